This design comes from an exercise in tuning for small area on the open sky130 flow, not from production work. Only simulation tests tie the RTL to the original design; equivalence was not proved. The runs stand in the order in which they began. Some may have run side by side, so a run need not build on the results above it, and the first need not be the original design. Some runs may be left out. An edit can pass the tests and still lose a function that they never use.

==> design/flow/design.v <==
module sequential_store #(
  parameter int unsigned NR_LANES       = 4,
  parameter int unsigned DLEN           = 64,
  parameter int unsigned AXI_DATA_WIDTH = 128,
  parameter int unsigned AXI_ADDR_WIDTH = 64
) (
  input  logic                          clk_i,
  input  logic                          rst_ni,
  input  logic                          rx_shfu_valid_i,
  output logic                          rx_shfu_ready_o,
  input  logic [DLEN*NR_LANES-1:0]      rx_shfu_nb_i,
  input  logic [DLEN/4*NR_LANES-1:0]    rx_shfu_en_i,
  input  logic                          meta_valid_i,
  output logic                          meta_ready_o,
  input  logic [$clog2(DLEN/4*NR_LANES)-1:0] meta_nb_ptr_i,
  input  logic                          txn_valid_i,
  output logic                          txn_ready_o,
  input  logic [AXI_ADDR_WIDTH-1:0]     txn_addr_i,
  input  logic                          txn_is_head_i,
  input  logic                          txn_last_beat_i,
  input  logic [$clog2(AXI_DATA_WIDTH/4):0] txn_lbn_i,
  input  logic                          txn_is_final_i,
  output logic                          w_valid_o,
  input  logic                          w_ready_i,
  output logic [AXI_DATA_WIDTH-1:0]     w_data_o,
  output logic [AXI_DATA_WIDTH/8-1:0]   w_strb_o,
  output logic                          w_last_o
);
  localparam int unsigned BUF_NBS = 64;
  localparam int unsigned BUS_NBS = 32;
  logic         pack_q;       
  logic         hold_v_q;
  logic [255:0] hold_nb_q;
  logic [63:0]  hold_en_q;
  logic [5:0]   nb_ptr_q;
  logic         part_q;       
  logic [4:0]   base_q;       
  logic         w_valid_q, w_last_q;
  logic [127:0] w_data_q;
  logic [15:0]  w_strb_q;
  logic [4:0]   lower, base;
  logic [6:0]   upper, lim, bus_v, hi;
  logic [5:0]   off;
  logic         start, commit, complete, release_e, take;
  assign lower = txn_is_head_i ? txn_addr_i[4:0] : 5'd0;
  assign base  = part_q ? base_q : lower;
  assign upper = txn_last_beat_i ? {1'b0, txn_lbn_i} : 7'd32;
  assign lim      = {2'b00, base} + 7'd64 - {1'b0, nb_ptr_q};
  assign bus_v    = upper - {2'b00, base};
  assign complete = upper <= lim;
  assign hi       = complete ? upper : lim;
  assign off      = nb_ptr_q - {1'b0, base};
  assign start     = !pack_q && txn_valid_i && meta_valid_i;
  assign commit    = pack_q && hold_v_q && txn_valid_i && (!w_valid_q || w_ready_i);
  assign release_e = commit && (!complete || upper == lim || txn_is_final_i);
  assign take      = !hold_v_q || release_e;
  assign rx_shfu_ready_o = rst_ni && take;
  assign meta_ready_o    = rst_ni && start;
  assign txn_ready_o     = commit && complete;
  logic [4:0] src [BUF_NBS];
  logic [4:0] y5 [63];
  logic [4:0] y4 [47];
  logic [4:0] y3 [39];
  logic [4:0] y2 [35];
  logic [4:0] y1 [33];
  logic [4:0] rot [BUS_NBS];
  always_comb begin
    for (int s = 0; s < 64; s++) src[s] = {hold_en_q[s], hold_nb_q[4*s +: 4]};
    for (int i = 0; i < 63; i++) y5[i] = off[5] ? src[(i + 32) % 64] : src[i];
    for (int i = 0; i < 47; i++) y4[i] = off[4] ? y5[i + 16] : y5[i];
    for (int i = 0; i < 39; i++) y3[i] = off[3] ? y4[i + 8] : y4[i];
    for (int i = 0; i < 35; i++) y2[i] = off[2] ? y3[i + 4] : y3[i];
    for (int i = 0; i < 33; i++) y1[i] = off[1] ? y2[i + 2] : y2[i];
    for (int i = 0; i < 32; i++) rot[i] = off[0] ? y1[i + 1] : y1[i];
  end
  logic [BUS_NBS-1:0] rng, m;
  always_comb begin
    for (int j = 0; j < 32; j++) begin
      rng[j] = (j >= int'(base)) && (j < int'(hi));
      m[j]   = rng[j] && rot[j][4];
    end
  end
  always_ff @(posedge clk_i or negedge rst_ni) begin
    if (!rst_ni) begin
      pack_q    <= 1'b0;
      hold_v_q  <= 1'b0;
      w_valid_q <= 1'b0;
    end else begin
      if (start) pack_q <= 1'b1;
      else if (commit && complete && txn_is_final_i) pack_q <= 1'b0;
      if (take) hold_v_q <= rx_shfu_valid_i;
      if (commit && complete) w_valid_q <= 1'b1;
      else if (w_ready_i) w_valid_q <= 1'b0;
    end
  end
  always_ff @(posedge clk_i) begin
    if (take) begin
      hold_nb_q <= rx_shfu_nb_i;
      hold_en_q <= rx_shfu_en_i;
    end
    if (start) begin
      nb_ptr_q <= meta_nb_ptr_i;
      part_q   <= 1'b0;
    end else if (commit) begin
      nb_ptr_q <= complete ? nb_ptr_q + bus_v[5:0] : 6'd0;
      part_q   <= !complete;
    end
    if (commit && !complete) base_q <= lim[4:0];
    if (commit && complete) w_last_q <= txn_last_beat_i;
    if (commit) begin
      for (int j = 0; j < 32; j++)
        if (rng[j] || !part_q) w_data_q[4*j +: 4] <= m[j] ? rot[j][3:0] : 4'h0;
      for (int b = 0; b < 16; b++)
        w_strb_q[b] <= (part_q && w_strb_q[b]) || m[2*b] || m[2*b+1];
    end
  end
  assign w_valid_o = w_valid_q;
  assign w_data_o  = w_data_q;
  assign w_strb_o  = w_strb_q;
  assign w_last_o  = w_last_q;
endmodule
==> design/flow/run.sh <==
#!/bin/bash
# synth_recipe.tcl (not shown) runs the flow's synth.tcl, then flattens the netlist and writes it again
# the make line also repeats each setting of config.mk as NAME=value (left out here)
make -C /OpenROAD-flow-scripts/flow DESIGN_CONFIG=/design/flow/config.mk WORK_HOME=/design/flow/orfs CLKGATE_MAP_FILE= SYNTH_SCRIPT=/design/flow/synth_recipe.tcl finish
==> design/flow/config.mk <==
export PLATFORM = sky130hd
export DESIGN_NAME = sequential_store
export DESIGN_NICKNAME = sequential_store
export VERILOG_FILES = /design/flow/design.v
export SDC_FILE = /design/flow/constraint.sdc
export NUM_CORES = 4
export LEC_CHECK = 0
export ABC_AREA = 1
export CAP_MARGIN = 20
export CORE_MARGIN = 2
export CORE_UTILIZATION = 40
export SLEW_MARGIN = 20
==> design/flow/constraint.sdc <==
create_clock -name core_clock -period 10.0 [get_ports {clk_i}]
set_input_delay 2.0000 -clock core_clock [delete_from_list [all_inputs] [get_ports {clk_i}]]
set_output_delay 2.0000 -clock core_clock [all_outputs]
set_load 0.01 [all_outputs]
==> results of run 1 <==
## worst reg2reg max path, cell delays in order, from the launching register on
cell	delay [ps]
dfxtp_1	310
buf_4	350
inv_2	60
buf_4	260
nand2_1	140
inv_2	70
a22oi_2	510
inv_2	240
ha_1	510
nand2_1	140
o21ai_1	210
xor2_1	270
inv_1	100
ha_1	300
nand3_1	70
inv_1	80
nand2_1	60
nand3_1	180
nand3_1	140
buf_4	210
o21ai_1	540
nor2_2	200
nand2_1	380
nand2_1	100
nor2_1	250
nor2_1	70
nor2_1	650
## registers in the layout (all words and copies together), names as in the netlist
| register | cells |
|---|---|
| w_valid_q | 1 |
| w_last_q | 1 |
| hold_nb_q | 256 |
| pack_q | 1 |
| w_strb_q | 16 |
| nb_ptr_q | 6 |
| base_q | 5 |
| w_data_q | 128 |
| hold_en_q | 64 |
| part_q | 1 |
| hold_v_q | 1 |
## cell families (layout without fill, tap and decap cells)
group / after synthesis / count (layout)
XOR/XNOR: 13 / 13
AND/OR/NAND/NOR: 3046 / 3046
flip-flops: 480 / 480
AO/OA/AOI/OAI: 96 / 96
adder cells (fa/ha/maj): 29 / 29
buffers and inverters: 715 / 1074
other: 0 / 1
## layout make-up
| type | count | area (µm²) |
|---|---|---|
| multi-input cells | 3184 | 15060 |
| clock buffers | 62 | 1403 |
| inverters | 426 | 1609 |
| fillers | 7787 | 39500 |
| repair buffers | 549 | 5608 |
| clock inverters | 37 | 369.1 |
| flip-flops and latches | 480 | 14390 |
| diodes | 1 | 2.502 |
| well taps | 1050 | 1314 |
## worst max-delay path by stage
stage	startpoint	end	slack (ps)	cells past startpoint
finish	txn_is_head_i	rx_shfu_ready_o	1660	20
global route	txn_is_head_i	rx_shfu_ready_o	1360	20
CTS	txn_is_head_i	rx_shfu_ready_o	1720	20
detailed placement	txn_is_head_i	rx_shfu_ready_o	1730	20
global placement	txn_is_head_i	rx_shfu_ready_o	1680	20
floorplan	txn_is_head_i	hold_en_q[0]	1010	21
## synth_stat cells (4+ instances only)
cell	count
a21oi_1	16
xor2_1	8
edfxtp_1	476
buf_4	6
nand4_1	7
fa_1	7
clkbuf_1	131
inv_2	5
ha_1	22
nand2_1	914
buf_1	75
o21a_1	4
a22oi_1	5
o21ai_0	26
buf_2	77
nor2_1	258
o211ai_1	33
inv_1	420
nand3_1	1855
## metrics by stage
step           setup WS [ps]  std cells  hold WS [ps]
5_1_grt                 1363       5789         598.5
2_1_floorplan           1011       4379         477.8
3_3_place_gp            1683       5689         521.1
3_5_place_dp            1734       5689         534.1
4_1_cts                 1715       5788         547.9
6_report                1656       5789         538.1
## per-layer routing
layer  GRT usage  vias up  share of wire
met4      0.1309       10          0.045
met2      0.5161     1935           0.44
met3     0.06125      242          0.097
li1            -    15660              -
met1      0.4766    15820           0.42
met5           0        -        0.00048
==> results.yml, run 1 <==
outcome:
  status: "finished clean"
critical_path:
  path_delay_family: "buffers and inverters"
  cp.arrival_ps: 6340
  cp_slowest_cell: "clkdlybuf4s50_1"
  start_kind: "input port"
  critPathMostFrequentCell: "nand2_1"
  rr_worst_depth: 26
  r2r-start: "part_q"
  crit_fanout: 9
  worstSetupPathType: "in2out"
  r2r-end: "w_data_q[57]"
  critPathMaxStageDelay_ps: 570
  ff2ff_setup_slack_ps: 3200
  critPathBufInv: 7
  cp-end-kind: "output pin"
  cp_cell_sequence: "clkdlybuf4s50_1 > nand2_1 > inv_2 > a22oi_2 > inv_2 > ha_1 > nand2_1 > o21ai_1 > xor2_1 > inv_1 > ha_1 > nand3_1 > inv_1 > nand4_1 > inv_1 > o21ai_0 > nand2_1 > nand2_1 > a21oi_1 > clkdlybuf4s50_1"
  required_ps: 8000
floorplanning:
  dieArea_um2: 82670
  dieHeight_um: 287.5
  start_util: 0.4057
  ioPinCount: 554
  die_w_um: 287.5
  core_um2: 79260
  rows: 103
clocking:
  holdBufCountCts: 0
  postCtsSetupRepairBufs: 0
  tritoncts: "built"
  cts-resized-gates: 0
  clock_latency_ps: 640
  clock-sinks: 480
  cts_made_buffers: 53
  clockRootBuffer: "clkbuf_16"
  h-tree-depth: 2
  clock_path_buffers: 3
  clk_pin_slew_ps: 60
timing:
  relSlewSlack: 0.2584
  tightest_slew_ps: 1112
  min_period_ps: 8344
  setup-tns-final_ps: 0
  clock.fmax_ghz: 0.1199
  hold_viol: 0
  slew_viol_final: 0
  fin_crit_sh: 0.8344
  setup_viol: 0
  skew_ps: 23.98
  rsz0062_at_grt: "no"
logic_synthesis:
  synth_seq_cells: 480
  yosysUniqueCellTypes: 40
  synthMuxAreaShare: 0
  yosys-top-cells-area: "edfxtp_1 (44%), nand3_1 (29%), nand2_1 (11%)"
  syn_avg_cell_area_um2: 7.343
  synth_flop_cell: "edfxtp_1"
  synth_cells: 4379
  synth_comb_area_leader: "simple AND/OR/NAND/NOR gates"
  yosysTopAreaCellShare: 0.4445
  synth.net_count: 4813
  yosysWarnings: 8
  syn_area_um2: 32160
  synth_xor_area_frac: 0.004008
  synth_simple_gate_area_frac: 0.4293
  yosys.area_share.adder: 0.01292
  postSynth.asyncResetShare: 0.006250
  yosysTopAreaCell: "edfxtp_1"
  synth_compound_area_frac: 0.01911
  synth_seq_area_share: 0.4475
  synth_edf_count: 476
global_routing:
  grt_start_max_net_pins: 208
  grt_pass1_vias: 30690
  antenna_found_initial: 8
  grt_overflow: 0
  grt_pass1_wl_um: 205300
  grt_usage: 0.3384
layout:
  syn2layout_area_growth_pct: 23.64
  final_core_util: 0.5016
  final_common_cell: "nand3_1"
  layout_common_cells: "nand3_1 (1855), nand2_1 (911), clkdlybuf4s50_1 (494)"
  drive_gt1_frac: 0.03419
  fin_nets: 5128
  stdcell_area_um2: 39760
placed_design:
  gp_congestion: 1.014
  portBuffers: 494
  placed_area_um2: 37980
  hpwl_um: 112100
hold_path:
  min_to: "pack_q"
  whs_path_depth: 2
  min_from: "pack_q"
  hold_class: "reg2reg"
run:
  cap_violations: 0
routing:
  ant_nets: 0
  dr.first_iter.drc_count: 5040
  num_vias: 33660
  dr.pass1.iters: 6
  drcViolationCount: 0
  viasPerCell: 5.814
  wl_um: 142500
  wl_per_cell_um: 24.61
Power of run 1 is not shown: default switching activity piles up to over one toggle a cycle in this logic, so the estimate is an artifact.
==> run 2: changes to the inputs <==
==> design/flow/flow/run.sh (new file) <==
#!/bin/bash
# Standard ORFS layout (standard.sh) with two changes:
#  - synthesis maps combinational logic with an area-only ABC script (flow/synth.tcl, flow/area.abc);
#  - port buffers are the smallest buffer (buf_1) instead of the resizer's default pick.
set -euo pipefail
here=$(pwd)
export MY_ABC_SCRIPT=$here/flow/area.abc
bash standard.sh SYNTH_SCRIPT=$here/flow/synth.tcl \
  "BUFFER_PORTS_ARGS=-buffer_cell sky130_fd_sc_hd__buf_1" finish > $here/standard.log 2>&1
==> design/flow/flow/area.abc (new file) <==
strash
dch
amap -F 3 -A 10 -C 1000
topo
==> design/flow/flow/synth.tcl (new file) <==
# synth_recipe.tcl with one change: ABC maps the combinational logic with an area-only script
# (flow/area.abc); everything else, including flip-flop mapping, is ORFS's synthesis unchanged.
proc synth {args} { yosys synth -nofsm -noshare {*}$args }
proc abc {args} {
  set i [lsearch -exact $args -script]
  if {$i >= 0} { lset args [expr {$i + 1}] $::env(MY_ABC_SCRIPT) }
  yosys abc {*}$args
}
source $::env(SCRIPTS_DIR)/synth.tcl
# left out here: clear keep_hierarchy, flatten, clean up, hide names made inside functions, write 1_2_yosys.v
==> design/flow/standard.sh (new file) <==
#!/bin/bash
# synth_recipe.tcl (not shown) runs the flow's synth.tcl, then flattens the netlist and writes it again
# the make line also repeats each setting of config.mk as NAME=value (left out here)
make -C /OpenROAD-flow-scripts/flow DESIGN_CONFIG=/design/flow/config.mk WORK_HOME=/design/flow/orfs CLKGATE_MAP_FILE= SYNTH_SCRIPT=/design/flow/synth_recipe.tcl "${@:-finish}"
--- a/design/flow/config.mk
+++ b/design/flow/config.mk
@@ -5,7 +5,6 @@
 export SDC_FILE = /design/flow/constraint.sdc
 export NUM_CORES = 4
 export LEC_CHECK = 0
-export ABC_AREA = 1
 export CAP_MARGIN = 20
 export CORE_MARGIN = 2
 export CORE_UTILIZATION = 40
removed: design/flow/run.sh
==> results.yml, run 2 <==
clocking:
  clock-sinks: 480
  clockRootBuffer: "clkbuf_16"
  postCtsSetupRepairBufs: 0
  cts_made_buffers: 54
  clock_path_buffers: 3
  clock_latency_ps: 650
  holdBufCountCts: 0
  h-tree-depth: 2
  tritoncts: "built"
  cts-resized-gates: 0
  clk_pin_slew_ps: 60
timing:
  slew_viol_final: 0
  min_period_ps: 8191
  setup_viol: 0
  relSlewSlack: 0.2355
  rsz0062_at_grt: "no"
  layout_setup_ws_ps: 1809
  skew_ps: 27.74
  hold_viol: 0
  setup-tns-final_ps: 0
  fin_hold_ws_ps: 533.3
  fin_crit_sh: 0.8191
  clock.fmax_ghz: 0.1221
  tightest_slew_ps: 1147
floorplanning:
  dieHeight_um: 263.6
  dieArea_um2: 69490
  die_w_um: 263.6
  start_util: 0.4029
  rows: 95
  core_um2: 66920
  ioPinCount: 554
layout:
  top_regs: "hold_nb_q (256), w_data_q (128), hold_en_q (64)"
  final_common_cell: "o22a_1"
  largest_register_ffs: 256
  final_core_util: 0.4855
  fin_nets: 3380
  fillers: 6180
  syn2layout_area_growth_pct: 20.52
  layout_common_cells: "o22a_1 (685), buf_1 (494), edfxtp_1 (476)"
  drive_gt1_frac: 0.05388
  largest_register: "hold_nb_q"
outcome:
  status: "finished clean"
logic_synthesis:
  syn_avg_cell_area_um2: 11.51
  yosys-top-cells-area: "edfxtp_1 (53%), o22a_1 (22%), o22ai_1 (5.2%)"
  synthTopCellsByCount: "o22a_1 (685), edfxtp_1 (476), nor2_1 (328)"
  syn_area_um2: 26960
  synth.net_count: 2776
  yosysTopAreaCellShare: 0.5302
  synth_edf_count: 476
  synth_seq_cells: 480
  yosysTopAreaCell: "edfxtp_1"
  synth_flop_cell: "edfxtp_1"
  synth_cells: 2342
  synth_most_common_cell: "o22a_1"
  synth_seq_area_share: 0.5337
  yosysUniqueCellTypes: 33
  postSynth.asyncResetShare: 0.006250
  yosysWarnings: 8
critical_path:
  rr_worst_depth: 28
  cp.arrival_ps: 8520
  r2r-start: "part_q"
  r2r-end: "w_strb_q[0]"
  worstSetupPathType: "in2reg"
  cp_slowest_cell: "a32oi_2"
  critPathBufInv: 7
  path_delay_family: "compound AO/OA/AOI/OAI gates"
  required_ps: 10330
  critPathMaxStageDelay_ps: 610
  crit_fanout: 14
  start_kind: "input port"
  ff2ff_setup_slack_ps: 2240
  cp-end-kind: "flop"
routing:
  wl_per_cell_um: 26.68
  num_vias: 24830
  viasPerCell: 6.428
  ant_nets: 0
  dr.pass1.iters: 5
  wl_um: 103000
  drcViolationCount: 0
  dr.first_iter.drc_count: 2846
global_routing:
  antenna_found_initial: 1
  grt_start_max_net_pins: 226
  grt_overflow: 0
  grt_usage: 0.2856
  grt_pass1_wl_um: 150000
  grt_pass1_vias: 23450
placed_design:
  dp_slack_ps: 1328
  gp_congestion: 0.9193
  hpwl_um: 74700
  portBuffers: 494
hold_path:
  whs_path_depth: 2
  hold_class: "reg2reg"
  min_to: "pack_q"
  min_from: "pack_q"
run:
  cap_violations: 0
[run 2: changes by cell type in the layout (fill, tap and decap cells not counted), moves of 49 or more]
cell             change
a21oi_1            +146
nor2_1              +69
o221ai_1            +49
clkinv_1            +72
clkdlybuf4s50_1    -494
nand3_1           -1851
buf_1              +494
nand2_1            -876
o22ai_1            +226
a22oi_1             +84
inv_1              -418
o22a_1             +685
[run 2: how the worst max path moves through the flow]
stage                        from               to  slack [ps]  cells past startpoint
floorplan           txn_is_head_i  rx_shfu_ready_o      -22720                     12
global placement    txn_is_head_i      w_strb_q[0]        1350                     26
detailed placement  txn_is_head_i      w_strb_q[0]        1330                     26
CTS                 txn_is_head_i  rx_shfu_ready_o        1790                     19
global route        txn_is_head_i      w_strb_q[0]        1350                     26
finish              txn_is_head_i      w_strb_q[0]        1810                     26
[run 2: per-stage QoR]
stage,instances,instance area (µm²)
after CTS,3861,32490
final,3862,32490
after detailed placement,3763,30610
after floorplan,2342,27100
after global routing,3862,32490
after global placement,3763,30610
[run 2: kinds of logic after synthesis]
kind of cell,Yosys count,share of synthesized area
flops,480,0.5337
buf+inv,85,0.01183
simple gates,378,0.05379
compound gates,1370,0.3853
fa+ha+maj,29,0.01541
[run 2: final cells by class]
cell class              instances  area [µm²]  share of cell area
multi-input cells            1777       12410              0.3819
clock buffers                  63        1385             0.04263
diodes                          1       2.502          0.00007701
well taps                     873        1092             0.03362
flip-flops and latches        480       14390              0.4428
repair buffers                548        2347             0.07224
inverters                      85       369.1             0.01136
clock inverters                35       499.2             0.01536
[run 2: worst reg2reg max path, delay by kind of cell, from the launching register on]
family                   cells  cell delay [ps]
AO/OA/AOI/OAI                9             2720
flip-flops                   1              320
AND/OR/NAND/NOR              8             1380
adder cells (fa/ha/maj)      2              780
buffers and inverters        9             2270
[run 2: per-layer routing]
| layer | global-route usage | up-vias | wire length [µm] |
|---|---|---|---|
| li1 | - | 11400 | - |
| met1 | 0.3940 | 12280 | 44800 |
| met2 | 0.4667 | 1018 | 47950 |
| met3 | 0.04172 | 133 | 7270 |
| met4 | 0.08432 | 0 | 3028 |
| met5 | 0 | - | 0 |
Power of run 2 is left out for the same reason.
==> run 3: changes to the inputs <==
--- a/design/flow/design.v
+++ b/design/flow/design.v
@@ -58,20 +58,34 @@
   assign meta_ready_o    = rst_ni && start;
   assign txn_ready_o     = commit && complete;
   logic [4:0] src [BUF_NBS];
-  logic [4:0] y5 [63];
+  logic [4:0] y5n [63];
   logic [4:0] y4 [47];
-  logic [4:0] y3 [39];
+  logic [4:0] y3n [39];
   logic [4:0] y2 [35];
-  logic [4:0] y1 [33];
+  logic [4:0] y1n [33];
   logic [4:0] rot [BUS_NBS];
-  always_comb begin
-    for (int s = 0; s < 64; s++) src[s] = {hold_en_q[s], hold_nb_q[4*s +: 4]};
-    for (int i = 0; i < 63; i++) y5[i] = off[5] ? src[(i + 32) % 64] : src[i];
-    for (int i = 0; i < 47; i++) y4[i] = off[4] ? y5[i + 16] : y5[i];
-    for (int i = 0; i < 39; i++) y3[i] = off[3] ? y4[i + 8] : y4[i];
-    for (int i = 0; i < 35; i++) y2[i] = off[2] ? y3[i + 4] : y3[i];
-    for (int i = 0; i < 33; i++) y1[i] = off[1] ? y2[i + 2] : y2[i];
-    for (int i = 0; i < 32; i++) rot[i] = off[0] ? y1[i + 1] : y1[i];
+  logic [5:0] s, sn;
+  assign s  = off;
+  assign sn = ~off;
+  always_comb
+    for (int k = 0; k < 64; k++) src[k] = {hold_en_q[k], hold_nb_q[4*k +: 4]};
+  for (genvar i = 0; i < 63; i++) begin : g_st5
+    sequential_store_aoi u (.s(sn[5]), .a(src[i]), .t(s[5]), .b(src[(i + 32) % 64]), .y(y5n[i]));
+  end
+  for (genvar i = 0; i < 47; i++) begin : g_st4
+    sequential_store_oai u (.s(s[4]), .a(y5n[i]), .t(sn[4]), .b(y5n[i + 16]), .y(y4[i]));
+  end
+  for (genvar i = 0; i < 39; i++) begin : g_st3
+    sequential_store_aoi u (.s(sn[3]), .a(y4[i]), .t(s[3]), .b(y4[i + 8]), .y(y3n[i]));
+  end
+  for (genvar i = 0; i < 35; i++) begin : g_st2
+    sequential_store_oai u (.s(s[2]), .a(y3n[i]), .t(sn[2]), .b(y3n[i + 4]), .y(y2[i]));
+  end
+  for (genvar i = 0; i < 33; i++) begin : g_st1
+    sequential_store_aoi u (.s(sn[1]), .a(y2[i]), .t(s[1]), .b(y2[i + 2]), .y(y1n[i]));
+  end
+  for (genvar i = 0; i < 32; i++) begin : g_st0
+    sequential_store_oai u (.s(s[0]), .a(y1n[i]), .t(sn[0]), .b(y1n[i + 1]), .y(rot[i]));
   end
   logic [BUS_NBS-1:0] rng, m;
   always_comb begin
@@ -119,3 +133,21 @@
   assign w_strb_o  = w_strb_q;
   assign w_last_o  = w_last_q;
 endmodule
+module sequential_store_aoi (
+  input  logic       s,
+  input  logic [4:0] a,
+  input  logic       t,
+  input  logic [4:0] b,
+  output logic [4:0] y
+);
+  assign y = ~(({5{s}} & a) | ({5{t}} & b));
+endmodule
+module sequential_store_oai (
+  input  logic       s,
+  input  logic [4:0] a,
+  input  logic       t,
+  input  logic [4:0] b,
+  output logic [4:0] y
+);
+  assign y = ~(({5{s}} | a) & ({5{t}} | b));
+endmodule
==> design/flow/flow/run.sh (replaced) <==
#!/bin/bash
# Standard ORFS layout (standard.sh) with these changes:
#  - synthesis maps combinational logic with an area-only ABC script (flow/synth.tcl, flow/area.abc);
#  - the rotation stage cells (sequential_store_aoi/_oai) are mapped on their own before the
#    design is flattened, so each stage element becomes a single inverting cell;
#  - port buffers are the smallest buffer (buf_1) instead of the resizer's default pick.
set -euo pipefail
here=$(pwd)
export MY_ABC_SCRIPT=$here/flow/area.abc
bash standard.sh SYNTH_SCRIPT=$here/flow/synth.tcl \
  "SYNTH_KEEP_MODULES=sequential_store_aoi sequential_store_oai" \
  "BUFFER_PORTS_ARGS=-buffer_cell sky130_fd_sc_hd__buf_1" finish > $here/standard.log 2>&1
--- a/design/flow/config.mk
+++ b/design/flow/config.mk
@@ -8,4 +8,5 @@
 export CAP_MARGIN = 20
 export CORE_MARGIN = 2
 export CORE_UTILIZATION = 40
+export CTS_BUF_LIST = sky130_fd_sc_hd__clkbuf_4
 export SLEW_MARGIN = 20
==> results.yml, run 3 <==
placed_design:
  hpwl_um: 74330
  portBuffers: 494
  gp_congestion: 0.9450
routing:
  dr.first_iter.drc_count: 3027
  wl_met3_um: 8333
  dr_wl_met2_um: 46700
  drcViolationCount: 0
  wl_per_cell_um: 26.18
  num_vias: 24680
  dr.pass1.iters: 8
  ant_nets: 0
  wl_um: 100200
  viasPerCell: 6.446
  top_layer: "met5"
  met1_length_um: 41960
timing:
  tightest_slew_ps: 1134
  skew_ps: 57.63
  setup_viol: 0
  rsz0062_at_grt: "no"
  clock.fmax_ghz: 0.1215
  hold_viol: 0
  fin_crit_sh: 0.8230
  min_period_ps: 8230
  relSlewSlack: 0.2439
  slew_viol_final: 0
global_routing:
  grt_usage: 0.2888
  grt_start_max_net_pins: 196
  grt_pass1_wl_um: 143500
  grt_overflow: 0
  antenna_found_initial: 7
  grt_pass1_vias: 22820
floorplanning:
  dieHeight_um: 258.4
  dieArea_um2: 66760
  start_util: 0.4030
  core_um2: 64230
  rows: 93
  die_w_um: 258.4
  ioPinCount: 554
logic_synthesis:
  synth_seq_cells: 480
  syn_avg_cell_area_um2: 11.77
  yosysUniqueCellTypes: 31
  syn_area_um2: 25880
  yosysWarnings: 9
  synth_flop_cell: "edfxtp_1"
  synth_cells: 2199
  synthTopCellsByCount: "a22oi_1 (675), o22ai_1 (577), edfxtp_1 (476)"
  yosysTopAreaCellShare: 0.5522
  synth.net_count: 2633
  postSynth.asyncResetShare: 0.006250
  yosysTopAreaCell: "edfxtp_1"
  yosys-top-cells-area: "edfxtp_1 (55%), a22oi_1 (20%), o22ai_1 (14%)"
  synth_most_common_cell: "a22oi_1"
  synth_seq_area_share: 0.5559
  synth_edf_count: 476
clocking:
  holdBufCountCts: 0
  clock_latency_ps: 930
  postCtsSetupRepairBufs: 0
  clockRootBuffer: "clkbuf_4"
  clock_path_buffers: 3
  cts-resized-gates: 0
  clock-sinks: 480
  tritoncts: "built"
  h-tree-depth: 4
  cts_made_buffers: 136
  clk_pin_slew_ps: 60
layout:
  largest_register_ffs: 256
  syn2layout_area_growth_pct: 20.40
  drive_gt1_frac: 0.09229
  fillers: 6073
  layout_common_cells: "a22oi_1 (675), o22ai_1 (577), buf_1 (494)"
  final_core_util: 0.4852
  fin_nets: 3304
  largest_register: "hold_nb_q"
  top_regs: "hold_nb_q (256), w_data_q (128), hold_en_q (64)"
  final_common_cell: "a22oi_1"
critical_path:
  required_ps: 8000
  cp_slowest_cell: "a32oi_4"
  critPathMaxStageDelay_ps: 690
  rr_worst_depth: 20
  cp_cell_sequence: "buf_4 > clkinv_2 > a32oi_4 > clkinv_4 > ha_4 > clkinv_2 > nor2_1 > nor2_1 > o21ai_0 > clkinv_1 > o22ai_1 > clkinv_1 > ha_1 > a32o_1 > nor3_1 > nor3_1 > buf_4 > nor2_1 > buf_1"
  critPathMostFrequentCell: "nor2_1"
  cp-end-kind: "output pin"
  worstSetupPathType: "reg2out"
  cp.arrival_ps: 6230
  start_kind: "flop"
  crit_fanout: 35
run:
  cap_violations: 0
hold_path:
  hold_class: "reg2reg"
  whs_path_depth: 2
outcome:
  status: "finished clean"
-- run 3: cell types whose count changed in the layout (fill, tap and decap cells not counted), sizes merged, moves of 7 or more --
cell    delta
o221ai    -35
nor2     -287
nor2b    +127
buf       -15
o21ai     -54
clkbuf   +128
a22oi    +586
a21oi    -123
bufinv     -7
clkinv     -9
o22a     -685
nand2b    +27
o22ai    +351
a221oi    -27
-- run 3: final timing paths --
kind,start,to,slack [ps]
setup / recovery,part_q,txn_ready_o,1770
hold / removal,w_valid_q,w_valid_q,560
setup reg to reg,part_q,w_data_q[91],2470
hold reg to reg,w_valid_q,w_valid_q,560
max in group asynchronous,rst_ni,w_valid_q,8820
min in group asynchronous,rst_ni,hold_v_q,920
-- run 3: cells by family after synthesis --
family | share of synthesized area
AO/OA/AOI/OAI | 0.3661
adder cells (fa/ha/maj) | 0.01605
buffers and inverters | 0.009281
AND/OR/NAND/NOR | 0.05269
flip-flops | 0.5559
-- run 3: metal layers --
metal	up-vias	GRT usage
met5	-	0
met4	2	0.1098
met3	158	0.06641
met2	1223	0.4570
met1	11940	0.3865
li1	11350	-
-- run 3: per-stage QoR --
stage	setup TNS, ps	hold WS, ps	setup slack (ps)	std cells	cell area (µm²)
2_1_floorplan	-6872950	466.2	-22870	2199	26070
3_3_place_gp	0	555.4	1997	3587	29420
6_report	0	564.2	1770	3828	31160
3_5_place_dp	0	554.9	1992	3587	29420
4_1_cts	0	564.8	1737	3824	31150
5_1_grt	0	594.0	1354	3828	31160
-- run 3: final cells by class --
cell class	count	area, µm²	share of cell area
clock buffer	191	1434	0.04601
antenna	4	10.01	0.0003212
sequential	480	14390	0.4617
multi-input combinational	1655	11440	0.3670
inverter	64	304.0	0.009756
clock inverter	46	300.3	0.009635
tap	855	1070	0.03433
timing repair buffer	533	2222	0.07130
-- run 3: critical path: cells and delay by family (launching register included) --
| kind | cells | cell delay [ps] |
|---|---|---|
| buf+inv | 8 | 2110 |
| compound gates | 4 | 1430 |
| simple gates | 5 | 800 |
| fa+ha+maj | 2 | 670 |
| flops | 1 | 310 |
-- run 3: Yosys stat by module (local to each module, per instance) --
module                cells  cell area, µm²  flip-flops and latches
sequential_store_aoi      5           37.54                       0
sequential_store        954           17250                     480
sequential_store_oai      5           31.28                       0
Power of run 3 is left out for the same reason.
==> run 4: changes to the inputs <==
--- a/design/flow/config.mk
+++ b/design/flow/config.mk
@@ -8,5 +8,6 @@
 export CAP_MARGIN = 20
 export CORE_MARGIN = 2
 export CORE_UTILIZATION = 40
-export CTS_BUF_LIST = sky130_fd_sc_hd__clkbuf_4
+export CTS_BUF_LIST = sky130_fd_sc_hd__clkbuf_8
+export CTS_CLUSTER_SIZE = 30
 export SLEW_MARGIN = 20
==> results.yml, run 4 <==
outcome:
  status: "finished clean"
clocking:
  cts-resized-gates: 0
  holdBufCountCts: 0
  clock_latency_ps: 710
  clockRootBuffer: "clkbuf_8"
  clk_pin_slew_ps: 70
  tritoncts: "built"
  clock_path_buffers: 3
  clock-sinks: 480
  h-tree-depth: 3
  postCtsSetupRepairBufs: 0
  cts_made_buffers: 87
critical_path:
  cp_cell_sequence: "buf_4 > clkinv_2 > a32oi_4 > clkinv_4 > ha_4 > clkinv_2 > nor2_1 > nor2_1 > o21ai_0 > clkinv_1 > o22ai_1 > clkinv_1 > ha_1 > a32o_1 > nor3_1 > nor3_1 > buf_4 > nor2_1 > buf_1"
  ff2ff_setup_slack_ps: 2500
  critPathBufInv: 8
  crit_path_end: "txn_ready_o"
  critPathLaunch: "part_q"
  crit_fanout: 35
  cp-end-kind: "output pin"
  critical_path_depth: 19
  start_kind: "flop"
  r2r-start: "part_q"
  rr_worst_depth: 27
  critPathMostFrequentCell: "nor2_1"
  critPathMaxStageDelay_ps: 670
  cp_slowest_cell: "a32oi_4"
  required_ps: 8000
  worstSetupPathType: "reg2out"
  r2r-end: "w_strb_q[3]"
  path_delay_family: "buffers and inverters"
  cp.arrival_ps: 5970
layout:
  syn2layout_area_growth_pct: 19.98
  largest_register: "hold_nb_q"
  largest_register_ffs: 256
  final_core_util: 0.4835
  top_regs: "hold_nb_q (256), w_data_q (128), hold_en_q (64)"
  fin_nets: 3255
  drive_gt1_frac: 0.06544
  final_common_cell: "a22oi_1"
  layout_common_cells: "a22oi_1 (675), o22ai_1 (577), buf_1 (494)"
logic_synthesis:
  yosysTopAreaCellShare: 0.5522
  syn_avg_cell_area_um2: 11.77
  yosysUniqueCellTypes: 31
  synthTopCellsByCount: "a22oi_1 (675), o22ai_1 (577), edfxtp_1 (476)"
  synth_flop_cell: "edfxtp_1"
  synth_seq_area_share: 0.5559
  yosys-top-cells-area: "edfxtp_1 (55%), a22oi_1 (20%), o22ai_1 (14%)"
  synth_edf_count: 476
  synth_seq_cells: 480
  synth_most_common_cell: "a22oi_1"
  synth_cells: 2199
  syn_area_um2: 25880
  postSynth.asyncResetShare: 0.006250
  yosysTopAreaCell: "edfxtp_1"
  synth.net_count: 2633
  yosysWarnings: 9
run:
  cap_violations: 0
routing:
  viasPerCell: 6.487
  ant_nets: 0
  num_vias: 24310
  dr.pass1.iters: 6
  wl_per_cell_um: 26.60
  drcViolationCount: 0
  wl_um: 99690
  dr.first_iter.drc_count: 2797
global_routing:
  met1_usage: 0.3814
  grt_pass1_wl_um: 142500
  grt_pass1_vias: 22400
  met3_usage: 0.06504
  grt_overflow: 0
  grt_usage: 0.2855
  busiest_layer: "met2"
  antenna_found_initial: 7
  grtUsageMet2: 0.4567
  grt_start_max_net_pins: 196
timing:
  min_period_ps: 7974
  tightest_slew_ps: 1179
  hold_viol: 0
  setup-tns-final_ps: 0
  slew_viol_final: 0
  fin_crit_sh: 0.7974
  skew_ps: 45.43
  setup_viol: 0
  clock.fmax_ghz: 0.1254
  rsz0062_at_grt: "no"
  relSlewSlack: 0.2139
floorplanning:
  start_util: 0.4030
  core_um2: 64230
  dieArea_um2: 66760
  die_w_um: 258.4
  rows: 93
  ioPinCount: 554
  dieHeight_um: 258.4
hold_path:
  min_from: "w_valid_q"
  hold_class: "reg2reg"
placed_design:
  gp_congestion: 0.9450
  hpwl_um: 74330
  portBuffers: 494
-- run 4: cell counts after synthesis --
Identical to the previous run, type by type.
-- run 4: per-module statistics from Yosys, one instance, submodules excluded --
| module | flip-flops and latches | area [µm²] | copies in the design |
|---|---|---|---|
| sequential_store_aoi | 0 | 37.54 | 135 |
| sequential_store_oai | 0 | 31.28 | 114 |
| sequential_store | 480 | 17250 | 1 |
-- run 4: worst register-to-register path, delay by kind of cell, from the launching register on --
family	cells	cell delay, ps
buf+inv	11	2580
compound gates	7	2100
simple gates	7	1550
fa+ha+maj	2	680
flops	1	310
-- run 4: cell type report --
class,instances,area (µm²)
inverter,64,304.0
tap,855,1070
timing repair buffer,533,2222
clock inverter,68,415.4
multi-input combinational,1655,11440
clock buffer,88,1211
fill,6013,33170
antenna,4,10.01
sequential,480,14390
-- run 4: cells by family after synthesis --
group,synth area share
AO/OA/AOI/OAI,0.3661
adder cells (fa/ha/maj),0.01605
buffers and inverters,0.009281
flip-flops,0.5559
AND/OR/NAND/NOR,0.05269
-- run 4: per-layer routing --
layer / vias to the layer above / share of wire
met5: - / 0.00023
met4: 4 / 0.036
met3: 159 / 0.087
met2: 1164 / 0.46
met1: 11800 / 0.41
li1: 11180 / -
-- run 4: how the worst min path moves through the flow --
| stage | to | slack, ps | cells after the start |
|---|---|---|---|
| after global routing | w_valid_q | 590 | 2 |
| final | w_valid_q | 560 | 2 |
| after detailed placement | w_valid_q | 550 | 2 |
| after CTS | w_valid_q | 570 | 2 |
| after global placement | w_valid_q | 560 | 2 |
| after floorplan | pack_q | 470 | 2 |
-- run 4: metrics by stage --
| step | area (µm²) | hold slack (ps) | cells | setup slack [ps] |
|---|---|---|---|---|
| 3_3_place_gp | 29420 | 555.4 | 3587 | 1997 |
| 5_1_grt | 31050 | 594.3 | 3746 | 1628 |
| 3_5_place_dp | 29420 | 554.9 | 3587 | 1992 |
| 2_1_floorplan | 26070 | 466.2 | 2199 | -22870 |
| 6_report | 31060 | 564.2 | 3747 | 2026 |
| 4_1_cts | 31050 | 565.2 | 3743 | 2027 |
Power of run 4 is left out for the same reason.
==> run 5: changes to the inputs <==
==> design/flow/design.v (replaced) <==
module sequential_store #(
  parameter int unsigned NR_LANES       = 4,
  parameter int unsigned DLEN           = 64,
  parameter int unsigned AXI_DATA_WIDTH = 128,
  parameter int unsigned AXI_ADDR_WIDTH = 64
) (
  input  logic                          clk_i,
  input  logic                          rst_ni,
  input  logic                          rx_shfu_valid_i,
  output logic                          rx_shfu_ready_o,
  input  logic [DLEN*NR_LANES-1:0]      rx_shfu_nb_i,
  input  logic [DLEN/4*NR_LANES-1:0]    rx_shfu_en_i,
  input  logic                          meta_valid_i,
  output logic                          meta_ready_o,
  input  logic [$clog2(DLEN/4*NR_LANES)-1:0] meta_nb_ptr_i,
  input  logic                          txn_valid_i,
  output logic                          txn_ready_o,
  input  logic [AXI_ADDR_WIDTH-1:0]     txn_addr_i,
  input  logic                          txn_is_head_i,
  input  logic                          txn_last_beat_i,
  input  logic [$clog2(AXI_DATA_WIDTH/4):0] txn_lbn_i,
  input  logic                          txn_is_final_i,
  output logic                          w_valid_o,
  input  logic                          w_ready_i,
  output logic [AXI_DATA_WIDTH-1:0]     w_data_o,
  output logic [AXI_DATA_WIDTH/8-1:0]   w_strb_o,
  output logic                          w_last_o
);
  logic         pack_q;       
  logic         hold_v_q;
  logic [255:0] hold_nb_q;
  logic [63:0]  hold_en_q;
  logic [5:0]   nb_ptr_q;
  logic         part_q;       
  logic [4:0]   base_q;       
  logic         w_valid_q, w_last_q;
  logic [127:0] w_data_q;
  logic [15:0]  w_strb_q;
  logic [4:0]   lower, base;
  logic [6:0]   upper, diff, sum, hi;
  logic [5:0]   off;
  logic         start, commit, complete, release_e, take;
  assign lower = txn_is_head_i ? txn_addr_i[4:0] : 5'd0;
  assign base  = part_q ? base_q : lower;
  assign upper = txn_last_beat_i ? {1'b0, txn_lbn_i} : 7'd32;
  assign diff     = {1'b0, nb_ptr_q} - {2'b00, base};
  assign off      = diff[5:0];
  assign sum      = diff + upper;
  assign complete = sum <= 7'd64;
  assign hi       = complete ? upper : 7'd64 - diff;
  assign start     = !pack_q && txn_valid_i && meta_valid_i;
  assign commit    = pack_q && hold_v_q && txn_valid_i && (!w_valid_q || w_ready_i);
  assign release_e = commit && (sum >= 7'd64 || txn_is_final_i);
  assign take      = !hold_v_q || release_e;
  assign rx_shfu_ready_o = rst_ni && take;
  assign meta_ready_o    = rst_ni && start;
  assign txn_ready_o     = commit && complete;
  logic [31:0] rng, m;
  always_comb
    for (int j = 0; j < 32; j++) rng[j] = (j >= int'(base)) && (j < int'(hi));
  logic [4:0]  src [64];
  logic [4:0]  y5n [63];
  logic [4:0]  y4 [47];
  logic [4:0]  y3n [39];
  logic [4:0]  y2 [35];
  logic [4:0]  y1n [33];
  logic [31:0] en_rot;
  logic [3:0]  d_rot [32];
  logic [5:0]  s, sn;
  logic [31:0] s0_m, sn0_m;
  assign s  = off;
  assign sn = ~off;
  always_comb
    for (int k = 0; k < 64; k++) src[k] = {hold_en_q[k], hold_nb_q[4*k +: 4]};
  for (genvar i = 0; i < 63; i++) begin : g_st5
    for (genvar b = 0; b < 5; b++) begin : g_b
      sequential_store_aoi u (.s(sn[5]), .a(src[i][b]), .t(s[5]), .b(src[(i + 32) % 64][b]),
                              .y(y5n[i][b]));
    end
  end
  for (genvar i = 0; i < 47; i++) begin : g_st4
    for (genvar b = 0; b < 5; b++) begin : g_b
      sequential_store_oai u (.s(s[4]), .a(y5n[i][b]), .t(sn[4]), .b(y5n[i + 16][b]),
                              .y(y4[i][b]));
    end
  end
  for (genvar i = 0; i < 39; i++) begin : g_st3
    for (genvar b = 0; b < 5; b++) begin : g_b
      sequential_store_aoi u (.s(sn[3]), .a(y4[i][b]), .t(s[3]), .b(y4[i + 8][b]),
                              .y(y3n[i][b]));
    end
  end
  for (genvar i = 0; i < 35; i++) begin : g_st2
    for (genvar b = 0; b < 5; b++) begin : g_b
      sequential_store_oai u (.s(s[2]), .a(y3n[i][b]), .t(sn[2]), .b(y3n[i + 4][b]),
                              .y(y2[i][b]));
    end
  end
  for (genvar i = 0; i < 33; i++) begin : g_st1
    for (genvar b = 0; b < 5; b++) begin : g_b
      sequential_store_aoi u (.s(sn[1]), .a(y2[i][b]), .t(s[1]), .b(y2[i + 2][b]),
                              .y(y1n[i][b]));
    end
  end
  for (genvar i = 0; i < 32; i++) begin : g_st0
    sequential_store_oai u_en (.s(s[0]), .a(y1n[i][4]), .t(sn[0]), .b(y1n[i + 1][4]),
                               .y(en_rot[i]));
    assign m[i]     = rng[i] && en_rot[i];
    assign s0_m[i]  = s[0] || !m[i];
    assign sn0_m[i] = sn[0] || !m[i];
    for (genvar b = 0; b < 4; b++) begin : g_b
      sequential_store_oai u (.s(s0_m[i]), .a(y1n[i][b]), .t(sn0_m[i]), .b(y1n[i + 1][b]),
                              .y(d_rot[i][b]));
    end
  end
  always_ff @(posedge clk_i or negedge rst_ni) begin
    if (!rst_ni) begin
      pack_q    <= 1'b0;
      hold_v_q  <= 1'b0;
      w_valid_q <= 1'b0;
    end else begin
      if (start) pack_q <= 1'b1;
      else if (commit && complete && txn_is_final_i) pack_q <= 1'b0;
      if (take) hold_v_q <= rx_shfu_valid_i;
      if (commit && complete) w_valid_q <= 1'b1;
      else if (w_ready_i) w_valid_q <= 1'b0;
    end
  end
  always_ff @(posedge clk_i) begin
    if (take) begin
      hold_nb_q <= rx_shfu_nb_i;
      hold_en_q <= rx_shfu_en_i;
    end
    if (start) begin
      nb_ptr_q <= meta_nb_ptr_i;
      part_q   <= 1'b0;
    end else if (commit) begin
      nb_ptr_q <= complete ? sum[5:0] : 6'd0;
      part_q   <= !complete;
    end
    if (commit && !complete) base_q <= hi[4:0];
    if (commit && complete) w_last_q <= txn_last_beat_i;
    if (commit) begin
      for (int j = 0; j < 32; j++)
        if (rng[j] || !part_q) w_data_q[4*j +: 4] <= d_rot[j];
      for (int b = 0; b < 16; b++)
        w_strb_q[b] <= (part_q && w_strb_q[b]) || m[2*b] || m[2*b+1];
    end
  end
  assign w_valid_o = w_valid_q;
  assign w_data_o  = w_data_q;
  assign w_strb_o  = w_strb_q;
  assign w_last_o  = w_last_q;
endmodule
module sequential_store_aoi (
  input  logic s,
  input  logic a,
  input  logic t,
  input  logic b,
  output logic y
);
  assign y = ~((s & a) | (t & b));
endmodule
module sequential_store_oai (
  input  logic s,
  input  logic a,
  input  logic t,
  input  logic b,
  output logic y
);
  assign y = ~((s | a) & (t | b));
endmodule
--- a/design/flow/config.mk
+++ b/design/flow/config.mk
@@ -8,6 +8,7 @@
 export CAP_MARGIN = 20
 export CORE_MARGIN = 2
 export CORE_UTILIZATION = 40
-export CTS_BUF_LIST = sky130_fd_sc_hd__clkbuf_8
-export CTS_CLUSTER_SIZE = 30
+export CTS_BUF_LIST = sky130_fd_sc_hd__clkbuf_16
+export CTS_CLUSTER_DIAMETER = 100
+export CTS_CLUSTER_SIZE = 50
 export SLEW_MARGIN = 20
==> results.yml, run 5 <==
global_routing:
  antenna_found_initial: 2
  met3_usage: 0.04572
  grt_overflow: 0
  met1_usage: 0.4094
  grt_start_max_net_pins: 183
  grt_pass1_wl_um: 139500
  grt_usage: 0.2907
  busiest_layer: "met2"
  grt_pass1_vias: 21480
  grtUsageMet2: 0.4630
routing:
  drcViolationCount: 0
  num_vias: 23980
  viasPerCell: 6.833
  wl_per_cell_um: 28.06
  ant_nets: 0
  wl_um: 98480
  dr.first_iter.drc_count: 3388
  dr.pass1.iters: 8
critical_path:
  cp.arrival_ps: 9300
  worstSetupPathType: "reg2reg"
  required_ps: 10360
  crit_fanout: 55
  start_kind: "flop"
  critPathMaxStageDelay_ps: 830
  cp_slowest_cell: "a32oi_2"
  critPathMostFrequentCell: "clkinv_1"
  cp-end-kind: "flop"
hold_path:
  hold_class: "reg2reg"
floorplanning:
  dieArea_um2: 64770
  ioPinCount: 554
  start_util: 0.4060
  die_w_um: 254.5
  rows: 91
  dieHeight_um: 254.5
  core_um2: 61830
logic_synthesis:
  yosys.area_share.adder: 0.005583
  synth_edf_count: 476
  synth_xor_area_frac: 0
  synth_seq_cells: 480
  syn_area_um2: 25100
  yosysTopAreaCell: "edfxtp_1"
  synth_comb_area_leader: "compound AO/OA/AOI/OAI gates"
  yosysTopAreaCellShare: 0.5695
  synthTopCellsByCount: "a22oi_1 (676), o22ai_1 (576), edfxtp_1 (476)"
  synthMuxAreaShare: 0
  yosysWarnings: 9
  synth_flop_cell: "edfxtp_1"
  yosys-top-cells-area: "edfxtp_1 (57%), a22oi_1 (20%), o22ai_1 (14%)"
  postSynth.asyncResetShare: 0.006250
  synth_cells: 2100
  synth_seq_area_share: 0.5733
  synth_simple_gate_area_frac: 0.03739
  yosysUniqueCellTypes: 37
  synth.net_count: 2515
  synth_compound_area_frac: 0.3763
  syn_avg_cell_area_um2: 11.95
  synth_most_common_cell: "a22oi_1"
timing:
  relSlewSlack: 0.2747
  tightest_slew_ps: 1088
  fin_crit_sh: 0.8942
  setup_viol: 0
  clock.fmax_ghz: 0.1118
  min_period_ps: 8942
  hold_viol: 0
  slew_viol_final: 0
  layout_setup_ws_ps: 1058
  skew_ps: 35.38
  rsz0062_at_grt: "no"
clocking:
  clock_latency_ps: 640
  clk_pin_slew_ps: 110
  clock-sinks: 480
  cts_made_buffers: 26
  holdBufCountCts: 0
  tritoncts: "built"
  clock_path_buffers: 3
  h-tree-depth: 1
  cts-resized-gates: 0
  clockRootBuffer: "clkbuf_16"
  postCtsSetupRepairBufs: 0
placed_design:
  placed_area_um2: 28480
  gp_congestion: 0.9709
  portBuffers: 494
  dp_slack_ps: 1036
  hpwl_um: 74680
layout:
  top_regs: "hold_nb_q (256), w_data_q (128), hold_en_q (64)"
  fin_nets: 3066
  syn2layout_area_growth_pct: 17.75
  largest_register_ffs: 256
  fillers: 5720
  final_common_cell: "a22oi_1"
  stdcell_area_um2: 29550
  final_core_util: 0.4780
  drive_gt1_frac: 0.03894
  largest_register: "hold_nb_q"
  layout_common_cells: "a22oi_1 (676), o22ai_1 (575), buf_1 (494)"
run:
  cap_violations: 0
outcome:
  status: "finished clean"
[run 5: cell families (layout without fill, tap and decap cells)]
logic type	after synthesis	count (layout)
adders and majority gates	10	10
and+or+nand+nor	195	195
buffers and inverters	50	621
other	0	1
AOI/OAI and AO/OA	1365	1365
DFF	480	480
[run 5: path summary, 6_finish.rpt]
kind / from / to / slack [ps] / cells past startpoint
max in group asynchronous: rst_ni / w_valid_q / 8610 / 1
setup / recovery: part_q / w_data_q[22] / 1060 / 28
min in group asynchronous: rst_ni / pack_q / 1200 / 1
hold reg to reg: w_strb_q[4] / w_strb_q[4] / 600 / 2
hold / removal: w_strb_q[4] / w_strb_q[4] / 600 / 2
setup reg to reg: part_q / w_data_q[22] / 1060 / 28
[run 5: layout make-up]
cell class	count	area [µm²]	share of cell area
Clock inverter	21	385.4	0.01304
Timing Repair Buffer	523	2142	0.07248
Tap cell	837	1047	0.03544
Inverter	50	212.7	0.007197
Antenna cell	1	2.502	0.00008467
Multi-Input combinational cell	1570	10700	0.3620
Sequential cell	480	14390	0.4869
Clock buffer	27	675.6	0.02286
[run 5: stage by stage]
step	hold WS (ps)	TNS, ps	std cells
after global routing	620.0	0	3508
after floorplan	466.8	-8332090	2100
after CTS	595.5	0	3508
after global placement	538.0	0	3460
after detailed placement	563.2	0	3460
final	597.5	0	3509
[run 5: modules after synthesis (local to each module, per instance)]
module	cells	copies in the design	area (µm²)	flip-flops and latches
sequential_store	855	1	16470	480
sequential_store_aoi	1	675	7.507	0
sequential_store_oai	1	570	6.256	0
[run 5: layer usage]
layer | up-vias | share of wire
met5 | - | 0.00025
met4 | 4 | 0.033
met3 | 152 | 0.10
met2 | 1357 | 0.46
met1 | 11770 | 0.41
li1 | 10690 | -
[run 5: critical path: cells and delay by family (launching register included)]
| kind | cells | cell delay (ps) |
|---|---|---|
| compound gates | 11 | 2990 |
| buf+inv | 8 | 3090 |
| flops | 1 | 320 |
| simple gates | 7 | 1200 |
| fa+ha+maj | 2 | 1090 |
Power of run 5 is left out for the same reason.
==> run 6: changes to the inputs <==
--- a/design/flow/config.mk
+++ b/design/flow/config.mk
@@ -9,6 +9,6 @@
 export CORE_MARGIN = 2
 export CORE_UTILIZATION = 40
 export CTS_BUF_LIST = sky130_fd_sc_hd__clkbuf_16
-export CTS_CLUSTER_DIAMETER = 100
-export CTS_CLUSTER_SIZE = 50
+export CTS_CLUSTER_DIAMETER = 80
+export CTS_CLUSTER_SIZE = 40
 export SLEW_MARGIN = 20
==> results.yml, run 6 <==
critical_path:
  critPathMostFrequentCell: "clkinv_1"
  worstSetupPathType: "reg2reg"
  cp-end-kind: "flop"
  r2r-end: "w_data_q[17]"
  ff2ff_setup_slack_ps: 1060
  cp.arrival_ps: 9310
  r2r-start: "part_q"
  start_kind: "flop"
  crit_fanout: 55
  required_ps: 10360
  cp_slowest_cell: "clkinv_1"
  rr_worst_depth: 28
  critPathMaxStageDelay_ps: 830
global_routing:
  grt_start_max_net_pins: 183
  grt_overflow: 0
  grt_pass1_vias: 21500
  grt_pass1_wl_um: 139600
  grt_usage: 0.2908
  antenna_found_initial: 0
timing:
  hold_viol: 0
  setup_viol: 0
  fin_crit_sh: 0.8943
  min_period_ps: 8943
  rsz0062_at_grt: "no"
  tightest_slew_ps: 1045
  fin_hold_ws_ps: 588.4
  clock.fmax_ghz: 0.1118
  relSlewSlack: 0.3034
  setup-tns-final_ps: 0
  skew_ps: 24.15
  slew_viol_final: 0
clocking:
  clock_path_buffers: 3
  cts-resized-gates: 0
  holdBufCountCts: 0
  h-tree-depth: 1
  tritoncts: "built"
  cts_made_buffers: 31
  postCtsSetupRepairBufs: 0
  clk_pin_slew_ps: 100
  clock-sinks: 480
  clock_latency_ps: 650
  clockRootBuffer: "clkbuf_16"
logic_synthesis:
  synth_flop_cell: "edfxtp_1"
  syn_area_um2: 25100
  synth.net_count: 2515
  synth_seq_cells: 480
  yosysWarnings: 9
  yosysTopAreaCell: "edfxtp_1"
  synth_most_common_cell: "a22oi_1"
  postSynth.asyncResetShare: 0.006250
  synth_cells: 2100
  syn_avg_cell_area_um2: 11.95
  synthTopCellsByCount: "a22oi_1 (676), o22ai_1 (576), edfxtp_1 (476)"
  yosysUniqueCellTypes: 37
  synth_seq_area_share: 0.5733
  yosys-top-cells-area: "edfxtp_1 (57%), a22oi_1 (20%), o22ai_1 (14%)"
  yosysTopAreaCellShare: 0.5695
  synth_edf_count: 476
layout:
  top_regs: "hold_nb_q (256), w_data_q (128), hold_en_q (64)"
  largest_register: "hold_nb_q"
  drive_gt1_frac: 0.04142
  syn2layout_area_growth_pct: 18.25
  fin_nets: 3071
  instances_no_fill: 3517
  final_common_cell: "a22oi_1"
  layout_common_cells: "a22oi_1 (676), o22ai_1 (575), buf_1 (494)"
  insertedDiodeCount: 0
  largest_register_ffs: 256
  fillers: 5709
placed_design:
  dp.cells: 3460
  hpwl_um: 74680
  portBuffers: 494
  gp_congestion: 0.9709
floorplanning:
  die_w_um: 254.5
  dieArea_um2: 64770
  ioPinCount: 554
  dieHeight_um: 254.5
  start_util: 0.4060
  core_um2: 61830
  rows: 91
outcome:
  status: "finished clean"
hold_path:
  min_from: "pack_q"
  min_to: "pack_q"
  whs_path_depth: 2
  hold_class: "reg2reg"
routing:
  dr.first_iter.drc_count: 3225
  num_vias: 24010
  wl_per_cell_um: 28.05
  dr.pass1.iters: 12
  wl_um: 98650
  drcViolationCount: 0
  viasPerCell: 6.828
  ant_nets: 0
run:
  cap_violations: 0
[run 6: final cells by class]
cell class | instances | area (µm²) | area share
flip-flops and latches | 480 | 14390 | 0.4848
multi-input cells | 1570 | 10700 | 0.3605
repair buffers | 523 | 2142 | 0.07217
well taps | 837 | 1047 | 0.03529
clock buffers | 31 | 775.7 | 0.02614
clock inverters | 26 | 414.1 | 0.01395
inverters | 50 | 212.7 | 0.007167
[run 6: worst max path at each step]
| stage | start | end | cells after the start |
|---|---|---|---|
| global placement | txn_is_head_i | w_data_q[19] | 27 |
| detailed placement | txn_is_head_i | w_data_q[17] | 27 |
| CTS | part_q | txn_ready_o | 18 |
| global route | part_q | w_data_q[14] | 28 |
| finish | part_q | w_data_q[17] | 28 |
| floorplan | txn_addr_i[0] | rx_shfu_ready_o | 17 |
[run 6: cell families (layout without fill, tap and decap cells)]
group                    count (synthesis)  after routing  synth area share
AO/OA/AOI/OAI                         1365           1365            0.3763
buffers and inverters                   50            630          0.007478
AND/OR/NAND/NOR                        195            195           0.03739
flip-flops                             480            480            0.5733
adder cells (fa/ha/maj)                 10             10          0.005583
[run 6: metal layers]
metal  wire length (µm)  part of all wire  up-vias  GRT usage
li1                   -                 -    10730          -
met3               9526             0.097      146    0.04868
met4               3041             0.031        0    0.08387
met5                  0                 0        -          0
met2              45360              0.46     1318     0.4634
met1              40730              0.41    11820     0.4090
[run 6: modules after synthesis, one instance, submodules excluded]
module | times used | cell area [µm²]
sequential_store | 1 | 16470
sequential_store_oai | 570 | 6.256
sequential_store_aoi | 675 | 7.507
[run 6: metrics by stage]
stage / area (µm²) / setup WS (ps) / util
after floorplan: 25240 / -25110 / -
after global placement: 28480 / 1122 / 0.4606
after detailed placement: 28480 / 1036 / 0.4606
after CTS: 29670 / 1204 / 0.4799
after global routing: 29680 / 456.8 / 0.4801
final: 29680 / 1057 / 0.4801
[run 6: worst max-delay path: cells and delay by family, from the launching register on]
family                   cells  cell delay (ps)
buffers and inverters        8             3100
adder cells (fa/ha/maj)      2             1090
AND/OR/NAND/NOR              7             1230
AO/OA/AOI/OAI               11             2910
flip-flops                   1              320
Power of run 6 is left out for the same reason.
==> run 7: changes to the inputs <==
--- a/design/flow/config.mk
+++ b/design/flow/config.mk
@@ -5,10 +5,10 @@
 export SDC_FILE = /design/flow/constraint.sdc
 export NUM_CORES = 4
 export LEC_CHECK = 0
-export CAP_MARGIN = 20
+export CAP_MARGIN = 0
 export CORE_MARGIN = 2
 export CORE_UTILIZATION = 40
 export CTS_BUF_LIST = sky130_fd_sc_hd__clkbuf_16
 export CTS_CLUSTER_DIAMETER = 80
 export CTS_CLUSTER_SIZE = 40
-export SLEW_MARGIN = 20
+export SLEW_MARGIN = 0
==> results.yml, run 7 <==
layout:
  fin_nets: 3071
  drive_gt1_frac: 0.04104
  final_common_cell: "a22oi_1"
  largest_register_ffs: 256
  syn2layout_area_growth_pct: 18.20
  final_core_util: 0.4799
  largest_register: "hold_nb_q"
  instances_no_fill: 3517
  insertedDiodeCount: 0
  layout_common_cells: "a22oi_1 (676), o22ai_1 (575), buf_1 (494)"
  top_regs: "hold_nb_q (256), w_data_q (128), hold_en_q (64)"
logic_synthesis:
  synth_seq_area_share: 0.5733
  synth_seq_cells: 480
  synth_cells: 2100
  yosysTopAreaCell: "edfxtp_1"
  synth_comb_area_leader: "compound AO/OA/AOI/OAI gates"
  synth_edf_count: 476
  synth_flop_cell: "edfxtp_1"
  syn_area_um2: 25100
  yosysUniqueCellTypes: 37
  synth_compound_area_frac: 0.3763
  syn_avg_cell_area_um2: 11.95
  synth_most_common_cell: "a22oi_1"
  yosysWarnings: 9
  yosys.area_share.adder: 0.005583
  yosysTopAreaCellShare: 0.5695
  synth_xor_area_frac: 0
  yosys-top-cells-area: "edfxtp_1 (57%), a22oi_1 (20%), o22ai_1 (14%)"
  postSynth.asyncResetShare: 0.006250
  synth.net_count: 2515
  synthMuxAreaShare: 0
  synth_simple_gate_area_frac: 0.03739
  synthTopCellsByCount: "a22oi_1 (676), o22ai_1 (576), edfxtp_1 (476)"
timing:
  hold_viol: 0
  slew_viol_final: 0
  skew_ps: 25.67
  layout_setup_ws_ps: 1134
  tightest_slew_ps: 1215
  rsz0062_at_grt: "no"
  setup_viol: 0
  min_period_ps: 8866
  fin_crit_sh: 0.8866
  relSlewSlack: 0.1878
  clock.fmax_ghz: 0.1128
  setup-tns-final_ps: 0
floorplanning:
  die_w_um: 254.5
  dieHeight_um: 254.5
  dieArea_um2: 64770
  start_util: 0.4060
  core_um2: 61830
  ioPinCount: 554
  rows: 91
global_routing:
  grt_usage: 0.2908
  antenna_found_initial: 0
  grt_overflow: 0
  grt_start_max_net_pins: 183
  grt_pass1_vias: 21500
  grt_pass1_wl_um: 139600
placed_design:
  gp_congestion: 0.9709
  dp_slack_ps: 1036
  hpwl_um: 74680
  portBuffers: 494
  dp.cells: 3460
routing:
  wl_per_cell_um: 28.06
  wl_um: 98700
  ant_nets: 0
  viasPerCell: 6.809
  num_vias: 23950
  drcViolationCount: 0
  dr.first_iter.drc_count: 3316
  dr.pass1.iters: 7
clocking:
  holdBufCountCts: 0
  clock_latency_ps: 650
  cts-resized-gates: 0
  h-tree-depth: 1
  tritoncts: "built"
  clk_pin_slew_ps: 90
  clock-sinks: 480
  cts_made_buffers: 31
  postCtsSetupRepairBufs: 0
  clock_path_buffers: 3
  clockRootBuffer: "clkbuf_16"
critical_path:
  critPathMaxStageDelay_ps: 820
  cp_slowest_cell: "clkinv_1"
  start_kind: "flop"
  cp_cell_sequence: "buf_4 > clkinv_1 > a32oi_2 > clkinv_1 > fa_4 > inv_4 > ha_1 > a21oi_1 > o21bai_1 > nand2_1 > o21ai_0 > a21oi_1 > o21ai_0 > nor4b_1 > a31oi_1 > buf_4 > nor2_1 > buf_1"
  cp.arrival_ps: 6870
  worstSetupPathType: "reg2out"
  required_ps: 8000
  crit_fanout: 55
  cp-end-kind: "output pin"
outcome:
  status: "finished clean"
run:
  cap_violations: 0
hold_path:
  hold_class: "reg2reg"
run 7: cell counts after synthesis:
No cell type changed its count.
run 7: cell families (layout without fill, tap and decap cells):
kind of cell | Yosys count | after routing
compound gates | 1365 | 1365
flops | 480 | 480
simple gates | 195 | 195
buf+inv | 50 | 630
fa+ha+maj | 10 | 10
run 7: final timing paths:
path	from	to	slack [ps]	depth (start not counted)
max in group asynchronous	rst_ni	hold_v_q	8640	1
worst min-delay path	pack_q	pack_q	590	2
worst min register to register	pack_q	pack_q	590	2
min in group asynchronous	rst_ni	w_valid_q	1180	1
worst max register to register	part_q	w_data_q[14]	1140	28
worst max-delay path	part_q	txn_ready_o	1130	18
run 7: layout make-up:
class	count	area [µm²]
clock inverter	26	414.1
inverter	50	212.7
multi-input combinational	1570	10690
fill	5715	32160
sequential	480	14390
clock buffer	31	775.7
timing repair buffer	523	2135
tap	837	1047
run 7: Yosys stat by module, one instance, submodules excluded:
module | times used | cells inside
sequential_store_aoi | 675 | 1
sequential_store_oai | 570 | 1
sequential_store | 1 | 855
run 7: per-layer routing:
| layer | GRT usage | wire [µm] |
|---|---|---|
| met1 | 0.4090 | 40450 |
| met2 | 0.4634 | 45290 |
| met4 | 0.08387 | 3083 |
| met5 | 0 | 0 |
| met3 | 0.04868 | 9873 |
run 7: per-stage QoR:
step                hold WS [ps]  cell area, µm²
floorplan                  466.8           25240
detailed placement         563.2           28480
global placement           538.0           28480
global route               615.6           29670
finish                     588.4           29670
CTS                        593.7           29670
run 7: worst max-delay path: cells and delay by family (launching register included):
kind,cells,cell delay [ps]
buf+inv,6,2460
simple gates,3,700
fa+ha+maj,2,1090
compound gates,7,1660
flops,1,320
Power of run 7 is left out for the same reason.
==> run 8: changes to the inputs <==
==> design/flow/flow/run.sh (replaced) <==
#!/bin/bash
# Standard ORFS layout (standard.sh) with these changes:
#  - synthesis maps combinational logic with an area-only ABC script (flow/synth.tcl, flow/area.abc);
#  - the rotation stage cells (sequential_store_aoi/_oai) are mapped on their own before the
#    design is flattened, so each stage element becomes a single inverting cell;
#  - port buffers are the smallest buffer (buf_1) instead of the resizer's default pick;
#  - clock tree: larger sink clusters and no dummy load cells.
set -euo pipefail
here=$(pwd)
export MY_ABC_SCRIPT=$here/flow/area.abc
bash standard.sh SYNTH_SCRIPT=$here/flow/synth.tcl \
  "SYNTH_KEEP_MODULES=sequential_store_aoi sequential_store_oai" \
  "BUFFER_PORTS_ARGS=-buffer_cell sky130_fd_sc_hd__buf_1" \
  "CTS_ARGS=-sink_clustering_enable -repair_clock_nets -sink_clustering_size 40 -sink_clustering_max_diameter 80 -buf_list {sky130_fd_sc_hd__clkbuf_16} -dont_use_dummy_load" \
  finish > $here/standard.log 2>&1
==> design/flow/config.mk (replaced) <==
export PLATFORM = sky130hd
export DESIGN_NAME = sequential_store
export DESIGN_NICKNAME = sequential_store
export VERILOG_FILES = /design/flow/design.v
export SDC_FILE = /design/flow/constraint.sdc
export NUM_CORES = 4
export LEC_CHECK = 0
export CAP_MARGIN = 20
export CORE_MARGIN = 2
export CORE_UTILIZATION = 40
export SLEW_MARGIN = 20
==> results.yml, run 8 <==
logic_synthesis:
  yosys-top-cells-area: "edfxtp_1 (57%), a22oi_1 (20%), o22ai_1 (14%)"
  synth_seq_area_share: 0.5733
  synthTopCellsByCount: "a22oi_1 (676), o22ai_1 (576), edfxtp_1 (476)"
  synth_flop_cell: "edfxtp_1"
  synth_cells: 2100
  syn_area_um2: 25100
  syn_avg_cell_area_um2: 11.95
  synth.net_count: 2515
  synth_most_common_cell: "a22oi_1"
  yosysTopAreaCell: "edfxtp_1"
  yosysTopAreaCellShare: 0.5695
  synth_edf_count: 476
  yosysWarnings: 9
  postSynth.asyncResetShare: 0.006250
  synth_seq_cells: 480
  yosysUniqueCellTypes: 37
clocking:
  cts_made_buffers: 31
  cts-resized-gates: 0
  clockRootBuffer: "clkbuf_16"
  clock_path_buffers: 3
  tritoncts: "built"
  clock-sinks: 480
  holdBufCountCts: 0
  h-tree-depth: 1
  clock_latency_ps: 640
  clk_pin_slew_ps: 60
  postCtsSetupRepairBufs: 0
timing:
  slew_viol_final: 0
  tightest_slew_ps: 1082
  clock.fmax_ghz: 0.1119
  fin_crit_sh: 0.8939
  setup-tns-final_ps: 0
  min_period_ps: 8939
  hold_viol: 0
  rsz0062_at_grt: "no"
  skew_ps: 53.36
  setup_viol: 0
  relSlewSlack: 0.2789
layout:
  final_common_cell: "a22oi_1"
  largest_register: "hold_nb_q"
  instances_no_fill: 3492
  fin_nets: 3071
  stdcell_area_um2: 29270
  syn2layout_area_growth_pct: 16.61
  drive_gt1_frac: 0.03278
  top_regs: "hold_nb_q (256), w_data_q (128), hold_en_q (64)"
  largest_register_ffs: 256
  fillers: 5740
  layout_common_cells: "a22oi_1 (676), o22ai_1 (575), buf_1 (494)"
  final_core_util: 0.4734
placed_design:
  dp.cells: 3460
  hpwl_um: 74680
  gp_congestion: 0.9709
  placed_area_um2: 28480
  portBuffers: 494
critical_path:
  ff2ff_setup_slack_ps: 1060
  cp_slowest_cell: "a32oi_2"
  cp.arrival_ps: 9260
  crit_fanout: 55
  required_ps: 10320
  critPathMostFrequentCell: "clkinv_1"
  critPathMaxStageDelay_ps: 830
  start_kind: "flop"
  worstSetupPathType: "reg2reg"
  cp-end-kind: "flop"
global_routing:
  grt_pass1_wl_um: 139200
  grt_usage: 0.2902
  grt_pass1_vias: 21430
  grt_overflow: 0
  antenna_found_initial: 3
  grt_start_max_net_pins: 183
outcome:
  status: "finished clean"
routing:
  drcViolationCount: 0
  wl_um: 98700
  dr.pass1.iters: 7
  viasPerCell: 6.853
  num_vias: 23930
  ant_nets: 0
  dr.first_iter.drc_count: 3184
  wl_per_cell_um: 28.26
floorplanning:
  start_util: 0.4060
  ioPinCount: 554
  die_w_um: 254.5
  dieArea_um2: 64770
  core_um2: 61830
  rows: 91
  dieHeight_um: 254.5
hold_path:
  hold_class: "reg2reg"
run:
  cap_violations: 0
## run 8: cell types whose count changed in the layout (fill, tap and decap cells not counted), moves of 2 or more
cell / change
buf_4: -2
clkinv_16: -2
inv_16: -4
buf_6: +2
inv_12: -5
inv_8: -5
clkinv_8: -5
## run 8: kinds of logic after synthesis
group | count (synthesis) | share of synthesized area
buf+inv | 50 | 0.007478
flops | 480 | 0.5733
compound gates | 1365 | 0.3763
fa+ha+maj | 10 | 0.005583
simple gates | 195 | 0.03739
## run 8: through the flow
stage	hold WS (ps)	worst slack, ps
floorplan	466.8	-25110
global placement	538.0	1122
detailed placement	563.2	1036
CTS	587.5	1233
global route	611.2	443.1
finish	584.8	1061
## run 8: path summary, 6_finish.rpt
check / from / end / cells after the start
worst max register to register: part_q / w_data_q[23] / 28
worst min-delay path: w_strb_q[14] / w_strb_q[14] / 2
worst max-delay path: part_q / w_data_q[23] / 28
worst min register to register: w_strb_q[14] / w_strb_q[14] / 2
max in group asynchronous: rst_ni / w_valid_q / 1
min in group asynchronous: rst_ni / pack_q / 1
## run 8: area by class of cell
type / count / area (µm²) / area share
Multi-Input combinational cell: 1570 / 10700 / 0.3656
Timing Repair Buffer: 523 / 2142 / 0.07319
Tap cell: 837 / 1047 / 0.03578
Antenna cell: 1 / 2.502 / 0.00008550
Clock buffer: 31 / 775.7 / 0.02650
Sequential cell: 480 / 14390 / 0.4916
Inverter: 50 / 212.7 / 0.007267
## run 8: critical path, delay by kind of cell (launching register included)
family	cells	cell delay (ps)
AO/OA/AOI/OAI	11	2940
AND/OR/NAND/NOR	7	1180
adder cells (fa/ha/maj)	2	1090
flip-flops	1	310
buffers and inverters	8	3090
## run 8: per-layer routing
| layer | up-vias | share of wire | wire length (µm) | GRT usage |
|---|---|---|---|---|
| li1 | 10680 | - | - | - |
| met1 | 11740 | 0.41 | 40550 | 0.4079 |
| met2 | 1347 | 0.46 | 45150 | 0.4618 |
| met3 | 167 | 0.099 | 9796 | 0.04817 |
| met4 | 4 | 0.032 | 3184 | 0.08655 |
| met5 | - | 0.00021 | 21 | 0 |
## run 8: Yosys stat by module, one instance, submodules excluded
| module | cells | area, µm² | times used |
|---|---|---|---|
| sequential_store | 855 | 16470 | 1 |
| sequential_store_aoi | 1 | 7.507 | 675 |
| sequential_store_oai | 1 | 6.256 | 570 |
Power of run 8 is left out for the same reason.
==> run 9: changes to the inputs <==
--- a/design/flow/flow/run.sh
+++ b/design/flow/flow/run.sh
@@ -11,5 +11,5 @@
 bash standard.sh SYNTH_SCRIPT=$here/flow/synth.tcl \
   "SYNTH_KEEP_MODULES=sequential_store_aoi sequential_store_oai" \
   "BUFFER_PORTS_ARGS=-buffer_cell sky130_fd_sc_hd__buf_1" \
-  "CTS_ARGS=-sink_clustering_enable -repair_clock_nets -sink_clustering_size 40 -sink_clustering_max_diameter 80 -buf_list {sky130_fd_sc_hd__clkbuf_16} -dont_use_dummy_load" \
+  "CTS_ARGS=-sink_clustering_enable -repair_clock_nets -sink_clustering_size 30 -sink_clustering_max_diameter 60 -buf_list {sky130_fd_sc_hd__clkbuf_8 sky130_fd_sc_hd__clkbuf_16} -dont_use_dummy_load" \
   finish > $here/standard.log 2>&1
==> results.yml, run 9 <==
outcome:
  status: "finished clean"
floorplanning:
  core_um2: 61830
  ioPinCount: 554
  die_w_um: 254.5
  dieArea_um2: 64770
  dieHeight_um: 254.5
  rows: 91
  start_util: 0.4060
hold_path:
  hold_class: "reg2reg"
  min_to: "w_strb_q[14]"
  whs_path_depth: 2
  min_from: "w_strb_q[14]"
critical_path:
  start_kind: "flop"
  worstSetupPathType: "reg2reg"
  cp-end-kind: "flop"
  rr_worst_depth: 28
  crit_fanout: 55
  required_ps: 10300
  critPathMaxStageDelay_ps: 820
  cp_slowest_cell: "a32oi_2"
  r2r-start: "part_q"
  r2r-end: "w_data_q[19]"
  cp.arrival_ps: 9210
  critPathMostFrequentCell: "clkinv_1"
  ff2ff_setup_slack_ps: 1090
layout:
  stdcell_area_um2: 29620
  final_common_cell: "a22oi_1"
  syn2layout_area_growth_pct: 18.00
  layout_common_cells: "a22oi_1 (676), o22ai_1 (575), buf_1 (494)"
  instances_no_fill: 3505
  drive_gt1_frac: 0.03786
  largest_register: "hold_nb_q"
  fin_nets: 3085
  insertedDiodeCount: 0
  top_regs: "hold_nb_q (256), w_data_q (128), hold_en_q (64)"
  final_core_util: 0.4790
  largest_register_ffs: 256
placed_design:
  dp.cells: 3460
  portBuffers: 494
  hpwl_um: 74680
  placed_area_um2: 28480
  gp_congestion: 0.9709
routing:
  dr.pass1.iters: 9
  viasPerCell: 6.880
  ant_nets: 0
  wl_per_cell_um: 28.23
  drcViolationCount: 0
  num_vias: 24110
  dr.first_iter.drc_count: 3306
  wl_um: 98930
global_routing:
  grt_usage: 0.2934
  met1_usage: 0.4122
  busiest_layer: "met2"
  grt_start_max_net_pins: 183
  met3_usage: 0.04613
  antenna_found_initial: 2
  grt_pass1_vias: 21600
  grtUsageMet2: 0.4649
  grt_pass1_wl_um: 139900
  grt_overflow: 0
logic_synthesis:
  synth_most_common_cell: "a22oi_1"
  postSynth.asyncResetShare: 0.006250
  synth_seq_cells: 480
  yosysUniqueCellTypes: 37
  synth.net_count: 2515
  synth_seq_area_share: 0.5733
  yosysWarnings: 9
  yosys-top-cells-area: "edfxtp_1 (57%), a22oi_1 (20%), o22ai_1 (14%)"
  syn_area_um2: 25100
  synthTopCellsByCount: "a22oi_1 (676), o22ai_1 (576), edfxtp_1 (476)"
  synth_flop_cell: "edfxtp_1"
  synth_cells: 2100
  yosysTopAreaCellShare: 0.5695
  syn_avg_cell_area_um2: 11.95
  synth_edf_count: 476
  yosysTopAreaCell: "edfxtp_1"
clocking:
  clock_latency_ps: 600
  tritoncts: "built"
  clockRootBuffer: "clkbuf_16"
  cts-resized-gates: 0
  clock_path_buffers: 3
  holdBufCountCts: 0
  cts_made_buffers: 45
  h-tree-depth: 2
  postCtsSetupRepairBufs: 0
  clk_pin_slew_ps: 50
  clock-sinks: 480
run:
  cap_violations: 0
timing:
  fin_crit_sh: 0.8907
  tightest_slew_ps: 1053
  slew_viol_final: 0
  skew_ps: 46.88
  clock.fmax_ghz: 0.1123
  relSlewSlack: 0.2981
  rsz0062_at_grt: "no"
  fin_hold_ws_ps: 582.3
  min_period_ps: 8907
  hold_viol: 0
  setup_viol: 0
run 9: cell types whose count changed in the layout (fill, tap and decap cells not counted), sizes merged:
cell,previous run,this run
clkbuf,31,45
diode,1,0
run 9: modules after synthesis, one instance, submodules excluded:
module                copies in the design  area (µm²)  flip-flops and latches
sequential_store_aoi                   675       7.507                       0
sequential_store                         1       16470                     480
sequential_store_oai                   570       6.256                       0
run 9: how the worst max path moves through the flow:
| stage | slack, ps | startpoint | depth (start not counted) | endpoint |
|---|---|---|---|---|
| 6_report | 1090 | part_q | 28 | w_data_q[19] |
| 5_1_grt | 470 | part_q | 28 | w_data_q[17] |
| 4_1_cts | 1260 | part_q | 18 | txn_ready_o |
| 3_5_place_dp | 1040 | txn_is_head_i | 27 | w_data_q[17] |
| 3_3_place_gp | 1120 | txn_is_head_i | 27 | w_data_q[19] |
| 2_1_floorplan | -25110 | txn_addr_i[0] | 17 | rx_shfu_ready_o |
run 9: logic make-up (layout without fill, tap and decap cells):
kind of cell | count (synthesis) | after routing | share of synthesized area
buffers and inverters | 50 | 618 | 0.007478
flip-flops | 480 | 480 | 0.5733
adder cells (fa/ha/maj) | 10 | 10 | 0.005583
AND/OR/NAND/NOR | 195 | 195 | 0.03739
AO/OA/AOI/OAI | 1365 | 1365 | 0.3763
run 9: area by class of cell:
type | count | area (µm²)
Tap cell | 837 | 1047
Clock buffer | 45 | 1126
Sequential cell | 480 | 14390
Inverter | 50 | 212.7
Fill cell | 5707 | 32210
Timing Repair Buffer | 523 | 2142
Multi-Input combinational cell | 1570 | 10700
run 9: per-layer routing:
| metal | wire length (µm) | part of all wire |
|---|---|---|
| met1 | 40420 | 0.41 |
| met2 | 45510 | 0.46 |
| met3 | 9899 | 0.10 |
| met4 | 3082 | 0.031 |
| met5 | 27 | 0.00027 |
run 9: worst max-delay path, delay by kind of cell, from the launching register on:
kind / cells / cell delay [ps]
AOI/OAI and AO/OA: 11 / 2920
buffers and inverters: 8 / 3090
DFF: 1 / 300
adders and majority gates: 2 / 1090
and+or+nand+nor: 7 / 1210
run 9: metrics by stage:
step                      setup WS, ps  TNS [ps]
after floorplan                 -25110  -8332090
after global placement            1122         0
after detailed placement          1036         0
after CTS                         1264         0
after global routing             466.4         0
final                             1093         0
Power of run 9 is left out for the same reason.
==> run 10: changes to the inputs <==
--- a/design/flow/flow/run.sh
+++ b/design/flow/flow/run.sh
@@ -11,5 +11,5 @@
 bash standard.sh SYNTH_SCRIPT=$here/flow/synth.tcl \
   "SYNTH_KEEP_MODULES=sequential_store_aoi sequential_store_oai" \
   "BUFFER_PORTS_ARGS=-buffer_cell sky130_fd_sc_hd__buf_1" \
-  "CTS_ARGS=-sink_clustering_enable -repair_clock_nets -sink_clustering_size 30 -sink_clustering_max_diameter 60 -buf_list {sky130_fd_sc_hd__clkbuf_8 sky130_fd_sc_hd__clkbuf_16} -dont_use_dummy_load" \
+  "CTS_ARGS=-sink_clustering_enable -repair_clock_nets -sink_clustering_size 40 -sink_clustering_max_diameter 80 -buf_list {sky130_fd_sc_hd__clkbuf_16} -dont_use_dummy_load" \
   finish > $here/standard.log 2>&1
--- a/design/flow/config.mk
+++ b/design/flow/config.mk
@@ -7,5 +7,6 @@
 export LEC_CHECK = 0
 export CAP_MARGIN = 20
 export CORE_MARGIN = 2
-export CORE_UTILIZATION = 40
+export CORE_UTILIZATION = 50
+export PLACE_DENSITY = 0.65
 export SLEW_MARGIN = 20
==> results.yml, run 10 <==
critical_path:
  critPathMaxStageDelay_ps: 930
  start_kind: "flop"
  critPathMostFrequentCell: "clkinv_1"
  cp-end-kind: "flop"
  crit_fanout: 44
  worstSetupPathType: "reg2reg"
  rr_worst_depth: 29
  cp_slowest_cell: "fa_4"
  required_ps: 10380
  cp.arrival_ps: 8990
placed_design:
  hpwl_um: 70290
  dp_slack_ps: 979.1
  gp_congestion: 0.9803
  portBuffers: 494
timing:
  layout_setup_ws_ps: 1386
  min_period_ps: 8614
  slew_viol_final: 0
  rsz0062_at_grt: "no"
  setup_viol: 0
  fin_crit_sh: 0.8614
  setup-tns-final_ps: 0
  relSlewSlack: 0.2624
  skew_ps: 91.32
  clock.fmax_ghz: 0.1161
  hold_viol: 0
  tightest_slew_ps: 1106
logic_synthesis:
  synth_edf_count: 476
  synth.net_count: 2515
  synth_cells: 2100
  synth_seq_cells: 480
  syn_area_um2: 25100
  yosys-top-cells-area: "edfxtp_1 (57%), a22oi_1 (20%), o22ai_1 (14%)"
  yosysTopAreaCell: "edfxtp_1"
  yosysUniqueCellTypes: 37
  synth_seq_area_share: 0.5733
  postSynth.asyncResetShare: 0.006250
  synth_most_common_cell: "a22oi_1"
  syn_avg_cell_area_um2: 11.95
  synth_flop_cell: "edfxtp_1"
  yosysTopAreaCellShare: 0.5695
  synthTopCellsByCount: "a22oi_1 (676), o22ai_1 (576), edfxtp_1 (476)"
  yosysWarnings: 9
routing:
  dr.pass1.iters: 8
  wl_um: 92830
  drcViolationCount: 0
  ant_nets: 0
  num_vias: 23980
  wl_per_cell_um: 27.89
  viasPerCell: 7.206
  dr.first_iter.drc_count: 2971
run:
  cap_violations: 0
clocking:
  clk_pin_slew_ps: 100
  clock_latency_ps: 650
  cts_made_buffers: 31
  h-tree-depth: 1
  clockRootBuffer: "clkbuf_16"
  cts-resized-gates: 0
  postCtsSetupRepairBufs: 0
  clock-sinks: 480
  clock_path_buffers: 3
  tritoncts: "built"
  holdBufCountCts: 0
floorplanning:
  die_w_um: 228.1
  core_um2: 49860
  dieHeight_um: 228.1
  ioPinCount: 554
  dieArea_um2: 52010
  rows: 82
  start_util: 0.5034
layout:
  fillers: 4228
  drive_gt1_frac: 0.03313
  largest_register: "hold_nb_q"
  largest_register_ffs: 256
  top_regs: "hold_nb_q (256), w_data_q (128), hold_en_q (64)"
  insertedDiodeCount: 0
  final_core_util: 0.5828
  final_common_cell: "a22oi_1"
  fin_nets: 3073
  layout_common_cells: "a22oi_1 (676), o22ai_1 (575), buf_1 (494)"
  syn2layout_area_growth_pct: 15.77
outcome:
  status: "finished clean"
global_routing:
  grt_usage: 0.3407
  grt_pass1_vias: 21340
  grt_start_max_net_pins: 184
  antenna_found_initial: 1
  grt_pass1_wl_um: 134200
  grt_overflow: 0
hold_path:
  whs_path_depth: 2
  hold_class: "reg2reg"
-- run 10: cell types whose count changed in the layout (fill, tap and decap cells not counted), sizes merged --
cell    change
buf         +2
clkbuf     -14
-- run 10: worst paths after layout --
kind                         from           end  slack [ps]
min reg2reg                pack_q        pack_q         570
min in group asynchronous  rst_ni        pack_q        1180
max in group asynchronous  rst_ni      hold_v_q        8640
min                        pack_q        pack_q         570
max                        part_q  w_data_q[23]        1390
max reg2reg                part_q  w_data_q[23]        1390
-- run 10: Yosys stat by module (local to each module, per instance) --
module,cells,times used,flops+latches,cell area [µm²]
sequential_store_oai,1,570,0,6.256
sequential_store,855,1,480,16470
sequential_store_aoi,1,675,0,7.507
-- run 10: cell families after synthesis --
logic type / share of synthesized area
AOI/OAI and AO/OA: 0.3763
adders and majority gates: 0.005583
buffers and inverters: 0.007478
DFF: 0.5733
and+or+nand+nor: 0.03739
-- run 10: layer usage --
layer / vias up / share of wire / GRT usage
met3: 156 / 0.10 / 0.06388
met1: 11740 / 0.40 / 0.4745
li1: 10680 / - / -
met4: 2 / 0.035 / 0.1019
met5: - / 0.00012 / 0
met2: 1405 / 0.46 / 0.5454
-- run 10: area by class of cell --
class,instances,area (µm²),area share
Clock buffer,31,775.7,0.02670
Inverter,50,212.7,0.007320
Multi-Input combinational cell,1570,10700,0.3681
Sequential cell,480,14390,0.4952
Tap cell,672,840.8,0.02894
Timing Repair Buffer,525,2145,0.07380
-- run 10: worst max-delay path, delay by kind of cell (launching register included) --
kind	cells	cell delay, ps
AO/OA/AOI/OAI	11	2740
AND/OR/NAND/NOR	7	1200
adder cells (fa/ha/maj)	2	1210
buffers and inverters	9	2840
flip-flops	1	330
-- run 10: metrics by stage --
stage / hold WS (ps) / std cells / instance area (µm²)
after global placement: 538.5 / 3296 / 28250
after CTS: 569.5 / 3327 / 29030
final: 566.4 / 3328 / 29060
after floorplan: 466.8 / 2100 / 25240
after global routing: 587.4 / 3328 / 29060
after detailed placement: 545.0 / 3296 / 28250
Power of run 10 is left out for the same reason.
==> run 11: changes to the inputs <==
--- a/design/flow/flow/run.sh
+++ b/design/flow/flow/run.sh
@@ -11,5 +11,5 @@
 bash standard.sh SYNTH_SCRIPT=$here/flow/synth.tcl \
   "SYNTH_KEEP_MODULES=sequential_store_aoi sequential_store_oai" \
   "BUFFER_PORTS_ARGS=-buffer_cell sky130_fd_sc_hd__buf_1" \
-  "CTS_ARGS=-sink_clustering_enable -repair_clock_nets -sink_clustering_size 40 -sink_clustering_max_diameter 80 -buf_list {sky130_fd_sc_hd__clkbuf_16} -dont_use_dummy_load" \
+  "CTS_ARGS=-sink_clustering_enable -repair_clock_nets -sink_clustering_size 30 -sink_clustering_max_diameter 70 -buf_list {sky130_fd_sc_hd__clkbuf_16} -dont_use_dummy_load" \
   finish > $here/standard.log 2>&1
--- a/design/flow/config.mk
+++ b/design/flow/config.mk
@@ -7,6 +7,6 @@
 export LEC_CHECK = 0
 export CAP_MARGIN = 20
 export CORE_MARGIN = 2
-export CORE_UTILIZATION = 50
-export PLACE_DENSITY = 0.65
+export CORE_UTILIZATION = 65
+export PLACE_DENSITY = 0.75
 export SLEW_MARGIN = 20
==> results.yml, run 11 <==
routing:
  num_vias: 25210
  dr.first_iter.drc_count: 5222
  drcViolationCount: 0
  viasPerCell: 7.964
  wl_um: 92250
  ant_nets: 0
  wl_per_cell_um: 29.14
  dr.pass1.iters: 17
clocking:
  clock_latency_ps: 630
  tritoncts: "built"
  clockRootBuffer: "clkbuf_16"
  clock-sinks: 480
  clk_pin_slew_ps: 50
  postCtsSetupRepairBufs: 0
  cts-resized-gates: 0
  cts_made_buffers: 30
  h-tree-depth: 1
  clock_path_buffers: 3
  holdBufCountCts: 0
logic_synthesis:
  yosysUniqueCellTypes: 37
  synth_edf_count: 476
  postSynth.asyncResetShare: 0.006250
  yosysTopAreaCell: "edfxtp_1"
  synth_most_common_cell: "a22oi_1"
  synth.net_count: 2515
  synth_seq_cells: 480
  synth_cells: 2100
  syn_avg_cell_area_um2: 11.95
  syn_area_um2: 25100
  yosysTopAreaCellShare: 0.5695
  yosysWarnings: 9
  yosys-top-cells-area: "edfxtp_1 (57%), a22oi_1 (20%), o22ai_1 (14%)"
  synthTopCellsByCount: "a22oi_1 (676), o22ai_1 (576), edfxtp_1 (476)"
  synth_seq_area_share: 0.5733
  synth_flop_cell: "edfxtp_1"
timing:
  hold_viol: 0
  fin_hold_ws_ps: 538.2
  setup-tns-final_ps: 0
  fin_crit_sh: 0.8606
  skew_ps: 65.60
  slew_viol_final: 0
  min_period_ps: 8606
  clock.fmax_ghz: 0.1162
  tightest_slew_ps: 1133
  rsz0062_at_grt: "no"
  relSlewSlack: 0.2447
  setup_viol: 0
hold_path:
  hold_class: "reg2reg"
critical_path:
  worstSetupPathType: "in2out"
  crit_fanout: 43
  start_kind: "input port"
  cp-end-kind: "output pin"
  cp.arrival_ps: 6610
  required_ps: 8000
layout:
  layout_common_cells: "a22oi_1 (676), o22ai_1 (575), buf_1 (494)"
  fillers: 2433
  final_common_cell: "a22oi_1"
  syn2layout_area_growth_pct: 14.92
  fin_nets: 3072
  largest_register_ffs: 256
  top_regs: "hold_nb_q (256), w_data_q (128), hold_en_q (64)"
  largest_register: "hold_nb_q"
  drive_gt1_frac: 0.03277
  insertedDiodeCount: 0
global_routing:
  grt_overflow: 0
  grtUsageMet2: 0.6846
  met3_usage: 0.1292
  grt_pass1_vias: 22820
  met1_usage: 0.5686
  grt_start_max_net_pins: 203
  busiest_layer: "met2"
  grt_pass1_wl_um: 136000
  antenna_found_initial: 2
  grt_usage: 0.4407
floorplanning:
  dieArea_um2: 40200
  ioPinCount: 554
  dieHeight_um: 200.5
  start_util: 0.6632
  die_w_um: 200.5
  rows: 71
  core_um2: 37840
run:
  cap_violations: 0
placed_design:
  portBuffers: 494
  gp_congestion: 1.019
  hpwl_um: 66560
outcome:
  status: "finished clean"
==> run 11: worst max-delay path, stage by stage <==
cell and delay (ps):
buf_1 180, a32oi_2 560, clkinv_1 310, fa_4 1270, inv_4 70, ha_1 310
a21oi_1 150, o21bai_1 90, nand2_1 80, o21ai_0 80, a21oi_1 200, o21ai_0 150
nor4b_1 310, a31oi_1 160, buf_4 210, nor2_1 270, buf_1 190
==> run 11: cell type report <==
cell class / instances / area, µm² / share of cell area
flip-flops and latches: 480 / 14390 / 0.4989
multi-input cells: 1570 / 10680 / 0.3704
repair buffers: 525 / 2168 / 0.07517
clock buffers: 30 / 750.7 / 0.02603
well taps: 511 / 639.4 / 0.02217
inverters: 50 / 212.7 / 0.007374
==> run 11: modules after synthesis (local to each module, per instance) <==
module,cell area [µm²],copies in the design,cells inside,flip-flops and latches
sequential_store,16470,1,855,480
sequential_store_oai,6.256,570,1,0
sequential_store_aoi,7.507,675,1,0
==> run 11: cells by family after synthesis <==
family / count (synthesis) / share of synthesized area
fa+ha+maj: 10 / 0.005583
buf+inv: 50 / 0.007478
simple gates: 195 / 0.03739
flops: 480 / 0.5733
compound gates: 1365 / 0.3763
==> run 11: final timing paths <==
kind	start	to	slack, ps	depth (start not counted)
max	txn_is_head_i	txn_ready_o	1390	17
min	pack_q	pack_q	540	2
max reg2reg	part_q	w_data_q[62]	1770	21
min reg2reg	pack_q	pack_q	540	2
max in group asynchronous	rst_ni	hold_v_q	8580	1
min in group asynchronous	rst_ni	w_valid_q	1230	1
==> run 11: per-stage QoR <==
stage	worst slack [ps]	cell area (µm²)	std cells	util
after detailed placement	996.8	28030	3134	0.7407
after global routing	937.6	28840	3166	0.7622
after CTS	1438	28780	3164	0.7606
after floorplan	-25110	25240	2100	-
final	1394	28840	3166	0.7622
after global placement	1165	28030	3134	0.7407
==> run 11: layer usage <==
layer  wire length, µm  vias to the layer above
li1                  -                    10690
met1             30500                    11640
met2             40860                     2484
met3             14610                      401
met4              6249                        4
met5                29                        -
Power of run 11 is left out for the same reason.
==> run 12: changes to the inputs <==
--- a/design/flow/flow/run.sh
+++ b/design/flow/flow/run.sh
@@ -11,5 +11,5 @@
 bash standard.sh SYNTH_SCRIPT=$here/flow/synth.tcl \
   "SYNTH_KEEP_MODULES=sequential_store_aoi sequential_store_oai" \
   "BUFFER_PORTS_ARGS=-buffer_cell sky130_fd_sc_hd__buf_1" \
-  "CTS_ARGS=-sink_clustering_enable -repair_clock_nets -sink_clustering_size 30 -sink_clustering_max_diameter 70 -buf_list {sky130_fd_sc_hd__clkbuf_16} -dont_use_dummy_load" \
+  "CTS_ARGS=-sink_clustering_enable -repair_clock_nets -sink_clustering_size 28 -sink_clustering_max_diameter 150 -buf_list {sky130_fd_sc_hd__clkbuf_16} -dont_use_dummy_load" \
   finish > $here/standard.log 2>&1
--- a/design/flow/config.mk
+++ b/design/flow/config.mk
@@ -7,6 +7,6 @@
 export LEC_CHECK = 0
 export CAP_MARGIN = 20
 export CORE_MARGIN = 2
-export CORE_UTILIZATION = 65
-export PLACE_DENSITY = 0.75
+export CORE_UTILIZATION = 50
+export PLACE_DENSITY = 0.65
 export SLEW_MARGIN = 20
==> results.yml, run 12 <==
routing:
  drcViolationCount: 0
  num_vias: 23870
  dr.pass1.iters: 8
  ant_nets: 0
  wl_um: 92760
  viasPerCell: 7.193
  dr.first_iter.drc_count: 3422
  wl_per_cell_um: 27.96
logic_synthesis:
  postSynth.asyncResetShare: 0.006250
  synth.net_count: 2515
  yosysUniqueCellTypes: 37
  synth_most_common_cell: "a22oi_1"
  yosys-top-cells-area: "edfxtp_1 (57%), a22oi_1 (20%), o22ai_1 (14%)"
  synth_seq_area_share: 0.5733
  yosysWarnings: 9
  syn_area_um2: 25100
  synth_cells: 2100
  synth_flop_cell: "edfxtp_1"
  yosysTopAreaCellShare: 0.5695
  syn_avg_cell_area_um2: 11.95
  yosysTopAreaCell: "edfxtp_1"
  synthTopCellsByCount: "a22oi_1 (676), o22ai_1 (576), edfxtp_1 (476)"
  synth_edf_count: 476
  synth_seq_cells: 480
placed_design:
  dp.cells: 3296
  hpwl_um: 70290
  portBuffers: 494
  gp_congestion: 0.9803
run:
  cap_violations: 0
clocking:
  h-tree-depth: 1
  tritoncts: "built"
  cts_made_buffers: 21
  clk_pin_slew_ps: 110
  clock_latency_ps: 590
  clock-sinks: 480
  clock_path_buffers: 3
  holdBufCountCts: 0
  cts-resized-gates: 0
  postCtsSetupRepairBufs: 0
  clockRootBuffer: "clkbuf_16"
critical_path:
  cp_slowest_cell: "a32oi_2"
  critPathMaxStageDelay_ps: 840
  start_kind: "flop"
  required_ps: 10320
  cp.arrival_ps: 9000
  worstSetupPathType: "reg2reg"
  crit_fanout: 44
  cp-end-kind: "flop"
timing:
  tightest_slew_ps: 1109
  rsz0062_at_grt: "no"
  skew_ps: 72.02
  hold_viol: 0
  clock.fmax_ghz: 0.1153
  min_period_ps: 8675
  fin_crit_sh: 0.8675
  relSlewSlack: 0.2609
  setup-tns-final_ps: 0
  setup_viol: 0
  slew_viol_final: 0
floorplanning:
  rows: 82
  die_w_um: 228.1
  dieArea_um2: 52010
  core_um2: 49860
  start_util: 0.5034
  ioPinCount: 554
  dieHeight_um: 228.1
global_routing:
  grt_pass1_wl_um: 134000
  grt_start_max_net_pins: 184
  antenna_found_initial: 0
  grt_pass1_vias: 21270
  grt_usage: 0.3399
  grt_overflow: 0
layout:
  syn2layout_area_growth_pct: 14.78
  final_common_cell: "a22oi_1"
  insertedDiodeCount: 0
  drive_gt1_frac: 0.02948
  fin_nets: 3063
  top_regs: "hold_nb_q (256), w_data_q (128), hold_en_q (64)"
  largest_register: "hold_nb_q"
  instances_no_fill: 3318
  layout_common_cells: "a22oi_1 (676), o22ai_1 (575), buf_1 (494)"
  largest_register_ffs: 256
outcome:
  status: "finished clean"
hold_path:
  hold_class: "reg2reg"
## run 12: cell count changes in the layout (fill, tap and decap cells not counted)
cell / before / now
o2111ai_4: 0 / 1
o2111ai_2: 1 / 0
buf_4: 25 / 27
buf_16: 2 / 1
clkbuf_16: 30 / 21
buf_6: 1 / 0
## run 12: metrics by stage
step | hold WS, ps | worst slack, ps | instance area (µm²) | utilization
floorplan | 466.8 | -25110 | 25240 | -
global placement | 538.5 | 1082 | 28250 | 0.5666
detailed placement | 545.0 | 979.1 | 28250 | 0.5666
CTS | 572.3 | 1358 | 28780 | 0.5771
global route | 589.8 | 674.4 | 28810 | 0.5777
finish | 575.8 | 1325 | 28810 | 0.5777
## run 12: worst paths after layout
path,from,endpoint,slack (ps),depth (start not counted)
min reg2reg,pack_q,pack_q,580,2
min,pack_q,pack_q,580,2
max reg2reg,part_q,w_data_q[21],1330,31
max,part_q,w_data_q[21],1330,31
min in group asynchronous,rst_ni,w_valid_q,1230,1
max in group asynchronous,rst_ni,hold_v_q,8580,1
## run 12: per-module statistics from Yosys, one instance, submodules excluded
module	cells inside	flip-flops and latches	cell area, µm²	times used
sequential_store	855	480	16470	1
sequential_store_aoi	1	0	7.507	675
sequential_store_oai	1	0	6.256	570
## run 12: final cells by class
class	count	area [µm²]
clock buffers	21	525.5
inverters	50	212.7
multi-input cells	1570	10700
well taps	672	840.8
repair buffers	525	2145
flip-flops and latches	480	14390
fillers	4242	21060
## run 12: routing by layer
layer / track usage / wire (µm) / share of wire / vias up
met5: 0 / 0 / 0 / -
met4: 0.1062 / 3011 / 0.032 / 0
met3: 0.05375 / 8906 / 0.096 / 130
met2: 0.5428 / 42650 / 0.46 / 1351
met1: 0.4795 / 38190 / 0.41 / 11730
li1: - / - / - / 10650
## run 12: cell families after synthesis
family                   Yosys count  share of synthesized area
AND/OR/NAND/NOR                  195                    0.03739
AO/OA/AOI/OAI                   1365                     0.3763
adder cells (fa/ha/maj)           10                   0.005583
buffers and inverters             50                   0.007478
flip-flops                       480                     0.5733
## run 12: critical path, delay by kind of cell, from the launching register on
family,cells,cell delay [ps]
DFF,1,340
AOI/OAI and AO/OA,10,2470
buffers and inverters,9,2900
and+or+nand+nor,10,1790
adders and majority gates,2,900
Power of run 12 is left out for the same reason.
==> run 13: changes to the inputs <==
--- a/design/flow/flow/run.sh
+++ b/design/flow/flow/run.sh
@@ -11,5 +11,5 @@
 bash standard.sh SYNTH_SCRIPT=$here/flow/synth.tcl \
   "SYNTH_KEEP_MODULES=sequential_store_aoi sequential_store_oai" \
   "BUFFER_PORTS_ARGS=-buffer_cell sky130_fd_sc_hd__buf_1" \
-  "CTS_ARGS=-sink_clustering_enable -repair_clock_nets -sink_clustering_size 28 -sink_clustering_max_diameter 150 -buf_list {sky130_fd_sc_hd__clkbuf_16} -dont_use_dummy_load" \
+  "CTS_ARGS=-sink_clustering_enable -repair_clock_nets -sink_clustering_size 26 -sink_clustering_max_diameter 200 -buf_list {sky130_fd_sc_hd__clkbuf_16} -dont_use_dummy_load" \
   finish > $here/standard.log 2>&1
--- a/design/flow/config.mk
+++ b/design/flow/config.mk
@@ -7,6 +7,6 @@
 export LEC_CHECK = 0
 export CAP_MARGIN = 20
 export CORE_MARGIN = 2
-export CORE_UTILIZATION = 50
-export PLACE_DENSITY = 0.65
+export CORE_UTILIZATION = 45
+export PLACE_DENSITY = 0.6
 export SLEW_MARGIN = 20
==> results.yml, run 13 <==
timing:
  min_period_ps: 8561
  clock.fmax_ghz: 0.1168
  fin_crit_sh: 0.8561
  rsz0062_at_grt: "no"
  skew_ps: 44.19
  relSlewSlack: 0.2882
  slew_viol_final: 0
  tightest_slew_ps: 1068
  hold_viol: 0
  setup_viol: 0
global_routing:
  grt_start_max_net_pins: 164
  grt_overflow: 0
  antenna_found_initial: 1
  grt_pass1_vias: 21600
  grt_pass1_wl_um: 138100
  grt_usage: 0.3214
clocking:
  clockRootBuffer: "clkbuf_16"
  clock_path_buffers: 3
  clk_pin_slew_ps: 100
  clock_latency_ps: 590
  cts_made_buffers: 22
  holdBufCountCts: 0
  cts-resized-gates: 0
  h-tree-depth: 1
  clock-sinks: 480
  tritoncts: "built"
  postCtsSetupRepairBufs: 0
layout:
  final_common_cell: "a22oi_1"
  largest_register: "hold_nb_q"
  fin_nets: 3071
  top_regs: "hold_nb_q (256), w_data_q (128), hold_en_q (64)"
  largest_register_ffs: 256
  drive_gt1_frac: 0.03240
  instances_no_fill: 3403
  fillers: 4996
  syn2layout_area_growth_pct: 15.38
  layout_common_cells: "a22oi_1 (676), o22ai_1 (575), buf_1 (494)"
logic_synthesis:
  synth_edf_count: 476
  yosysTopAreaCellShare: 0.5695
  synth_cells: 2100
  syn_area_um2: 25100
  synth_seq_cells: 480
  syn_avg_cell_area_um2: 11.95
  yosysTopAreaCell: "edfxtp_1"
  yosys-top-cells-area: "edfxtp_1 (57%), a22oi_1 (20%), o22ai_1 (14%)"
  synth_most_common_cell: "a22oi_1"
  yosysWarnings: 9
  synth_seq_area_share: 0.5733
  synthTopCellsByCount: "a22oi_1 (676), o22ai_1 (576), edfxtp_1 (476)"
  synth.net_count: 2515
  synth_flop_cell: "edfxtp_1"
  postSynth.asyncResetShare: 0.006250
  yosysUniqueCellTypes: 37
critical_path:
  critPathMaxStageDelay_ps: 1270
  cp.arrival_ps: 8880
  crit_fanout: 53
  critPathBufInv: 8
  rr_worst_depth: 28
  path_delay_family: "compound AO/OA/AOI/OAI gates"
  critical_path_depth: 28
  critPathMostFrequentCell: "clkinv_1"
  worstSetupPathType: "in2reg"
  cp-end-kind: "flop"
  required_ps: 10320
  start_kind: "input port"
  cp_slowest_cell: "fa_4"
placed_design:
  hpwl_um: 73200
  portBuffers: 494
  dp.cells: 3380
  gp_congestion: 0.9683
routing:
  dr.first_iter.drc_count: 3030
  wl_um: 96330
  dr.pass1.iters: 9
  viasPerCell: 7.060
  drcViolationCount: 0
  ant_nets: 0
  num_vias: 24020
  wl_per_cell_um: 28.31
floorplanning:
  dieArea_um2: 57680
  start_util: 0.4556
  ioPinCount: 554
  die_w_um: 240.2
  rows: 86
  core_um2: 55090
  dieHeight_um: 240.2
hold_path:
  whs_path_depth: 2
  hold_class: "reg2reg"
run:
  cap_violations: 0
outcome:
  status: "finished clean"
[run 13: modules after synthesis, one instance, submodules excluded]
module,cells inside,times used
sequential_store_aoi,1,675
sequential_store_oai,1,570
sequential_store,855,1
[run 13: worst reg2reg max path, delay by kind of cell, from the launching register on]
family	cells	cell delay, ps
buf+inv	8	2200
simple gates	7	1110
fa+ha+maj	2	1580
compound gates	11	2780
flops	1	350
[run 13: final timing paths]
kind,startpoint,end,slack (ps)
max,txn_is_head_i,w_data_q[13],1440
min in group asynchronous,rst_ni,w_valid_q,1240
min reg2reg,pack_q,pack_q,570
max reg2reg,part_q,w_data_q[13],1720
max in group asynchronous,rst_ni,hold_v_q,8570
min,pack_q,pack_q,570
[run 13: cell families (layout without fill, tap and decap cells)]
logic type      after synthesis  count (layout)  synth area share
flops                       480             480            0.5733
other cells                   0               1                 0
compound gates             1365            1365            0.3763
simple gates                195             195           0.03739
fa+ha+maj                    10              10          0.005583
buf+inv                      50             604          0.007478
[run 13: metrics by stage]
step                      setup WS, ps  hold slack (ps)    util  setup TNS [ps]  instance area, µm²
final                             1439            571.3  0.5257               0               28960
after global routing             865.8            608.2  0.5256               0               28960
after CTS                         1548            578.8  0.5256               0               28960
after detailed placement          1057            552.9  0.5156               0               28410
after global placement            1186            532.2  0.5156               0               28410
after floorplan                 -25110            466.8       -        -8332090               25240
[run 13: final cells by class]
cell class,count,area (µm²),area share
Antenna cell,1,2.502,0.00008641
Clock buffer,22,550.5,0.01901
Inverter,50,212.7,0.007345
Multi-Input combinational cell,1570,10690,0.3692
Sequential cell,480,14390,0.4968
Tap cell,748,935.9,0.03232
Timing Repair Buffer,532,2177,0.07517
[run 13: layer usage]
layer	wire (µm)	share of wire	GRT usage
met5	0	0	0
met4	3266	0.034	0.09957
met3	9691	0.10	0.05442
met2	44470	0.46	0.5158
met1	38890	0.40	0.4464
Power of run 13 is left out for the same reason.
==> run 14: changes to the inputs <==
--- a/design/flow/flow/run.sh
+++ b/design/flow/flow/run.sh
@@ -11,5 +11,5 @@
 bash standard.sh SYNTH_SCRIPT=$here/flow/synth.tcl \
   "SYNTH_KEEP_MODULES=sequential_store_aoi sequential_store_oai" \
   "BUFFER_PORTS_ARGS=-buffer_cell sky130_fd_sc_hd__buf_1" \
-  "CTS_ARGS=-sink_clustering_enable -repair_clock_nets -sink_clustering_size 26 -sink_clustering_max_diameter 200 -buf_list {sky130_fd_sc_hd__clkbuf_16} -dont_use_dummy_load" \
+  "CTS_ARGS=-sink_clustering_enable -repair_clock_nets -sink_clustering_size 24 -sink_clustering_max_diameter 200 -buf_list {sky130_fd_sc_hd__clkbuf_16} -dont_use_dummy_load" \
   finish > $here/standard.log 2>&1
--- a/design/flow/config.mk
+++ b/design/flow/config.mk
@@ -7,6 +7,6 @@
 export LEC_CHECK = 0
 export CAP_MARGIN = 20
 export CORE_MARGIN = 2
-export CORE_UTILIZATION = 45
-export PLACE_DENSITY = 0.6
+export CORE_UTILIZATION = 50
+export PLACE_DENSITY = 0.65
 export SLEW_MARGIN = 20
==> results.yml, run 14 <==
timing:
  clock.fmax_ghz: 0.1153
  skew_ps: 33.57
  relSlewSlack: 0.2548
  min_period_ps: 8669
  tightest_slew_ps: 1118
  setup_viol: 0
  slew_viol_final: 0
  hold_viol: 0
  rsz0062_at_grt: "no"
  fin_crit_sh: 0.8669
  fin_hold_ws_ps: 570.5
routing:
  viasPerCell: 7.165
  ant_nets: 0
  num_vias: 23790
  dr.pass1.iters: 7
  wl_um: 92920
  wl_per_cell_um: 27.99
  dr.first_iter.drc_count: 3108
  drcViolationCount: 0
outcome:
  status: "finished clean"
critical_path:
  critPathMaxStageDelay_ps: 930
  cp-end-kind: "flop"
  path_delay_family: "buffers and inverters"
  worstSetupPathType: "reg2reg"
  cp_slowest_cell: "fa_4"
  start_kind: "flop"
  cp.arrival_ps: 9000
  required_ps: 10330
  crit_fanout: 44
  critPathMostFrequentCell: "clkinv_1"
  critPathBufInv: 9
placed_design:
  gp_congestion: 0.9803
  hpwl_um: 70290
  portBuffers: 494
clocking:
  clock_path_buffers: 3
  holdBufCountCts: 0
  clockRootBuffer: "clkbuf_16"
  postCtsSetupRepairBufs: 0
  cts_made_buffers: 23
  tritoncts: "built"
  h-tree-depth: 1
  clk_pin_slew_ps: 100
  clock_latency_ps: 600
  clock-sinks: 480
  cts-resized-gates: 0
logic_synthesis:
  yosysUniqueCellTypes: 37
  postSynth.asyncResetShare: 0.006250
  synth.net_count: 2515
  yosysTopAreaCell: "edfxtp_1"
  synth_cells: 2100
  synth_edf_count: 476
  yosysTopAreaCellShare: 0.5695
  synth_seq_cells: 480
  yosys-top-cells-area: "edfxtp_1 (57%), a22oi_1 (20%), o22ai_1 (14%)"
  synth_most_common_cell: "a22oi_1"
  synth_flop_cell: "edfxtp_1"
  synthTopCellsByCount: "a22oi_1 (676), o22ai_1 (576), edfxtp_1 (476)"
  syn_avg_cell_area_um2: 11.95
  synth_seq_area_share: 0.5733
  syn_area_um2: 25100
  yosysWarnings: 9
floorplanning:
  core_um2: 49860
  start_util: 0.5034
  die_w_um: 228.1
  rows: 82
  dieArea_um2: 52010
  dieHeight_um: 228.1
  ioPinCount: 554
run:
  cap_violations: 0
layout:
  drive_gt1_frac: 0.03021
  layout_common_cells: "a22oi_1 (676), o22ai_1 (575), buf_1 (494)"
  final_common_cell: "a22oi_1"
  top_regs: "hold_nb_q (256), w_data_q (128), hold_en_q (64)"
  fin_nets: 3065
  insertedDiodeCount: 0
  largest_register: "hold_nb_q"
  final_core_util: 0.5787
  largest_register_ffs: 256
  syn2layout_area_growth_pct: 14.98
global_routing:
  grt_usage: 0.3404
  grt_overflow: 0
  grt_pass1_wl_um: 134200
  grt_pass1_vias: 21330
  grt_start_max_net_pins: 184
  antenna_found_initial: 0
hold_path:
  hold_class: "reg2reg"
## run 14: cell types whose count changed in the layout (fill, tap and decap cells not counted), sizes merged
cell	previous run	this run
diode	1	0
buf	532	525
clkbuf	22	23
## run 14: routing by layer
layer	up-vias	wire length, µm	track usage
met1	11630	38040	0.4773
met4	0	3103	0.09743
met5	-	0	0
met3	141	9316	0.06225
li1	10650	-	-
met2	1369	42460	0.5446
## run 14: final cells by class
type | instances | area, µm²
Fill cell | 4241 | 21010
Sequential cell | 480 | 14390
Multi-Input combinational cell | 1570 | 10700
Timing Repair Buffer | 525 | 2145
Tap cell | 672 | 840.8
Clock buffer | 23 | 575.6
Inverter | 50 | 212.7
## run 14: cell families after synthesis
family,Yosys count,share of synthesized area
AO/OA/AOI/OAI,1365,0.3763
flip-flops,480,0.5733
AND/OR/NAND/NOR,195,0.03739
buffers and inverters,50,0.007478
adder cells (fa/ha/maj),10,0.005583
## run 14: worst paths after layout
path,from,depth (start not counted),to,slack [ps]
min in group asynchronous,rst_ni,1,w_valid_q,1220
setup / recovery,part_q,29,w_data_q[23],1330
max in group asynchronous,rst_ni,1,hold_v_q,8590
setup reg to reg,part_q,29,w_data_q[23],1330
hold reg to reg,pack_q,2,pack_q,570
hold / removal,pack_q,2,pack_q,570
## run 14: tightest hold or removal path, stage by stage, from the launching register on
cell and delay (ps):
dfrtp_1 430, nand2_1 70, nand2_1 50
## run 14: Yosys stat by module (local to each module, per instance)
module,flip-flops and latches,area (µm²),copies in the design
sequential_store,480,16470,1
sequential_store_aoi,0,7.507,675
sequential_store_oai,0,6.256,570
## run 14: stage by stage
stage,instance area (µm²),setup WS [ps],TNS (ps),cells
2_1_floorplan,25240,-25110,-8332090,2100
3_3_place_gp,28250,1082,0,3296
3_5_place_dp,28250,979.1,0,3296
4_1_cts,28830,1374,0,3319
5_1_grt,28860,699.7,0,3320
6_report,28860,1331,0,3320
Power of run 14 is left out for the same reason.
==> run 15: changes to the inputs <==
--- a/design/flow/flow/run.sh
+++ b/design/flow/flow/run.sh
@@ -11,5 +11,5 @@
 bash standard.sh SYNTH_SCRIPT=$here/flow/synth.tcl \
   "SYNTH_KEEP_MODULES=sequential_store_aoi sequential_store_oai" \
   "BUFFER_PORTS_ARGS=-buffer_cell sky130_fd_sc_hd__buf_1" \
-  "CTS_ARGS=-sink_clustering_enable -repair_clock_nets -sink_clustering_size 24 -sink_clustering_max_diameter 200 -buf_list {sky130_fd_sc_hd__clkbuf_16} -dont_use_dummy_load" \
+  "CTS_ARGS=-sink_clustering_enable -repair_clock_nets -sink_clustering_size 28 -sink_clustering_max_diameter 150 -buf_list {sky130_fd_sc_hd__clkbuf_16} -dont_use_dummy_load" \
   finish > $here/standard.log 2>&1
--- a/design/flow/config.mk
+++ b/design/flow/config.mk
@@ -8,5 +8,6 @@
 export CAP_MARGIN = 20
 export CORE_MARGIN = 2
 export CORE_UTILIZATION = 50
+export GPL_TIMING_DRIVEN = 0
 export PLACE_DENSITY = 0.65
 export SLEW_MARGIN = 20
==> results.yml, run 15 <==
clocking:
  clk_pin_slew_ps: 110
  h-tree-depth: 1
  postCtsSetupRepairBufs: 0
  clock_path_buffers: 3
  tritoncts: "built"
  clockRootBuffer: "clkbuf_16"
  cts_made_buffers: 21
  holdBufCountCts: 0
  clock-sinks: 480
  clock_latency_ps: 590
critical_path:
  cp.arrival_ps: 9550
  critPathMaxStageDelay_ps: 1180
  cp-end-kind: "flop"
  critPathBufInv: 6
  required_ps: 10330
  start_kind: "input port"
  cp_slowest_cell: "fa_4"
  path_delay_family: "compound AO/OA/AOI/OAI gates"
  worstSetupPathType: "in2reg"
  crit_fanout: 52
logic_synthesis:
  synthTopCellsByCount: "a22oi_1 (676), o22ai_1 (576), edfxtp_1 (476)"
  yosysTopAreaCell: "edfxtp_1"
  synth_cells: 2100
  yosysTopAreaCellShare: 0.5695
  syn_area_um2: 25100
  synth.net_count: 2515
  synth_seq_area_share: 0.5733
  synth_seq_cells: 480
  yosysUniqueCellTypes: 37
  yosysWarnings: 9
  synth_flop_cell: "edfxtp_1"
  postSynth.asyncResetShare: 0.006250
  synth_edf_count: 476
  synth_most_common_cell: "a22oi_1"
  syn_avg_cell_area_um2: 11.95
  yosys-top-cells-area: "edfxtp_1 (57%), a22oi_1 (20%), o22ai_1 (14%)"
layout:
  largest_register_ffs: 256
  drive_gt1_frac: 0.04223
  top_regs: "hold_nb_q (256), w_data_q (128), hold_en_q (64)"
  insertedDiodeCount: 0
  stdcell_area_um2: 30170
  largest_register: "hold_nb_q"
  final_common_cell: "a22oi_1"
  fin_nets: 3093
  layout_common_cells: "a22oi_1 (676), o22ai_1 (575), buf_1 (495)"
  syn2layout_area_growth_pct: 20.18
global_routing:
  grt_usage: 0.3447
  grt_overflow: 0
  antenna_found_initial: 1
  grt_pass1_wl_um: 136200
  grt_start_max_net_pins: 117
  grt_pass1_vias: 21820
routing:
  viasPerCell: 7.208
  dr.first_iter.drc_count: 3325
  num_vias: 24130
  dr.pass1.iters: 8
  wl_um: 93600
  wl_per_cell_um: 27.96
  ant_nets: 0
  drcViolationCount: 0
timing:
  relSlewSlack: 0.3981
  clock.fmax_ghz: 0.1084
  skew_ps: 69.39
  rsz0062_at_grt: "no"
  tightest_slew_ps: 902.9
  min_period_ps: 9226
  hold_viol: 0
  setup_viol: 0
  fin_crit_sh: 0.9226
  slew_viol_final: 0
floorplanning:
  start_util: 0.5034
  dieHeight_um: 228.1
  core_um2: 49860
  dieArea_um2: 52010
  rows: 82
  die_w_um: 228.1
  ioPinCount: 554
placed_design:
  gp_congestion: 0.9961
  hpwl_um: 73320
  portBuffers: 494
  placed_area_um2: 29590
outcome:
  status: "finished clean"
run:
  cap_violations: 0
hold_path:
  hold_class: "reg2reg"
[run 15: cell counts after synthesis]
No cell type changed its count.
[run 15: tightest hold or removal path, delay by kind of cell, from the launching register on]
| kind | cells | cell delay (ps) |
|---|---|---|
| AND/OR/NAND/NOR | 2 | 120 |
| flip-flops | 1 | 420 |
[run 15: final cells by class]
type                       instances  area, µm²
timing repair buffer             555       3462
tap                              672      840.8
fill                            4195      19700
inverter                          50      224.0
clock buffer                      21      525.5
multi-input combinational       1570      10720
sequential                       480      14390
[run 15: worst paths after layout]
kind / slack [ps] / cells after the start / endpoint / startpoint
setup / recovery: 770 / 26 / w_data_q[23] / txn_is_head_i
hold / removal: 570 / 2 / pack_q / pack_q
setup reg to reg: 940 / 27 / w_data_q[23] / part_q
hold reg to reg: 570 / 2 / pack_q / pack_q
max in group asynchronous: 8590 / 1 / w_valid_q / rst_ni
min in group asynchronous: 1240 / 1 / pack_q / rst_ni
[run 15: kinds of logic after synthesis]
| group | synth area share |
|---|---|
| AO/OA/AOI/OAI | 0.3763 |
| flip-flops | 0.5733 |
| AND/OR/NAND/NOR | 0.03739 |
| buffers and inverters | 0.007478 |
| adder cells (fa/ha/maj) | 0.005583 |
[run 15: metrics by stage]
step | setup TNS, ps | cells | worst slack, ps | hold slack (ps) | util
floorplan | -8332090 | 2100 | -25110 | 466.8 | -
detailed placement | -33390 | 3326 | -539.0 | 542.0 | 0.5935
finish | 0 | 3348 | 774.2 | 567.1 | 0.6050
global route | 0 | 3348 | 241.1 | 592.5 | 0.6050
global placement | - | 3266 | -35450 | 493.6 | 0.5601
CTS | 0 | 3347 | 143.0 | 569.2 | 0.6043
[run 15: per-module statistics from Yosys (local to each module, per instance)]
module / cells inside / copies in the design
sequential_store: 855 / 1
sequential_store_aoi: 1 / 675
sequential_store_oai: 1 / 570
[run 15: repair_timing]
| item | in CTS | in global routing |
|---|---|---|
| setup endpoints to repair | 7 | 160 |
| gates cloned | 0 | 0 |
| gates resized for setup | 1 | 5 |
[run 15: per-layer routing]
layer | track usage | share of wire | routed length, µm
met1 | 0.4874 | 0.41 | 37940
met2 | 0.5446 | 0.46 | 42920
met3 | 0.06000 | 0.10 | 9421
met4 | 0.1080 | 0.035 | 3310
met5 | 0 | 0.00014 | 13
Power of run 15 is left out for the same reason.
==> run 16: changes to the inputs <==
--- a/design/flow/config.mk
+++ b/design/flow/config.mk
@@ -8,6 +8,7 @@
 export CAP_MARGIN = 20
 export CORE_MARGIN = 2
 export CORE_UTILIZATION = 50
+export GPL_ROUTABILITY_DRIVEN = 0
 export GPL_TIMING_DRIVEN = 0
 export PLACE_DENSITY = 0.65
 export SLEW_MARGIN = 20
==> results.yml, run 16 <==
outcome:
  status: "finished clean"
timing:
  fin_crit_sh: 0.9434
  tightest_slew_ps: 1017
  relSlewSlack: 0.3206
  layout_setup_ws_ps: 566.0
  min_period_ps: 9434
  clock.fmax_ghz: 0.1060
  hold_viol: 0
  setup-tns-final_ps: 0
  skew_ps: 65.12
  slew_viol_final: 0
  rsz0062_at_grt: "no"
  setup_viol: 0
placed_design:
  hpwl_um: 71830
  portBuffers: 494
  dp_slack_ps: -1130
global_routing:
  grt_usage: 0.3401
  grt_start_max_net_pins: 103
  grtUsageMet2: 0.5381
  grt_pass1_vias: 21530
  grt_pass1_wl_um: 134300
  grt_overflow: 0
  antenna_found_initial: 0
  met3_usage: 0.06313
  met1_usage: 0.4688
  busiest_layer: "met2"
layout:
  top_regs: "hold_nb_q (256), w_data_q (128), hold_en_q (64)"
  final_common_cell: "a22oi_1"
  largest_register_ffs: 256
  fin_nets: 3095
  syn2layout_area_growth_pct: 20.43
  insertedDiodeCount: 0
  fillers: 4128
  layout_common_cells: "a22oi_1 (676), o22ai_1 (575), buf_1 (494)"
  drive_gt1_frac: 0.04369
  largest_register: "hold_nb_q"
floorplanning:
  dieHeight_um: 228.1
  dieArea_um2: 52010
  rows: 82
  start_util: 0.5034
  core_um2: 49860
  die_w_um: 228.1
  ioPinCount: 554
critical_path:
  worstSetupPathType: "in2reg"
  cp.arrival_ps: 9760
  cp-end-kind: "flop"
  cp_slowest_cell: "fa_4"
  critPathMaxStageDelay_ps: 990
  crit_fanout: 102
  start_kind: "input port"
  required_ps: 10320
logic_synthesis:
  yosysTopAreaCellShare: 0.5695
  yosysUniqueCellTypes: 37
  yosys-top-cells-area: "edfxtp_1 (57%), a22oi_1 (20%), o22ai_1 (14%)"
  synth.net_count: 2515
  yosysTopAreaCell: "edfxtp_1"
  syn_avg_cell_area_um2: 11.95
  syn_area_um2: 25100
  yosysWarnings: 9
  synth_flop_cell: "edfxtp_1"
  synth_most_common_cell: "a22oi_1"
  postSynth.asyncResetShare: 0.006250
  synthTopCellsByCount: "a22oi_1 (676), o22ai_1 (576), edfxtp_1 (476)"
  synth_cells: 2100
  synth_seq_area_share: 0.5733
  synth_seq_cells: 480
  synth_edf_count: 476
clocking:
  tritoncts: "built"
  holdBufCountCts: 0
  clk_pin_slew_ps: 110
  clock-sinks: 480
  clock_path_buffers: 3
  clockRootBuffer: "clkbuf_16"
  clock_latency_ps: 590
  h-tree-depth: 1
  cts_made_buffers: 21
hold_path:
  hold_class: "reg2reg"
routing:
  dr.first_iter.drc_count: 3804
  dr.pass1.iters: 10
  num_vias: 24400
  wl_um: 92810
  drcViolationCount: 0
  ant_nets: 0
  wl_per_cell_um: 27.70
  viasPerCell: 7.283
run:
  cap_violations: 0
run 16: cell counts after synthesis:
Identical to the previous run, type by type.
run 16: kinds of logic after synthesis:
group,Yosys count,synth area share
compound gates,1365,0.3763
fa+ha+maj,10,0.005583
buf+inv,50,0.007478
flops,480,0.5733
simple gates,195,0.03739
run 16: per-module statistics from Yosys, one instance, submodules excluded:
module / cells / copies in the design / area, µm² / flip-flops and latches
sequential_store_oai: 1 / 570 / 6.256 / 0
sequential_store_aoi: 1 / 675 / 7.507 / 0
sequential_store: 855 / 1 / 16470 / 480
run 16: worst paths after layout:
check	to	cells after the start	slack, ps	start
setup reg to reg	w_data_q[23]	29	890	part_q
hold reg to reg	pack_q	2	580	pack_q
setup / recovery	w_data_q[23]	29	570	txn_is_head_i
hold / removal	pack_q	2	580	pack_q
min in group asynchronous	w_valid_q	1	1250	rst_ni
max in group asynchronous	hold_v_q	1	8550	rst_ni
run 16: layout make-up:
| class | count | area [µm²] | share of cell area |
|---|---|---|---|
| Clock buffer | 21 | 525.5 | 0.01738 |
| Sequential cell | 480 | 14390 | 0.4761 |
| Timing Repair Buffer | 557 | 3520 | 0.1164 |
| Inverter | 50 | 220.2 | 0.007285 |
| Tap cell | 672 | 840.8 | 0.02782 |
| Multi-Input combinational cell | 1570 | 10730 | 0.3550 |
run 16: timing repair:
| action | CTS | global route |
|---|---|---|
| pin swaps | 0 | 2 |
| setup endpoints to repair | 95 | 154 |
| setup buffers | 0 | 1 |
| resized for setup | 3 | 4 |
run 16: worst max-delay path: cells and delay by family:
kind / cells / cell delay (ps)
and+or+nand+nor: 7 / 1420
adders and majority gates: 3 / 1540
buffers and inverters: 8 / 2130
AOI/OAI and AO/OA: 11 / 2540
run 16: stage by stage:
stage	util	hold WS, ps	area (µm²)	instances
2_1_floorplan	-	466.8	25240	2100
3_5_place_dp	0.5947	556.9	29650	3328
5_1_grt	0.6062	610.5	30230	3350
3_3_place_gp	0.5601	487.5	27930	3266
4_1_cts	0.6054	581.3	30190	3349
6_report	0.6062	578.6	30230	3350
run 16: per-layer routing:
layer,vias to the layer above,part of all wire
met5,-,0
met4,0,0.044
met2,1546,0.46
met3,192,0.11
met1,11920,0.39
li1,10740,-
Power of run 16 is left out for the same reason.
==> run 17: changes to the inputs <==
--- a/design/flow/flow/run.sh
+++ b/design/flow/flow/run.sh
@@ -11,5 +11,5 @@
 bash standard.sh SYNTH_SCRIPT=$here/flow/synth.tcl \
   "SYNTH_KEEP_MODULES=sequential_store_aoi sequential_store_oai" \
   "BUFFER_PORTS_ARGS=-buffer_cell sky130_fd_sc_hd__buf_1" \
-  "CTS_ARGS=-sink_clustering_enable -repair_clock_nets -sink_clustering_size 28 -sink_clustering_max_diameter 150 -buf_list {sky130_fd_sc_hd__clkbuf_16} -dont_use_dummy_load" \
+  "CTS_ARGS=-sink_clustering_enable -repair_clock_nets -sink_clustering_size 24 -sink_clustering_max_diameter 200 -buf_list {sky130_fd_sc_hd__clkbuf_16} -dont_use_dummy_load" \
   finish > $here/standard.log 2>&1
--- a/design/flow/config.mk
+++ b/design/flow/config.mk
@@ -7,8 +7,6 @@
 export LEC_CHECK = 0
 export CAP_MARGIN = 20
 export CORE_MARGIN = 2
-export CORE_UTILIZATION = 50
-export GPL_ROUTABILITY_DRIVEN = 0
-export GPL_TIMING_DRIVEN = 0
-export PLACE_DENSITY = 0.65
+export CORE_UTILIZATION = 40
+export PLACE_DENSITY = 0.8
 export SLEW_MARGIN = 20
==> results.yml, run 17 <==
logic_synthesis:
  yosys-top-cells-area: "edfxtp_1 (57%), a22oi_1 (20%), o22ai_1 (14%)"
  syn_area_um2: 25100
  syn_avg_cell_area_um2: 11.95
  yosysUniqueCellTypes: 37
  yosysWarnings: 9
  synth_most_common_cell: "a22oi_1"
  synth_edf_count: 476
  yosysTopAreaCellShare: 0.5695
  synth_compound_area_frac: 0.3763
  synth_xor_area_frac: 0
  yosys.area_share.adder: 0.005583
  synth_seq_cells: 480
  synthMuxAreaShare: 0
  synth.net_count: 2515
  synth_flop_cell: "edfxtp_1"
  synth_comb_area_leader: "compound AO/OA/AOI/OAI gates"
  synth_simple_gate_area_frac: 0.03739
  synthTopCellsByCount: "a22oi_1 (676), o22ai_1 (576), edfxtp_1 (476)"
  yosysTopAreaCell: "edfxtp_1"
  postSynth.asyncResetShare: 0.006250
  synth_seq_area_share: 0.5733
  synth_cells: 2100
routing:
  num_vias: 23650
  dr.first_iter.drc_count: 3417
  wl_per_cell_um: 27.82
  dr.pass1.iters: 9
  viasPerCell: 6.781
  drcViolationCount: 0
  ant_nets: 0
  wl_um: 97030
clocking:
  clock-sinks: 480
  clock_latency_ps: 580
  clockRootBuffer: "clkbuf_16"
  clock_path_buffers: 3
  cts-resized-gates: 0
  holdBufCountCts: 0
  cts_made_buffers: 23
  h-tree-depth: 1
  tritoncts: "built"
  clk_pin_slew_ps: 100
  postCtsSetupRepairBufs: 0
floorplanning:
  die_w_um: 254.5
  start_util: 0.4060
  ioPinCount: 554
  rows: 91
  core_um2: 61830
  dieHeight_um: 254.5
  dieArea_um2: 64770
timing:
  rsz0062_at_grt: "no"
  min_period_ps: 8929
  hold_viol: 0
  skew_ps: 24.73
  fin_crit_sh: 0.8929
  relSlewSlack: 0.2943
  clock.fmax_ghz: 0.1120
  tightest_slew_ps: 1059
  slew_viol_final: 0
  setup_viol: 0
global_routing:
  grt_start_max_net_pins: 172
  antenna_found_initial: 0
  grt_overflow: 0
  met3_usage: 0.09002
  met1_usage: 0.3681
  grt_pass1_wl_um: 136800
  grt_pass1_vias: 21160
  grtUsageMet2: 0.4520
  busiest_layer: "met2"
  grt_usage: 0.2865
layout:
  stdcell_area_um2: 29080
  drive_gt1_frac: 0.03169
  multi_input_area_um2: 10700
  final_common_cell: "a22oi_1"
  final_core_util: 0.4704
  largest_register: "hold_nb_q"
  fin_nets: 3068
  fillers: 5734
  layout_common_cells: "a22oi_1 (676), o22ai_1 (575), buf_1 (494)"
  top_regs: "hold_nb_q (256), w_data_q (128), hold_en_q (64)"
  seq_area_um2: 14390
  insertedDiodeCount: 0
  syn2layout_area_growth_pct: 15.87
  largest_register_ffs: 256
critical_path:
  cp-end-kind: "flop"
  cp.arrival_ps: 9240
  critPathMaxStageDelay_ps: 1260
  cp_slowest_cell: "fa_4"
  worstSetupPathType: "reg2reg"
  required_ps: 10310
  ff2ff_setup_slack_ps: 1070
  critPathMostFrequentCell: "clkinv_1"
  crit_fanout: 53
  start_kind: "flop"
placed_design:
  placed_area_um2: 28500
  portBuffers: 494
  gp_congestion: 0.9956
  hpwl_um: 74170
outcome:
  status: "finished clean"
run:
  cap_violations: 0
hold_path:
  hold_class: "reg2reg"
==> run 17: worst paths after layout <==
check                      startpoint            to  cells after the start
setup / recovery               part_q  w_data_q[14]                     28
hold / removal                 pack_q        pack_q                      2
setup reg to reg               part_q  w_data_q[14]                     28
hold reg to reg                pack_q        pack_q                      2
max in group asynchronous      rst_ni        pack_q                      1
min in group asynchronous      rst_ni      hold_v_q                      1
==> run 17: cells by family (layout without fill, tap and decap cells) <==
| kind of cell | count (synthesis) | in the layout |
|---|---|---|
| compound gates | 1365 | 1365 |
| fa+ha+maj | 10 | 10 |
| buf+inv | 50 | 601 |
| flops | 480 | 480 |
| simple gates | 195 | 195 |
==> run 17: critical path: cells and delay by family (launching register included) <==
kind / cells / cell delay (ps)
AO/OA/AOI/OAI: 11 / 2820
buffers and inverters: 8 / 2690
adder cells (fa/ha/maj): 2 / 1560
AND/OR/NAND/NOR: 7 / 1230
flip-flops: 1 / 320
==> run 17: Yosys stat by module, one instance, submodules excluded <==
module / copies in the design / flops+latches / cells / area [µm²]
sequential_store: 1 / 480 / 855 / 16470
sequential_store_aoi: 675 / 0 / 1 / 7.507
sequential_store_oai: 570 / 0 / 1 / 6.256
==> run 17: metal layers <==
layer  vias up  part of all wire
met1     11420              0.38
met5         -                 0
li1      10680                 -
met2      1395              0.45
met3       163              0.12
met4         0             0.045
==> run 17: cell type report <==
cell class                 count  area share
clock buffer                  23     0.01979
inverter                      50    0.007314
multi-input combinational   1570      0.3679
sequential                   480      0.4948
tap                          837     0.03601
timing repair buffer         528     0.07426
==> run 17: stage by stage <==
step | std cells | setup TNS (ps) | worst slack, ps | hold WS [ps]
4_1_cts | 3488 | 0 | 1280 | 592.1
5_1_grt | 3488 | 0 | 492.4 | 622.7
3_3_place_gp | 3465 | 0 | 1030 | 532.7
3_5_place_dp | 3465 | 0 | 1039 | 565.9
6_report | 3488 | 0 | 1071 | 594.4
2_1_floorplan | 2100 | -8332090 | -25110 | 466.8
Power of run 17 is left out for the same reason.
==> run 18: changes to the inputs <==
==> design/flow/flow/run.sh (replaced) <==
#!/bin/bash
# Standard ORFS layout (standard.sh) with these changes:
#  - synthesis maps combinational logic with an area-only ABC script (flow/synth.tcl, flow/area.abc);
#  - the rotation stage cells (sequential_store_aoi/_oai) are mapped on their own before the
#    design is flattened, so each stage element becomes a single inverting cell;
#  - port buffers are the smallest buffer (buf_1) instead of the resizer's default pick;
#  - clock tree: larger sink clusters and no dummy load cells;
#  - the platform's don't-use list plus the largest data buffers and inverters, so that
#    high-fanout nets get trees of smaller buffers.
set -euo pipefail
here=$(pwd)
export MY_ABC_SCRIPT=$here/flow/area.abc
bash standard.sh SYNTH_SCRIPT=$here/flow/synth.tcl \
  "SYNTH_KEEP_MODULES=sequential_store_aoi sequential_store_oai" \
  "BUFFER_PORTS_ARGS=-buffer_cell sky130_fd_sc_hd__buf_1" \
  "CTS_ARGS=-sink_clustering_enable -repair_clock_nets -sink_clustering_size 28 -sink_clustering_max_diameter 150 -buf_list {sky130_fd_sc_hd__clkbuf_16} -dont_use_dummy_load" \
  "DONT_USE_CELLS=sky130_fd_sc_hd__probe_p_8 sky130_fd_sc_hd__probec_p_8 sky130_fd_sc_hd__lpflow_bleeder_1 sky130_fd_sc_hd__lpflow_clkbufkapwr_1 sky130_fd_sc_hd__lpflow_clkbufkapwr_16 sky130_fd_sc_hd__lpflow_clkbufkapwr_2 sky130_fd_sc_hd__lpflow_clkbufkapwr_4 sky130_fd_sc_hd__lpflow_clkbufkapwr_8 sky130_fd_sc_hd__lpflow_clkinvkapwr_1 sky130_fd_sc_hd__lpflow_clkinvkapwr_16 sky130_fd_sc_hd__lpflow_clkinvkapwr_2 sky130_fd_sc_hd__lpflow_clkinvkapwr_4 sky130_fd_sc_hd__lpflow_clkinvkapwr_8 sky130_fd_sc_hd__lpflow_decapkapwr_12 sky130_fd_sc_hd__lpflow_decapkapwr_3 sky130_fd_sc_hd__lpflow_decapkapwr_4 sky130_fd_sc_hd__lpflow_decapkapwr_6 sky130_fd_sc_hd__lpflow_decapkapwr_8 sky130_fd_sc_hd__lpflow_inputiso0n_1 sky130_fd_sc_hd__lpflow_inputiso0p_1 sky130_fd_sc_hd__lpflow_inputiso1n_1 sky130_fd_sc_hd__lpflow_inputiso1p_1 sky130_fd_sc_hd__lpflow_inputisolatch_1 sky130_fd_sc_hd__lpflow_isobufsrc_1 sky130_fd_sc_hd__lpflow_isobufsrc_16 sky130_fd_sc_hd__lpflow_isobufsrc_2 sky130_fd_sc_hd__lpflow_isobufsrc_4 sky130_fd_sc_hd__lpflow_isobufsrc_8 sky130_fd_sc_hd__lpflow_isobufsrckapwr_16 sky130_fd_sc_hd__lpflow_lsbuf_lh_hl_isowell_tap_1 sky130_fd_sc_hd__lpflow_lsbuf_lh_hl_isowell_tap_2 sky130_fd_sc_hd__lpflow_lsbuf_lh_hl_isowell_tap_4 sky130_fd_sc_hd__lpflow_lsbuf_lh_isowell_4 sky130_fd_sc_hd__lpflow_lsbuf_lh_isowell_tap_1 sky130_fd_sc_hd__lpflow_lsbuf_lh_isowell_tap_2 sky130_fd_sc_hd__lpflow_lsbuf_lh_isowell_tap_4 sky130_fd_sc_hd__buf_8 sky130_fd_sc_hd__buf_12 sky130_fd_sc_hd__buf_16 sky130_fd_sc_hd__inv_8 sky130_fd_sc_hd__inv_12 sky130_fd_sc_hd__inv_16 sky130_fd_sc_hd__bufinv_8 sky130_fd_sc_hd__bufinv_16 sky130_fd_sc_hd__clkinv_8 sky130_fd_sc_hd__clkinv_16 sky130_fd_sc_hd__clkbuf_8" \
  finish > $here/standard.log 2>&1
--- a/design/flow/config.mk
+++ b/design/flow/config.mk
@@ -7,6 +7,6 @@
 export LEC_CHECK = 0
 export CAP_MARGIN = 20
 export CORE_MARGIN = 2
-export CORE_UTILIZATION = 40
-export PLACE_DENSITY = 0.8
+export CORE_UTILIZATION = 50
+export PLACE_DENSITY = 0.65
 export SLEW_MARGIN = 20
==> results.yml, run 18 <==
global_routing:
  grt_start_max_net_pins: 67
  grt_pass1_wl_um: 134700
  antenna_found_initial: 0
  grt_overflow: 0
  grt_usage: 0.3413
  grt_pass1_vias: 21530
routing:
  dr.pass1.iters: 7
  wl_um: 92950
  dr.first_iter.drc_count: 3447
  viasPerCell: 7.169
  wl_per_cell_um: 27.60
  drcViolationCount: 0
  ant_nets: 0
  num_vias: 24140
timing:
  hold_viol: 0
  layout_setup_ws_ps: 1472
  tightest_slew_ps: 1062
  skew_ps: 71.59
  fin_hold_ws_ps: 582.4
  fin_crit_sh: 0.8528
  clock.fmax_ghz: 0.1173
  setup_viol: 0
  slew_viol_final: 0
  relSlewSlack: 0.2917
  min_period_ps: 8528
  rsz0062_at_grt: "no"
critical_path:
  critPathMaxStageDelay_ps: 590
  cp-end-kind: "output pin"
  worstSetupPathType: "in2out"
  start_kind: "input port"
  cp_cell_sequence: "buf_1 > a32oi_2 > clkinv_1 > fa_4 > a21oi_4 > ha_1 > clkinv_1 > nor2_1 > o31ai_1 > nor2_1 > nor2_1 > a21oi_1 > nor2_1 > o21ai_1 > nor2b_1 > o21ai_4 > clkinv_1 > nor2_1 > buf_1"
  crit_fanout: 18
  cp.arrival_ps: 6530
  critPathBufInv: 5
  critPathMostFrequentCell: "nor2_1"
  cp_slowest_cell: "fa_4"
  required_ps: 8000
  path_delay_family: "compound AO/OA/AOI/OAI gates"
logic_synthesis:
  yosysTopAreaCellShare: 0.5695
  yosysTopAreaCell: "edfxtp_1"
  postSynth.asyncResetShare: 0.006250
  synth_flop_cell: "edfxtp_1"
  synth_simple_gate_area_frac: 0.03739
  syn_avg_cell_area_um2: 11.95
  synthMuxAreaShare: 0
  yosysWarnings: 9
  synth_xor_area_frac: 0
  synth_most_common_cell: "a22oi_1"
  synth_edf_count: 476
  syn_area_um2: 25100
  synth_compound_area_frac: 0.3763
  yosysUniqueCellTypes: 37
  yosys-top-cells-area: "edfxtp_1 (57%), a22oi_1 (20%), o22ai_1 (14%)"
  synth_seq_cells: 480
  synthTopCellsByCount: "a22oi_1 (676), o22ai_1 (576), edfxtp_1 (476)"
  synth_seq_area_share: 0.5733
  synth_cells: 2100
  synth_comb_area_leader: "compound AO/OA/AOI/OAI gates"
  synth.net_count: 2515
  yosys.area_share.adder: 0.005583
placed_design:
  portBuffers: 494
  hpwl_um: 72390
  gp_congestion: 0.9659
  placed_area_um2: 28390
  dp_slack_ps: 1131
clocking:
  clock_latency_ps: 600
  clock-sinks: 480
  cts_made_buffers: 21
  cts-resized-gates: 0
  postCtsSetupRepairBufs: 0
  holdBufCountCts: 0
  clockRootBuffer: "clkbuf_16"
  tritoncts: "built"
  clk_pin_slew_ps: 100
  h-tree-depth: 1
  clock_path_buffers: 3
layout:
  fin_nets: 3113
  layout_common_cells: "a22oi_1 (676), o22ai_1 (575), buf_1 (494)"
  final_common_cell: "a22oi_1"
  insertedDiodeCount: 0
  top_regs: "hold_nb_q (256), w_data_q (128), hold_en_q (64)"
  largest_register: "hold_nb_q"
  drive_gt1_frac: 0.04748
  largest_register_ffs: 256
  syn2layout_area_growth_pct: 15.30
  fillers: 4302
  stdcell_area_um2: 28940
floorplanning:
  start_util: 0.5034
  dieArea_um2: 52010
  dieHeight_um: 228.1
  rows: 82
  core_um2: 49860
  die_w_um: 228.1
  ioPinCount: 554
hold_path:
  hold_class: "reg2reg"
run:
  cap_violations: 0
outcome:
  status: "finished clean"
==> run 18: final cells by class <==
class | instances | area, µm² | area share
well taps | 672 | 840.8 | 0.02905
multi-input cells | 1570 | 10700 | 0.3696
inverters | 50 | 210.2 | 0.007263
clock buffers | 21 | 525.5 | 0.01816
flip-flops and latches | 480 | 14390 | 0.4972
repair buffers | 575 | 2280 | 0.07877
==> run 18: logic make-up after synthesis <==
logic type                 after synthesis
DFF                                    480
and+or+nand+nor                        195
buffers and inverters                   50
AOI/OAI and AO/OA                     1365
adders and majority gates               10
==> run 18: final timing paths <==
kind / startpoint / end / slack, ps / cells past startpoint
min in group asynchronous: rst_ni / hold_v_q / 1240 / 1
setup / recovery: txn_is_head_i / rx_shfu_ready_o / 1470 / 19
setup reg to reg: part_q / w_data_q[13] / 1810 / 28
max in group asynchronous: rst_ni / pack_q / 8580 / 1
hold reg to reg: pack_q / pack_q / 580 / 2
hold / removal: pack_q / pack_q / 580 / 2
==> run 18: per-module statistics from Yosys (local to each module, per instance) <==
module / cell area (µm²) / times used
sequential_store: 16470 / 1
sequential_store_aoi: 7.507 / 675
sequential_store_oai: 6.256 / 570
==> run 18: routing by layer <==
metal / track usage / vias to the layer above / wire, µm / part of all wire
met5: 0 / - / 0 / 0
met4: 0.1127 / 0 / 3441 / 0.037
met3: 0.06525 / 146 / 9548 / 0.10
met2: 0.5412 / 1460 / 42550 / 0.46
met1: 0.4749 / 11800 / 37410 / 0.40
li1: - / 10740 / - / -
==> run 18: metrics by stage <==
stage	util	TNS, ps	std cells
floorplan	-	-8332090	2100
global placement	0.5693	0	3346
detailed placement	0.5693	0	3346
CTS	0.5799	0	3367
global route	0.5804	0	3368
finish	0.5804	0	3368
==> run 18: worst min-delay path: cells and delay by family, from the launching register on <==
kind	cells	cell delay [ps]
DFF	1	430
and+or+nand+nor	2	130
Power of run 18 is left out for the same reason.
==> run 19: changes to the inputs <==
--- a/design/flow/flow/run.sh
+++ b/design/flow/flow/run.sh
@@ -13,6 +13,6 @@
 bash standard.sh SYNTH_SCRIPT=$here/flow/synth.tcl \
   "SYNTH_KEEP_MODULES=sequential_store_aoi sequential_store_oai" \
   "BUFFER_PORTS_ARGS=-buffer_cell sky130_fd_sc_hd__buf_1" \
-  "CTS_ARGS=-sink_clustering_enable -repair_clock_nets -sink_clustering_size 28 -sink_clustering_max_diameter 150 -buf_list {sky130_fd_sc_hd__clkbuf_16} -dont_use_dummy_load" \
+  "CTS_ARGS=-sink_clustering_enable -repair_clock_nets -sink_clustering_size 24 -sink_clustering_max_diameter 200 -buf_list {sky130_fd_sc_hd__clkbuf_16} -dont_use_dummy_load" \
   "DONT_USE_CELLS=sky130_fd_sc_hd__probe_p_8 sky130_fd_sc_hd__probec_p_8 sky130_fd_sc_hd__lpflow_bleeder_1 sky130_fd_sc_hd__lpflow_clkbufkapwr_1 sky130_fd_sc_hd__lpflow_clkbufkapwr_16 sky130_fd_sc_hd__lpflow_clkbufkapwr_2 sky130_fd_sc_hd__lpflow_clkbufkapwr_4 sky130_fd_sc_hd__lpflow_clkbufkapwr_8 sky130_fd_sc_hd__lpflow_clkinvkapwr_1 sky130_fd_sc_hd__lpflow_clkinvkapwr_16 sky130_fd_sc_hd__lpflow_clkinvkapwr_2 sky130_fd_sc_hd__lpflow_clkinvkapwr_4 sky130_fd_sc_hd__lpflow_clkinvkapwr_8 sky130_fd_sc_hd__lpflow_decapkapwr_12 sky130_fd_sc_hd__lpflow_decapkapwr_3 sky130_fd_sc_hd__lpflow_decapkapwr_4 sky130_fd_sc_hd__lpflow_decapkapwr_6 sky130_fd_sc_hd__lpflow_decapkapwr_8 sky130_fd_sc_hd__lpflow_inputiso0n_1 sky130_fd_sc_hd__lpflow_inputiso0p_1 sky130_fd_sc_hd__lpflow_inputiso1n_1 sky130_fd_sc_hd__lpflow_inputiso1p_1 sky130_fd_sc_hd__lpflow_inputisolatch_1 sky130_fd_sc_hd__lpflow_isobufsrc_1 sky130_fd_sc_hd__lpflow_isobufsrc_16 sky130_fd_sc_hd__lpflow_isobufsrc_2 sky130_fd_sc_hd__lpflow_isobufsrc_4 sky130_fd_sc_hd__lpflow_isobufsrc_8 sky130_fd_sc_hd__lpflow_isobufsrckapwr_16 sky130_fd_sc_hd__lpflow_lsbuf_lh_hl_isowell_tap_1 sky130_fd_sc_hd__lpflow_lsbuf_lh_hl_isowell_tap_2 sky130_fd_sc_hd__lpflow_lsbuf_lh_hl_isowell_tap_4 sky130_fd_sc_hd__lpflow_lsbuf_lh_isowell_4 sky130_fd_sc_hd__lpflow_lsbuf_lh_isowell_tap_1 sky130_fd_sc_hd__lpflow_lsbuf_lh_isowell_tap_2 sky130_fd_sc_hd__lpflow_lsbuf_lh_isowell_tap_4 sky130_fd_sc_hd__buf_8 sky130_fd_sc_hd__buf_12 sky130_fd_sc_hd__buf_16 sky130_fd_sc_hd__inv_8 sky130_fd_sc_hd__inv_12 sky130_fd_sc_hd__inv_16 sky130_fd_sc_hd__bufinv_8 sky130_fd_sc_hd__bufinv_16 sky130_fd_sc_hd__clkinv_8 sky130_fd_sc_hd__clkinv_16 sky130_fd_sc_hd__clkbuf_8" \
   finish > $here/standard.log 2>&1
--- a/design/flow/config.mk
+++ b/design/flow/config.mk
@@ -7,6 +7,5 @@
 export LEC_CHECK = 0
 export CAP_MARGIN = 20
 export CORE_MARGIN = 2
-export CORE_UTILIZATION = 50
-export PLACE_DENSITY = 0.65
+export CORE_UTILIZATION = 40
 export SLEW_MARGIN = 20
==> results.yml, run 19 <==
timing:
  setup_viol: 0
  slew_viol_final: 0
  hold_viol: 0
  clock.fmax_ghz: 0.1163
  fin_crit_sh: 0.8599
  fin_hold_ws_ps: 592.9
  tightest_slew_ps: 1073
  min_period_ps: 8599
  relSlewSlack: 0.2847
  rsz0062_at_grt: "no"
  setup-tns-final_ps: 0
  skew_ps: 37.91
layout:
  drive_gt1_frac: 0.04818
  largest_register: "hold_nb_q"
  syn2layout_area_growth_pct: 16.26
  top_regs: "hold_nb_q (256), w_data_q (128), hold_en_q (64)"
  fin_nets: 3115
  fillers: 5712
  largest_register_ffs: 256
  final_common_cell: "a22oi_1"
  layout_common_cells: "a22oi_1 (676), o22ai_1 (575), buf_1 (494)"
  instances_no_fill: 3537
  stdcell_area_um2: 29180
clocking:
  clk_pin_slew_ps: 100
  postCtsSetupRepairBufs: 0
  holdBufCountCts: 0
  clock_path_buffers: 3
  clock-sinks: 480
  cts-resized-gates: 0
  cts_made_buffers: 23
  clockRootBuffer: "clkbuf_16"
  h-tree-depth: 1
  tritoncts: "built"
  clock_latency_ps: 600
logic_synthesis:
  synth_cells: 2100
  syn_avg_cell_area_um2: 11.95
  synthTopCellsByCount: "a22oi_1 (676), o22ai_1 (576), edfxtp_1 (476)"
  synth_seq_cells: 480
  synth_flop_cell: "edfxtp_1"
  syn_area_um2: 25100
  yosysUniqueCellTypes: 37
  yosys-top-cells-area: "edfxtp_1 (57%), a22oi_1 (20%), o22ai_1 (14%)"
  synth_seq_area_share: 0.5733
  yosysTopAreaCell: "edfxtp_1"
  synth.net_count: 2515
  synth_most_common_cell: "a22oi_1"
  yosysWarnings: 9
  postSynth.asyncResetShare: 0.006250
  synth_edf_count: 476
  yosysTopAreaCellShare: 0.5695
global_routing:
  grt_pass1_wl_um: 138200
  grt_usage: 0.2891
  grt_overflow: 0
  grt_pass1_vias: 21540
  antenna_found_initial: 2
  grt_start_max_net_pins: 77
floorplanning:
  start_util: 0.4060
  core_um2: 61830
  dieArea_um2: 64770
  dieHeight_um: 254.5
  ioPinCount: 554
  rows: 91
  die_w_um: 254.5
routing:
  dr.first_iter.drc_count: 3178
  wl_um: 98220
  viasPerCell: 6.748
  dr.pass1.iters: 10
  wl_per_cell_um: 27.77
  num_vias: 23870
  drcViolationCount: 0
  ant_nets: 0
placed_design:
  dp.cells: 3512
  portBuffers: 494
  placed_area_um2: 28600
  gp_congestion: 0.9602
  hpwl_um: 77810
critical_path:
  cp-end-kind: "output pin"
  cp.arrival_ps: 6600
  worstSetupPathType: "in2out"
  required_ps: 8000
  start_kind: "input port"
  crit_fanout: 27
hold_path:
  hold_class: "reg2reg"
run:
  cap_violations: 0
outcome:
  status: "finished clean"
-- run 19: cell counts after synthesis --
No cell type changed its count.
-- run 19: path summary, 6_finish.rpt --
path,to,slack (ps),depth (start not counted),start
worst max register to register,w_data_q[19],1560,27,part_q
max in group asynchronous,hold_v_q,8600,1,rst_ni
worst min-delay path,pack_q,590,2,pack_q
min in group asynchronous,pack_q,1220,1,rst_ni
worst max-delay path,txn_ready_o,1400,17,txn_is_head_i
worst min register to register,pack_q,590,2,pack_q
-- run 19: Yosys stat by module (local to each module, per instance) --
module | area, µm² | cells | flops+latches
sequential_store_aoi | 7.507 | 1 | 0
sequential_store_oai | 6.256 | 1 | 0
sequential_store | 16470 | 855 | 480
-- run 19: kinds of logic after synthesis --
kind of cell | Yosys count | synth area share
AO/OA/AOI/OAI | 1365 | 0.3763
flip-flops | 480 | 0.5733
adder cells (fa/ha/maj) | 10 | 0.005583
buffers and inverters | 50 | 0.007478
AND/OR/NAND/NOR | 195 | 0.03739
-- run 19: layout make-up --
| class | count | area (µm²) | share of cell area |
|---|---|---|---|
| antenna | 2 | 5.005 | 0.0001715 |
| clock buffer | 23 | 575.6 | 0.01972 |
| inverter | 50 | 210.2 | 0.007204 |
| multi-input combinational | 1570 | 10690 | 0.3665 |
| sequential | 480 | 14390 | 0.4931 |
| tap | 837 | 1047 | 0.03589 |
| timing repair buffer | 575 | 2260 | 0.07744 |
-- run 19: stage by stage --
step / util / worst slack (ps)
CTS: 0.4719 / 1448
detailed placement: 0.4626 / 1126
finish: 0.4720 / 1401
global route: 0.4719 / 965.6
global placement: 0.4626 / 1161
floorplan: - / -25110
-- run 19: routing by layer --
metal / part of all wire / up-vias / GRT usage
li1: - / 10770 / -
met1: 0.43 / 11700 / 0.4129
met2: 0.46 / 1244 / 0.4592
met3: 0.085 / 154 / 0.03899
met4: 0.031 / 2 / 0.08555
met5: 0.00011 / - / 0
-- run 19: worst max-delay path, cell delays in order --
cell	delay (ps)
buf_1	160
a32oi_2	600
clkinv_1	350
fa_4	1040
inv_4	170
ha_1	330
a21oi_1	130
o21bai_1	90
nand2_1	80
o21ai_0	80
a21oi_1	210
o21ai_0	150
nor4b_1	310
a31oi_1	140
buf_2	230
nor2_1	330
buf_1	190
Power of run 19 is left out for the same reason.
==> run 20: changes to the inputs <==
==> design/flow/flow/run.sh (replaced) <==
#!/bin/bash
# Standard ORFS layout (standard.sh) with these changes:
#  - synthesis maps combinational logic with an area-only ABC script (flow/synth.tcl, flow/area.abc);
#  - the rotation stage cells (sequential_store_aoi/_oai) are mapped on their own before the
#    design is flattened, so each stage element becomes a single inverting cell;
#  - port buffers are the smallest buffer (buf_1) instead of the resizer's default pick;
#  - clock tree: larger sink clusters and no dummy load cells.
set -euo pipefail
here=$(pwd)
export MY_ABC_SCRIPT=$here/flow/area.abc
bash standard.sh SYNTH_SCRIPT=$here/flow/synth.tcl \
  "SYNTH_KEEP_MODULES=sequential_store_aoi sequential_store_oai" \
  "BUFFER_PORTS_ARGS=-buffer_cell sky130_fd_sc_hd__buf_1" \
  "CTS_ARGS=-sink_clustering_enable -repair_clock_nets -sink_clustering_size 24 -sink_clustering_max_diameter 200 -buf_list {sky130_fd_sc_hd__clkbuf_16} -dont_use_dummy_load" \
  finish > $here/standard.log 2>&1
==> results.yml, run 20 <==
outcome:
  status: "finished clean"
logic_synthesis:
  syn_area_um2: 25100
  synth_seq_area_share: 0.5733
  synth_most_common_cell: "a22oi_1"
  yosysWarnings: 9
  yosysTopAreaCell: "edfxtp_1"
  postSynth.asyncResetShare: 0.006250
  yosys-top-cells-area: "edfxtp_1 (57%), a22oi_1 (20%), o22ai_1 (14%)"
  yosysTopAreaCellShare: 0.5695
  synth_edf_count: 476
  synth_cells: 2100
  synth.net_count: 2515
  synthTopCellsByCount: "a22oi_1 (676), o22ai_1 (576), edfxtp_1 (476)"
  synth_seq_cells: 480
  syn_avg_cell_area_um2: 11.95
  yosysUniqueCellTypes: 37
  synth_flop_cell: "edfxtp_1"
timing:
  tightest_slew_ps: 1105
  setup-tns-final_ps: 0
  hold_viol: 0
  min_period_ps: 9037
  skew_ps: 43.89
  fin_crit_sh: 0.9037
  clock.fmax_ghz: 0.1107
  relSlewSlack: 0.2631
  setup_viol: 0
  slew_viol_final: 0
  rsz0062_at_grt: "no"
floorplanning:
  start_util: 0.4060
  rows: 91
  ioPinCount: 554
  dieHeight_um: 254.5
  core_um2: 61830
  dieArea_um2: 64770
  die_w_um: 254.5
routing:
  wl_per_cell_um: 28.29
  dr.first_iter.drc_count: 3257
  num_vias: 23770
  dr_wl_met2_um: 45340
  top_layer: "met5"
  viasPerCell: 6.824
  dr.pass1.iters: 9
  ant_nets: 0
  wl_met3_um: 9364
  met1_length_um: 40920
  wl_um: 98540
  drcViolationCount: 0
layout:
  layout_common_cells: "a22oi_1 (676), o22ai_1 (575), buf_1 (494)"
  syn2layout_area_growth_pct: 15.80
  final_common_cell: "a22oi_1"
  fin_nets: 3063
  largest_register: "hold_nb_q"
  top_regs: "hold_nb_q (256), w_data_q (128), hold_en_q (64)"
  seq_area_um2: 14390
  largest_register_ffs: 256
  multi_input_area_um2: 10700
  drive_gt1_frac: 0.02986
  fillers: 5768
  insertedDiodeCount: 0
clocking:
  tritoncts: "built"
  clockRootBuffer: "clkbuf_16"
  holdBufCountCts: 0
  clock-sinks: 480
  clock_path_buffers: 3
  cts-resized-gates: 0
  clock_latency_ps: 600
  clk_pin_slew_ps: 100
  cts_made_buffers: 23
  postCtsSetupRepairBufs: 0
  h-tree-depth: 1
critical_path:
  r2r-start: "part_q"
  cp-end-kind: "flop"
  worstSetupPathType: "reg2reg"
  critPathLaunch: "part_q"
  critPathMostFrequentCell: "clkinv_1"
  cp_slowest_cell: "clkinv_1"
  critPathMaxStageDelay_ps: 840
  required_ps: 10330
  start_kind: "flop"
  crit_fanout: 55
  cp.arrival_ps: 9370
global_routing:
  grt_pass1_vias: 21390
  antenna_found_initial: 1
  grt_overflow: 0
  grt_pass1_wl_um: 138900
  grt_start_max_net_pins: 183
  grt_usage: 0.2898
placed_design:
  gp_congestion: 0.9709
  hpwl_um: 74680
  portBuffers: 494
run:
  cap_violations: 0
hold_path:
  hold_class: "reg2reg"
  min_from: "pack_q"
==> run 20: cell counts after synthesis <==
No cell type changed its count.
==> run 20: final timing paths <==
check                      slack (ps)  depth (start not counted)            to
max                               960                         28  w_data_q[12]
min                               590                          2        pack_q
max reg2reg                       960                         28  w_data_q[12]
min reg2reg                       590                          2        pack_q
max in group asynchronous        8580                          1     w_valid_q
min in group asynchronous        1240                          1        pack_q
==> run 20: area by class of cell <==
cell class	count	area share
multi-input combinational	1570	0.3681
inverter	50	0.007318
tap	837	0.03603
clock buffer	23	0.01980
sequential	480	0.4950
timing repair buffer	523	0.07370
==> run 20: layer usage <==
metal,global-route usage,up-vias
met5,0,-
met4,0.08168,2
met3,0.04276,126
met2,0.4631,1284
met1,0.4110,11690
li1,-,10670
==> run 20: stage by stage <==
stage	hold WS [ps]	area, µm²	std cells	utilization	worst slack, ps
after floorplan	466.8	25240	2100	-	-25110
after global placement	538.0	28480	3460	0.4606	1122
after detailed placement	563.2	28480	3460	0.4606	1036
after CTS	592.7	29050	3483	0.4699	1217
after global routing	616.7	29070	3483	0.4701	418.9
final	593.5	29070	3483	0.4701	962.7
==> run 20: per-module statistics from Yosys, one instance, submodules excluded <==
module | cell area, µm² | cells inside
sequential_store_oai | 6.256 | 1
sequential_store_aoi | 7.507 | 1
sequential_store | 16470 | 855
==> run 20: critical path, delay by kind of cell, from the launching register on <==
kind                       cells  cell delay [ps]
buffers and inverters          8             3100
DFF                            1              320
and+or+nand+nor                7             1250
AOI/OAI and AO/OA             11             2950
adders and majority gates      2             1090
==> run 20: logic make-up (layout without fill, tap and decap cells) <==
logic type / count (synthesis) / in the layout / synth area share
compound gates: 1365 / 1365 / 0.3763
fa+ha+maj: 10 / 10 / 0.005583
buf+inv: 50 / 596 / 0.007478
flops: 480 / 480 / 0.5733
simple gates: 195 / 195 / 0.03739
Power of run 20 is left out for the same reason.

## what the ideal ports hide
The results above use ideal ports. As a check the final layouts listed here were re-extracted and re-timed, cells and wires unchanged. Step 1, drivers: a clkbuf_16 drives clk_i and a buf_2 each remaining input, both assumed. Step 2 moves the port delays by t, midway between the first and last clock arrival at a register: inputs arrive t later, outputs are due t later. That takes back most of the time a late clock gives input paths. Three values: ideal, step 1, step 2; two values: the first two.
run	shift t [ns]	slack for setup (ns)	worst setup path at the end	worst slew at a driven data input, ns
run 1	0.693	1.656 / 1.633 / 1.633	input to output	0.10
run 2	0.695	1.809 / 1.762 / 1.124	input to register	0.09
run 3	0.967	1.770 / 1.711 / 1.861	input to register	0.09
run 4	0.742	2.026 / 1.968 / 1.861	input to register	0.08
run 5	0.683	1.058 / 1.058 / 0.672	input to register	0.08
run 6	0.698	1.057 / 1.057 / 0.722	input to register	0.07
run 7	0.699	1.134 / 1.070 / 0.792	input to register	0.07
run 8	0.681	1.061 / 1.061 / 0.706	input to register	0.07
run 9	0.645	1.093 / 1.093 / 0.690	input to register	0.07
run 10	0.670	1.386 / 1.386 / 1.008	input to register	0.07
run 11	0.660	1.394 / 1.353 / 0.778	input to register	0.05
run 12	0.619	1.325 / 1.325 / 0.944	input to register	0.07
run 13	0.629	1.439 / 1.418 / 0.831	input to register	0.07
run 14	0.642	1.331 / 1.331 / 0.944	input to register	0.07
run 15	0.620	0.774 / 0.788 / 0.168	input to register	0.07
run 16	0.620	0.566 / 0.581 / -0.039	input to register	0.07
run 17	0.631	1.071 / 1.071 / 0.761	input to register	0.07
run 18	0.633	1.472 / 1.431 / 0.869	input to register	0.07
run 19	0.646	1.401 / 1.356 / 0.894	input to register	0.07
run 20	0.648	0.963 / 0.963 / 0.666	input to register	0.07
With both steps, setup timing fails in run 16, where it was met with ideal ports. For run 2, which loses most, drivers alone change the setup slack by -0.047 ns; drivers and shift together by -0.685 ns.
